Context: an optimization exercise on an open-source flow, tuned for small area, a short achievable clock period and few clock cycles per item. The choices shown serve that exercise and are no tape-out recipe.
At most, simulation tests tie the RTL to the original design; equivalence was not proved.
Order is by start time. A run may have started before the one above it ended, and the first run may already hold edits.
The series may have gaps, and a smaller design here may also do less where the tests do not look.
No functional check of the RTL was part of runs 3 to 6 and 8.
Power and IR drop assume default switching activity.

===== design/flow/config.mk =====
export PLATFORM = sky130hd
export DESIGN_NAME = rgb_to_hsv_pixel_top
export DESIGN_NICKNAME = rgb_to_hsv_pixel_top
export VERILOG_FILES = /design/flow/design.v
export SDC_FILE = /design/flow/constraint.sdc
export NUM_CORES = 4
export LEC_CHECK = 0
export CAP_MARGIN = 20
export CORE_MARGIN = 2
export CORE_UTILIZATION = 40
export SLEW_MARGIN = 20

===== design/flow/constraint.sdc =====
create_clock -name core_clock -period 12.0 [get_ports {clk}]
set_input_delay 2.4000 -clock core_clock [delete_from_list [all_inputs] [get_ports {clk}]]
set_output_delay 2.4000 -clock core_clock [all_outputs]
set_load 0.01 [all_outputs]

===== design/flow/design.v =====
package rhp_pkg;
  localparam int unsigned ChanW    = 16;
  localparam int unsigned HueW     = 19;
  localparam int unsigned SatW     = 17;
  localparam int unsigned RemW     = 17;
  localparam int unsigned QuoW     = 18;
  localparam int unsigned DivSteps = 18;
  localparam logic [HueW-1:0] HueTwo  = 19'h20000;
  localparam logic [HueW-1:0] HueFour = 19'h40000;
  localparam logic [HueW-1:0] HueSix  = 19'h60000;
  typedef enum logic [1:0] {
    SECT_RED,
    SECT_GREEN,
    SECT_BLUE
  } sector_t;
  typedef struct packed {
    logic [RemW-1:0] rem;
    logic [QuoW-1:0] quo;
  } div_lane_t;
  typedef struct packed {
    div_lane_t        hue_div;
    div_lane_t        sat_div;
    logic [ChanW-1:0] gap;
    logic [ChanW-1:0] brightness;
    logic             neg;
    sector_t          sector;
    logic             grey;
  } work_t;
endpackage
module rhp_front (
  input  logic           clk,
  input  logic           rst,
  input  logic           pix_valid,
  output logic           pix_ready,
  input  logic [15:0]    pix_red,
  input  logic [15:0]    pix_green,
  input  logic [15:0]    pix_blue,
  output rhp_pkg::work_t dout,
  output logic           dout_valid,
  input  logic           dout_ready
);
  logic [15:0]      vmax;
  logic [15:0]      vmin;
  logic [15:0]      gap;
  logic [15:0]      op_a;
  logic [15:0]      op_b;
  logic [15:0]      mag;
  logic             neg;
  rhp_pkg::sector_t sector;
  rhp_pkg::work_t   work;
  logic             valid;
  logic             load;
  always_comb begin
    vmax = pix_red;
    if (pix_green > vmax) vmax = pix_green;
    if (pix_blue > vmax) vmax = pix_blue;
    vmin = pix_red;
    if (pix_green < vmin) vmin = pix_green;
    if (pix_blue < vmin) vmin = pix_blue;
    gap = vmax - vmin;
    if (pix_red == vmax) begin
      sector = rhp_pkg::SECT_RED;
      op_a   = pix_green;
      op_b   = pix_blue;
    end else if (pix_green == vmax) begin
      sector = rhp_pkg::SECT_GREEN;
      op_a   = pix_blue;
      op_b   = pix_red;
    end else begin
      sector = rhp_pkg::SECT_BLUE;
      op_a   = pix_red;
      op_b   = pix_green;
    end
    neg = op_a < op_b;
    mag = neg ? (op_b - op_a) : (op_a - op_b);
    work.hue_div.rem = {1'b0, mag};
    work.hue_div.quo = '0;
    work.sat_div.rem = {1'b0, gap};
    work.sat_div.quo = '0;
    work.gap         = gap;
    work.brightness  = vmax;
    work.neg         = neg;
    work.sector      = sector;
    work.grey        = (gap == 16'd0);
  end
  assign pix_ready  = !valid || dout_ready;
  assign load       = pix_valid && pix_ready;
  assign dout_valid = valid;
  always_ff @(posedge clk) begin
    if (rst) begin
      valid <= 1'b0;
    end else if (pix_ready) begin
      valid <= pix_valid;
    end
  end
  always_ff @(posedge clk) begin
    if (load) begin
      dout <= work;
    end
  end
endmodule
module rhp_cell (
  input  logic           clk,
  input  logic           rst,
  input  rhp_pkg::work_t din,
  input  logic           din_valid,
  output logic           din_ready,
  output rhp_pkg::work_t dout,
  output logic           dout_valid,
  input  logic           dout_ready
);
  rhp_pkg::work_t step;
  logic           hue_ge;
  logic           sat_ge;
  logic [16:0]    hue_diff;
  logic [16:0]    sat_diff;
  logic           valid;
  always_comb begin
    step     = din;
    hue_ge   = din.hue_div.rem >= {1'b0, din.gap};
    hue_diff = din.hue_div.rem - (hue_ge ? {1'b0, din.gap} : 17'd0);
    sat_ge   = din.sat_div.rem >= {1'b0, din.brightness};
    sat_diff = din.sat_div.rem - (sat_ge ? {1'b0, din.brightness} : 17'd0);
    step.hue_div.rem = {hue_diff[15:0], 1'b0};
    step.hue_div.quo = {din.hue_div.quo[16:0], hue_ge};
    step.sat_div.rem = {sat_diff[15:0], 1'b0};
    step.sat_div.quo = {din.sat_div.quo[16:0], sat_ge};
  end
  assign din_ready  = !valid || dout_ready;
  assign dout_valid = valid;
  always_ff @(posedge clk) begin
    if (rst) begin
      valid <= 1'b0;
    end else if (din_ready) begin
      valid <= din_valid;
    end
  end
  always_ff @(posedge clk) begin
    if (din_valid && din_ready) begin
      dout <= step;
    end
  end
endmodule
module rhp_back (
  input  logic           clk,
  input  logic           rst,
  input  rhp_pkg::work_t din,
  input  logic           din_valid,
  output logic           din_ready,
  output logic           hsv_valid,
  input  logic           hsv_ready,
  output logic [18:0]    hsv_hue,
  output logic [16:0]    hsv_saturation,
  output logic [15:0]    hsv_brightness
);
  logic [17:0] hue_q1;
  logic [17:0] sat_q1;
  logic [16:0] hue_mag;
  logic [18:0] mag_ext;
  logic [18:0] hue_calc;
  logic [16:0] sat_calc;
  logic        valid;
  always_comb begin
    hue_q1  = din.hue_div.quo + 18'd1;
    sat_q1  = din.sat_div.quo + 18'd1;
    hue_mag = hue_q1[17:1];
    mag_ext = {2'b00, hue_mag};
    case (din.sector)
      rhp_pkg::SECT_RED: begin
        if (!din.neg) hue_calc = mag_ext;
        else if (hue_mag == 17'd0) hue_calc = '0;
        else hue_calc = rhp_pkg::HueSix - mag_ext;
      end
      rhp_pkg::SECT_GREEN: begin
        hue_calc = din.neg ? (rhp_pkg::HueTwo - mag_ext) : (rhp_pkg::HueTwo + mag_ext);
      end
      rhp_pkg::SECT_BLUE: begin
        hue_calc = din.neg ? (rhp_pkg::HueFour - mag_ext) : (rhp_pkg::HueFour + mag_ext);
      end
      default: hue_calc = '0;
    endcase
    sat_calc = sat_q1[17:1];
    if (din.grey) begin
      hue_calc = '0;
      sat_calc = '0;
    end
  end
  assign din_ready = !valid || hsv_ready;
  assign hsv_valid = valid;
  always_ff @(posedge clk) begin
    if (rst) begin
      valid <= 1'b0;
    end else if (din_ready) begin
      valid <= din_valid;
    end
  end
  always_ff @(posedge clk) begin
    if (din_valid && din_ready) begin
      hsv_hue        <= hue_calc;
      hsv_saturation <= sat_calc;
      hsv_brightness <= din.brightness;
    end
  end
endmodule
module rgb_to_hsv_pixel_top (
  input  logic        clk,
  input  logic        rst,
  input  logic        pix_valid,
  output logic        pix_ready,
  input  logic [15:0] pix_red,
  input  logic [15:0] pix_green,
  input  logic [15:0] pix_blue,
  output logic        hsv_valid,
  input  logic        hsv_ready,
  output logic [18:0] hsv_hue,
  output logic [16:0] hsv_saturation,
  output logic [15:0] hsv_brightness
);
  localparam int unsigned WorkW = 2 * (rhp_pkg::RemW + rhp_pkg::QuoW) + 2 * rhp_pkg::ChanW + 4;
  logic [(rhp_pkg::DivSteps+1)*WorkW-1:0] chain_d;
  logic           [0:rhp_pkg::DivSteps] chain_v;
  logic           [0:rhp_pkg::DivSteps] chain_r;
  rhp_front u_front (
    .clk        (clk),
    .rst        (rst),
    .pix_valid  (pix_valid),
    .pix_ready  (pix_ready),
    .pix_red    (pix_red),
    .pix_green  (pix_green),
    .pix_blue   (pix_blue),
    .dout       (chain_d[0 +: WorkW]),
    .dout_valid (chain_v[0]),
    .dout_ready (chain_r[0])
  );
  for (genvar i = 0; i < rhp_pkg::DivSteps; i++) begin : g_cell
    rhp_cell u_cell (
      .clk        (clk),
      .rst        (rst),
      .din        (chain_d[i*WorkW +: WorkW]),
      .din_valid  (chain_v[i]),
      .din_ready  (chain_r[i]),
      .dout       (chain_d[(i+1)*WorkW +: WorkW]),
      .dout_valid (chain_v[i+1]),
      .dout_ready (chain_r[i+1])
    );
  end
  rhp_back u_back (
    .clk            (clk),
    .rst            (rst),
    .din            (chain_d[rhp_pkg::DivSteps*WorkW +: WorkW]),
    .din_valid      (chain_v[rhp_pkg::DivSteps]),
    .din_ready      (chain_r[rhp_pkg::DivSteps]),
    .hsv_valid      (hsv_valid),
    .hsv_ready      (hsv_ready),
    .hsv_hue        (hsv_hue),
    .hsv_saturation (hsv_saturation),
    .hsv_brightness (hsv_brightness)
  );
endmodule

===== design/flow/run.sh =====
#!/bin/bash
# synth_recipe.tcl (not shown) runs the flow's synth.tcl, then flattens the netlist and writes it again
# the make line also repeats each setting of config.mk as NAME=value (left out here)
make -C /OpenROAD-flow-scripts/flow DESIGN_CONFIG=/design/flow/config.mk WORK_HOME=/design/flow/orfs CLKGATE_MAP_FILE= SYNTH_SCRIPT=/design/flow/synth_recipe.tcl finish

==> results of run 1 <==
## flip-flops by register name (all words and copies together) (netlist names)
signal                 cells
u_front.dout              52
u_back.hsv_hue            19
u_back.hsv_brightness     16
u_front.valid              1
u_back.hsv_saturation     17
u_back.valid               1
g_cell.u_cell.dout      1518
g_cell.u_cell.valid       18
## power groups by stage
stage	Clock, mW	Combinational [mW]	Sequential [mW]
after global placement	0	2.61	6.90
after CTS	5.33	2.71	6.78
final	5.17	2.71	6.77
after global routing	5.55	3.07	6.79
after detailed placement	0	2.67	6.90
after floorplan	0	2.01	6.79
## metal layers
layer,up-vias,GRT usage [%],wire length [microns]
li1,30350,-,-
met1,29130,19.59,83650
met2,926,31.97,104000
met3,372,2.127,5614
met4,2,6.202,7105
met5,-,0,13
## final cells by class
type,instances,area share [%]
clock inverters,109,1.135
inverters,919,3.294
repair buffers,262,2.219
diodes,2,0.004779
multi-input cells,5612,38.65
clock buffers,200,4.170
well taps,3043,3.636
flip-flops and latches,1642,46.90
## cells by family (layout without fill, tap and decap cells)
kind of cell,count (synthesis),after routing
buf+inv,1029,1490
xor+xnor,463,463
fa+ha+maj,1152,1152
mux,57,57
flops,1642,1642
other cells,0,2
compound gates,1705,1705
simple gates,2235,2235
## synthesized netlist by cell type, types with 16 or more instances
master / n / area share (%)
o41ai_1: 16 / 0.15
o211ai_1: 32 / 0.26
nor3_1: 95 / 0.51
nand2_1: 823 / 3.3
clkbuf_1: 92 / 0.37
o21bai_1: 54 / 0.43
mux2i_1: 53 / 0.57
nor2b_1: 125 / 0.84
nor2_1: 716 / 2.9
inv_1: 919 / 3.7
or3_1: 50 / 0.34
a21boi_0: 127 / 1.0
edfxtp_1: 1622 / 52
a211oi_1: 64 / 0.52
nand3_1: 118 / 0.63
a21oi_1: 377 / 2.0
a2111oi_0: 16 / 0.15
o31ai_1: 41 / 0.33
a31oi_1: 31 / 0.21
a211o_1: 20 / 0.19
dfxtp_1: 20 / 0.43
ha_1: 1115 / 15
xnor2_1: 357 / 3.4
and2_1: 49 / 0.33
fa_1: 37 / 0.79
nand4_1: 54 / 0.36
o21a_1: 162 / 1.3
nand2b_1: 101 / 0.68
a311oi_1: 17 / 0.16
nor4_1: 29 / 0.19
a21o_1: 166 / 1.3
and3_1: 25 / 0.17
xor2_1: 106 / 1.0
and4_1: 18 / 0.17
o21ai_0: 441 / 2.4
## critical path: cells and delay by family
kind	cells	cell delay, ps
AO/OA/AOI/OAI	13	2590
adder cells (fa/ha/maj)	3	1040
multiplexers	5	1130
buffers and inverters	9	1720
AND/OR/NAND/NOR	12	2610
## per-stage QoR
| stage | instances | util (%) |
|---|---|---|
| final | 11790 | 45.12 |
| after global routing | 11790 | 45.12 |
| after CTS | 11790 | 45.09 |
| after detailed placement | 11480 | 42.70 |
| after global placement | 11480 | 42.70 |
| after floorplan | 8283 | - |
## cell usage in the layout, fill, tap and decap left out, drive strengths merged, types with 25 or more instances in the layout
master         synthesis  final
buf                   17    157
a211oi                64     64
ha                  1115   1115
nor4                  29     29
nand2b               101    101
o21bai                54     54
xor2                 106    106
clkinv                 0     75
nand4                 54     54
edfxtp              1622   1622
xnor2                357    357
o31ai                 41     41
nor2                 717    717
a21o                 166    166
a21oi                377    377
a21boi               127    127
nand2                823    823
nor2b                125    125
o21a                 162    162
and2                  49     49
o21ai                448    448
clkbuf                93    200
mux2i                 53     53
nand3                119    119
or3                   50     50
and3                  25     25
fa                    37     37
clkdlybuf4s50          0    105
a31oi                 31     31
nor3                  95     95
inv                  919    925
o211ai                32     32
## path summary, 6_finish.rpt
path                              startpoint                         end  slack (ps)
hold reg to reg   g_cell[11].u_cell.dout[45]  g_cell[12].u_cell.dout[46]         390
setup reg to reg            u_front.dout[55]  g_cell[0].u_cell.dout[104]        5370
setup / recovery                 pix_red[14]           u_front.dout[104]        1040
hold / removal    g_cell[11].u_cell.dout[45]  g_cell[12].u_cell.dout[46]         390
==> impl_metrics.yaml, run 1 <==
drt:
  first_pass_iters: 5
  drc: 0
  ant_nets: 0
  routed_wl_mm: 200.4
  drt_iter0_drc: 2702
  detail_route.wl_per_cell_microns: 17.00
  vias_per_cell: 5.155
  via_count: 60770
clocking:
  clkTransAtPathRegs_ps: 60
  cts_tree: "done"
  htreeDepth: 4
  cts_inserted_buffers: 170
  cts_resized: 0
  clockBufferDepth: 3
  root_buffer: "clkbuf_16"
  cts_setup_buffers: 0
  ctsHoldBuffers: 0
  clk_latency_ps: 810
  cts_sinks: 1642
finish:
  stdcell_area_sq_um: 104700
  fillerInstances: 21160
  regArea_sq_um: 49110
  nNetsFinal: 9811
  multi_input_area_sq_um: 40470
  area_growth_pct: 12.30
  drive_above_1_share_pct: 5.364
logic_synthesis:
  synth_adder_area_share_pct: 15.76
  async_flop_share_pct: 0
  synth_mux_area_share_pct: 0.6253
  yosysSeqAreaShare_pct: 52.66
  synth_comb_area_leader: "adder cells"
  avgSynthCellArea_sq_um: 11.26
  synth_cell_type_count: 80
  yosysWarnings: 3
  synthesis.nets: 9487
  synth_edf_count: 1622
  synthSimpleGateAreaFrac_pct: 10.69
  synthFlopType: "edfxtp_1"
  synth_compound_area_share_pct: 11.76
  ys_ff_latch: 1642
  syn_inst: 8283
  synth_xor_area_share_pct: 4.349
  synth_area_sq_um: 93250
placed_design:
  io_buffers: 105
  dpl-instance-area_sq_um: 99100
  gp_congestion: 0.8834
  preCtsSetupSlack_ps: 177.9
  dpl.hpwl_mm: 158.7
worst_hold_path:
  hold_path.class: "reg2reg"
  holdPathStages: 0
setup_path:
  arrival_ps: 11530
  worst-path-max-fanout: 23
  path_class: "in2reg"
  end_kind: "flop"
  critPathSlowestCell: "clkdlybuf4s50_1"
  worst_r2r_path_depth: 30
  required_ps: 12570
  cpPeakStageDelay_ps: 490
  worst_setup_path_start_kind: "input pin"
floorplan:
  die_h_microns: 486.8
  die-area_sq_um: 237000
  coreArea_sq_um: 232100
  die_w_microns: 486.8
  io_pins: 106
  start_util_pct: 40.18
  rows: 177
pwr:
  p_total_mw: 14.65
  power_frac_clock_pct: 35.3
  switching_share_pct: 27.06
  leakage_nw: 42.57
  switchingPower_mw: 3.965
  combPwrFrac_pct: 18.5
  pwr-share-seq_pct: 46.2
  p_int_mw: 10.69
  p_per_area_nw_per_um2: 139.9
  vdd_drop_max_v: 0.0001387
global_routing:
  grt_pass1_vias: 62440
  grt_overflow: 0
  grt_max_degree: 90
  track_usage_pct: 17.00
  grt_pass1_wl_mm: 325.1
  antenna_found_initial: 3
timing:
  relSlewSlack_pct: 27.53
  min_period_ps: 10960
  holdWs_ps: 388.5
  final-setup-viol-count: 0
  final.setup_skew_ps: 55.16
  setup-tns-final_ps: 0
  postLayoutSetupSlackWorst_ps: 1038
  report.final.slew_viol_count: 0
  rsz0062_at_grt: "no"
  hold_viol_final: 0
  max_freq_ghz: 0.09122
  worst_slew_pin_slew_ps: 1087
  min_period_over_period_pct: 91.35
run:
  cap_violations: 0
run_status:
  status: "timing/DRC/antenna clean"
Testbench counts, summed over its fixed seeds: cycles 12,160, items 12,000.
==> run 2: changes to the inputs <==
==> design/flow/design.v (replaced) <==
package rhp_pkg;
  localparam int unsigned ChanW = 16;
  localparam int unsigned Steps = 16;   
endpackage
module rhp_front (
  input  logic [15:0] r,
  input  logic [15:0] g,
  input  logic [15:0] b,
  output logic [15:0] vmax,
  output logic [15:0] gap,
  output logic [15:0] mag,
  output logic [1:0]  sect,   
  output logic        neg
);
  logic [16:0] d_rg, d_gr, d_gb, d_bg, d_br, d_rb;
  logic        lt_rg, lt_gb, lt_br, lt_rb;
  logic        red, green;
  always_comb begin
    d_rg = {1'b0, r} - {1'b0, g};
    d_gr = {1'b0, g} - {1'b0, r};
    d_gb = {1'b0, g} - {1'b0, b};
    d_bg = {1'b0, b} - {1'b0, g};
    d_br = {1'b0, b} - {1'b0, r};
    d_rb = {1'b0, r} - {1'b0, b};
    lt_rg = d_rg[16];   
    lt_gb = d_gb[16];   
    lt_br = d_br[16];   
    lt_rb = d_rb[16];   
    red   = !lt_rg && !lt_rb;
    green = !red && !lt_gb;
    if (red) begin
      sect = 2'd0;
      vmax = r;
      gap  = lt_gb ? d_rg[15:0] : d_rb[15:0];
      neg  = lt_gb;
      mag  = lt_gb ? d_bg[15:0] : d_gb[15:0];
    end else if (green) begin
      sect = 2'd1;
      vmax = g;
      gap  = lt_rb ? d_gr[15:0] : d_gb[15:0];
      neg  = lt_br;
      mag  = lt_br ? d_rb[15:0] : d_br[15:0];
    end else begin
      sect = 2'd2;
      vmax = b;
      gap  = lt_rg ? d_br[15:0] : d_bg[15:0];
      neg  = lt_rg;
      mag  = lt_rg ? d_gr[15:0] : d_rg[15:0];
    end
  end
endmodule
module rhp_cell #(
  parameter int unsigned QW = 0,   
  parameter int unsigned QI = (QW == 0) ? 1 : QW   
) (
  input  logic        clk,
  input  logic        rst,
  input  logic        en,
  input  logic        in_v,
  input  logic [15:0] in_hrem,
  input  logic [15:0] in_srem,
  input  logic [15:0] in_gap,
  input  logic [15:0] in_vmax,
  input  logic [1:0]  in_sect,
  input  logic        in_neg,
  input  logic [QI-1:0] in_hq,
  input  logic [QI-1:0] in_sq,
  output logic        out_v,
  output logic [15:0] out_hrem,
  output logic [15:0] out_srem,
  output logic [15:0] out_gap,
  output logic [15:0] out_vmax,
  output logic [1:0]  out_sect,
  output logic        out_neg,
  output logic [QW:0] out_hq,
  output logic [QW:0] out_sq
);
  logic [16:0] h_t, h_d, s_t, s_d;
  logic        h_ge, s_ge;
  logic [15:0] h_rem, s_rem;
  logic [QW:0] h_qn, s_qn;
  if (QW == 0) begin : g_first
    assign h_qn = h_ge;
    assign s_qn = s_ge;
  end else begin : g_next
    assign h_qn = {in_hq[QW-1:0], h_ge};
    assign s_qn = {in_sq[QW-1:0], s_ge};
  end
  always_comb begin
    h_t   = {in_hrem, 1'b0};
    h_d   = h_t - {1'b0, in_gap};
    h_ge  = !h_d[16];
    h_rem = h_ge ? h_d[15:0] : h_t[15:0];
    s_t   = {in_srem, 1'b0};
    s_d   = s_t - {1'b0, in_vmax};
    s_ge  = !s_d[16];
    s_rem = s_ge ? s_d[15:0] : s_t[15:0];
  end
  always_ff @(posedge clk) begin
    if (rst) out_v <= 1'b0;
    else if (en) out_v <= in_v;
  end
  always_ff @(posedge clk) begin
    if (en) begin
      out_hrem <= h_rem;
      out_srem <= s_rem;
      out_gap  <= in_gap;
      out_vmax <= in_vmax;
      out_sect <= in_sect;
      out_neg  <= in_neg;
      out_hq   <= h_qn;
      out_sq   <= s_qn;
    end
  end
endmodule
module rhp_back (
  input  logic [15:0] hrem,
  input  logic [15:0] srem,
  input  logic [15:0] gap,
  input  logic [15:0] vmax,
  input  logic [1:0]  sect,
  input  logic        neg,
  input  logic [15:0] hq,
  input  logic [15:0] sq,
  output logic [18:0] hue,
  output logic [16:0] sat
);
  logic        h_q0, s_q0, grey, cout;
  logic [16:0] low;
  logic [1:0]  top;
  always_comb begin
    h_q0 = {hrem, 1'b0} >= {1'b0, gap};
    s_q0 = {srem, 1'b0} >= {1'b0, vmax};
    grey = (gap == 16'd0);
    {cout, low} = {1'b0, {1'b0, hq} ^ {17{neg}}} + {17'd0, h_q0 ^ neg};
    case (sect)
      2'd0:    top = neg ? (cout ? 2'd0 : 2'd2) : 2'd0;
      2'd1:    top = neg ? (cout ? 2'd1 : 2'd0) : 2'd1;
      default: top = neg ? (cout ? 2'd2 : 2'd1) : 2'd2;
    endcase
    hue = {top, low};
    sat = {1'b0, sq} + {16'd0, s_q0};
    if (grey) begin
      hue = '0;
      sat = '0;
    end
  end
endmodule
module rgb_to_hsv_pixel_top (
  input  logic        clk,
  input  logic        rst,
  input  logic        pix_valid,
  output logic        pix_ready,
  input  logic [15:0] pix_red,
  input  logic [15:0] pix_green,
  input  logic [15:0] pix_blue,
  output logic        hsv_valid,
  input  logic        hsv_ready,
  output logic [18:0] hsv_hue,
  output logic [16:0] hsv_saturation,
  output logic [15:0] hsv_brightness
);
  localparam int unsigned N = rhp_pkg::Steps;
  logic        en;
  logic        k_v, o_v, rdy;
  logic        v0;
  logic [15:0] r0, g0, b0;
  always_ff @(posedge clk) begin
    if (rst) v0 <= 1'b0;
    else if (en) v0 <= pix_valid;
  end
  always_ff @(posedge clk) begin
    if (en) begin
      r0 <= pix_red;
      g0 <= pix_green;
      b0 <= pix_blue;
    end
  end
  logic [15:0] f_vmax, f_gap, f_mag;
  logic [1:0]  f_sect;
  logic        f_neg;
  rhp_front u_front (
    .r(r0), .g(g0), .b(b0),
    .vmax(f_vmax), .gap(f_gap), .mag(f_mag), .sect(f_sect), .neg(f_neg)
  );
  logic        v1;
  logic [15:0] hrem1, srem1, gap1, vmax1;
  logic [1:0]  sect1;
  logic        neg1;
  always_ff @(posedge clk) begin
    if (rst) v1 <= 1'b0;
    else if (en) v1 <= v0;
  end
  always_ff @(posedge clk) begin
    if (en) begin
      hrem1 <= f_mag;
      srem1 <= f_gap;
      gap1  <= f_gap;
      vmax1 <= f_vmax;
      sect1 <= f_sect;
      neg1  <= f_neg;
    end
  end
  logic [N:0]       c_v;
  logic [15:0]      c_hrem [0:N];
  logic [15:0]      c_srem [0:N];
  logic [15:0]      c_gap  [0:N];
  logic [15:0]      c_vmax [0:N];
  logic [1:0]       c_sect [0:N];
  logic [N:0]       c_neg;
  function automatic integer QO(input integer i);
    QO = (i == 0) ? 0 : i * (i - 1) / 2 + 1;
  endfunction
  logic [N*(N+1)/2:0] c_hq;
  logic [N*(N+1)/2:0] c_sq;
  assign c_v[0]    = v1;
  assign c_hrem[0] = hrem1;
  assign c_srem[0] = srem1;
  assign c_gap[0]  = gap1;
  assign c_vmax[0] = vmax1;
  assign c_sect[0] = sect1;
  assign c_neg[0]  = neg1;
  assign c_hq[0] = 1'b0;
  assign c_sq[0] = 1'b0;
  for (genvar i = 0; i < N; i++) begin : g_cell
    rhp_cell #(.QW(i)) u_cell (
      .clk(clk), .rst(rst), .en(en),
      .in_v(c_v[i]), .in_hrem(c_hrem[i]), .in_srem(c_srem[i]), .in_gap(c_gap[i]),
      .in_vmax(c_vmax[i]), .in_sect(c_sect[i]), .in_neg(c_neg[i]),
      .in_hq(c_hq[QO(i) +: ((i == 0) ? 1 : i)]), .in_sq(c_sq[QO(i) +: ((i == 0) ? 1 : i)]),
      .out_v(c_v[i+1]), .out_hrem(c_hrem[i+1]), .out_srem(c_srem[i+1]),
      .out_gap(c_gap[i+1]), .out_vmax(c_vmax[i+1]), .out_sect(c_sect[i+1]),
      .out_neg(c_neg[i+1]),
      .out_hq(c_hq[QO(i+1) +: i+1]), .out_sq(c_sq[QO(i+1) +: i+1])
    );
  end
  logic [18:0] b_hue;
  logic [16:0] b_sat;
  rhp_back u_back (
    .hrem(c_hrem[N]), .srem(c_srem[N]), .gap(c_gap[N]), .vmax(c_vmax[N]),
    .sect(c_sect[N]), .neg(c_neg[N]), .hq(c_hq[QO(N) +: N]), .sq(c_sq[QO(N) +: N]),
    .hue(b_hue), .sat(b_sat)
  );
  logic [18:0] k_hue;
  logic [16:0] k_sat;
  logic [15:0] k_bright;
  logic        push, pop;
  assign en   = !k_v;
  assign push = en && c_v[N];
  assign pop  = o_v && hsv_ready;
  always_ff @(posedge clk) begin
    if (rst) begin
      o_v <= 1'b0;
      k_v <= 1'b0;
      rdy <= 1'b1;
    end else begin
      if (k_v) begin
        o_v <= 1'b1;
        k_v <= !pop;
        rdy <= pop;
      end else begin
        o_v <= push || (o_v && !pop);
        k_v <= push && o_v && !pop;
        rdy <= !(push && o_v && !pop);
      end
    end
  end
  always_ff @(posedge clk) begin
    if (k_v) begin
      if (pop) begin
        hsv_hue        <= k_hue;
        hsv_saturation <= k_sat;
        hsv_brightness <= k_bright;
      end
    end else if (push && (!o_v || pop)) begin
      hsv_hue        <= b_hue;
      hsv_saturation <= b_sat;
      hsv_brightness <= c_vmax[N];
    end
  end
  always_ff @(posedge clk) begin
    if (!k_v && push && o_v && !pop) begin
      k_hue    <= b_hue;
      k_sat    <= b_sat;
      k_bright <= c_vmax[N];
    end
  end
  assign hsv_valid = o_v;
  assign pix_ready = rdy;
endmodule
==> impl_metrics.yaml, run 2 <==
logic_synthesis:
  yosysMostFrequentCell: "edfxtp_1"
  synth_area_sq_um: 85770
  synth_top_cell_by_area: "edfxtp_1"
  synthFlopType: "edfxtp_1"
  synth_area_leaders: "edfxtp_1 (54%), ha_1 (8.9%), mux2_2 (3.9%), xnor2_1 (3.6%), inv_1 (3.2%)"
  synthesis.nets: 7594
  yosysTopAreaCellShare_pct: 54.16
  synth_cell_type_count: 85
  yosysSeqAreaShare_pct: 54.65
  synth_edf_count: 1547
  ys_ff_latch: 1568
  async_flop_share_pct: 0
  avgSynthCellArea_sq_um: 12.44
  synth_common_cells: "edfxtp_1 (1547), inv_1 (742), ha_1 (609), a21oi_1 (423), nand2_1 (383)"
  yosysWarnings: 29
  syn_inst: 6895
setup_path:
  path_depth: 1
  required_ps: 9600
  critPathSlowestCell: "clkdlybuf4s50_1"
  path_cells: "clkdlybuf4s50_1"
  cp_top_family: "buffers and inverters"
  arrival_ps: 1760
  path_class: "reg2out"
  end_kind: "output pin"
  worst_r2r_path_depth: 12
  worst_setup_path_start_kind: "flop"
  worst-path-max-fanout: 5
  cpPeakStageDelay_ps: 560
  cp.buffers_inverters: 1
floorplan:
  io_pins: 106
  die-area_sq_um: 218100
  coreArea_sq_um: 212700
  die_h_microns: 467.1
  rows: 169
  die_w_microns: 467.1
  start_util_pct: 40.32
global_routing:
  grt_pass1_vias: 52860
  grt_overflow: 0
  track_usage_pct: 14.19
  grt_max_degree: 213
  grt_pass1_wl_mm: 257.3
  antenna_found_initial: 1
placed_design:
  dpl-instance-area_sq_um: 89990
  gp_congestion: 0.9379
  io_buffers: 105
  dpl.hpwl_mm: 113.4
  post-place-cells: 9728
drt:
  drc: 0
  detail_route.wl_per_cell_microns: 15.47
  via_count: 51080
  ant_nets: 0
  first_pass_iters: 9
  drt_iter0_drc: 2486
  routed_wl_mm: 155.3
  vias_per_cell: 5.087
timing:
  final.setup_skew_ps: 52.44
  holdWs_ps: 380.7
  report.final.slew_viol_count: 0
  relSlewSlack_pct: 22.95
  worst_slew_pin_slew_ps: 1156
  final-setup-viol-count: 0
  hold_viol_final: 0
  min_period_over_period_pct: 34.70
  max_freq_ghz: 0.2401
  setup-tns-final_ps: 0
  min_period_ps: 4164
  rsz0062_at_grt: "no"
clocking:
  cts_inserted_buffers: 172
  ctsHoldBuffers: 0
  cts_setup_buffers: 0
  root_buffer: "clkbuf_16"
  clockBufferDepth: 3
  cts_resized: 0
  clk_latency_ps: 820
  cts_tree: "done"
  htreeDepth: 4
  cts_sinks: 1568
  clkTransAtPathRegs_ps: 60
finish:
  nNetsFinal: 7782
  drive_above_1_share_pct: 11.08
  layout_commonest_cell: "edfxtp_1"
  stdcell_area_sq_um: 95700
  fin_cells: 10040
  area_growth_pct: 11.57
  final_cell_mix: "edfxtp_1 (1547), inv_1 (742), ha_1 (609)"
run:
  cap_violations: 0
worst_hold_path:
  holdPathStages: 0
  hold_path.class: "reg2reg"
run_status:
  status: "timing/DRC/antenna clean"
-- run 2: cell types whose count changed in the layout (fill, tap and decap cells not counted), moves of 75 or more --
cell      change
edfxtp_1     -75
ha_1        -506
mux2_4       +83
o21ai_0     -181
a21boi_0    -105
mux2_2      +292
buf_4       -120
nand2_1     -440
inv_1       -177
nor2_1      -416
-- run 2: through the flow --
stage	setup slack, ps	util (%)
6_report	7836	44.99
4_1_cts	7724	44.96
5_1_grt	7482	44.99
2_1_floorplan	1123	-
3_5_place_dp	7691	42.31
3_3_place_gp	7674	42.29
-- run 2: final cells by class --
class / instances / area (sq um)
clock inverter: 103 / 1195
multi-input combinational: 4455 / 35410
antenna: 1 / 2.502
sequential: 1568 / 46880
inverter: 743 / 2796
fill: 19090 / 117000
tap: 2821 / 3530
clock buffer: 207 / 4457
timing repair buffer: 143 / 1423
-- run 2: cell families after synthesis --
family,Yosys count,synth area share [%]
compound gates,1451,11.25
xor+xnor,534,5.733
fa+ha+maj,647,9.771
simple gates,1276,7.090
mux,547,7.370
flops,1568,54.65
buf+inv,872,4.137
-- run 2: metal layers --
| metal | GRT usage, % | vias to the layer above | part of all wire [%] |
|---|---|---|---|
| li1 | - | 25560 | - |
| met4 | 5.601 | 0 | 3.5 |
| met2 | 26.92 | 767 | 53 |
| met5 | 0 | - | 0 |
| met1 | 15.64 | 24440 | 40 |
| met3 | 2.271 | 318 | 3.4 |
-- run 2: final timing paths --
| path | startpoint | to | slack, ps |
|---|---|---|---|
| max | o_v | hsv_valid | 7840 |
| min | g_cell[7].u_cell.out_sq[5] | g_cell[8].u_cell.out_sq[6] | 380 |
| max reg2reg | vmax1[2] | g_cell[0].u_cell.out_srem[6] | 7900 |
| min reg2reg | g_cell[7].u_cell.out_sq[5] | g_cell[8].u_cell.out_sq[6] | 380 |
Testbench counts for the RTL of run 2, summed over its fixed seeds: cycles 12,152, items 12,000.
Power of run 2 is not shown: the default activity estimate is doubtful for this run.
==> run 3: changes to the inputs <==
--- a/design/flow/design.v
+++ b/design/flow/design.v
@@ -77,7 +77,6 @@
 );
   logic [16:0] h_t, h_d, s_t, s_d;
   logic        h_ge, s_ge;
-  logic [15:0] h_rem, s_rem;
   logic [QW:0] h_qn, s_qn;
   if (QW == 0) begin : g_first
     assign h_qn = h_ge;
@@ -90,20 +89,27 @@
     h_t   = {in_hrem, 1'b0};
     h_d   = h_t - {1'b0, in_gap};
     h_ge  = !h_d[16];
-    h_rem = h_ge ? h_d[15:0] : h_t[15:0];
     s_t   = {in_srem, 1'b0};
     s_d   = s_t - {1'b0, in_vmax};
     s_ge  = !s_d[16];
-    s_rem = s_ge ? s_d[15:0] : s_t[15:0];
   end
   always_ff @(posedge clk) begin
     if (rst) out_v <= 1'b0;
     else if (en) out_v <= in_v;
   end
+  logic [15:0] h_next, s_next;
+  always_comb begin
+    h_next = (h_d[15:0] & {16{en && h_ge}}) | (h_t[15:0] & {16{en && !h_ge}})
+           | (out_hrem & {16{!en}});
+    s_next = (s_d[15:0] & {16{en && s_ge}}) | (s_t[15:0] & {16{en && !s_ge}})
+           | (out_srem & {16{!en}});
+  end
+  always_ff @(posedge clk) begin
+    out_hrem <= h_next;
+    out_srem <= s_next;
+  end
   always_ff @(posedge clk) begin
     if (en) begin
-      out_hrem <= h_rem;
-      out_srem <= s_rem;
       out_gap  <= in_gap;
       out_vmax <= in_vmax;
       out_sect <= in_sect;
@@ -125,21 +131,26 @@
   output logic [18:0] hue,
   output logic [16:0] sat
 );
-  logic        h_q0, s_q0, grey, cout;
-  logic [16:0] low;
+  logic        h_q0, s_q0, grey, cin, cout;
+  logic [16:0] h_x, h_inc, low;
+  logic [16:0] s_inc;
   logic [1:0]  top;
   always_comb begin
     h_q0 = {hrem, 1'b0} >= {1'b0, gap};
     s_q0 = {srem, 1'b0} >= {1'b0, vmax};
     grey = (gap == 16'd0);
-    {cout, low} = {1'b0, {1'b0, hq} ^ {17{neg}}} + {17'd0, h_q0 ^ neg};
+    h_x          = {1'b0, hq} ^ {17{neg}};
+    {cout, h_inc} = {1'b0, h_x} + 18'd1;
+    s_inc        = {1'b0, sq} + 17'd1;
+    cin = h_q0 ^ neg;
+    low = cin ? h_inc : h_x;
     case (sect)
-      2'd0:    top = neg ? (cout ? 2'd0 : 2'd2) : 2'd0;
-      2'd1:    top = neg ? (cout ? 2'd1 : 2'd0) : 2'd1;
-      default: top = neg ? (cout ? 2'd2 : 2'd1) : 2'd2;
+      2'd0:    top = neg ? ((cin && cout) ? 2'd0 : 2'd2) : 2'd0;
+      2'd1:    top = neg ? ((cin && cout) ? 2'd1 : 2'd0) : 2'd1;
+      default: top = neg ? ((cin && cout) ? 2'd2 : 2'd1) : 2'd2;
     endcase
     hue = {top, low};
-    sat = {1'b0, sq} + {16'd0, s_q0};
+    sat = s_q0 ? s_inc : {1'b0, sq};
     if (grey) begin
       hue = '0;
       sat = '0;
@@ -265,18 +276,17 @@
       end
     end
   end
-  always_ff @(posedge clk) begin
-    if (k_v) begin
-      if (pop) begin
-        hsv_hue        <= k_hue;
-        hsv_saturation <= k_sat;
-        hsv_brightness <= k_bright;
-      end
-    end else if (push && (!o_v || pop)) begin
-      hsv_hue        <= b_hue;
-      hsv_saturation <= b_sat;
-      hsv_brightness <= c_vmax[N];
-    end
+  logic        take_k, take_p, keep_o;
+  logic [51:0] o_word, o_next;
+  assign take_k = k_v && pop;
+  assign take_p = !k_v && push && (!o_v || pop);
+  assign keep_o = !take_k && !take_p;
+  assign o_word = {hsv_hue, hsv_saturation, hsv_brightness};
+  assign o_next = ({k_hue, k_sat, k_bright} & {52{take_k}})
+                | ({b_hue, b_sat, c_vmax[N]} & {52{take_p}})
+                | (o_word & {52{keep_o}});
+  always_ff @(posedge clk) begin
+    {hsv_hue, hsv_saturation, hsv_brightness} <= o_next;
   end
   always_ff @(posedge clk) begin
     if (!k_v && push && o_v && !pop) begin
==> design/flow/flow/run.sh (new file) <==
#!/bin/bash
# Standard synthesis and layout; the layout's timing repair aims for extra setup slack.
set -euo pipefail
bash standard.sh synth > synth.log 2>&1
bash standard.sh SETUP_SLACK_MARGIN=8.4 finish > layout.log 2>&1
==> design/flow/standard.sh (new file) <==
#!/bin/bash
# synth_recipe.tcl (not shown) runs the flow's synth.tcl, then flattens the netlist and writes it again
# the make line also repeats each setting of config.mk as NAME=value (left out here)
make -C /OpenROAD-flow-scripts/flow DESIGN_CONFIG=/design/flow/config.mk WORK_HOME=/design/flow/orfs CLKGATE_MAP_FILE= SYNTH_SCRIPT=/design/flow/synth_recipe.tcl "${@:-finish}"
--- a/design/flow/config.mk
+++ b/design/flow/config.mk
@@ -7,5 +7,7 @@
 export LEC_CHECK = 0
 export CAP_MARGIN = 20
 export CORE_MARGIN = 2
-export CORE_UTILIZATION = 40
+export CORE_UTILIZATION = 60
+export CTS_CLUSTER_DIAMETER = 70
+export CTS_CLUSTER_SIZE = 25
 export SLEW_MARGIN = 20
removed: design/flow/run.sh
==> impl_metrics.yaml, run 3 <==
run_status:
  status: "timing/DRC/antenna clean"
global_routing:
  grt_overflow: 0
  antenna_found_initial: 1
  met2_usage_pct: 45.05
  top_usage_layer: "met2"
  grtUsageMet3_pct: 2.608
  grt_max_degree: 251
  grt_pass1_wl_mm: 309.2
  grt_pass1_vias: 58630
  track_usage_pct: 25.62
  grt_util_met1_pct: 33.70
setup_path:
  critPathLaunch: "hsv_brightness[8]"
  arrival_ps: 1240
  worst_setup_path_start_kind: "flop"
  end_kind: "output pin"
  regToRegStartpoint: "r0[5]"
  critPathSlowestCell: "dfxtp_4"
  path_class: "reg2out"
  cpPeakStageDelay_ps: 370
  cp_top_family: "flip-flops"
  r2r_setup_slack_ps: 8420
  worst-path-max-fanout: 2
  r2r_end: "gap1[13]"
  path_cells: "buf_6"
  cp.buffers_inverters: 1
  required_ps: 9600
  worst_r2r_path_depth: 14
run:
  cap_violations: 0
clocking:
  clockBufferDepth: 3
  ctsHoldBuffers: 0
  clkTransAtPathRegs_ps: 100
  root_buffer: "clkbuf_16"
  clk_latency_ps: 740
  cts_sinks: 1568
  htreeDepth: 3
  cts_tree: "done"
  cts_inserted_buffers: 109
finish:
  antenna_cells: 0
  area_growth_pct: 9.599
  fin_cells: 10540
  layout_commonest_cell: "edfxtp_1"
  stdcell_area_sq_um: 94640
  nNetsFinal: 9237
  final_cell_mix: "edfxtp_1 (983), nand2_1 (848), inv_1 (757)"
  fillerInstances: 11570
  drive_above_1_share_pct: 7.306
timing:
  setup-tns-final_ps: 0
  min_period_ps: 3643
  final-setup-viol-count: 0
  hold_viol_final: 0
  rsz0062_at_grt: "yes"
  max_freq_ghz: 0.2745
  worst_slew_pin_slew_ps: 1086
  min_period_over_period_pct: 30.36
  relSlewSlack_pct: 27.59
  report.final.slew_viol_count: 0
  final.setup_skew_ps: 20.78
logic_synthesis:
  yosysMostFrequentCell: "edfxtp_1"
  syn_inst: 8466
  ys_ff_latch: 1568
  yosysWarnings: 29
  yosysTopAreaCellShare_pct: 34.18
  synth_common_cells: "edfxtp_1 (983), nand2_1 (852), inv_1 (759), o21ai_0 (688), ha_1 (607)"
  synth_area_sq_um: 86360
  synth_edf_count: 983
  synth_top_cell_by_area: "edfxtp_1"
  async_flop_share_pct: 0
  synthesis.nets: 9163
  synth_area_leaders: "edfxtp_1 (34%), dfxtp_1 (14%), ha_1 (8.8%), mux2i_1 (5.6%), o21ai_0 (4.0%)"
  avgSynthCellArea_sq_um: 10.20
  yosysSeqAreaShare_pct: 47.74
  synthFlopType: "edfxtp_1"
  synth_cell_type_count: 88
drt:
  via_count: 61140
  first_pass_iters: 5
  drt_iter0_drc: 4093
  detail_route.wl_per_cell_microns: 18.34
  routed_wl_mm: 193.3
  ant_nets: 0
  vias_per_cell: 5.801
  drc: 0
floorplan:
  start_util_pct: 60.26
  die_w_microns: 383.4
  io_pins: 106
  die-area_sq_um: 147000
  die_h_microns: 383.4
  rows: 139
  coreArea_sq_um: 143300
placed_design:
  gp_congestion: 0.9002
  io_buffers: 105
  dpl-instance-area_sq_um: 89060
  post-place-cells: 10240
  dpl.hpwl_mm: 138.6
worst_hold_path:
  hold_path.class: "reg2reg"
  hold_end: "g_cell[1].u_cell.out_sect[1]"
  holdPathStages: 0
  hold_start: "g_cell[0].u_cell.out_sect[1]"
[run 3: cell types whose count changed after synthesis, sizes merged, moves of 71 or more]
| cell | delta |
|---|---|
| o21ai | +461 |
| nor2 | +111 |
| mux2 | -405 |
| clkbuf | +127 |
| edfxtp | -564 |
| nor3 | +111 |
| nand3 | +71 |
| nand2 | +469 |
| dfxtp | +564 |
| a21oi | -110 |
| mux2i | +356 |
[run 3: final cells by class]
class                   instances  area (sq um)  share of cell area [%]
clock buffers                 130          2912                   3.076
repair buffers                258          2750                   2.906
clock inverters                78         980.9                   1.036
well taps                    1903          2381                   2.516
inverters                     760          2869                   3.031
flip-flops and latches       1568         41330                   43.67
multi-input cells            5843         41420                   43.76
[run 3: what timing repair did]
action	CTS	global route
pin swaps	8	21
endpoints found under the hold margin	0	0
resized for setup	405	75
gates cloned	6	5
setup buffers	37	48
endpoints found under the setup margin	217	275
[run 3: worst max path at each step]
stage / end / cells past startpoint / slack, ps
floorplan: k_bright[0] / 1 / 7940
global placement: hsv_hue[7] / 8 / 7100
detailed placement: hrem1[3] / 12 / 7030
CTS: hsv_brightness[10] / 1 / 8300
global route: hsv_brightness[8] / 1 / 8310
finish: hsv_brightness[8] / 1 / 8360
[run 3: cell families after synthesis]
logic type                 Yosys count  synth area share (%)
and+or+nand+nor                   2201                 11.92
AOI/OAI and AO/OA                 1992                 14.79
DFF                               1568                 47.74
buffers and inverters             1057                 4.951
adders and majority gates          645                 9.676
xor gates and xnor gates           505                 5.122
muxes                              498                 5.796
[run 3: through the flow]
stage | util, % | hold WS, ps | setup WS, ps
final | 66.04 | 413.5 | 8357
after global routing | 66.04 | 424.4 | 8306
after CTS | 65.46 | 418.4 | 8299
after detailed placement | 62.14 | 404.5 | 7030
after global placement | 62.09 | 400.7 | 7097
after floorplan | - | 400.3 | 7943
[run 3: routing by layer]
metal | up-vias | wire (microns)
li1 | 30560 | -
met5 | - | 0
met1 | 29200 | 85820
met2 | 1069 | 95110
met3 | 309 | 6855
met4 | 0 | 5555
Power of run 3 is not shown: the default activity estimate is doubtful for this run.
==> run 4: changes to the inputs <==
--- a/design/flow/design.v
+++ b/design/flow/design.v
@@ -87,12 +87,12 @@
   end
   always_comb begin
     h_t   = {in_hrem, 1'b0};
-    h_d   = h_t - {1'b0, in_gap};
-    h_ge  = !h_d[16];
     s_t   = {in_srem, 1'b0};
-    s_d   = s_t - {1'b0, in_vmax};
-    s_ge  = !s_d[16];
   end
+  rhp_sub u_hsub (.t(h_t), .d(in_gap),  .diff(h_d[15:0]), .ge(h_ge));
+  rhp_sub u_ssub (.t(s_t), .d(in_vmax), .diff(s_d[15:0]), .ge(s_ge));
+  assign h_d[16] = 1'b0;
+  assign s_d[16] = 1'b0;
   always_ff @(posedge clk) begin
     if (rst) out_v <= 1'b0;
     else if (en) out_v <= in_v;
@@ -119,6 +119,123 @@
     end
   end
 endmodule
+module rhp_sub (
+  input  logic [16:0] t,
+  input  logic [15:0] d,
+  output logic [15:0] diff,
+  output logic        ge
+);
+  logic [16:0] nb, g, p, gp, pp;
+  logic [17:0] c;
+  assign nb = ~{1'b0, d};
+  assign g  = t & nb;
+  assign p  = t ^ nb;
+  assign gp = {g[16:1], g[0] | p[0]};
+  assign pp = {p[16:1], 1'b0};
+  assign c[0] = 1'b1;
+  logic g0, p0;
+  assign g0 = gp[1] | (pp[1] & gp[0]);
+  assign p0 = pp[1] & pp[0];
+  logic g1, p1;
+  assign g1 = gp[3] | (pp[3] & gp[2]);
+  assign p1 = pp[3] & pp[2];
+  logic g2, p2;
+  assign g2 = gp[5] | (pp[5] & gp[4]);
+  assign p2 = pp[5] & pp[4];
+  logic g3, p3;
+  assign g3 = gp[7] | (pp[7] & gp[6]);
+  assign p3 = pp[7] & pp[6];
+  logic g4, p4;
+  assign g4 = gp[9] | (pp[9] & gp[8]);
+  assign p4 = pp[9] & pp[8];
+  logic g5, p5;
+  assign g5 = gp[11] | (pp[11] & gp[10]);
+  assign p5 = pp[11] & pp[10];
+  logic g6, p6;
+  assign g6 = gp[13] | (pp[13] & gp[12]);
+  assign p6 = pp[13] & pp[12];
+  logic g7, p7;
+  assign g7 = gp[15] | (pp[15] & gp[14]);
+  assign p7 = pp[15] & pp[14];
+  logic g8, p8;
+  assign g8 = g1 | (p1 & g0);
+  assign p8 = p1 & p0;
+  logic g9, p9;
+  assign g9 = g3 | (p3 & g2);
+  assign p9 = p3 & p2;
+  logic g10, p10;
+  assign g10 = g5 | (p5 & g4);
+  assign p10 = p5 & p4;
+  logic g11, p11;
+  assign g11 = g7 | (p7 & g6);
+  assign p11 = p7 & p6;
+  logic g12, p12;
+  assign g12 = g9 | (p9 & g8);
+  assign p12 = p9 & p8;
+  logic g13, p13;
+  assign g13 = g11 | (p11 & g10);
+  assign p13 = p11 & p10;
+  logic g14, p14;
+  assign g14 = g13 | (p13 & g12);
+  assign p14 = p13 & p12;
+  logic g15, p15;
+  assign g15 = g10 | (p10 & g12);
+  assign p15 = p10 & p12;
+  logic g16, p16;
+  assign g16 = g2 | (p2 & g8);
+  assign p16 = p2 & p8;
+  logic g17, p17;
+  assign g17 = g4 | (p4 & g12);
+  assign p17 = p4 & p12;
+  logic g18, p18;
+  assign g18 = g6 | (p6 & g15);
+  assign p18 = p6 & p15;
+  logic g19, p19;
+  assign g19 = gp[2] | (pp[2] & g0);
+  assign p19 = pp[2] & p0;
+  logic g20, p20;
+  assign g20 = gp[4] | (pp[4] & g8);
+  assign p20 = pp[4] & p8;
+  logic g21, p21;
+  assign g21 = gp[6] | (pp[6] & g16);
+  assign p21 = pp[6] & p16;
+  logic g22, p22;
+  assign g22 = gp[8] | (pp[8] & g12);
+  assign p22 = pp[8] & p12;
+  logic g23, p23;
+  assign g23 = gp[10] | (pp[10] & g17);
+  assign p23 = pp[10] & p17;
+  logic g24, p24;
+  assign g24 = gp[12] | (pp[12] & g15);
+  assign p24 = pp[12] & p15;
+  logic g25, p25;
+  assign g25 = gp[14] | (pp[14] & g18);
+  assign p25 = pp[14] & p18;
+  logic g26, p26;
+  assign g26 = gp[16] | (pp[16] & g14);
+  assign p26 = pp[16] & p14;
+  assign c[1] = gp[0];
+  assign c[2] = g0;
+  assign c[3] = g19;
+  assign c[4] = g8;
+  assign c[5] = g20;
+  assign c[6] = g16;
+  assign c[7] = g21;
+  assign c[8] = g12;
+  assign c[9] = g22;
+  assign c[10] = g17;
+  assign c[11] = g23;
+  assign c[12] = g15;
+  assign c[13] = g24;
+  assign c[14] = g18;
+  assign c[15] = g25;
+  assign c[16] = g14;
+  assign c[17] = g26;
+  logic [16:0] sum;
+  assign sum  = p ^ c[16:0];
+  assign diff = sum[15:0];
+  assign ge   = c[17];
+endmodule
 module rhp_back (
   input  logic [15:0] hrem,
   input  logic [15:0] srem,
==> impl_metrics.yaml, run 4 <==
floorplan:
  io_pins: 106
  die_w_microns: 371.2
  coreArea_sq_um: 133600
  die-area_sq_um: 137800
  rows: 134
  start_util_pct: 60.55
  die_h_microns: 371.2
logic_synthesis:
  synth_top_cell_by_area: "edfxtp_1"
  ys_ff_latch: 1568
  yosysWarnings: 29
  synth_mux_area_share_pct: 3.461
  synthFlopType: "edfxtp_1"
  synth_adder_area_share_pct: 15.37
  synth_common_cells: "edfxtp_1 (983), inv_1 (728), nand2_1 (675), dfxtp_1 (585), ha_1 (575)"
  synth_area_sq_um: 80910
  synth_area_leaders: "edfxtp_1 (36%), dfxtp_1 (14%), ha_1 (8.9%), fa_1 (6.5%), inv_1 (3.4%)"
  synth_edf_count: 983
  yosysSeqAreaShare_pct: 50.96
  synth_xor_area_share_pct: 3.366
  async_flop_share_pct: 0
  synthesis.nets: 8064
  syn_inst: 7175
  synth_comb_area_leader: "adder cells"
  synthSimpleGateAreaFrac_pct: 7.733
  synth_cell_type_count: 83
  avgSynthCellArea_sq_um: 11.28
  yosysMostFrequentCell: "edfxtp_1"
  synth_compound_area_share_pct: 14.22
  yosysTopAreaCellShare_pct: 36.48
global_routing:
  met2_usage_pct: 43.07
  grt_util_met1_pct: 29.13
  grtUsageMet3_pct: 2.614
  antenna_found_initial: 0
  grt_max_degree: 234
  grt_overflow: 0
  track_usage_pct: 23.82
  top_usage_layer: "met2"
  grt_pass1_vias: 52040
  grt_pass1_wl_mm: 267.4
timing:
  worst_slew_pin_slew_ps: 1064
  hold_viol_final: 0
  report.final.slew_viol_count: 0
  min_period_over_period_pct: 30.15
  final.setup_skew_ps: 43.86
  max_freq_ghz: 0.2764
  min_period_ps: 3617
  setup-tns-final_ps: 0
  relSlewSlack_pct: 29.05
  holdWs_ps: 418.0
  final-setup-viol-count: 0
  rsz0062_at_grt: "yes"
finish:
  stdcell_area_sq_um: 88900
  fillerInstances: 10210
  nNetsFinal: 8110
  area_growth_pct: 9.877
  layout_commonest_cell: "edfxtp_1"
  final_cell_mix: "edfxtp_1 (983), inv_1 (727), nand2_1 (672)"
  drive_above_1_share_pct: 7.902
  antenna_cells: 0
placed_design:
  dpl.hpwl_mm: 116.5
  dpl-instance-area_sq_um: 83630
  gp_congestion: 0.8877
  io_buffers: 105
clocking:
  clk_latency_ps: 740
  htreeDepth: 3
  clockBufferDepth: 3
  cts_tree: "done"
  clkTransAtPathRegs_ps: 90
  root_buffer: "clkbuf_16"
  cts_inserted_buffers: 106
  cts_sinks: 1568
drt:
  via_count: 51480
  ant_nets: 0
  detail_route.wl_per_cell_microns: 18.01
  vias_per_cell: 5.667
  drc: 0
  routed_wl_mm: 163.6
  drt_iter0_drc: 3040
  first_pass_iters: 7
setup_path:
  worst_r2r_path_depth: 13
  cp_top_family: "flip-flops"
  cpPeakStageDelay_ps: 370
  arrival_ps: 1220
  path_cells: "buf_6"
  path_class: "reg2out"
  worst_setup_path_start_kind: "flop"
  end_kind: "output pin"
  critPathSlowestCell: "dfxtp_4"
  cp.buffers_inverters: 1
  required_ps: 9600
  worst-path-max-fanout: 2
  path_depth: 1
run_status:
  status: "timing/DRC/antenna clean"
worst_hold_path:
  holdPathStages: 0
  hold_path.class: "reg2reg"
run:
  cap_violations: 0
run 4: worst paths after layout:
check                                                   end  slack (ps)                         from
worst min register to register  g_cell[15].u_cell.out_sq[8]         420  g_cell[14].u_cell.out_sq[7]
worst min-delay path            g_cell[15].u_cell.out_sq[8]         420  g_cell[14].u_cell.out_sq[7]
worst max register to register                     hrem1[6]        8400                        g0[0]
worst max-delay path                      hsv_saturation[7]        8380            hsv_saturation[7]
run 4: repair_timing:
item / 4_1_cts / 5_1_grt
gates cloned: 4 / 3
pin swaps: 9 / 13
setup buffers: 25 / 26
endpoints found under the hold margin: 0 / 0
gates resized for setup: 390 / 59
hold buffers: 0 / 0
setup endpoints to repair: 322 / 220
run 4: kinds of logic after synthesis:
group / Yosys count
flip-flops: 1568
AND/OR/NAND/NOR: 1405
multiplexers: 271
XOR/XNOR: 311
buffers and inverters: 1028
adder cells (fa/ha/maj): 837
AO/OA/AOI/OAI: 1755
run 4: layout make-up:
class                      instances  area, sq um  share of cell area, %
clock buffer                     125         2829                  3.182
sequential                      1568        41310                  46.47
multi-input combinational       4582        36310                  40.84
tap                             1768         2212                  2.488
inverter                         748         2836                  3.191
timing repair buffer             215         2252                  2.533
clock inverter                    77         1155                  1.299
run 4: metrics by stage:
| step | utilization, % | std cells | setup WS [ps] |
|---|---|---|---|
| after floorplan | - | 7175 | 7943 |
| after global placement | 62.56 | 8821 | 7047 |
| after detailed placement | 62.58 | 8823 | 7006 |
| after CTS | 66.05 | 9054 | 8307 |
| after global routing | 66.53 | 9083 | 8316 |
| final | 66.53 | 9083 | 8383 |
run 4: per-layer routing:
metal	vias up	routed length (microns)
met4	0	6505
met5	-	0
met3	253	5064
met1	24860	68900
li1	25600	-
met2	767	83090
Power of run 4 is not shown: the default activity estimate is doubtful for this run.
==> run 5: changes to the inputs <==
--- a/design/flow/design.v
+++ b/design/flow/design.v
@@ -6,47 +6,33 @@
   input  logic [15:0] r,
   input  logic [15:0] g,
   input  logic [15:0] b,
+  input  logic        ge_rg,   
+  input  logic        ge_gb,   
+  input  logic        ge_rb,   
   output logic [15:0] vmax,
   output logic [15:0] gap,
   output logic [15:0] mag,
-  output logic [1:0]  sect,   
+  output logic [1:0]  sect,    
   output logic        neg
 );
-  logic [16:0] d_rg, d_gr, d_gb, d_bg, d_br, d_rb;
-  logic        lt_rg, lt_gb, lt_br, lt_rb;
-  logic        red, green;
+  logic        red, green, blue;
+  logic        med_r, med_g, min_r, min_g;
+  logic [15:0] vmed, vmin;
   always_comb begin
-    d_rg = {1'b0, r} - {1'b0, g};
-    d_gr = {1'b0, g} - {1'b0, r};
-    d_gb = {1'b0, g} - {1'b0, b};
-    d_bg = {1'b0, b} - {1'b0, g};
-    d_br = {1'b0, b} - {1'b0, r};
-    d_rb = {1'b0, r} - {1'b0, b};
-    lt_rg = d_rg[16];   
-    lt_gb = d_gb[16];   
-    lt_br = d_br[16];   
-    lt_rb = d_rb[16];   
-    red   = !lt_rg && !lt_rb;
-    green = !red && !lt_gb;
-    if (red) begin
-      sect = 2'd0;
-      vmax = r;
-      gap  = lt_gb ? d_rg[15:0] : d_rb[15:0];
-      neg  = lt_gb;
-      mag  = lt_gb ? d_bg[15:0] : d_gb[15:0];
-    end else if (green) begin
-      sect = 2'd1;
-      vmax = g;
-      gap  = lt_rb ? d_gr[15:0] : d_gb[15:0];
-      neg  = lt_br;
-      mag  = lt_br ? d_rb[15:0] : d_br[15:0];
-    end else begin
-      sect = 2'd2;
-      vmax = b;
-      gap  = lt_rg ? d_br[15:0] : d_bg[15:0];
-      neg  = lt_rg;
-      mag  = lt_rg ? d_gr[15:0] : d_rg[15:0];
-    end
+    red   = ge_rg && ge_rb;
+    green = !ge_rg && ge_gb;
+    blue  = !red && !green;
+    med_r = ge_rg ^ ge_rb;
+    med_g = !ge_rg ^ ge_gb;
+    min_r = !ge_rg && !ge_rb;
+    min_g = ge_rg && !ge_gb;
+    vmax = red ? r : (green ? g : b);
+    vmed = med_r ? r : (med_g ? g : b);
+    vmin = min_r ? r : (min_g ? g : b);
+    gap  = vmax - vmin;
+    mag  = vmed - vmin;
+    sect = red ? 2'd0 : (green ? 2'd1 : 2'd2);
+    neg  = red ? !ge_gb : (green ? ge_rb : !ge_rg);
   end
 endmodule
 module rhp_cell #(
@@ -293,6 +279,7 @@
   logic        k_v, o_v, rdy;
   logic        v0;
   logic [15:0] r0, g0, b0;
+  logic        ge_rg0, ge_gb0, ge_rb0;
   always_ff @(posedge clk) begin
     if (rst) v0 <= 1'b0;
     else if (en) v0 <= pix_valid;
@@ -302,13 +289,16 @@
       r0 <= pix_red;
       g0 <= pix_green;
       b0 <= pix_blue;
+      ge_rg0 <= pix_red >= pix_green;
+      ge_gb0 <= pix_green >= pix_blue;
+      ge_rb0 <= pix_red >= pix_blue;
     end
   end
   logic [15:0] f_vmax, f_gap, f_mag;
   logic [1:0]  f_sect;
   logic        f_neg;
   rhp_front u_front (
-    .r(r0), .g(g0), .b(b0),
+    .r(r0), .g(g0), .b(b0), .ge_rg(ge_rg0), .ge_gb(ge_gb0), .ge_rb(ge_rb0),
     .vmax(f_vmax), .gap(f_gap), .mag(f_mag), .sect(f_sect), .neg(f_neg)
   );
   logic        v1;
==> impl_metrics.yaml, run 5 <==
setup_path:
  required_ps: 12470
  worst_setup_path_start_kind: "input pin"
  worst-path-max-fanout: 3
  regToRegStartpoint: "ge_gb0"
  end_kind: "flop"
  worst_path_most_repeated_cell: "a21o_1"
  critPathLaunch: "pix_green[0]"
  cpPeakStageDelay_ps: 310
  worst_r2r_path_depth: 15
  r2r_setup_slack_ps: 8440
  arrival_ps: 4220
  critPathSlowestCell: "a2111oi_4"
  endpoint: "ge_rg0"
  path_class: "in2reg"
  r2r_end: "hrem1[15]"
  path_cells: "buf_2 > ha_4 > nand2b_4 > a21o_1 > a21o_1 > a21o_1 > a21o_1 > a2111oi_4 > o21ai_2 > a21oi_2 > o21ai_1"
placed_design:
  dpl.hpwl_mm: 103.7
  gp_congestion: 0.8348
  io_buffers: 105
logic_synthesis:
  ys_ff_latch: 1571
  synth_cell_type_count: 80
  synth_area_sq_um: 78660
  yosysTopAreaCellShare_pct: 37.64
  synth_common_cells: "edfxtp_1 (986), inv_1 (750), dfxtp_1 (585), ha_1 (563), nand2_1 (501)"
  synth_edf_count: 986
  synth_top_cell_by_area: "edfxtp_1"
  async_flop_share_pct: 0
  synthesis.nets: 7560
  yosysMostFrequentCell: "edfxtp_1"
  syn_inst: 6687
  synthFlopType: "edfxtp_1"
  yosysSeqAreaShare_pct: 52.53
  yosysWarnings: 29
  synth_area_leaders: "edfxtp_1 (38%), dfxtp_1 (15%), ha_1 (9.0%), fa_1 (6.6%), mux2i_1 (3.9%)"
  avgSynthCellArea_sq_um: 11.76
timing:
  min_period_over_period_pct: 31.24
  worst_slew_pin_slew_ps: 1121
  max_freq_ghz: 0.2668
  final.setup_skew_ps: 23.21
  report.final.slew_viol_count: 0
  min_period_ps: 3748
  final-setup-viol-count: 0
  rsz0062_at_grt: "yes"
  setup-tns-final_ps: 0
  hold_viol_final: 0
  relSlewSlack_pct: 25.26
finish:
  layout_commonest_cell: "edfxtp_1"
  final_util_pct: 66.58
  antenna_cells: 0
  area_growth_pct: 9.879
  fillerInstances: 9997
  nNetsFinal: 7647
  drive_above_1_share_pct: 8.937
  final_cell_mix: "edfxtp_1 (986), inv_1 (745), ha_1 (550)"
floorplan:
  die-area_sq_um: 134000
  coreArea_sq_um: 129800
  die_w_microns: 366.1
  io_pins: 106
  rows: 132
  die_h_microns: 366.1
  start_util_pct: 60.60
drt:
  ant_nets: 0
  vias_per_cell: 5.602
  routed_wl_mm: 148.8
  via_count: 48250
  drt_iter0_drc: 3070
  detail_route.wl_per_cell_microns: 17.28
  first_pass_iters: 5
  drc: 0
run_status:
  status: "timing/DRC/antenna clean"
global_routing:
  grt_overflow: 0
  antenna_found_initial: 1
  grt_max_degree: 218
  track_usage_pct: 22.13
  grt_pass1_wl_mm: 247.0
  grt_pass1_vias: 48800
clocking:
  clk_latency_ps: 740
  ctsHoldBuffers: 0
  htreeDepth: 3
  cts_sinks: 1571
  root_buffer: "clkbuf_16"
  clockBufferDepth: 3
  cts_inserted_buffers: 108
  cts_tree: "done"
  clkTransAtPathRegs_ps: 90
run:
  cap_violations: 0
worst_hold_path:
  hold_path.class: "reg2reg"
[run 5: cell types whose count changed after synthesis, moves of 70 or more]
cell,previous run,this run
o21bai_1,17,97
o21ai_0,405,323
nand2_1,675,501
nor2_1,280,199
a21o_1,228,77
nor3_1,138,208
[run 5: cell type report]
cell class | instances | area (sq um) | share of cell area (%)
Timing Repair Buffer | 207 | 2064 | 2.389
Clock buffer | 120 | 2841 | 3.287
Multi-Input combinational cell | 4114 | 33890 | 39.21
Sequential cell | 1571 | 41410 | 47.91
Tap cell | 1742 | 2180 | 2.522
Clock inverter | 86 | 1122 | 1.298
Inverter | 772 | 2929 | 3.389
[run 5: worst min-delay path by stage]
stage	start	to	slack (ps)	cells past startpoint
after global placement	g_cell[14].u_cell.out_hq[0]	g_cell[15].u_cell.out_hq[1]	400	0
after CTS	g_cell[11].u_cell.out_hq[10]	g_cell[12].u_cell.out_hq[11]	410	0
final	g_cell[1].u_cell.out_hq[0]	g_cell[2].u_cell.out_hq[1]	410	0
after global routing	g_cell[5].u_cell.out_hq[4]	g_cell[6].u_cell.out_hq[5]	410	0
after detailed placement	g_cell[10].u_cell.out_hq[7]	g_cell[11].u_cell.out_hq[8]	400	0
after floorplan	neg1	g_cell[0].u_cell.out_neg	400	0
[run 5: per-layer routing]
layer	GRT usage, %	routed length [microns]	vias up
met4	5.397	3371	0
li1	-	-	24070
met1	28.58	65060	23400
met2	39.66	76340	570
met3	2.639	3997	211
met5	0	0	-
[run 5: timing repair]
action                     4_1_cts  5_1_grt
pin swaps                       23       42
setup buffers                   21       31
setup endpoints to repair      251      164
gates resized for setup        417       79
cloned                           1        2
[run 5: cells by family (layout without fill, tap and decap cells)]
family                   count (synthesis)  after routing  synth area share [%]
flip-flops                            1571           1571                 52.53
AO/OA/AOI/OAI                         1509           1509                 12.50
AND/OR/NAND/NOR                       1134           1134                 6.531
buffers and inverters                 1002           1185                 5.018
adder cells (fa/ha/maj)                821            821                 15.52
multiplexers                           363            363                 4.711
XOR/XNOR                               287            287                 3.195
[run 5: metrics by stage]
stage          cell area [sq um]  cells  hold WS [ps]  setup slack, ps
6_report                   86430   8612         410.8             8252
4_1_cts                    85830   8579         413.7             8098
3_5_place_dp               81360   8351         404.5             6800
2_1_floorplan              78820   6687         400.3             7832
3_3_place_gp               81360   8351         400.4             6783
5_1_grt                    86430   8612         410.7             8232
[run 5: critical path, delay by kind of cell]
kind	cells	cell delay [ps]
compound gates	8	1320
fa+ha+maj	1	230
buf+inv	1	140
simple gates	1	120
Power of run 5 is not shown: the default activity estimate is doubtful for this run.
==> run 6: changes to the inputs <==
--- a/design/flow/design.v
+++ b/design/flow/design.v
@@ -1,6 +1,6 @@
 package rhp_pkg;
   localparam int unsigned ChanW = 16;
-  localparam int unsigned Steps = 16;   
+  localparam int unsigned Steps = 8;   
 endpackage
 module rhp_front (
   input  logic [15:0] r,
@@ -58,38 +58,25 @@
   output logic [15:0] out_vmax,
   output logic [1:0]  out_sect,
   output logic        out_neg,
-  output logic [QW:0] out_hq,
-  output logic [QW:0] out_sq
+  output logic [QW+1:0] out_hq,
+  output logic [QW+1:0] out_sq
 );
-  logic [16:0] h_t, h_d, s_t, s_d;
-  logic        h_ge, s_ge;
-  logic [QW:0] h_qn, s_qn;
+  logic [1:0]  h_dig, s_dig;
+  logic [15:0] h_next, s_next;
+  rhp_div4 u_h (.rem(in_hrem), .d(in_gap),  .en(en), .hold(out_hrem), .next(h_next), .dig(h_dig));
+  rhp_div4 u_s (.rem(in_srem), .d(in_vmax), .en(en), .hold(out_srem), .next(s_next), .dig(s_dig));
+  logic [QW+1:0] h_qn, s_qn;
   if (QW == 0) begin : g_first
-    assign h_qn = h_ge;
-    assign s_qn = s_ge;
+    assign h_qn = h_dig;
+    assign s_qn = s_dig;
   end else begin : g_next
-    assign h_qn = {in_hq[QW-1:0], h_ge};
-    assign s_qn = {in_sq[QW-1:0], s_ge};
-  end
-  always_comb begin
-    h_t   = {in_hrem, 1'b0};
-    s_t   = {in_srem, 1'b0};
+    assign h_qn = {in_hq[QW-1:0], h_dig};
+    assign s_qn = {in_sq[QW-1:0], s_dig};
   end
-  rhp_sub u_hsub (.t(h_t), .d(in_gap),  .diff(h_d[15:0]), .ge(h_ge));
-  rhp_sub u_ssub (.t(s_t), .d(in_vmax), .diff(s_d[15:0]), .ge(s_ge));
-  assign h_d[16] = 1'b0;
-  assign s_d[16] = 1'b0;
   always_ff @(posedge clk) begin
     if (rst) out_v <= 1'b0;
     else if (en) out_v <= in_v;
   end
-  logic [15:0] h_next, s_next;
-  always_comb begin
-    h_next = (h_d[15:0] & {16{en && h_ge}}) | (h_t[15:0] & {16{en && !h_ge}})
-           | (out_hrem & {16{!en}});
-    s_next = (s_d[15:0] & {16{en && s_ge}}) | (s_t[15:0] & {16{en && !s_ge}})
-           | (out_srem & {16{!en}});
-  end
   always_ff @(posedge clk) begin
     out_hrem <= h_next;
     out_srem <= s_next;
@@ -105,122 +92,38 @@
     end
   end
 endmodule
-module rhp_sub (
-  input  logic [16:0] t,
+module rhp_div4 (
+  input  logic [15:0] rem,
   input  logic [15:0] d,
-  output logic [15:0] diff,
-  output logic        ge
+  input  logic        en,
+  input  logic [15:0] hold,
+  output logic [15:0] next,
+  output logic [1:0]  dig
 );
-  logic [16:0] nb, g, p, gp, pp;
-  logic [17:0] c;
-  assign nb = ~{1'b0, d};
-  assign g  = t & nb;
-  assign p  = t ^ nb;
-  assign gp = {g[16:1], g[0] | p[0]};
-  assign pp = {p[16:1], 1'b0};
-  assign c[0] = 1'b1;
-  logic g0, p0;
-  assign g0 = gp[1] | (pp[1] & gp[0]);
-  assign p0 = pp[1] & pp[0];
-  logic g1, p1;
-  assign g1 = gp[3] | (pp[3] & gp[2]);
-  assign p1 = pp[3] & pp[2];
-  logic g2, p2;
-  assign g2 = gp[5] | (pp[5] & gp[4]);
-  assign p2 = pp[5] & pp[4];
-  logic g3, p3;
-  assign g3 = gp[7] | (pp[7] & gp[6]);
-  assign p3 = pp[7] & pp[6];
-  logic g4, p4;
-  assign g4 = gp[9] | (pp[9] & gp[8]);
-  assign p4 = pp[9] & pp[8];
-  logic g5, p5;
-  assign g5 = gp[11] | (pp[11] & gp[10]);
-  assign p5 = pp[11] & pp[10];
-  logic g6, p6;
-  assign g6 = gp[13] | (pp[13] & gp[12]);
-  assign p6 = pp[13] & pp[12];
-  logic g7, p7;
-  assign g7 = gp[15] | (pp[15] & gp[14]);
-  assign p7 = pp[15] & pp[14];
-  logic g8, p8;
-  assign g8 = g1 | (p1 & g0);
-  assign p8 = p1 & p0;
-  logic g9, p9;
-  assign g9 = g3 | (p3 & g2);
-  assign p9 = p3 & p2;
-  logic g10, p10;
-  assign g10 = g5 | (p5 & g4);
-  assign p10 = p5 & p4;
-  logic g11, p11;
-  assign g11 = g7 | (p7 & g6);
-  assign p11 = p7 & p6;
-  logic g12, p12;
-  assign g12 = g9 | (p9 & g8);
-  assign p12 = p9 & p8;
-  logic g13, p13;
-  assign g13 = g11 | (p11 & g10);
-  assign p13 = p11 & p10;
-  logic g14, p14;
-  assign g14 = g13 | (p13 & g12);
-  assign p14 = p13 & p12;
-  logic g15, p15;
-  assign g15 = g10 | (p10 & g12);
-  assign p15 = p10 & p12;
-  logic g16, p16;
-  assign g16 = g2 | (p2 & g8);
-  assign p16 = p2 & p8;
-  logic g17, p17;
-  assign g17 = g4 | (p4 & g12);
-  assign p17 = p4 & p12;
-  logic g18, p18;
-  assign g18 = g6 | (p6 & g15);
-  assign p18 = p6 & p15;
-  logic g19, p19;
-  assign g19 = gp[2] | (pp[2] & g0);
-  assign p19 = pp[2] & p0;
-  logic g20, p20;
-  assign g20 = gp[4] | (pp[4] & g8);
-  assign p20 = pp[4] & p8;
-  logic g21, p21;
-  assign g21 = gp[6] | (pp[6] & g16);
-  assign p21 = pp[6] & p16;
-  logic g22, p22;
-  assign g22 = gp[8] | (pp[8] & g12);
-  assign p22 = pp[8] & p12;
-  logic g23, p23;
-  assign g23 = gp[10] | (pp[10] & g17);
-  assign p23 = pp[10] & p17;
-  logic g24, p24;
-  assign g24 = gp[12] | (pp[12] & g15);
-  assign p24 = pp[12] & p15;
-  logic g25, p25;
-  assign g25 = gp[14] | (pp[14] & g18);
-  assign p25 = pp[14] & p18;
-  logic g26, p26;
-  assign g26 = gp[16] | (pp[16] & g14);
-  assign p26 = pp[16] & p14;
-  assign c[1] = gp[0];
-  assign c[2] = g0;
-  assign c[3] = g19;
-  assign c[4] = g8;
-  assign c[5] = g20;
-  assign c[6] = g16;
-  assign c[7] = g21;
-  assign c[8] = g12;
-  assign c[9] = g22;
-  assign c[10] = g17;
-  assign c[11] = g23;
-  assign c[12] = g15;
-  assign c[13] = g24;
-  assign c[14] = g18;
-  assign c[15] = g25;
-  assign c[16] = g14;
-  assign c[17] = g26;
-  logic [16:0] sum;
-  assign sum  = p ^ c[16:0];
-  assign diff = sum[15:0];
-  assign ge   = c[17];
+  logic [18:0] t, s1, s2, s3, cx, cy, cz, cs_s, cs_c;
+  logic        ge1, ge2, ge3;
+  logic        sel0, sel1, sel2, sel3;
+  always_comb begin
+    t  = {1'b0, rem, 2'b00};
+    s1 = t - {3'b000, d};
+    s2 = t - {2'b00, d, 1'b0};
+    cx   = t;
+    cy   = ~{3'b000, d};
+    cz   = ~{2'b00, d, 1'b0};
+    cs_s = cx ^ cy ^ cz;
+    cs_c = (cx & cy) | (cx & cz) | (cy & cz);
+    s3   = cs_s - ~{cs_c[17:0], 1'b1};
+    ge1 = !s1[18];
+    ge2 = !s2[18];
+    ge3 = !s3[18];
+    sel3 = en && ge3;
+    sel2 = en && ge2 && !ge3;
+    sel1 = en && ge1 && !ge2;
+    sel0 = en && !ge1;
+    next = (s3[15:0] & {16{sel3}}) | (s2[15:0] & {16{sel2}}) | (s1[15:0] & {16{sel1}})
+         | (t[15:0] & {16{sel0}}) | (hold & {16{!en}});
+    dig  = {ge2, ge3 || (ge1 && !ge2)};
+  end
 endmodule
 module rhp_back (
   input  logic [15:0] hrem,
@@ -327,10 +230,10 @@
   logic [1:0]       c_sect [0:N];
   logic [N:0]       c_neg;
   function automatic integer QO(input integer i);
-    QO = (i == 0) ? 0 : i * (i - 1) / 2 + 1;
+    QO = (i == 0) ? 0 : i * (i - 1) + 1;
   endfunction
-  logic [N*(N+1)/2:0] c_hq;
-  logic [N*(N+1)/2:0] c_sq;
+  logic [N*(N+1):0] c_hq;
+  logic [N*(N+1):0] c_sq;
   assign c_v[0]    = v1;
   assign c_hrem[0] = hrem1;
   assign c_srem[0] = srem1;
@@ -341,22 +244,22 @@
   assign c_hq[0] = 1'b0;
   assign c_sq[0] = 1'b0;
   for (genvar i = 0; i < N; i++) begin : g_cell
-    rhp_cell #(.QW(i)) u_cell (
+    rhp_cell #(.QW(2*i)) u_cell (
       .clk(clk), .rst(rst), .en(en),
       .in_v(c_v[i]), .in_hrem(c_hrem[i]), .in_srem(c_srem[i]), .in_gap(c_gap[i]),
       .in_vmax(c_vmax[i]), .in_sect(c_sect[i]), .in_neg(c_neg[i]),
-      .in_hq(c_hq[QO(i) +: ((i == 0) ? 1 : i)]), .in_sq(c_sq[QO(i) +: ((i == 0) ? 1 : i)]),
+      .in_hq(c_hq[QO(i) +: ((i == 0) ? 1 : 2*i)]), .in_sq(c_sq[QO(i) +: ((i == 0) ? 1 : 2*i)]),
       .out_v(c_v[i+1]), .out_hrem(c_hrem[i+1]), .out_srem(c_srem[i+1]),
       .out_gap(c_gap[i+1]), .out_vmax(c_vmax[i+1]), .out_sect(c_sect[i+1]),
       .out_neg(c_neg[i+1]),
-      .out_hq(c_hq[QO(i+1) +: i+1]), .out_sq(c_sq[QO(i+1) +: i+1])
+      .out_hq(c_hq[QO(i+1) +: 2*i+2]), .out_sq(c_sq[QO(i+1) +: 2*i+2])
     );
   end
   logic [18:0] b_hue;
   logic [16:0] b_sat;
   rhp_back u_back (
     .hrem(c_hrem[N]), .srem(c_srem[N]), .gap(c_gap[N]), .vmax(c_vmax[N]),
-    .sect(c_sect[N]), .neg(c_neg[N]), .hq(c_hq[QO(N) +: N]), .sq(c_sq[QO(N) +: N]),
+    .sect(c_sect[N]), .neg(c_neg[N]), .hq(c_hq[QO(N) +: 2*N]), .sq(c_sq[QO(N) +: 2*N]),
     .hue(b_hue), .sat(b_sat)
   );
   logic [18:0] k_hue;
==> impl_metrics.yaml, run 6 <==
finish:
  area_growth_pct: 11.58
  stdcell_area_sq_um: 82620
  nNetsFinal: 9093
  fillerInstances: 9713
  final_cell_mix: "ha_1 (876), edfxtp_1 (578), a21oi_1 (492)"
  layout_commonest_cell: "ha_1"
  antenna_cells: 0
  multi_input_area_sq_um: 49040
  drive_above_1_share_pct: 11.04
  regArea_sq_um: 23860
timing:
  setup-tns-final_ps: 0
  holdWs_ps: 393.8
  final.setup_skew_ps: 32.48
  max_freq_ghz: 0.2728
  min_period_ps: 3666
  worst_slew_pin_slew_ps: 941.5
  hold_viol_final: 0
  final-setup-viol-count: 0
  relSlewSlack_pct: 37.23
  rsz0062_at_grt: "yes"
  report.final.slew_viol_count: 0
  min_period_over_period_pct: 30.55
global_routing:
  antenna_found_initial: 1
  grt_pass1_vias: 58380
  track_usage_pct: 30.28
  grt_overflow: 0
  grt_pass1_wl_mm: 311.2
  grt_max_degree: 156
logic_synthesis:
  synth_area_leaders: "edfxtp_1 (23%), ha_1 (15%), dfxtp_1 (8.7%), fa_1 (6.5%), xnor2_1 (4.9%)"
  synth_edf_count: 578
  synth_cell_type_count: 102
  synthFlopType: "edfxtp_1"
  synth_area_sq_um: 74050
  async_flop_share_pct: 0
  yosysSeqAreaShare_pct: 32.12
  avgSynthCellArea_sq_um: 9.654
  ys_ff_latch: 899
  syn_inst: 7670
  synth_top_cell_by_area: "edfxtp_1"
  yosysWarnings: 22
  yosysTopAreaCellShare_pct: 23.44
  yosysMostFrequentCell: "ha_1"
  synthesis.nets: 8863
  synth_common_cells: "ha_1 (899), edfxtp_1 (578), inv_1 (526), a21oi_1 (511), nor2_1 (500)"
worst_hold_path:
  hold_start: "g_cell[4].u_cell.out_sq[3]"
  hold_path.class: "reg2reg"
setup_path:
  cpPeakStageDelay_ps: 410
  worst_setup_path_start_kind: "flop"
  arrival_ps: 4100
  path_cells: "buf_4 > ha_2 > buf_12 > mux2i_2 > o21ai_2 > inv_2 > ha_4 > nor2b_1 > o21a_1 > o21ai_2 > a211oi_2 > a2111oi_2 > buf_4 > nor4_2 > a2111oi_2 > buf_4 > a21oi_2 > xnor2_1"
  path_class: "reg2reg"
  worst-path-max-fanout: 5
  worst_path_most_repeated_cell: "buf_4"
  end_kind: "flop"
  regToRegStartpoint: "ge_rg0"
  required_ps: 12430
  cp.buffers_inverters: 5
  critPathLaunch: "ge_rg0"
  cp_top_family: "compound AO/OA/AOI/OAI gates"
  critPathSlowestCell: "edfxtp_1"
run:
  cap_violations: 0
clocking:
  htreeDepth: 3
  cts_inserted_buffers: 73
  clockBufferDepth: 3
  clk_latency_ps: 700
  clkTransAtPathRegs_ps: 90
  cts_tree: "done"
  root_buffer: "clkbuf_16"
  cts_sinks: 899
placed_design:
  gp_congestion: 0.9382
  dpl.hpwl_mm: 150.2
  dpl-instance-area_sq_um: 76930
  io_buffers: 105
drt:
  routed_wl_mm: 196.3
  drc: 0
  via_count: 59880
  ant_nets: 0
  drt_iter0_drc: 4715
  first_pass_iters: 8
  vias_per_cell: 6.247
  detail_route.wl_per_cell_microns: 20.48
floorplan:
  start_util_pct: 60.60
  die_w_microns: 355.3
  die_h_microns: 355.3
  coreArea_sq_um: 122200
  rows: 128
  die-area_sq_um: 126200
  io_pins: 106
run_status:
  status: "timing/DRC/antenna clean"
-- run 6: per-layer routing --
metal | track usage [%] | vias up | part of all wire, %
li1 | - | 29120 | -
met1 | 40.16 | 28820 | 44
met2 | 51.14 | 1572 | 48
met3 | 2.785 | 373 | 4.1
met4 | 12.09 | 2 | 4.1
met5 | 0 | - | 0.0056
-- run 6: final cells by class --
cell class / count / share of cell area, %
clock buffer: 90 / 2.543
timing repair buffer: 324 / 3.494
tap: 1625 / 2.461
clock inverter: 46 / 0.8344
sequential: 899 / 28.88
inverter: 529 / 2.444
multi-input combinational: 6073 / 59.35
-- run 6: final timing paths --
check                                                  end  slack [ps]  cells after the start
worst min register to register  g_cell[5].u_cell.out_sq[5]         390                      0
worst min-delay path            g_cell[5].u_cell.out_sq[5]         390                      0
worst max register to register                   hrem1[15]        8330                     18
worst max-delay path                             hrem1[15]        8330                     18
-- run 6: kinds of logic after synthesis --
kind of cell,after synthesis,share of synthesized area [%]
AOI/OAI and AO/OA,2443,22.51
xor gates and xnor gates,625,7.393
adders and majority gates,1141,21.73
buffers and inverters,704,3.687
DFF,899,32.12
muxes,87,1.181
and+or+nand+nor,1771,11.38
-- run 6: timing repair --
item                                   CTS  global route
hold buffers                             0             0
endpoints found under the hold margin    0             0
resized for setup                      523           246
cloned                                   2             6
setup buffers                           76            91
setup endpoints to repair              370           287
pin swaps                               37            78
-- run 6: per-stage QoR --
step / utilization, % / worst slack, ps / instances
4_1_cts: 66.30 / 8323 / 9489
2_1_floorplan: - / 7943 / 7670
3_5_place_dp: 62.96 / 6691 / 9275
3_3_place_gp: 62.96 / 6818 / 9275
6_report: 67.62 / 8334 / 9586
5_1_grt: 67.62 / 8176 / 9586
Power of run 6 is not shown: default switching activity piles up to over one toggle a cycle in this logic, so the estimate is an artifact.
==> run 7: changes to the inputs <==
--- a/design/flow/design.v
+++ b/design/flow/design.v
@@ -1,6 +1,6 @@
 package rhp_pkg;
   localparam int unsigned ChanW = 16;
-  localparam int unsigned Steps = 8;   
+  localparam int unsigned Steps = 16;   
 endpackage
 module rhp_front (
   input  logic [15:0] r,
@@ -35,6 +35,34 @@
     neg  = red ? !ge_gb : (green ? ge_rb : !ge_rg);
   end
 endmodule
+module rhp_ge (
+  input  logic [15:0] a,
+  input  logic [15:0] b,
+  output logic        ge
+);
+  logic [15:0] g0, p0;
+  logic [7:0]  g1, p1;
+  logic [3:0]  g2, p2;
+  logic [1:0]  g3, p3;
+  always_comb begin
+    g0 = a & ~b;
+    p0 = ~(a ^ b);
+    g0[0] = g0[0] | p0[0];
+    for (int i = 0; i < 8; i++) begin
+      g1[i] = g0[2*i+1] | (p0[2*i+1] & g0[2*i]);
+      p1[i] = p0[2*i+1] & p0[2*i];
+    end
+    for (int i = 0; i < 4; i++) begin
+      g2[i] = g1[2*i+1] | (p1[2*i+1] & g1[2*i]);
+      p2[i] = p1[2*i+1] & p1[2*i];
+    end
+    for (int i = 0; i < 2; i++) begin
+      g3[i] = g2[2*i+1] | (p2[2*i+1] & g2[2*i]);
+      p3[i] = p2[2*i+1] & p2[2*i];
+    end
+    ge = g3[1] | (p3[1] & g3[0]);
+  end
+endmodule
 module rhp_cell #(
   parameter int unsigned QW = 0,   
   parameter int unsigned QI = (QW == 0) ? 1 : QW   
@@ -58,25 +86,38 @@
   output logic [15:0] out_vmax,
   output logic [1:0]  out_sect,
   output logic        out_neg,
-  output logic [QW+1:0] out_hq,
-  output logic [QW+1:0] out_sq
+  output logic [QW:0] out_hq,
+  output logic [QW:0] out_sq
 );
-  logic [1:0]  h_dig, s_dig;
-  logic [15:0] h_next, s_next;
-  rhp_div4 u_h (.rem(in_hrem), .d(in_gap),  .en(en), .hold(out_hrem), .next(h_next), .dig(h_dig));
-  rhp_div4 u_s (.rem(in_srem), .d(in_vmax), .en(en), .hold(out_srem), .next(s_next), .dig(s_dig));
-  logic [QW+1:0] h_qn, s_qn;
+  logic [16:0] h_t, h_d, s_t, s_d;
+  logic        h_ge, s_ge;
+  logic [QW:0] h_qn, s_qn;
   if (QW == 0) begin : g_first
-    assign h_qn = h_dig;
-    assign s_qn = s_dig;
+    assign h_qn = h_ge;
+    assign s_qn = s_ge;
   end else begin : g_next
-    assign h_qn = {in_hq[QW-1:0], h_dig};
-    assign s_qn = {in_sq[QW-1:0], s_dig};
+    assign h_qn = {in_hq[QW-1:0], h_ge};
+    assign s_qn = {in_sq[QW-1:0], s_ge};
   end
+  always_comb begin
+    h_t   = {in_hrem, 1'b0};
+    s_t   = {in_srem, 1'b0};
+  end
+  rhp_sub u_hsub (.t(h_t), .d(in_gap),  .diff(h_d[15:0]), .ge(h_ge));
+  rhp_sub u_ssub (.t(s_t), .d(in_vmax), .diff(s_d[15:0]), .ge(s_ge));
+  assign h_d[16] = 1'b0;
+  assign s_d[16] = 1'b0;
   always_ff @(posedge clk) begin
     if (rst) out_v <= 1'b0;
     else if (en) out_v <= in_v;
   end
+  logic [15:0] h_next, s_next;
+  always_comb begin
+    h_next = (h_d[15:0] & {16{en && h_ge}}) | (h_t[15:0] & {16{en && !h_ge}})
+           | (out_hrem & {16{!en}});
+    s_next = (s_d[15:0] & {16{en && s_ge}}) | (s_t[15:0] & {16{en && !s_ge}})
+           | (out_srem & {16{!en}});
+  end
   always_ff @(posedge clk) begin
     out_hrem <= h_next;
     out_srem <= s_next;
@@ -92,38 +133,122 @@
     end
   end
 endmodule
-module rhp_div4 (
-  input  logic [15:0] rem,
+module rhp_sub (
+  input  logic [16:0] t,
   input  logic [15:0] d,
-  input  logic        en,
-  input  logic [15:0] hold,
-  output logic [15:0] next,
-  output logic [1:0]  dig
+  output logic [15:0] diff,
+  output logic        ge
 );
-  logic [18:0] t, s1, s2, s3, cx, cy, cz, cs_s, cs_c;
-  logic        ge1, ge2, ge3;
-  logic        sel0, sel1, sel2, sel3;
-  always_comb begin
-    t  = {1'b0, rem, 2'b00};
-    s1 = t - {3'b000, d};
-    s2 = t - {2'b00, d, 1'b0};
-    cx   = t;
-    cy   = ~{3'b000, d};
-    cz   = ~{2'b00, d, 1'b0};
-    cs_s = cx ^ cy ^ cz;
-    cs_c = (cx & cy) | (cx & cz) | (cy & cz);
-    s3   = cs_s - ~{cs_c[17:0], 1'b1};
-    ge1 = !s1[18];
-    ge2 = !s2[18];
-    ge3 = !s3[18];
-    sel3 = en && ge3;
-    sel2 = en && ge2 && !ge3;
-    sel1 = en && ge1 && !ge2;
-    sel0 = en && !ge1;
-    next = (s3[15:0] & {16{sel3}}) | (s2[15:0] & {16{sel2}}) | (s1[15:0] & {16{sel1}})
-         | (t[15:0] & {16{sel0}}) | (hold & {16{!en}});
-    dig  = {ge2, ge3 || (ge1 && !ge2)};
-  end
+  logic [16:0] nb, g, p, gp, pp;
+  logic [17:0] c;
+  assign nb = ~{1'b0, d};
+  assign g  = t & nb;
+  assign p  = t ^ nb;
+  assign gp = {g[16:1], g[0] | p[0]};
+  assign pp = {p[16:1], 1'b0};
+  assign c[0] = 1'b1;
+  logic g0, p0;
+  assign g0 = gp[1] | (pp[1] & gp[0]);
+  assign p0 = pp[1] & pp[0];
+  logic g1, p1;
+  assign g1 = gp[3] | (pp[3] & gp[2]);
+  assign p1 = pp[3] & pp[2];
+  logic g2, p2;
+  assign g2 = gp[5] | (pp[5] & gp[4]);
+  assign p2 = pp[5] & pp[4];
+  logic g3, p3;
+  assign g3 = gp[7] | (pp[7] & gp[6]);
+  assign p3 = pp[7] & pp[6];
+  logic g4, p4;
+  assign g4 = gp[9] | (pp[9] & gp[8]);
+  assign p4 = pp[9] & pp[8];
+  logic g5, p5;
+  assign g5 = gp[11] | (pp[11] & gp[10]);
+  assign p5 = pp[11] & pp[10];
+  logic g6, p6;
+  assign g6 = gp[13] | (pp[13] & gp[12]);
+  assign p6 = pp[13] & pp[12];
+  logic g7, p7;
+  assign g7 = gp[15] | (pp[15] & gp[14]);
+  assign p7 = pp[15] & pp[14];
+  logic g8, p8;
+  assign g8 = g1 | (p1 & g0);
+  assign p8 = p1 & p0;
+  logic g9, p9;
+  assign g9 = g3 | (p3 & g2);
+  assign p9 = p3 & p2;
+  logic g10, p10;
+  assign g10 = g5 | (p5 & g4);
+  assign p10 = p5 & p4;
+  logic g11, p11;
+  assign g11 = g7 | (p7 & g6);
+  assign p11 = p7 & p6;
+  logic g12, p12;
+  assign g12 = g9 | (p9 & g8);
+  assign p12 = p9 & p8;
+  logic g13, p13;
+  assign g13 = g11 | (p11 & g10);
+  assign p13 = p11 & p10;
+  logic g14, p14;
+  assign g14 = g13 | (p13 & g12);
+  assign p14 = p13 & p12;
+  logic g15, p15;
+  assign g15 = g10 | (p10 & g12);
+  assign p15 = p10 & p12;
+  logic g16, p16;
+  assign g16 = g2 | (p2 & g8);
+  assign p16 = p2 & p8;
+  logic g17, p17;
+  assign g17 = g4 | (p4 & g12);
+  assign p17 = p4 & p12;
+  logic g18, p18;
+  assign g18 = g6 | (p6 & g15);
+  assign p18 = p6 & p15;
+  logic g19, p19;
+  assign g19 = gp[2] | (pp[2] & g0);
+  assign p19 = pp[2] & p0;
+  logic g20, p20;
+  assign g20 = gp[4] | (pp[4] & g8);
+  assign p20 = pp[4] & p8;
+  logic g21, p21;
+  assign g21 = gp[6] | (pp[6] & g16);
+  assign p21 = pp[6] & p16;
+  logic g22, p22;
+  assign g22 = gp[8] | (pp[8] & g12);
+  assign p22 = pp[8] & p12;
+  logic g23, p23;
+  assign g23 = gp[10] | (pp[10] & g17);
+  assign p23 = pp[10] & p17;
+  logic g24, p24;
+  assign g24 = gp[12] | (pp[12] & g15);
+  assign p24 = pp[12] & p15;
+  logic g25, p25;
+  assign g25 = gp[14] | (pp[14] & g18);
+  assign p25 = pp[14] & p18;
+  logic g26, p26;
+  assign g26 = gp[16] | (pp[16] & g14);
+  assign p26 = pp[16] & p14;
+  assign c[1] = gp[0];
+  assign c[2] = g0;
+  assign c[3] = g19;
+  assign c[4] = g8;
+  assign c[5] = g20;
+  assign c[6] = g16;
+  assign c[7] = g21;
+  assign c[8] = g12;
+  assign c[9] = g22;
+  assign c[10] = g17;
+  assign c[11] = g23;
+  assign c[12] = g15;
+  assign c[13] = g24;
+  assign c[14] = g18;
+  assign c[15] = g25;
+  assign c[16] = g14;
+  assign c[17] = g26;
+  logic [16:0] sum;
+  assign sum  = p ^ c[16:0];
+  assign diff = sum[15:0];
+  assign ge   = c[17];
 endmodule
 module rhp_back (
   input  logic [15:0] hrem,
@@ -183,6 +308,10 @@
   logic        v0;
   logic [15:0] r0, g0, b0;
   logic        ge_rg0, ge_gb0, ge_rb0;
+  logic        ge_rg, ge_gb, ge_rb;
+  rhp_ge u_ge_rg (.a(pix_red),   .b(pix_green), .ge(ge_rg));
+  rhp_ge u_ge_gb (.a(pix_green), .b(pix_blue),  .ge(ge_gb));
+  rhp_ge u_ge_rb (.a(pix_red),   .b(pix_blue),  .ge(ge_rb));
   always_ff @(posedge clk) begin
     if (rst) v0 <= 1'b0;
     else if (en) v0 <= pix_valid;
@@ -192,9 +321,9 @@
       r0 <= pix_red;
       g0 <= pix_green;
       b0 <= pix_blue;
-      ge_rg0 <= pix_red >= pix_green;
-      ge_gb0 <= pix_green >= pix_blue;
-      ge_rb0 <= pix_red >= pix_blue;
+      ge_rg0 <= ge_rg;
+      ge_gb0 <= ge_gb;
+      ge_rb0 <= ge_rb;
     end
   end
   logic [15:0] f_vmax, f_gap, f_mag;
@@ -230,10 +359,10 @@
   logic [1:0]       c_sect [0:N];
   logic [N:0]       c_neg;
   function automatic integer QO(input integer i);
-    QO = (i == 0) ? 0 : i * (i - 1) + 1;
+    QO = (i == 0) ? 0 : i * (i - 1) / 2 + 1;
   endfunction
-  logic [N*(N+1):0] c_hq;
-  logic [N*(N+1):0] c_sq;
+  logic [N*(N+1)/2:0] c_hq;
+  logic [N*(N+1)/2:0] c_sq;
   assign c_v[0]    = v1;
   assign c_hrem[0] = hrem1;
   assign c_srem[0] = srem1;
@@ -244,22 +373,22 @@
   assign c_hq[0] = 1'b0;
   assign c_sq[0] = 1'b0;
   for (genvar i = 0; i < N; i++) begin : g_cell
-    rhp_cell #(.QW(2*i)) u_cell (
+    rhp_cell #(.QW(i)) u_cell (
       .clk(clk), .rst(rst), .en(en),
       .in_v(c_v[i]), .in_hrem(c_hrem[i]), .in_srem(c_srem[i]), .in_gap(c_gap[i]),
       .in_vmax(c_vmax[i]), .in_sect(c_sect[i]), .in_neg(c_neg[i]),
-      .in_hq(c_hq[QO(i) +: ((i == 0) ? 1 : 2*i)]), .in_sq(c_sq[QO(i) +: ((i == 0) ? 1 : 2*i)]),
+      .in_hq(c_hq[QO(i) +: ((i == 0) ? 1 : i)]), .in_sq(c_sq[QO(i) +: ((i == 0) ? 1 : i)]),
       .out_v(c_v[i+1]), .out_hrem(c_hrem[i+1]), .out_srem(c_srem[i+1]),
       .out_gap(c_gap[i+1]), .out_vmax(c_vmax[i+1]), .out_sect(c_sect[i+1]),
       .out_neg(c_neg[i+1]),
-      .out_hq(c_hq[QO(i+1) +: 2*i+2]), .out_sq(c_sq[QO(i+1) +: 2*i+2])
+      .out_hq(c_hq[QO(i+1) +: i+1]), .out_sq(c_sq[QO(i+1) +: i+1])
     );
   end
   logic [18:0] b_hue;
   logic [16:0] b_sat;
   rhp_back u_back (
     .hrem(c_hrem[N]), .srem(c_srem[N]), .gap(c_gap[N]), .vmax(c_vmax[N]),
-    .sect(c_sect[N]), .neg(c_neg[N]), .hq(c_hq[QO(N) +: 2*N]), .sq(c_sq[QO(N) +: 2*N]),
+    .sect(c_sect[N]), .neg(c_neg[N]), .hq(c_hq[QO(N) +: N]), .sq(c_sq[QO(N) +: N]),
     .hue(b_hue), .sat(b_sat)
   );
   logic [18:0] k_hue;
==> impl_metrics.yaml, run 7 <==
finish:
  drive_above_1_share_pct: 8.249
  stdcell_area_sq_um: 87970
  nNetsFinal: 8149
  area_growth_pct: 9.914
  fin_cells: 9139
  antenna_cells: 0
  layout_commonest_cell: "edfxtp_1"
  final_cell_mix: "edfxtp_1 (986), inv_1 (775), nand2_1 (561)"
worst_hold_path:
  holdPathStages: 0
  hold_path.class: "reg2reg"
floorplan:
  io_pins: 106
  coreArea_sq_um: 133000
  rows: 134
  start_util_pct: 60.20
  die_h_microns: 369.2
  die_w_microns: 369.2
  die-area_sq_um: 136300
timing:
  min_period_ps: 3662
  postLayoutSetupSlackWorst_ps: 8338
  report.final.slew_viol_count: 0
  relSlewSlack_pct: 30.94
  worst_slew_pin_slew_ps: 1036
  setup-tns-final_ps: 0
  final-setup-viol-count: 0
  final.setup_skew_ps: 24.95
  min_period_over_period_pct: 30.52
  max_freq_ghz: 0.2731
  hold_viol_final: 0
  rsz0062_at_grt: "yes"
setup_path:
  path_cells: "buf_6"
  required_ps: 9600
  path_depth: 1
  cpPeakStageDelay_ps: 410
  worst_setup_path_start_kind: "flop"
  arrival_ps: 1260
  path_class: "reg2out"
  end_kind: "output pin"
  worst_r2r_path_depth: 10
  worst-path-max-fanout: 2
  cp.buffers_inverters: 1
  cp_top_family: "flip-flops"
  critPathSlowestCell: "dfxtp_4"
global_routing:
  top_usage_layer: "met2"
  met2_usage_pct: 42.26
  grtUsageMet3_pct: 2.219
  antenna_found_initial: 2
  grt_overflow: 0
  track_usage_pct: 23.16
  grt_util_met1_pct: 28.52
  grt_pass1_wl_mm: 260.4
  grt_max_degree: 149
  grt_pass1_vias: 51610
drt:
  vias_per_cell: 5.657
  via_count: 51700
  first_pass_iters: 5
  drt_iter0_drc: 3116
  ant_nets: 0
  drc: 0
  detail_route.wl_per_cell_microns: 17.20
  routed_wl_mm: 157.2
placed_design:
  dpl-instance-area_sq_um: 82910
  preCtsSetupSlack_ps: 6978
  post-place-cells: 8882
  io_buffers: 105
  dpl.hpwl_mm: 114.7
  gp_congestion: 0.8679
logic_synthesis:
  ys_ff_latch: 1571
  synth_common_cells: "edfxtp_1 (986), inv_1 (780), dfxtp_1 (585), nand2_1 (564), ha_1 (560)"
  synth_area_leaders: "edfxtp_1 (37%), dfxtp_1 (15%), ha_1 (8.8%), fa_1 (6.5%), inv_1 (3.7%)"
  yosysSeqAreaShare_pct: 51.62
  yosysWarnings: 30
  yosysMostFrequentCell: "edfxtp_1"
  async_flop_share_pct: 0
  synthFlopType: "edfxtp_1"
  syn_inst: 7196
  avgSynthCellArea_sq_um: 11.12
  synthesis.nets: 8066
  synth_area_sq_um: 80040
  yosysTopAreaCellShare_pct: 36.99
  synth_edf_count: 986
  synth_top_cell_by_area: "edfxtp_1"
  synth_cell_type_count: 85
run_status:
  status: "timing/DRC/antenna clean"
clocking:
  root_buffer: "clkbuf_16"
  cts_inserted_buffers: 106
  clkTransAtPathRegs_ps: 100
  clk_latency_ps: 730
  htreeDepth: 3
  cts_tree: "done"
  clockBufferDepth: 3
  cts_sinks: 1571
run:
  cap_violations: 0
run 7: what timing repair did:
action,CTS,global route
setup endpoints to repair,287,245
cloned,2,1
pin swaps,11,32
resized for setup,435,87
setup buffers,15,39
hold buffers,0,0
run 7: layout make-up:
type,count,area [sq um]
repair buffers,211,2033
well taps,1768,2212
fillers,10340,44980
flip-flops and latches,1571,41400
multi-input cells,4593,35450
inverters,796,3029
clock buffers,118,2749
clock inverters,82,1109
run 7: through the flow:
stage	hold WS (ps)	util (%)
after floorplan	400.3	-
after global placement	400.2	62.36
after detailed placement	404.5	62.36
after CTS	417.7	65.69
after global routing	424.8	66.17
final	415.7	66.17
run 7: cells by family after synthesis:
logic type | Yosys count | share of synthesized area [%]
AO/OA/AOI/OAI | 1636 | 12.96
adder cells (fa/ha/maj) | 818 | 15.21
XOR/XNOR | 268 | 2.933
AND/OR/NAND/NOR | 1600 | 8.960
flip-flops | 1571 | 51.62
multiplexers | 268 | 3.436
buffers and inverters | 1035 | 4.879
run 7: worst paths after layout:
check,startpoint,end,slack (ps)
worst max-delay path,hsv_hue[18],hsv_hue[18],8340
worst max register to register,ge_rg0,gap1[14],8440
worst min register to register,g_cell[0].u_cell.out_sq,g_cell[1].u_cell.out_sq[1],420
worst min-delay path,g_cell[0].u_cell.out_sq,g_cell[1].u_cell.out_sq[1],420
run 7: worst reg2reg max path: stages (launching register included):
cell and delay (ps):
edfxtp_1 460, ha_1 440, buf_4 320, o21ai_0 590, ha_1 440, a21oi_1 250, a21oi_2 110, o31ai_2 350
o21bai_1 100, a21oi_1 180, xnor2_1 80
run 7: per-layer routing:
layer	vias up	share of wire [%]
met1	24780	42
met4	0	3.3
met5	-	0
met2	822	52
met3	276	3.0
li1	25820	-
Testbench counts for the RTL of run 7, summed over its fixed seeds: cycles 12,152, items 12,000.
Power of run 7 is not shown: the default activity estimate is doubtful for this run.
==> run 8: changes to the inputs <==
--- a/design/flow/design.v
+++ b/design/flow/design.v
@@ -1,6 +1,6 @@
 package rhp_pkg;
   localparam int unsigned ChanW = 16;
-  localparam int unsigned Steps = 16;   
+  localparam int unsigned Steps = 8;   
 endpackage
 module rhp_front (
   input  logic [15:0] r,
@@ -86,38 +86,25 @@
   output logic [15:0] out_vmax,
   output logic [1:0]  out_sect,
   output logic        out_neg,
-  output logic [QW:0] out_hq,
-  output logic [QW:0] out_sq
+  output logic [QW+1:0] out_hq,
+  output logic [QW+1:0] out_sq
 );
-  logic [16:0] h_t, h_d, s_t, s_d;
-  logic        h_ge, s_ge;
-  logic [QW:0] h_qn, s_qn;
+  logic [1:0]  h_dig, s_dig;
+  logic [15:0] h_next, s_next;
+  rhp_div4 u_h (.rem(in_hrem), .d(in_gap),  .en(en), .hold(out_hrem), .next(h_next), .dig(h_dig));
+  rhp_div4 u_s (.rem(in_srem), .d(in_vmax), .en(en), .hold(out_srem), .next(s_next), .dig(s_dig));
+  logic [QW+1:0] h_qn, s_qn;
   if (QW == 0) begin : g_first
-    assign h_qn = h_ge;
-    assign s_qn = s_ge;
+    assign h_qn = h_dig;
+    assign s_qn = s_dig;
   end else begin : g_next
-    assign h_qn = {in_hq[QW-1:0], h_ge};
-    assign s_qn = {in_sq[QW-1:0], s_ge};
-  end
-  always_comb begin
-    h_t   = {in_hrem, 1'b0};
-    s_t   = {in_srem, 1'b0};
+    assign h_qn = {in_hq[QW-1:0], h_dig};
+    assign s_qn = {in_sq[QW-1:0], s_dig};
   end
-  rhp_sub u_hsub (.t(h_t), .d(in_gap),  .diff(h_d[15:0]), .ge(h_ge));
-  rhp_sub u_ssub (.t(s_t), .d(in_vmax), .diff(s_d[15:0]), .ge(s_ge));
-  assign h_d[16] = 1'b0;
-  assign s_d[16] = 1'b0;
   always_ff @(posedge clk) begin
     if (rst) out_v <= 1'b0;
     else if (en) out_v <= in_v;
   end
-  logic [15:0] h_next, s_next;
-  always_comb begin
-    h_next = (h_d[15:0] & {16{en && h_ge}}) | (h_t[15:0] & {16{en && !h_ge}})
-           | (out_hrem & {16{!en}});
-    s_next = (s_d[15:0] & {16{en && s_ge}}) | (s_t[15:0] & {16{en && !s_ge}})
-           | (out_srem & {16{!en}});
-  end
   always_ff @(posedge clk) begin
     out_hrem <= h_next;
     out_srem <= s_next;
@@ -133,122 +120,38 @@
     end
   end
 endmodule
-module rhp_sub (
-  input  logic [16:0] t,
+module rhp_div4 (
+  input  logic [15:0] rem,
   input  logic [15:0] d,
-  output logic [15:0] diff,
-  output logic        ge
+  input  logic        en,
+  input  logic [15:0] hold,
+  output logic [15:0] next,
+  output logic [1:0]  dig
 );
-  logic [16:0] nb, g, p, gp, pp;
-  logic [17:0] c;
-  assign nb = ~{1'b0, d};
-  assign g  = t & nb;
-  assign p  = t ^ nb;
-  assign gp = {g[16:1], g[0] | p[0]};
-  assign pp = {p[16:1], 1'b0};
-  assign c[0] = 1'b1;
-  logic g0, p0;
-  assign g0 = gp[1] | (pp[1] & gp[0]);
-  assign p0 = pp[1] & pp[0];
-  logic g1, p1;
-  assign g1 = gp[3] | (pp[3] & gp[2]);
-  assign p1 = pp[3] & pp[2];
-  logic g2, p2;
-  assign g2 = gp[5] | (pp[5] & gp[4]);
-  assign p2 = pp[5] & pp[4];
-  logic g3, p3;
-  assign g3 = gp[7] | (pp[7] & gp[6]);
-  assign p3 = pp[7] & pp[6];
-  logic g4, p4;
-  assign g4 = gp[9] | (pp[9] & gp[8]);
-  assign p4 = pp[9] & pp[8];
-  logic g5, p5;
-  assign g5 = gp[11] | (pp[11] & gp[10]);
-  assign p5 = pp[11] & pp[10];
-  logic g6, p6;
-  assign g6 = gp[13] | (pp[13] & gp[12]);
-  assign p6 = pp[13] & pp[12];
-  logic g7, p7;
-  assign g7 = gp[15] | (pp[15] & gp[14]);
-  assign p7 = pp[15] & pp[14];
-  logic g8, p8;
-  assign g8 = g1 | (p1 & g0);
-  assign p8 = p1 & p0;
-  logic g9, p9;
-  assign g9 = g3 | (p3 & g2);
-  assign p9 = p3 & p2;
-  logic g10, p10;
-  assign g10 = g5 | (p5 & g4);
-  assign p10 = p5 & p4;
-  logic g11, p11;
-  assign g11 = g7 | (p7 & g6);
-  assign p11 = p7 & p6;
-  logic g12, p12;
-  assign g12 = g9 | (p9 & g8);
-  assign p12 = p9 & p8;
-  logic g13, p13;
-  assign g13 = g11 | (p11 & g10);
-  assign p13 = p11 & p10;
-  logic g14, p14;
-  assign g14 = g13 | (p13 & g12);
-  assign p14 = p13 & p12;
-  logic g15, p15;
-  assign g15 = g10 | (p10 & g12);
-  assign p15 = p10 & p12;
-  logic g16, p16;
-  assign g16 = g2 | (p2 & g8);
-  assign p16 = p2 & p8;
-  logic g17, p17;
-  assign g17 = g4 | (p4 & g12);
-  assign p17 = p4 & p12;
-  logic g18, p18;
-  assign g18 = g6 | (p6 & g15);
-  assign p18 = p6 & p15;
-  logic g19, p19;
-  assign g19 = gp[2] | (pp[2] & g0);
-  assign p19 = pp[2] & p0;
-  logic g20, p20;
-  assign g20 = gp[4] | (pp[4] & g8);
-  assign p20 = pp[4] & p8;
-  logic g21, p21;
-  assign g21 = gp[6] | (pp[6] & g16);
-  assign p21 = pp[6] & p16;
-  logic g22, p22;
-  assign g22 = gp[8] | (pp[8] & g12);
-  assign p22 = pp[8] & p12;
-  logic g23, p23;
-  assign g23 = gp[10] | (pp[10] & g17);
-  assign p23 = pp[10] & p17;
-  logic g24, p24;
-  assign g24 = gp[12] | (pp[12] & g15);
-  assign p24 = pp[12] & p15;
-  logic g25, p25;
-  assign g25 = gp[14] | (pp[14] & g18);
-  assign p25 = pp[14] & p18;
-  logic g26, p26;
-  assign g26 = gp[16] | (pp[16] & g14);
-  assign p26 = pp[16] & p14;
-  assign c[1] = gp[0];
-  assign c[2] = g0;
-  assign c[3] = g19;
-  assign c[4] = g8;
-  assign c[5] = g20;
-  assign c[6] = g16;
-  assign c[7] = g21;
-  assign c[8] = g12;
-  assign c[9] = g22;
-  assign c[10] = g17;
-  assign c[11] = g23;
-  assign c[12] = g15;
-  assign c[13] = g24;
-  assign c[14] = g18;
-  assign c[15] = g25;
-  assign c[16] = g14;
-  assign c[17] = g26;
-  logic [16:0] sum;
-  assign sum  = p ^ c[16:0];
-  assign diff = sum[15:0];
-  assign ge   = c[17];
+  logic [18:0] t, s1, s2, s3, cx, cy, cz, cs_s, cs_c;
+  logic        ge1, ge2, ge3;
+  logic        sel0, sel1, sel2, sel3;
+  always_comb begin
+    t  = {1'b0, rem, 2'b00};
+    s1 = t - {3'b000, d};
+    s2 = t - {2'b00, d, 1'b0};
+    cx   = t;
+    cy   = ~{3'b000, d};
+    cz   = ~{2'b00, d, 1'b0};
+    cs_s = cx ^ cy ^ cz;
+    cs_c = (cx & cy) | (cx & cz) | (cy & cz);
+    s3   = cs_s - ~{cs_c[17:0], 1'b1};
+    ge1 = !s1[18];
+    ge2 = !s2[18];
+    ge3 = !s3[18];
+    sel3 = en && ge3;
+    sel2 = en && ge2 && !ge3;
+    sel1 = en && ge1 && !ge2;
+    sel0 = en && !ge1;
+    next = (s3[15:0] & {16{sel3}}) | (s2[15:0] & {16{sel2}}) | (s1[15:0] & {16{sel1}})
+         | (t[15:0] & {16{sel0}}) | (hold & {16{!en}});
+    dig  = {ge2, ge3 || (ge1 && !ge2)};
+  end
 endmodule
 module rhp_back (
   input  logic [15:0] hrem,
@@ -342,10 +245,12 @@
     else if (en) v1 <= v0;
   end
   always_ff @(posedge clk) begin
+    hrem1 <= (f_mag & {16{en}}) | (hrem1 & {16{!en}});
+    srem1 <= (f_gap & {16{en}}) | (srem1 & {16{!en}});
+    gap1  <= (f_gap & {16{en}}) | (gap1 & {16{!en}});
+  end
+  always_ff @(posedge clk) begin
     if (en) begin
-      hrem1 <= f_mag;
-      srem1 <= f_gap;
-      gap1  <= f_gap;
       vmax1 <= f_vmax;
       sect1 <= f_sect;
       neg1  <= f_neg;
@@ -359,10 +264,10 @@
   logic [1:0]       c_sect [0:N];
   logic [N:0]       c_neg;
   function automatic integer QO(input integer i);
-    QO = (i == 0) ? 0 : i * (i - 1) / 2 + 1;
+    QO = (i == 0) ? 0 : i * (i - 1) + 1;
   endfunction
-  logic [N*(N+1)/2:0] c_hq;
-  logic [N*(N+1)/2:0] c_sq;
+  logic [N*(N+1):0] c_hq;
+  logic [N*(N+1):0] c_sq;
   assign c_v[0]    = v1;
   assign c_hrem[0] = hrem1;
   assign c_srem[0] = srem1;
@@ -373,22 +278,22 @@
   assign c_hq[0] = 1'b0;
   assign c_sq[0] = 1'b0;
   for (genvar i = 0; i < N; i++) begin : g_cell
-    rhp_cell #(.QW(i)) u_cell (
+    rhp_cell #(.QW(2*i)) u_cell (
       .clk(clk), .rst(rst), .en(en),
       .in_v(c_v[i]), .in_hrem(c_hrem[i]), .in_srem(c_srem[i]), .in_gap(c_gap[i]),
       .in_vmax(c_vmax[i]), .in_sect(c_sect[i]), .in_neg(c_neg[i]),
-      .in_hq(c_hq[QO(i) +: ((i == 0) ? 1 : i)]), .in_sq(c_sq[QO(i) +: ((i == 0) ? 1 : i)]),
+      .in_hq(c_hq[QO(i) +: ((i == 0) ? 1 : 2*i)]), .in_sq(c_sq[QO(i) +: ((i == 0) ? 1 : 2*i)]),
       .out_v(c_v[i+1]), .out_hrem(c_hrem[i+1]), .out_srem(c_srem[i+1]),
       .out_gap(c_gap[i+1]), .out_vmax(c_vmax[i+1]), .out_sect(c_sect[i+1]),
       .out_neg(c_neg[i+1]),
-      .out_hq(c_hq[QO(i+1) +: i+1]), .out_sq(c_sq[QO(i+1) +: i+1])
+      .out_hq(c_hq[QO(i+1) +: 2*i+2]), .out_sq(c_sq[QO(i+1) +: 2*i+2])
     );
   end
   logic [18:0] b_hue;
   logic [16:0] b_sat;
   rhp_back u_back (
     .hrem(c_hrem[N]), .srem(c_srem[N]), .gap(c_gap[N]), .vmax(c_vmax[N]),
-    .sect(c_sect[N]), .neg(c_neg[N]), .hq(c_hq[QO(N) +: N]), .sq(c_sq[QO(N) +: N]),
+    .sect(c_sect[N]), .neg(c_neg[N]), .hq(c_hq[QO(N) +: 2*N]), .sq(c_sq[QO(N) +: 2*N]),
     .hue(b_hue), .sat(b_sat)
   );
   logic [18:0] k_hue;
==> impl_metrics.yaml, run 8 <==
global_routing:
  track_usage_pct: 30.40
  grt_overflow: 0
  grt_pass1_vias: 58360
  grt_pass1_wl_mm: 311.8
  grt_max_degree: 160
  antenna_found_initial: 3
finish:
  regArea_sq_um: 23850
  drive_above_1_share_pct: 9.753
  fillerInstances: 9881
  final_util_pct: 67.26
  final_cell_mix: "ha_1 (877), edfxtp_1 (578), nand2_1 (556)"
  layout_commonest_cell: "ha_1"
  nNetsFinal: 9063
  area_growth_pct: 11.00
  multi_input_area_sq_um: 48750
floorplan:
  die_h_microns: 355.1
  rows: 128
  die-area_sq_um: 126100
  io_pins: 106
  die_w_microns: 355.1
  coreArea_sq_um: 122000
  start_util_pct: 60.59
timing:
  worst_slew_pin_slew_ps: 1029
  relSlewSlack_pct: 31.37
  max_freq_ghz: 0.2803
  hold_viol_final: 0
  min_period_over_period_pct: 29.73
  rsz0062_at_grt: "yes"
  final.setup_skew_ps: 41.64
  final-setup-viol-count: 0
  min_period_ps: 3567
  setup-tns-final_ps: 0
  report.final.slew_viol_count: 0
clocking:
  htreeDepth: 3
  clkTransAtPathRegs_ps: 90
  cts_sinks: 899
  ctsHoldBuffers: 0
  clockBufferDepth: 3
  cts_inserted_buffers: 75
  root_buffer: "clkbuf_16"
  clk_latency_ps: 710
  cts_tree: "done"
logic_synthesis:
  synth_top_cell_by_area: "edfxtp_1"
  yosysWarnings: 23
  yosysMostFrequentCell: "ha_1"
  ys_ff_latch: 899
  synth_common_cells: "ha_1 (896), edfxtp_1 (578), a21oi_1 (568), nand2_1 (562), inv_1 (525)"
  avgSynthCellArea_sq_um: 9.627
  synth_area_sq_um: 73950
  synth_edf_count: 578
  synth_area_leaders: "edfxtp_1 (23%), ha_1 (15%), dfxtp_1 (8.7%), fa_1 (6.6%), xnor2_1 (4.9%)"
  yosysSeqAreaShare_pct: 32.16
  synthesis.nets: 8871
  syn_inst: 7681
  synth_cell_type_count: 106
  yosysTopAreaCellShare_pct: 23.47
  async_flop_share_pct: 0
  synthFlopType: "edfxtp_1"
placed_design:
  gp_congestion: 0.9430
  dpl.hpwl_mm: 150.7
  io_buffers: 105
drt:
  first_pass_iters: 8
  drc: 0
  vias_per_cell: 6.213
  drt_iter0_drc: 3832
  ant_nets: 0
  routed_wl_mm: 194.9
  detail_route.wl_per_cell_microns: 20.38
  via_count: 59420
setup_path:
  path_class: "in2reg"
  worst_setup_path_start_kind: "input pin"
  arrival_ps: 3980
  end_kind: "flop"
  r2r_end: "g_cell[0].u_cell.out_srem[15]"
  worst-path-max-fanout: 2
  required_ps: 12410
  r2r_setup_slack_ps: 8440
  regToRegStartpoint: "vmax1[1]"
  worst_r2r_path_depth: 13
worst_hold_path:
  hold_path.class: "reg2reg"
  hold_end: "g_cell[6].u_cell.out_hq[4]"
  holdPathStages: 0
  hold_start: "g_cell[5].u_cell.out_hq[2]"
run_status:
  status: "timing/DRC/antenna clean"
run:
  cap_violations: 0
## run 8: timing repair
| item | CTS | global route |
|---|---|---|
| hold endpoints to repair | 0 | 0 |
| setup buffers | 61 | 75 |
| gates resized for setup | 424 | 253 |
| endpoints found under the setup margin | 424 | 368 |
| pin swaps | 23 | 63 |
| cloned | 1 | 2 |
## run 8: worst max-delay path by stage
stage / from / end / slack [ps] / cells past startpoint
6_report: pix_blue[5] / ge_gb0 / 8430 / 9
5_1_grt: k_v / g_cell[2].u_cell.out_hrem[2] / 8310 / 7
4_1_cts: g_cell[3].u_cell.out_gap[0] / g_cell[4].u_cell.out_hrem[2] / 8380 / 11
3_5_place_dp: hsv_ready / hsv_hue[0] / 6970 / 8
3_3_place_gp: hsv_ready / hsv_saturation[14] / 6770 / 6
2_1_floorplan: hsv_ready / k_bright[0] / 7940 / 1
## run 8: through the flow
step | area, sq um | hold slack [ps] | std cells | setup WS (ps)
floorplan | 74090 | 400.3 | 7681 | 7943
global placement | 76830 | 400.6 | 9281 | 6773
detailed placement | 76840 | 404.5 | 9282 | 6973
CTS | 80520 | 414.8 | 9484 | 8384
global route | 82080 | 416.2 | 9561 | 8307
finish | 82080 | 410.2 | 9563 | 8433
## run 8: final cells by class
type | count | area share, %
multi-input combinational | 6080 | 59.40
sequential | 899 | 29.06
timing repair buffer | 290 | 3.143
tap | 1625 | 2.477
inverter | 527 | 2.453
clock buffer | 83 | 2.375
clock inverter | 57 | 1.085
antenna | 2 | 0.006097
## run 8: cell families (layout without fill, tap and decap cells)
logic type               after synthesis  after routing  synth area share [%]
AND/OR/NAND/NOR                     1727           1727                 10.86
buffers and inverters                704            957                 3.680
XOR/XNOR                             647            647                 7.663
other                                  0              2                     0
AO/OA/AOI/OAI                       2480           2482                 22.75
adder cells (fa/ha/maj)             1138           1138                 21.71
multiplexers                          86             86                 1.173
flip-flops                           899            899                 32.16
## run 8: worst max-delay path: stages
cell and delay (ps):
clkdlybuf4s50_1 470, inv_1 80, ha_1 290, o21ai_2 70, a21oi_2 40, o21ai_1 170
a21oi_1 100, a211oi_2 220, o211ai_1 140
## run 8: layer usage
metal / GRT usage [%] / wire [microns]
met1: 39.00 / 83440
met2: 53.10 / 95350
met3: 3.082 / 8470
met4: 11.20 / 7637
met5: 0 / 24
Power of run 8 is left out: the tool's default activity adds up to more than one toggle a clock period on the data nets, which glitch-free logic cannot reach.
==> run 9: changes to the inputs <==
--- a/design/flow/design.v
+++ b/design/flow/design.v
@@ -245,12 +245,10 @@
     else if (en) v1 <= v0;
   end
   always_ff @(posedge clk) begin
-    hrem1 <= (f_mag & {16{en}}) | (hrem1 & {16{!en}});
-    srem1 <= (f_gap & {16{en}}) | (srem1 & {16{!en}});
-    gap1  <= (f_gap & {16{en}}) | (gap1 & {16{!en}});
-  end
-  always_ff @(posedge clk) begin
     if (en) begin
+      hrem1 <= f_mag;
+      srem1 <= f_gap;
+      gap1  <= f_gap;
       vmax1 <= f_vmax;
       sect1 <= f_sect;
       neg1  <= f_neg;
==> impl_metrics.yaml, run 9 <==
finish:
  fillerInstances: 9772
  area_growth_pct: 11.08
  regArea_sq_um: 23880
  final_cell_mix: "ha_1 (882), edfxtp_1 (578), a21oi_1 (528)"
  layout_commonest_cell: "ha_1"
  antenna_cells: 0
  nNetsFinal: 9085
  multi_input_area_sq_um: 49080
  drive_above_1_share_pct: 9.862
setup_path:
  cp.buffers_inverters: 1
  arrival_ps: 1200
  end_kind: "output pin"
  worst_setup_path_start_kind: "flop"
  required_ps: 9600
  path_cells: "buf_6"
  cp_top_family: "flip-flops"
  worst-path-max-fanout: 2
  critPathSlowestCell: "dfxtp_4"
  path_class: "reg2out"
  cpPeakStageDelay_ps: 390
placed_design:
  gp_congestion: 0.9358
  dpl.hpwl_mm: 149.2
  io_buffers: 105
timing:
  report.final.slew_viol_count: 0
  worst_slew_pin_slew_ps: 1070
  rsz0062_at_grt: "yes"
  min_period_ps: 3596
  setup-tns-final_ps: 0
  max_freq_ghz: 0.2780
  min_period_over_period_pct: 29.97
  hold_viol_final: 0
  final.setup_skew_ps: 37.64
  final-setup-viol-count: 0
  relSlewSlack_pct: 28.67
clocking:
  cts_inserted_buffers: 78
  cts_sinks: 899
  clkTransAtPathRegs_ps: 90
  clk_latency_ps: 710
  clockBufferDepth: 3
  cts_tree: "done"
  root_buffer: "clkbuf_16"
  htreeDepth: 3
floorplan:
  die_h_microns: 355.4
  start_util_pct: 60.63
  io_pins: 106
  die-area_sq_um: 126300
  coreArea_sq_um: 122200
  rows: 128
  die_w_microns: 355.4
drt:
  vias_per_cell: 6.240
  routed_wl_mm: 195.2
  via_count: 59810
  drc: 0
  first_pass_iters: 6
  detail_route.wl_per_cell_microns: 20.37
  drt_iter0_drc: 4692
  ant_nets: 0
global_routing:
  grt_overflow: 0
  grt_max_degree: 156
  antenna_found_initial: 0
  track_usage_pct: 30.19
  grt_pass1_wl_mm: 310.7
  grt_pass1_vias: 59170
logic_synthesis:
  async_flop_share_pct: 0
  avgSynthCellArea_sq_um: 9.617
  synth_top_cell_by_area: "edfxtp_1"
  synth_edf_count: 578
  yosysTopAreaCellShare_pct: 23.43
  yosysMostFrequentCell: "ha_1"
  synthFlopType: "edfxtp_1"
  syn_inst: 7704
  synth_common_cells: "ha_1 (896), edfxtp_1 (578), a21oi_1 (552), nor2_1 (530), inv_1 (512)"
  synth_cell_type_count: 103
  yosysWarnings: 23
  synthesis.nets: 8894
  yosysSeqAreaShare_pct: 32.10
  synth_area_leaders: "edfxtp_1 (23%), ha_1 (15%), dfxtp_1 (8.7%), fa_1 (6.5%), xnor2_1 (4.8%)"
  ys_ff_latch: 899
  synth_area_sq_um: 74090
worst_hold_path:
  hold_path.class: "reg2reg"
run:
  cap_violations: 0
run_status:
  status: "timing/DRC/antenna clean"
-- run 9: cell count changes after synthesis, moves of 22 or more --
cell / change
nor3_1: +71
o21a_1: +28
a221oi_1: +28
a31oi_1: +27
a22oi_1: -42
nor2b_1: +27
nor2_1: +47
a2bb2oi_1: +29
o211ai_1: -34
a221o_1: -22
nand2_1: -114
-- run 9: routing by layer --
| metal | vias up | track usage [%] | part of all wire, % |
|---|---|---|---|
| met2 | 1532 | 51.97 | 48 |
| met3 | 423 | 2.908 | 4.3 |
| met4 | 0 | 13.06 | 4.4 |
| met5 | - | 0 | 0 |
| li1 | 29210 | - | - |
| met1 | 28650 | 38.72 | 43 |
-- run 9: metrics by stage --
stage / hold slack, ps / worst slack, ps / area (sq um) / std cells / util, %
after floorplan: 400.3 / 7663 / 74230 / 7704 / -
after global placement: 400.6 / 7138 / 77090 / 9317 / 63.09
after detailed placement: 404.5 / 7168 / 77090 / 9317 / 63.09
after CTS: 400.1 / 8320 / 81010 / 9517 / 66.29
after global routing: 414.4 / 8239 / 82300 / 9585 / 67.35
final: 404.6 / 8404 / 82300 / 9585 / 67.35
-- run 9: cell families after synthesis --
family / Yosys count / synth area share, %
AO/OA/AOI/OAI: 2478 / 22.62
AND/OR/NAND/NOR: 1787 / 11.48
adder cells (fa/ha/maj): 1138 / 21.67
flip-flops: 899 / 32.10
buffers and inverters: 688 / 3.531
XOR/XNOR: 625 / 7.388
multiplexers: 89 / 1.209
-- run 9: timing repair --
item / CTS / global route
endpoints found under the setup margin: 359 / 280
setup buffers: 53 / 59
resized for setup: 511 / 229
hold buffers: 0 / 0
cloned: 2 / 9
pin swaps: 31 / 52
-- run 9: worst paths after layout --
kind              slack, ps                         end  cells past startpoint                       start
setup / recovery       8400          hsv_saturation[16]                      1          hsv_saturation[16]
hold / removal          400  g_cell[3].u_cell.out_hq[3]                      0  g_cell[2].u_cell.out_hq[1]
setup reg to reg       8400                   hrem1[14]                     17                      ge_gb0
hold reg to reg         400  g_cell[3].u_cell.out_hq[3]                      0  g_cell[2].u_cell.out_hq[1]
-- run 9: final cells by class --
class                      instances  area share (%)
sequential                       899           29.02
inverter                         513           2.397
tap                             1625           2.470
multi-input combinational       6124           59.64
clock buffer                      86           2.446
timing repair buffer             279           3.053
clock inverter                    59          0.9790
Testbench counts for the RTL of run 9, summed over its fixed seeds: cycles 12,088, items 12,000.
Power of run 9 is left out for the same reason.
==> run 10: changes to the inputs <==
--- a/design/flow/config.mk
+++ b/design/flow/config.mk
@@ -7,7 +7,8 @@
 export LEC_CHECK = 0
 export CAP_MARGIN = 20
 export CORE_MARGIN = 2
-export CORE_UTILIZATION = 60
-export CTS_CLUSTER_DIAMETER = 70
-export CTS_CLUSTER_SIZE = 25
+export CORE_UTILIZATION = 72
+export CTS_CLUSTER_DIAMETER = 100
+export CTS_CLUSTER_SIZE = 30
+export PLACE_DENSITY = 0.82
 export SLEW_MARGIN = 20
==> impl_metrics.yaml, run 10 <==
run_status:
  status: "timing/DRC/antenna clean"
logic_synthesis:
  yosysSeqAreaShare_pct: 32.10
  ys_ff_latch: 899
  yosysWarnings: 23
  synth_area_leaders: "edfxtp_1 (23%), ha_1 (15%), dfxtp_1 (8.7%), fa_1 (6.5%), xnor2_1 (4.8%)"
  synth_common_cells: "ha_1 (896), edfxtp_1 (578), a21oi_1 (552), nor2_1 (530), inv_1 (512)"
  synth_cell_type_count: 103
  synthesis.nets: 8894
  yosysMostFrequentCell: "ha_1"
  syn_inst: 7704
  synth_area_sq_um: 74090
  synthFlopType: "edfxtp_1"
  synth_edf_count: 578
  avgSynthCellArea_sq_um: 9.617
  async_flop_share_pct: 0
  yosysTopAreaCellShare_pct: 23.43
  synth_top_cell_by_area: "edfxtp_1"
setup_path:
  worst_path_most_repeated_cell: "a21oi_1"
  worst-path-max-fanout: 2
  worst_setup_path_start_kind: "input pin"
  required_ps: 12470
  end_kind: "flop"
  path_class: "in2reg"
  arrival_ps: 4210
  path_cells: "clkdlybuf4s50_1 > inv_1 > ha_1 > or3_1 > o21ai_0 > a21oi_1 > a41oi_2 > a21oi_1"
  cpPeakStageDelay_ps: 540
  critPathSlowestCell: "clkdlybuf4s50_1"
placed_design:
  io_buffers: 105
  gp_congestion: 0.9800
  dpl.hpwl_mm: 148.9
clocking:
  root_buffer: "clkbuf_16"
  clk_latency_ps: 720
  cts_inserted_buffers: 43
  clockBufferDepth: 3
  clkTransAtPathRegs_ps: 110
  cts_tree: "done"
  cts_sinks: 899
  htreeDepth: 2
timing:
  min_period_over_period_pct: 31.12
  hold_viol_final: 0
  final.setup_skew_ps: 43.41
  max_freq_ghz: 0.2677
  setup-tns-final_ps: 0
  holdWs_ps: 403.3
  rsz0062_at_grt: "yes"
  report.final.slew_viol_count: 0
  worst_slew_pin_slew_ps: 961.5
  relSlewSlack_pct: 35.23
  min_period_ps: 3735
  final-setup-viol-count: 0
drt:
  via_count: 62970
  detail_route.wl_per_cell_microns: 21.80
  drt_iter0_drc: 6381
  ant_nets: 0
  first_pass_iters: 9
  drc: 0
  routed_wl_mm: 203.6
  vias_per_cell: 6.745
global_routing:
  grt_pass1_wl_mm: 315.6
  grt_max_degree: 169
  track_usage_pct: 36.28
  antenna_found_initial: 0
  grt_overflow: 0
  grt_pass1_vias: 61190
floorplan:
  coreArea_sq_um: 101900
  die-area_sq_um: 105500
  rows: 117
  die_h_microns: 324.8
  start_util_pct: 72.72
  die_w_microns: 324.8
  io_pins: 106
finish:
  drive_above_1_share_pct: 10.09
  final_cell_mix: "ha_1 (867), edfxtp_1 (578), a21oi_1 (531)"
  antenna_cells: 0
  nNetsFinal: 9125
  layout_commonest_cell: "ha_1"
  area_growth_pct: 9.837
run:
  cap_violations: 0
worst_hold_path:
  hold_path.class: "reg2reg"
[run 10: cell types whose count changed in the layout (fill, tap and decap cells not counted), moves of 15 or more]
cell	before	now
buf_2	18	33
buf_4	145	220
clkbuf_16	79	49
buf_6	53	35
ha_1	882	867
ha_4	8	23
[run 10: layer usage]
| metal | track usage (%) | vias to the layer above | wire length (microns) |
|---|---|---|---|
| met5 | 0 | - | 0 |
| met4 | 17.18 | 0 | 11720 |
| met3 | 4.439 | 785 | 14330 |
| met2 | 62.92 | 3002 | 98870 |
| met1 | 45.06 | 29950 | 78650 |
| li1 | - | 29230 | - |
[run 10: final timing paths]
check / from / endpoint / slack (ps) / depth (start not counted)
max: pix_blue[6] / ge_gb0 / 8270 / 8
min: g_cell[3].u_cell.out_neg / g_cell[4].u_cell.out_neg / 400 / 0
max reg2reg: ge_gb0 / hrem1[14] / 8320 / 16
min reg2reg: g_cell[3].u_cell.out_neg / g_cell[4].u_cell.out_neg / 400 / 0
[run 10: logic make-up after synthesis]
family	Yosys count	share of synthesized area [%]
XOR/XNOR	625	7.388
multiplexers	89	1.209
AND/OR/NAND/NOR	1787	11.48
adder cells (fa/ha/maj)	1138	21.67
AO/OA/AOI/OAI	2478	22.62
buffers and inverters	688	3.531
flip-flops	899	32.10
[run 10: final cells by class]
| cell class | count | area [sq um] |
|---|---|---|
| multi-input cells | 6121 | 49220 |
| flip-flops and latches | 899 | 23870 |
| fillers | 6505 | 20510 |
| repair buffers | 357 | 3103 |
| inverters | 513 | 1977 |
| well taps | 1368 | 1712 |
| clock buffers | 56 | 1177 |
| clock inverters | 22 | 315.3 |
[run 10: repair_timing]
item / 4_1_cts / 5_1_grt
setup buffers: 59 / 129
pin swaps: 36 / 75
hold buffers: 0 / 0
cloned: 3 / 7
gates resized for setup: 493 / 257
endpoints found under the setup margin: 349 / 287
[run 10: per-stage QoR]
| step | cells | setup WS [ps] | utilization (%) | cell area (sq um) |
|---|---|---|---|---|
| after floorplan | 7704 | 7663 | - | 74230 |
| after global placement | 9059 | 7226 | 75.31 | 76730 |
| after detailed placement | 9060 | 7218 | 75.34 | 76760 |
| after CTS | 9200 | 8326 | 77.77 | 79230 |
| after global routing | 9336 | 8195 | 79.87 | 81380 |
| final | 9336 | 8265 | 79.87 | 81380 |
[run 10: worst max-delay path: cells and delay by family]
kind                     cells  cell delay [ps]
adder cells (fa/ha/maj)      1              270
AO/OA/AOI/OAI                4              550
buffers and inverters        2              620
AND/OR/NAND/NOR              1              370
Power of run 10 is left out for the same reason.
==> run 11: changes to the inputs <==
==> design/flow/flow/run.sh (replaced) <==
#!/bin/bash
# Standard synthesis and layout; the layout's timing repair aims for extra setup slack.
set -euo pipefail
bash standard.sh synth > synth.log 2>&1
bash standard.sh SETUP_SLACK_MARGIN=8.25 finish > layout.log 2>&1
--- a/design/flow/config.mk
+++ b/design/flow/config.mk
@@ -7,8 +7,7 @@
 export LEC_CHECK = 0
 export CAP_MARGIN = 20
 export CORE_MARGIN = 2
-export CORE_UTILIZATION = 72
-export CTS_CLUSTER_DIAMETER = 100
-export CTS_CLUSTER_SIZE = 30
-export PLACE_DENSITY = 0.82
+export CORE_UTILIZATION = 60
+export CTS_CLUSTER_DIAMETER = 70
+export CTS_CLUSTER_SIZE = 25
 export SLEW_MARGIN = 20
==> impl_metrics.yaml, run 11 <==
logic_synthesis:
  yosysTopAreaCellShare_pct: 23.43
  synthFlopType: "edfxtp_1"
  synth_area_sq_um: 74090
  ys_ff_latch: 899
  yosysWarnings: 23
  synth_edf_count: 578
  synth_cell_type_count: 103
  avgSynthCellArea_sq_um: 9.617
  yosysMostFrequentCell: "ha_1"
  synth_area_leaders: "edfxtp_1 (23%), ha_1 (15%), dfxtp_1 (8.7%), fa_1 (6.5%), xnor2_1 (4.8%)"
  synth_top_cell_by_area: "edfxtp_1"
  yosysSeqAreaShare_pct: 32.10
  synthesis.nets: 8894
  syn_inst: 7704
  synth_common_cells: "ha_1 (896), edfxtp_1 (578), a21oi_1 (552), nor2_1 (530), inv_1 (512)"
  async_flop_share_pct: 0
global_routing:
  grt_pass1_vias: 59060
  grt_pass1_wl_mm: 311.1
  track_usage_pct: 30.21
  antenna_found_initial: 1
  grt_overflow: 0
  grt_max_degree: 152
timing:
  setup-tns-final_ps: 0
  relSlewSlack_pct: 33.57
  holdWs_ps: 418.1
  final-setup-viol-count: 0
  worst_slew_pin_slew_ps: 996.4
  hold_viol_final: 0
  max_freq_ghz: 0.2668
  rsz0062_at_grt: "yes"
  min_period_over_period_pct: 31.23
  final.setup_skew_ps: 35.17
  min_period_ps: 3748
  report.final.slew_viol_count: 0
floorplan:
  rows: 128
  die_w_microns: 355.4
  coreArea_sq_um: 122200
  start_util_pct: 60.63
  io_pins: 106
  die_h_microns: 355.4
  die-area_sq_um: 126300
setup_path:
  required_ps: 12440
  end_kind: "flop"
  arrival_ps: 4190
  worst_setup_path_start_kind: "input pin"
  r2r_setup_slack_ps: 8270
  worst-path-max-fanout: 2
  path_class: "in2reg"
drt:
  detail_route.wl_per_cell_microns: 20.33
  routed_wl_mm: 194.1
  via_count: 59710
  first_pass_iters: 6
  wl_met3_mm: 8.951
  highest_layer: "met4"
  drc: 0
  vias_per_cell: 6.255
  wirelength_met1_mm: 83.68
  drt_iter0_drc: 4784
  ant_nets: 0
  met2_length_mm: 92.99
worst_hold_path:
  hold_path.class: "reg2reg"
clocking:
  ctsHoldBuffers: 0
  clkTransAtPathRegs_ps: 90
  htreeDepth: 3
  cts_tree: "done"
  root_buffer: "clkbuf_16"
  cts_sinks: 899
  clk_latency_ps: 710
  clockBufferDepth: 3
  cts_inserted_buffers: 76
placed_design:
  dpl.hpwl_mm: 150.9
  io_buffers: 105
  gp_congestion: 0.9264
run:
  cap_violations: 0
finish:
  nNetsFinal: 9048
  area_growth_pct: 9.783
  layout_commonest_cell: "ha_1"
  fillerInstances: 9853
  final_cell_mix: "ha_1 (889), edfxtp_1 (578), a21oi_1 (542)"
  drive_above_1_share_pct: 7.335
run_status:
  status: "timing/DRC/antenna clean"
==> run 11: routing by layer <==
layer,global-route usage (%),vias up
li1,-,29120
met1,39.30,28540
met2,51.82,1622
met3,3.056,435
met4,11.80,0
met5,0,-
==> run 11: logic make-up (layout without fill, tap and decap cells) <==
| kind of cell | Yosys count | count (layout) | synth area share (%) |
|---|---|---|---|
| AND/OR/NAND/NOR | 1787 | 1791 | 11.48 |
| AO/OA/AOI/OAI | 2478 | 2479 | 22.62 |
| flip-flops | 899 | 899 | 32.10 |
| other | 0 | 1 | 0 |
| buffers and inverters | 688 | 900 | 3.531 |
| XOR/XNOR | 625 | 625 | 7.388 |
| adder cells (fa/ha/maj) | 1138 | 1138 | 21.67 |
| multiplexers | 89 | 89 | 1.209 |
==> run 11: critical path, cell delays in order <==
cell and delay [ps]:
clkdlybuf4s50_1 490, inv_1 70, ha_1 300, a21o_1 180
a21o_1 170, a21oi_1 230, nor3b_1 250, a21oi_1 90
==> run 11: what timing repair did <==
| item | CTS | global route |
|---|---|---|
| resized for setup | 267 | 161 |
| gates cloned | 2 | 5 |
| setup endpoints to repair | 347 | 285 |
| pin swaps | 12 | 34 |
| setup buffers | 29 | 50 |
==> run 11: cell type report <==
type                       count  area [sq um]  share of cell area (%)
clock buffer                  85          1988                   2.444
timing repair buffer         246          2153                   2.647
sequential                   899         23840                   29.31
inverter                     513          1954                   2.403
clock inverter                56         833.3                   1.024
tap                         1625          2033                   2.500
antenna                        1         2.502                0.003076
multi-input combinational   6122         48540                   59.67
==> run 11: worst paths after layout <==
check	start	to	depth (start not counted)
worst min-delay path	g_cell[6].u_cell.out_sq[13]	g_cell[7].u_cell.out_sq[15]	0
worst min register to register	g_cell[6].u_cell.out_sq[13]	g_cell[7].u_cell.out_sq[15]	0
worst max register to register	ge_rg0	gap1[14]	16
worst max-delay path	pix_blue[13]	ge_rb0	8
==> run 11: stage by stage <==
stage	area (sq um)	utilization [%]	instances	setup slack (ps)
floorplan	74190	-	7704	7663
global placement	77080	63.08	9318	7151
detailed placement	77090	63.09	9319	7112
CTS	80460	65.84	9491	8233
global route	81340	66.56	9546	8052
finish	81340	66.56	9547	8252
Power of run 11 is left out for the same reason.
==> run 12: changes to the inputs <==
==> design/flow/flow/run.sh (replaced) <==
#!/bin/bash
# Standard synthesis and layout; the layout's timing repair aims for extra setup slack,
# and clock tree synthesis clusters the register sinks in a single level.
set -euo pipefail
bash standard.sh synth > synth.log 2>&1
bash standard.sh SETUP_SLACK_MARGIN=8.4 \
  "CTS_ARGS=-sink_clustering_enable -repair_clock_nets -sink_clustering_size 25 -sink_clustering_max_diameter 70 -sink_clustering_levels 1" \
  finish > layout.log 2>&1
==> impl_metrics.yaml, run 12 <==
logic_synthesis:
  avgSynthCellArea_sq_um: 9.617
  synthFlopType: "edfxtp_1"
  async_flop_share_pct: 0
  yosysTopAreaCellShare_pct: 23.43
  synth_edf_count: 578
  synth_area_sq_um: 74090
  yosysWarnings: 23
  synthesis.nets: 8894
  syn_inst: 7704
  synth_area_leaders: "edfxtp_1 (23%), ha_1 (15%), dfxtp_1 (8.7%), fa_1 (6.5%), xnor2_1 (4.8%)"
  yosysSeqAreaShare_pct: 32.10
  synth_top_cell_by_area: "edfxtp_1"
  yosysMostFrequentCell: "ha_1"
  synth_cell_type_count: 103
  synth_common_cells: "ha_1 (896), edfxtp_1 (578), a21oi_1 (552), nor2_1 (530), inv_1 (512)"
  ys_ff_latch: 899
clocking:
  root_buffer: "clkbuf_16"
  clk_latency_ps: 710
  cts_sinks: 899
  clockBufferDepth: 3
  clkTransAtPathRegs_ps: 90
  cts_inserted_buffers: 78
  htreeDepth: 3
  cts_tree: "done"
  ctsHoldBuffers: 0
setup_path:
  r2r_end: "hrem1[14]"
  worst_r2r_path_depth: 17
  required_ps: 9600
  cp_top_family: "flip-flops"
  worst-path-max-fanout: 2
  critPathSlowestCell: "dfxtp_4"
  regToRegStartpoint: "ge_gb0"
  arrival_ps: 1200
  path_class: "reg2out"
  cp.buffers_inverters: 1
  worst_setup_path_start_kind: "flop"
  cpPeakStageDelay_ps: 390
  path_cells: "buf_6"
  r2r_setup_slack_ps: 8400
  end_kind: "output pin"
timing:
  holdWs_ps: 404.6
  final.setup_skew_ps: 37.64
  min_period_ps: 3596
  rsz0062_at_grt: "yes"
  report.final.slew_viol_count: 0
  final-setup-viol-count: 0
  hold_viol_final: 0
  min_period_over_period_pct: 29.97
  setup-tns-final_ps: 0
  worst_slew_pin_slew_ps: 1070
  max_freq_ghz: 0.2780
  relSlewSlack_pct: 28.67
global_routing:
  grt_pass1_wl_mm: 310.7
  track_usage_pct: 30.19
  grt_util_met1_pct: 38.72
  grt_pass1_vias: 59170
  top_usage_layer: "met2"
  met2_usage_pct: 51.97
  grtUsageMet3_pct: 2.908
  grt_overflow: 0
  grt_max_degree: 156
  antenna_found_initial: 0
floorplan:
  die-area_sq_um: 126300
  io_pins: 106
  rows: 128
  die_h_microns: 355.4
  coreArea_sq_um: 122200
  start_util_pct: 60.63
  die_w_microns: 355.4
drt:
  via_count: 59810
  drt_iter0_drc: 4692
  ant_nets: 0
  routed_wl_mm: 195.2
  vias_per_cell: 6.240
  detail_route.wl_per_cell_microns: 20.37
  first_pass_iters: 6
  drc: 0
worst_hold_path:
  hold_path.class: "reg2reg"
  holdPathStages: 0
  hold_start: "g_cell[2].u_cell.out_hq[1]"
  hold_end: "g_cell[3].u_cell.out_hq[3]"
finish:
  nNetsFinal: 9085
  area_growth_pct: 11.08
  layout_commonest_cell: "ha_1"
  final_cell_mix: "ha_1 (882), edfxtp_1 (578), a21oi_1 (528)"
  antenna_cells: 0
  drive_above_1_share_pct: 9.862
  fillerInstances: 9772
placed_design:
  io_buffers: 105
  dpl.hpwl_mm: 149.2
  gp_congestion: 0.9358
run:
  cap_violations: 0
run_status:
  status: "timing/DRC/antenna clean"
-- run 12: cell counts after synthesis --
Identical to the previous run, type by type.
-- run 12: area by class of cell --
type | instances | area [sq um] | area share [%]
flip-flops and latches | 899 | 23880 | 29.02
well taps | 1625 | 2033 | 2.470
multi-input cells | 6124 | 49080 | 59.64
repair buffers | 279 | 2512 | 3.053
clock inverters | 59 | 805.8 | 0.9790
clock buffers | 86 | 2013 | 2.446
inverters | 513 | 1973 | 2.397
-- run 12: routing by layer --
layer  part of all wire [%]  vias to the layer above
met1                     43                    28650
li1                       -                    29210
met3                    4.3                      423
met2                     48                     1532
met5                      0                        -
met4                    4.4                        0
-- run 12: per-stage QoR --
step	worst slack [ps]	instance area (sq um)	std cells	util, %
3_3_place_gp	7138	77090	9317	63.09
4_1_cts	8320	81010	9517	66.29
5_1_grt	8239	82300	9585	67.35
3_5_place_dp	7168	77090	9317	63.09
2_1_floorplan	7663	74230	7704	-
6_report	8404	82300	9585	67.35
-- run 12: worst max-delay path by stage --
stage	from	endpoint	slack, ps	cells after the start
2_1_floorplan	hsv_ready	k_bright[0]	7660	2
3_3_place_gp	pix_green[1]	ge_gb0	7140	10
3_5_place_dp	pix_green[1]	ge_gb0	7170	10
4_1_cts	hsv_saturation[16]	hsv_saturation[16]	8320	1
5_1_grt	ge_gb0	hrem1[14]	8240	17
6_report	hsv_saturation[16]	hsv_saturation[16]	8400	1
-- run 12: what timing repair did --
| action | 4_1_cts | 5_1_grt |
|---|---|---|
| setup buffers | 53 | 59 |
| pin swaps | 31 | 52 |
| cloned | 2 | 9 |
| endpoints found under the setup margin | 359 | 280 |
| gates resized for setup | 511 | 229 |
-- run 12: cell families after synthesis --
kind of cell	Yosys count	share of synthesized area, %
and+or+nand+nor	1787	11.48
adders and majority gates	1138	21.67
DFF	899	32.10
buffers and inverters	688	3.531
AOI/OAI and AO/OA	2478	22.62
muxes	89	1.209
xor gates and xnor gates	625	7.388
Power of run 12 is left out for the same reason.
==> run 13: changes to the inputs <==
==> design/flow/flow/run.sh (replaced) <==
#!/bin/bash
# Standard synthesis and layout; the layout's timing repair aims for extra setup slack.
set -euo pipefail
bash standard.sh synth > synth.log 2>&1
bash standard.sh SETUP_SLACK_MARGIN=8.4 finish > layout.log 2>&1
--- a/design/flow/config.mk
+++ b/design/flow/config.mk
@@ -10,4 +10,5 @@
 export CORE_UTILIZATION = 60
 export CTS_CLUSTER_DIAMETER = 70
 export CTS_CLUSTER_SIZE = 25
+export PLACE_DENSITY = 0.75
 export SLEW_MARGIN = 20
==> impl_metrics.yaml, run 13 <==
setup_path:
  r2r_setup_slack_ps: 8390
  required_ps: 12470
  r2r_end: "g_cell[3].u_cell.out_hrem[12]"
  end_kind: "flop"
  regToRegStartpoint: "g_cell[2].u_cell.out_gap[2]"
  worst_r2r_path_depth: 12
  arrival_ps: 4100
  endpoint: "ge_rg0"
  path_class: "in2reg"
  worst-path-max-fanout: 3
  critPathLaunch: "pix_green[13]"
  worst_setup_path_start_kind: "input pin"
logic_synthesis:
  async_flop_share_pct: 0
  yosysMostFrequentCell: "ha_1"
  synth_top_cell_by_area: "edfxtp_1"
  synth_area_leaders: "edfxtp_1 (23%), ha_1 (15%), dfxtp_1 (8.7%), fa_1 (6.5%), xnor2_1 (4.8%)"
  syn_inst: 7704
  synth_common_cells: "ha_1 (896), edfxtp_1 (578), a21oi_1 (552), nor2_1 (530), inv_1 (512)"
  synth_area_sq_um: 74090
  ys_ff_latch: 899
  synthesis.nets: 8894
  yosysSeqAreaShare_pct: 32.10
  yosysTopAreaCellShare_pct: 23.43
  yosysWarnings: 23
  synth_cell_type_count: 103
  avgSynthCellArea_sq_um: 9.617
  synthFlopType: "edfxtp_1"
  synth_edf_count: 578
global_routing:
  grtUsageMet3_pct: 2.913
  top_usage_layer: "met2"
  grt_util_met1_pct: 36.59
  met2_usage_pct: 54.12
  grt_pass1_wl_mm: 311.9
  grt_max_degree: 150
  antenna_found_initial: 3
  grt_overflow: 0
  grt_pass1_vias: 60750
  track_usage_pct: 30.15
clocking:
  cts_sinks: 899
  clkTransAtPathRegs_ps: 90
  ctsHoldBuffers: 0
  cts_inserted_buffers: 79
  root_buffer: "clkbuf_16"
  clk_latency_ps: 730
  cts_tree: "done"
  clockBufferDepth: 3
  htreeDepth: 3
floorplan:
  rows: 128
  die_h_microns: 355.4
  die-area_sq_um: 126300
  io_pins: 106
  coreArea_sq_um: 122200
  start_util_pct: 60.63
  die_w_microns: 355.4
drt:
  routed_wl_mm: 194.5
  drc: 0
  drt_iter0_drc: 4699
  first_pass_iters: 6
  via_count: 60670
  ant_nets: 0
  detail_route.wl_per_cell_microns: 20.19
  vias_per_cell: 6.298
finish:
  area_growth_pct: 12.19
  layout_commonest_cell: "ha_1"
  nNetsFinal: 9130
  drive_above_1_share_pct: 10.72
  final_cell_mix: "ha_1 (871), edfxtp_1 (578), a21oi_1 (524)"
timing:
  final-setup-viol-count: 0
  max_freq_ghz: 0.2761
  final.setup_skew_ps: 55.95
  relSlewSlack_pct: 31.90
  rsz0062_at_grt: "yes"
  min_period_over_period_pct: 30.19
  setup-tns-final_ps: 0
  report.final.slew_viol_count: 0
  min_period_ps: 3622
  worst_slew_pin_slew_ps: 1011
  hold_viol_final: 0
placed_design:
  io_buffers: 105
  gp_congestion: 0.9385
  dpl.hpwl_mm: 147.4
worst_hold_path:
  hold_path.class: "reg2reg"
run_status:
  status: "timing/DRC/antenna clean"
run:
  cap_violations: 0
run 13: cell counts after synthesis:
No cell type changed its count.
run 13: layer usage:
layer | part of all wire [%] | vias up
li1 | - | 29290
met1 | 41 | 29180
met3 | 4.3 | 490
met2 | 50 | 1709
met4 | 4.7 | 0
met5 | 0 | -
run 13: cell families after synthesis:
family,count (synthesis),synth area share (%)
AOI/OAI and AO/OA,2478,22.62
DFF,899,32.10
and+or+nand+nor,1787,11.48
buffers and inverters,688,3.531
muxes,89,1.209
adders and majority gates,1138,21.67
xor gates and xnor gates,625,7.388
run 13: through the flow:
stage | cell area [sq um] | setup WS (ps) | hold WS (ps) | util [%] | instances
final | 83130 | 8378 | 417.8 | 68.03 | 9633
after global routing | 83120 | 8305 | 425.1 | 68.02 | 9632
after CTS | 81410 | 8291 | 404.4 | 66.62 | 9531
after detailed placement | 77060 | 7234 | 404.5 | 63.06 | 9311
after global placement | 77030 | 7231 | 400.2 | 63.04 | 9310
after floorplan | 74230 | 7663 | 400.3 | - | 7704
run 13: cell type report:
cell class / count / area (sq um)
Multi-Input combinational cell: 6120 / 49270
Fill cell: 9547 / 39070
Sequential cell: 899 / 23860
Timing Repair Buffer: 327 / 3039
Tap cell: 1625 / 2033
Clock buffer: 84 / 1996
Inverter: 513 / 1972
Clock inverter: 64 / 948.4
Antenna cell: 1 / 2.502
run 13: timing repair:
item / 4_1_cts / 5_1_grt
resized for setup: 533 / 239
setup buffers: 67 / 97
gates cloned: 5 / 4
endpoints found under the setup margin: 439 / 281
pin swaps: 33 / 67
run 13: worst min-delay path by stage:
stage | startpoint | endpoint | slack, ps | cells after the start
after floorplan | neg1 | g_cell[0].u_cell.out_neg | 400 | 0
after global placement | g_cell[5].u_cell.out_sq[1] | g_cell[6].u_cell.out_sq[3] | 400 | 0
after detailed placement | g_cell[1].u_cell.out_sect[0] | g_cell[2].u_cell.out_sect[0] | 400 | 0
after CTS | g_cell[5].u_cell.out_gap[2] | g_cell[6].u_cell.out_gap[2] | 400 | 0
after global routing | g_cell[1].u_cell.out_sect[0] | g_cell[2].u_cell.out_sect[0] | 430 | 0
final | g_cell[1].u_cell.out_sect[0] | g_cell[2].u_cell.out_sect[0] | 420 | 0
run 13: critical path: stages:
cell             delay [ps]
clkdlybuf4s50_1         510
inv_1                    60
ha_1                    290
a21o_1                  190
a21o_1                  180
a21oi_2                 170
nor3b_2                 220
a21oi_1                  80
Power of run 13 is left out for the same reason.
==> run 14: changes to the inputs <==
--- a/design/flow/config.mk
+++ b/design/flow/config.mk
@@ -7,8 +7,8 @@
 export LEC_CHECK = 0
 export CAP_MARGIN = 20
 export CORE_MARGIN = 2
-export CORE_UTILIZATION = 60
+export CORE_UTILIZATION = 68
 export CTS_CLUSTER_DIAMETER = 70
 export CTS_CLUSTER_SIZE = 25
-export PLACE_DENSITY = 0.75
+export PLACE_DENSITY = 0.72
 export SLEW_MARGIN = 20
==> impl_metrics.yaml, run 14 <==
setup_path:
  worst_r2r_path_depth: 16
  worst_path_most_repeated_cell: "a21o_1"
  required_ps: 12430
  r2r_end: "gap1[14]"
  cp_top_family: "compound AO/OA/AOI/OAI gates"
  worst_setup_path_start_kind: "input pin"
  arrival_ps: 4050
  regToRegStartpoint: "ge_gb0"
  path_cells: "clkdlybuf4s50_1 > inv_1 > ha_1 > a21o_1 > a21o_1 > a21oi_2 > nor3b_2 > a21oi_1"
  cpPeakStageDelay_ps: 480
  worst-path-max-fanout: 2
  end_kind: "flop"
  r2r_setup_slack_ps: 8420
  cp.buffers_inverters: 2
  path_class: "in2reg"
  critPathSlowestCell: "clkdlybuf4s50_1"
  path_depth: 8
logic_synthesis:
  synth_area_leaders: "edfxtp_1 (23%), ha_1 (15%), dfxtp_1 (8.7%), fa_1 (6.5%), xnor2_1 (4.8%)"
  synth_top_cell_by_area: "edfxtp_1"
  yosysSeqAreaShare_pct: 32.10
  syn_inst: 7704
  yosysTopAreaCellShare_pct: 23.43
  ys_ff_latch: 899
  avgSynthCellArea_sq_um: 9.617
  synth_common_cells: "ha_1 (896), edfxtp_1 (578), a21oi_1 (552), nor2_1 (530), inv_1 (512)"
  synth_area_sq_um: 74090
  synth_cell_type_count: 103
  synthesis.nets: 8894
  yosysWarnings: 23
  async_flop_share_pct: 0
  synth_edf_count: 578
  synthFlopType: "edfxtp_1"
  yosysMostFrequentCell: "ha_1"
global_routing:
  grt_max_degree: 138
  grt_pass1_vias: 59880
  grt_overflow: 0
  track_usage_pct: 33.67
  antenna_found_initial: 2
  grt_pass1_wl_mm: 308.2
placed_design:
  io_buffers: 105
  dpl.hpwl_mm: 146.6
  post-place-cells: 9103
  gp_congestion: 0.9636
clocking:
  clkTransAtPathRegs_ps: 90
  htreeDepth: 3
  cts_inserted_buffers: 72
  cts_sinks: 899
  root_buffer: "clkbuf_16"
  clockBufferDepth: 3
  cts_tree: "done"
  ctsHoldBuffers: 0
  clk_latency_ps: 690
timing:
  hold_viol_final: 0
  setup-tns-final_ps: 0
  worst_slew_pin_slew_ps: 1055
  final.setup_skew_ps: 33.87
  min_period_over_period_pct: 30.17
  rsz0062_at_grt: "yes"
  min_period_ps: 3621
  holdWs_ps: 395.8
  relSlewSlack_pct: 28.93
  report.final.slew_viol_count: 0
  max_freq_ghz: 0.2762
  final-setup-viol-count: 0
floorplan:
  io_pins: 106
  die_h_microns: 334.1
  coreArea_sq_um: 108400
  start_util_pct: 68.35
  die_w_microns: 334.1
  die-area_sq_um: 111600
  rows: 121
finish:
  final_cell_mix: "ha_1 (875), edfxtp_1 (578), a21oi_1 (527)"
  fillerInstances: 7579
  drive_above_1_share_pct: 10.28
  multi_input_area_sq_um: 49170
  nNetsFinal: 9105
  layout_commonest_cell: "ha_1"
  regArea_sq_um: 23860
  fin_cells: 9390
  final_util_pct: 75.56
  area_growth_pct: 10.55
drt:
  vias_per_cell: 6.509
  first_pass_iters: 7
  drt_iter0_drc: 5310
  ant_nets: 0
  via_count: 61120
  detail_route.wl_per_cell_microns: 20.60
  routed_wl_mm: 193.4
  drc: 0
worst_hold_path:
  hold_path.class: "reg2reg"
  hold_start: "g_cell[5].u_cell.out_sq[3]"
  holdPathStages: 0
  hold_end: "g_cell[6].u_cell.out_sq[5]"
run:
  cap_violations: 0
run_status:
  status: "timing/DRC/antenna clean"
run 14: cell type report:
cell class,count,share of cell area [%]
multi-input combinational,6121,60.03
sequential,899,29.13
timing repair buffer,308,3.104
inverter,513,2.404
clock buffer,83,2.301
tap,1414,2.160
clock inverter,51,0.8646
antenna,1,0.003055
run 14: stage by stage:
step	area, sq um	setup slack (ps)
finish	81900	8379
CTS	80230	8247
global placement	76780	7176
global route	81900	8269
floorplan	74230	7663
detailed placement	76800	7141
run 14: what timing repair did:
item,4_1_cts,5_1_grt
gates cloned,2,7
resized for setup,472,255
pin swaps,31,59
setup endpoints to repair,365,283
setup buffers,53,90
run 14: per-layer routing:
metal / track usage, % / wire length (microns) / vias to the layer above
met3: 3.769 / 10570 / 519
met1: 42.44 / 79280 / 29220
met5: 0 / 0 / -
li1: - / - / 29260
met4: 15.28 / 9487 / 0
met2: 58.23 / 94090 / 2132
run 14: worst max-delay path by stage:
stage / from / to / slack, ps
3_3_place_gp: pix_green[1] / ge_gb0 / 7180
6_report: pix_blue[13] / ge_rb0 / 8380
2_1_floorplan: hsv_ready / k_bright[0] / 7660
3_5_place_dp: pix_green[1] / ge_gb0 / 7140
4_1_cts: ge_rg0 / gap1[14] / 8250
5_1_grt: ge_gb0 / gap1[14] / 8270
run 14: cells by family (layout without fill, tap and decap cells):
kind of cell,Yosys count,count (layout),synth area share (%)
simple gates,1787,1790,11.48
other cells,0,1,0
xor+xnor,625,625,7.388
fa+ha+maj,1138,1138,21.67
compound gates,2478,2479,22.62
mux,89,89,1.209
buf+inv,688,955,3.531
flops,899,899,32.10
Power of run 14 is left out for the same reason.
==> run 15: changes to the inputs <==
==> design/flow/flow/run.sh (replaced) <==
#!/bin/bash
# Standard synthesis and layout; the layout's timing repair aims for extra setup slack.
set -euo pipefail
bash standard.sh synth > synth.log 2>&1
bash standard.sh SETUP_SLACK_MARGIN=8.55 finish > layout.log 2>&1
--- a/design/flow/config.mk
+++ b/design/flow/config.mk
@@ -7,8 +7,7 @@
 export LEC_CHECK = 0
 export CAP_MARGIN = 20
 export CORE_MARGIN = 2
-export CORE_UTILIZATION = 68
+export CORE_UTILIZATION = 60
 export CTS_CLUSTER_DIAMETER = 70
 export CTS_CLUSTER_SIZE = 25
-export PLACE_DENSITY = 0.72
 export SLEW_MARGIN = 20
==> impl_metrics.yaml, run 15 <==
logic_synthesis:
  ys_ff_latch: 899
  synth_common_cells: "ha_1 (896), edfxtp_1 (578), a21oi_1 (552), nor2_1 (530), inv_1 (512)"
  synth_area_leaders: "edfxtp_1 (23%), ha_1 (15%), dfxtp_1 (8.7%), fa_1 (6.5%), xnor2_1 (4.8%)"
  yosysSeqAreaShare_pct: 32.10
  avgSynthCellArea_sq_um: 9.617
  yosysWarnings: 23
  synthesis.nets: 8894
  synthFlopType: "edfxtp_1"
  syn_inst: 7704
  synth_edf_count: 578
  yosysMostFrequentCell: "ha_1"
  async_flop_share_pct: 0
  synth_area_sq_um: 74090
  synth_cell_type_count: 103
  yosysTopAreaCellShare_pct: 23.43
  synth_top_cell_by_area: "edfxtp_1"
run_status:
  status: "timing/DRC/antenna clean"
timing:
  hold_viol_final: 0
  min_period_ps: 3645
  min_period_over_period_pct: 30.38
  final.setup_skew_ps: 37.96
  final-setup-viol-count: 0
  report.final.slew_viol_count: 0
  max_freq_ghz: 0.2743
  worst_slew_pin_slew_ps: 920.6
  relSlewSlack_pct: 38.62
  setup-tns-final_ps: 0
  rsz0062_at_grt: "yes"
drt:
  drc: 0
  routed_wl_mm: 203.5
  ant_nets: 0
  via_count: 61830
  drt_iter0_drc: 5026
  detail_route.wl_per_cell_microns: 20.70
  vias_per_cell: 6.292
  first_pass_iters: 8
finish:
  final_cell_mix: "ha_1 (834), edfxtp_1 (578), a21oi_1 (518)"
  nNetsFinal: 9327
  layout_commonest_cell: "ha_1"
  fillerInstances: 9323
  area_growth_pct: 16.00
  antenna_cells: 0
  drive_above_1_share_pct: 15.35
setup_path:
  cp.buffers_inverters: 1
  worst-path-max-fanout: 2
  cpPeakStageDelay_ps: 410
  cp_top_family: "flip-flops"
  worst_setup_path_start_kind: "flop"
  arrival_ps: 1250
  critPathSlowestCell: "dfxtp_4"
  end_kind: "output pin"
  path_class: "reg2out"
  path_cells: "buf_6"
  required_ps: 9600
clocking:
  clockBufferDepth: 3
  cts_tree: "done"
  cts_inserted_buffers: 78
  clk_latency_ps: 720
  htreeDepth: 3
  clkTransAtPathRegs_ps: 90
  root_buffer: "clkbuf_16"
  cts_sinks: 899
floorplan:
  io_pins: 106
  die-area_sq_um: 126300
  die_h_microns: 355.4
  rows: 128
  coreArea_sq_um: 122200
  die_w_microns: 355.4
  start_util_pct: 60.63
global_routing:
  antenna_found_initial: 1
  track_usage_pct: 30.76
  grt_overflow: 0
  grt_pass1_wl_mm: 317.2
  grt_pass1_vias: 60050
  grt_max_degree: 160
worst_hold_path:
  hold_path.class: "reg2reg"
placed_design:
  gp_congestion: 0.9357
  io_buffers: 105
  dpl.hpwl_mm: 148.7
run:
  cap_violations: 0
[run 15: metrics by stage]
stage	setup slack, ps	area, sq um	instances	hold WS [ps]	util (%)
after floorplan	7663	74280	7704	400.3	-
after global placement	7135	77080	9314	400.8	63.08
after detailed placement	7197	77090	9314	404.5	63.08
after CTS	8310	82320	9589	418.0	67.37
after global routing	8238	85940	9828	413.9	70.33
final	8355	85940	9828	413.2	70.33
[run 15: kinds of logic after synthesis]
kind of cell    synth area share, %
compound gates                22.62
fa+ha+maj                     21.67
simple gates                  11.48
mux                           1.209
buf+inv                       3.531
xor+xnor                      7.388
flops                         32.10
[run 15: what timing repair did]
| item | CTS | global route |
|---|---|---|
| resized for setup | 686 | 409 |
| setup endpoints to repair | 406 | 351 |
| cloned | 8 | 16 |
| pin swaps | 75 | 145 |
| hold buffers | 0 | 0 |
| setup buffers | 121 | 223 |
[run 15: final cells by class]
| cell class | instances | area, sq um | area share, % |
|---|---|---|---|
| repair buffers | 520 | 4628 | 5.385 |
| clock buffers | 86 | 2034 | 2.367 |
| flip-flops and latches | 899 | 23900 | 27.81 |
| multi-input cells | 6125 | 50410 | 58.65 |
| clock inverters | 60 | 959.7 | 1.117 |
| inverters | 513 | 1983 | 2.308 |
| well taps | 1625 | 2033 | 2.366 |
[run 15: routing by layer]
layer / part of all wire, % / global-route usage (%) / wire length, microns
met5: 0 / 0 / 0
met4: 4.3 / 12.08 / 8760
met3: 4.6 / 2.995 / 9372
met2: 49 / 53.47 / 100000
met1: 42 / 39.46 / 85300
[run 15: path summary, 6_finish.rpt]
| check | cells past startpoint | from | endpoint | slack (ps) |
|---|---|---|---|---|
| hold reg to reg | 0 | g_cell[6].u_cell.out_sq[1] | g_cell[7].u_cell.out_sq[3] | 410 |
| hold / removal | 0 | g_cell[6].u_cell.out_sq[1] | g_cell[7].u_cell.out_sq[3] | 410 |
| setup reg to reg | 20 | ge_rg0 | hrem1[13] | 8360 |
| setup / recovery | 1 | hsv_saturation[16] | hsv_saturation[16] | 8350 |
[run 15: worst register-to-register path, cell delays in order, from the launching register on]
cell	delay, ps
edfxtp_1	420
buf_6	140
buf_6	110
ha_4	190
buf_6	130
buf_6	110
buf_12	130
buf_4	130
mux2i_1	160
nor2_1	80
a21oi_2	240
ha_4	260
o21a_1	90
nor2_1	120
a21oi_2	70
a211oi_2	340
buf_4	180
nor3b_1	60
o21a_1	180
nor2_1	120
xnor2_1	110
Power of run 15 is left out for the same reason.
==> run 16: changes to the inputs <==
==> design/flow/flow/run.sh (replaced) <==
#!/bin/bash
# Standard synthesis and layout; the layout's timing repair aims for extra setup slack.
set -euo pipefail
bash standard.sh synth > synth.log 2>&1
bash standard.sh SETUP_SLACK_MARGIN=8.4 finish > layout.log 2>&1
--- a/design/flow/config.mk
+++ b/design/flow/config.mk
@@ -8,6 +8,6 @@
 export CAP_MARGIN = 20
 export CORE_MARGIN = 2
 export CORE_UTILIZATION = 60
-export CTS_CLUSTER_DIAMETER = 70
-export CTS_CLUSTER_SIZE = 25
+export CTS_CLUSTER_DIAMETER = 100
+export CTS_CLUSTER_SIZE = 30
 export SLEW_MARGIN = 20
==> impl_metrics.yaml, run 16 <==
run_status:
  status: "timing/DRC/antenna clean"
placed_design:
  io_buffers: 105
  dpl.hpwl_mm: 149.2
  preCtsSetupSlack_ps: 7168
  dpl-instance-area_sq_um: 77090
  gp_congestion: 0.9358
worst_hold_path:
  hold_path.class: "reg2reg"
drt:
  met2_length_mm: 93.75
  highest_layer: "met5"
  routed_wl_mm: 194.1
  first_pass_iters: 5
  ant_nets: 0
  drc: 0
  wl_met3_mm: 8.621
  wirelength_met1_mm: 83.37
  via_count: 59640
  detail_route.wl_per_cell_microns: 20.35
  vias_per_cell: 6.256
  drt_iter0_drc: 4681
logic_synthesis:
  synthFlopType: "edfxtp_1"
  yosysSeqAreaShare_pct: 32.10
  synth_area_leaders: "edfxtp_1 (23%), ha_1 (15%), dfxtp_1 (8.7%), fa_1 (6.5%), xnor2_1 (4.8%)"
  synthesis.nets: 8894
  yosysTopAreaCellShare_pct: 23.43
  synth_edf_count: 578
  avgSynthCellArea_sq_um: 9.617
  synth_common_cells: "ha_1 (896), edfxtp_1 (578), a21oi_1 (552), nor2_1 (530), inv_1 (512)"
  synth_top_cell_by_area: "edfxtp_1"
  synth_cell_type_count: 103
  syn_inst: 7704
  synth_area_sq_um: 74090
  async_flop_share_pct: 0
  ys_ff_latch: 899
  yosysMostFrequentCell: "ha_1"
  yosysWarnings: 23
timing:
  final-setup-viol-count: 0
  holdWs_ps: 412.2
  postLayoutSetupSlackWorst_ps: 8374
  setup-tns-final_ps: 0
  relSlewSlack_pct: 28.75
  hold_viol_final: 0
  report.final.slew_viol_count: 0
  min_period_ps: 3626
  rsz0062_at_grt: "yes"
  worst_slew_pin_slew_ps: 1069
  min_period_over_period_pct: 30.22
  final.setup_skew_ps: 32.04
  max_freq_ghz: 0.2757
global_routing:
  grt_pass1_vias: 58900
  antenna_found_initial: 1
  grt_pass1_wl_mm: 309.2
  grt_max_degree: 156
  grt_overflow: 0
  track_usage_pct: 29.96
finish:
  area_growth_pct: 9.415
  nNetsFinal: 9063
  layout_commonest_cell: "ha_1"
  antenna_cells: 0
  final_cell_mix: "ha_1 (881), edfxtp_1 (578), a21oi_1 (533)"
  drive_above_1_share_pct: 9.154
  stdcell_area_sq_um: 81070
floorplan:
  coreArea_sq_um: 122200
  start_util_pct: 60.63
  die_w_microns: 355.4
  die_h_microns: 355.4
  rows: 128
  die-area_sq_um: 126300
  io_pins: 106
clocking:
  clk_latency_ps: 690
  root_buffer: "clkbuf_16"
  clkTransAtPathRegs_ps: 110
  cts_inserted_buffers: 45
  clockBufferDepth: 3
  cts_sinks: 899
  ctsHoldBuffers: 0
  cts_tree: "done"
  htreeDepth: 2
setup_path:
  worst-path-max-fanout: 7
  r2r_setup_slack_ps: 8370
  arrival_ps: 4040
  path_class: "reg2reg"
  required_ps: 12410
  worst_setup_path_start_kind: "flop"
  end_kind: "flop"
run:
  cap_violations: 0
-- run 16: cell counts after synthesis --
No cell type changed its count.
-- run 16: what timing repair did --
item / 4_1_cts / 5_1_grt
pin swaps: 33 / 57
endpoints found under the setup margin: 357 / 313
cloned: 2 / 7
setup buffers: 57 / 68
gates resized for setup: 511 / 221
-- run 16: logic make-up after synthesis --
kind of cell	share of synthesized area, %
AO/OA/AOI/OAI	22.62
buffers and inverters	3.531
XOR/XNOR	7.388
AND/OR/NAND/NOR	11.48
adder cells (fa/ha/maj)	21.67
multiplexers	1.209
flip-flops	32.10
-- run 16: cell type report --
cell class	instances	area, sq um
Clock buffer	55	1174
Fill cell	9880	41130
Tap cell	1625	2033
Timing Repair Buffer	291	2618
Inverter	513	1969
Multi-Input combinational cell	6123	49010
Clock inverter	28	376.6
Sequential cell	899	23880
-- run 16: worst paths after layout --
path	startpoint	endpoint	cells past startpoint
setup reg to reg	ge_gb0	hrem1[14]	16
hold / removal	g_cell[5].u_cell.out_hq[1]	g_cell[6].u_cell.out_hq[3]	0
hold reg to reg	g_cell[5].u_cell.out_hq[1]	g_cell[6].u_cell.out_hq[3]	0
setup / recovery	ge_gb0	hrem1[14]	16
-- run 16: worst max-delay path: stages (launching register included) --
cell	delay, ps
edfxtp_1	420
buf_4	170
ha_4	270
buf_12	110
buf_6	160
mux2i_1	190
o21ai_0	90
ha_1	340
nor2b_2	170
o21ai_2	80
a21boi_2	180
o21ai_2	90
a211oi_2	340
nor3_2	80
o41ai_2	360
a21oi_1	130
xnor2_1	150
-- run 16: through the flow --
| step | utilization, % | cells |
|---|---|---|
| floorplan | - | 7704 |
| detailed placement | 63.09 | 9317 |
| CTS | 65.24 | 9459 |
| global placement | 63.09 | 9317 |
| finish | 66.34 | 9534 |
| global route | 66.34 | 9534 |
-- run 16: routing by layer --
| metal | GRT usage, % | up-vias |
|---|---|---|
| met2 | 51.96 | 1539 |
| met4 | 11.69 | 2 |
| met5 | 0 | - |
| met3 | 2.656 | 398 |
| li1 | - | 29120 |
| met1 | 38.74 | 28590 |
Power of run 16 is left out for the same reason.

-- static timing again, ports no longer ideal --
The flow's constraints put no driver on any port. The routed layouts listed below were extracted and timed again, unchanged, in two steps. Step 1 sets driving cells, clkbuf_16 on the clock port and buf_2 on the other inputs (assumed; they add their load-dependent delay and slew). Step 2 adds t to the input delays and takes it off the output delays; t is the mean of the earliest and latest rising clock arrival at the registers after step 1. Input paths then give back, and output paths get back, about the clock's delay inside the block. Slacks: ideal ports / drivers / drivers and shift; pairs: ideal ports / drivers.
run | shift t [ns] | setup WS [ns] | hold slack, ns
run 1 | 0.881 | 1.038 / 1.096 / 0.215 | 0.388 / 0.388 / 0.388
run 2 | 0.875 | 7.836 / 7.753 / 7.689 | 0.381 / 0.381 / 0.381
run 3 | 0.812 | 8.357 / 8.277 / 8.001 | 0.413 / 0.413 / 0.413
run 4 | 0.800 | 8.383 / 8.303 / 7.753 | 0.418 / 0.418 / 0.418
run 5 | 0.797 | 8.252 / 8.294 / 7.497 | 0.411 / 0.411 / 0.411
run 6 | 0.750 | 8.334 / 8.334 / 7.682 | 0.394 / 0.394 / 0.394
run 7 | 0.795 | 8.338 / 8.259 / 7.709 | 0.416 / 0.416 / 0.416
run 8 | 0.757 | 8.433 / 8.367 / 7.724 | 0.410 / 0.410 / 0.410
run 9 | 0.774 | 8.404 / 8.318 / 7.729 | 0.405 / 0.405 / 0.405
run 10 | 0.776 | 8.265 / 8.298 / 7.547 | 0.403 / 0.403 / 0.403
run 11 | 0.773 | 8.252 / 8.220 / 7.531 | 0.418 / 0.418 / 0.418
run 12 | 0.774 | 8.404 / 8.318 / 7.729 | 0.405 / 0.405 / 0.405
run 13 | 0.783 | 8.378 / 8.300 / 7.650 | 0.418 / 0.418 / 0.418
run 14 | 0.748 | 8.379 / 8.348 / 7.663 | 0.396 / 0.396 / 0.396
run 15 | 0.774 | 8.355 / 8.282 / 7.839 | 0.413 / 0.413 / 0.413
run 16 | 0.756 | 8.374 / 8.328 / 7.734 | 0.412 / 0.412 / 0.412
After both steps every run listed still meets setup and hold. For run 1, which loses most, drivers alone change the setup slack by +0.058 ns; drivers and shift together by -0.823 ns.
